Background: an optimization exercise with open tools, aiming at small area. Do not read the settings as production practice. At most, simulation tests tie the RTL to the original design; equivalence was not proved. The runs stand in the order in which they began. Some may have run side by side, so a run need not build on the results above it, and the first need not be the original design. The series may have gaps, and a smaller design here may also do less where the tests do not look. For runs 2, 3 and 12, only the layout was checked, not whether the RTL still works. Power and IR drop assume default switching activity. The flow treats the clock pin as an ideal source, which a real chip does not have.

File: flow/design.v
`timescale 1ns/1ps
package cube_motor_pkg;
    localparam int QUEUE_DEPTH    = 256;
    localparam int QUEUE_AW       = 8;
    localparam int TICK_DIV       = 20;    
    localparam int STEPS_PER_MOVE = 50;
    localparam int SETTLE_TICKS   = 100;
    localparam int NUM_FACES      = 6;
    localparam int TICK_CNT_W = $clog2(TICK_DIV);
    localparam int SEQ_CNT_W  = $clog2((STEPS_PER_MOVE > SETTLE_TICKS) ?
                                       STEPS_PER_MOVE : SETTLE_TICKS);
    typedef enum logic [2:0] {
        FACE_EMPTY = 3'd0,
        FACE_TOP   = 3'd1,
        FACE_FRONT = 3'd2,
        FACE_RIGHT = 3'd3,
        FACE_BACK  = 3'd4,
        FACE_LEFT  = 3'd5,
        FACE_DOWN  = 3'd6
    } face_e;
    typedef struct packed {
        logic  ccw;     
        face_e face;
    } move_t;
    typedef enum logic [1:0] {
        PH_IDLE   = 2'd0,
        PH_TURN   = 2'd1,
        PH_SETTLE = 2'd2
    } seq_phase_e;
    typedef struct packed {
        logic                wr;
        logic [QUEUE_AW-1:0] addr;
        move_t               move;
    } queue_wr_t;
    typedef struct packed {
        logic [NUM_FACES-1:0] en_n;    
        logic                 dir;
        logic                 step;
    } motor_drive_t;
endpackage
`timescale 1ns/1ps
module step_tick_gen (
    input  logic i_clk,
    input  logic i_rst_n,
    output logic o_tick
);
    logic [cube_motor_pkg::TICK_CNT_W-1:0] cnt_r, cnt_w;
    logic                  wrap;
    assign wrap   = (cnt_r == cube_motor_pkg::TICK_CNT_W'(cube_motor_pkg::TICK_DIV - 1));
    assign o_tick = wrap;    
    always_comb begin
        if (wrap) begin
            cnt_w = '0;
        end else begin
            cnt_w = cnt_r + 1'b1;
        end
    end
    always_ff @(posedge i_clk or negedge i_rst_n) begin
        if (!i_rst_n) begin
            cnt_r <= '0;
        end else begin
            cnt_r <= cnt_w;
        end
    end
endmodule
`timescale 1ns/1ps
module move_queue_ram (
    input  logic                i_clk,
    input  logic                i_rst_n,
    input  cube_motor_pkg::queue_wr_t           i_wr,
    input  logic [cube_motor_pkg::QUEUE_AW-1:0] i_rd_addr,
    output cube_motor_pkg::move_t               o_cur_move,
    output cube_motor_pkg::move_t               o_next_move
);
    logic [3:0]                          mem_r [0:cube_motor_pkg::QUEUE_DEPTH-1];
    logic [cube_motor_pkg::QUEUE_AW-1:0] next_addr;
    assign next_addr = i_rd_addr + 1'b1;
    assign o_cur_move  = mem_r[i_rd_addr];
    assign o_next_move = mem_r[next_addr];    
    always_ff @(posedge i_clk or negedge i_rst_n) begin
        if (!i_rst_n) begin
            for (int i = 0; i < cube_motor_pkg::QUEUE_DEPTH; i++) begin
                mem_r[i] <= '0;
            end
        end else if (i_wr.wr) begin
            mem_r[i_wr.addr] <= i_wr.move;
        end
    end
endmodule
`timescale 1ns/1ps
module move_sequencer (
    input  logic                i_clk,
    input  logic                i_rst_n,
    input  logic                i_tick,
    input  logic                i_start,
    input  cube_motor_pkg::move_t               i_cur_move,
    input  cube_motor_pkg::move_t               i_next_move,
    output logic [cube_motor_pkg::QUEUE_AW-1:0] o_rd_addr,
    output cube_motor_pkg::seq_phase_e          o_phase,
    output cube_motor_pkg::move_t               o_move,
    output logic                o_step_stb,
    output logic                o_busy,
    output logic                o_done
);
    cube_motor_pkg::seq_phase_e           phase_r, phase_w;
    logic [cube_motor_pkg::QUEUE_AW-1:0]  addr_r, addr_w;
    logic [cube_motor_pkg::SEQ_CNT_W-1:0] cnt_r, cnt_w;     
    cube_motor_pkg::move_t                move_r, move_w;
    logic                 done_r, done_w;
    logic                 last_entry;
    logic                 steps_done;
    logic                 settle_done;
    assign o_rd_addr  = addr_r;
    assign o_phase    = phase_r;
    assign o_move     = move_r;
    assign o_step_stb = (phase_r == cube_motor_pkg::PH_TURN) && i_tick;
    assign o_busy     = (phase_r != cube_motor_pkg::PH_IDLE);
    assign o_done     = done_r;
    assign last_entry = (i_next_move.face == cube_motor_pkg::FACE_EMPTY) ||
                        (addr_r == cube_motor_pkg::QUEUE_AW'(cube_motor_pkg::QUEUE_DEPTH - 1));
    assign steps_done  = i_tick && (cnt_r == cube_motor_pkg::SEQ_CNT_W'(cube_motor_pkg::STEPS_PER_MOVE - 1));
    assign settle_done = i_tick && (cnt_r == cube_motor_pkg::SEQ_CNT_W'(cube_motor_pkg::SETTLE_TICKS - 1));
    always_comb begin
        phase_w = phase_r;
        addr_w  = addr_r;
        cnt_w   = cnt_r;
        move_w  = move_r;
        done_w  = 1'b0;
        case (phase_r)
            cube_motor_pkg::PH_IDLE: begin
                if (i_start) begin
                    if (i_cur_move.face == cube_motor_pkg::FACE_EMPTY) begin
                        done_w = 1'b1;    
                    end else begin
                        phase_w = cube_motor_pkg::PH_TURN;
                        move_w  = i_cur_move;
                        cnt_w   = '0;
                    end
                end
            end
            cube_motor_pkg::PH_TURN: begin
                if (steps_done) begin
                    phase_w = cube_motor_pkg::PH_SETTLE;
                    cnt_w   = '0;
                end else if (i_tick) begin
                    cnt_w = cnt_r + 1'b1;    
                end
            end
            cube_motor_pkg::PH_SETTLE: begin
                if (settle_done) begin
                    cnt_w = '0;
                    if (last_entry) begin
                        phase_w = cube_motor_pkg::PH_IDLE;
                        addr_w  = '0;
                        move_w  = '0;
                        done_w  = 1'b1;
                    end else begin
                        phase_w = cube_motor_pkg::PH_TURN;
                        addr_w  = addr_r + 1'b1;
                        move_w  = i_next_move;
                    end
                end else if (i_tick) begin
                    cnt_w = cnt_r + 1'b1;
                end
            end
            default: begin
                phase_w = cube_motor_pkg::PH_IDLE;
                addr_w  = '0;
                cnt_w   = '0;
            end
        endcase
    end
    always_ff @(posedge i_clk or negedge i_rst_n) begin
        if (!i_rst_n) begin
            phase_r <= cube_motor_pkg::PH_IDLE;
            addr_r  <= '0;
            cnt_r   <= '0;
            move_r  <= '0;
            done_r  <= 1'b0;
        end else begin
            phase_r <= phase_w;
            addr_r  <= addr_w;
            cnt_r   <= cnt_w;
            move_r  <= move_w;
            done_r  <= done_w;
        end
    end
endmodule
`timescale 1ns/1ps
module motor_drive_decode (
    input  logic         i_clk,
    input  logic         i_rst_n,
    input  cube_motor_pkg::seq_phase_e   i_phase,
    input  cube_motor_pkg::move_t        i_move,
    input  logic         i_step_stb,
    output cube_motor_pkg::motor_drive_t o_drive
);
    cube_motor_pkg::motor_drive_t drive_r, drive_w;
    assign o_drive = drive_r;
    always_comb begin
        drive_w.en_n = '1;    
        drive_w.dir  = ~i_move.ccw;
        drive_w.step = i_step_stb;
        for (int f = 0; f < cube_motor_pkg::NUM_FACES; f++) begin
            if ((i_phase == cube_motor_pkg::PH_TURN) && (3'(i_move.face) == 3'(f + 1))) begin
                drive_w.en_n[f] = 1'b0;
            end
        end
    end
    always_ff @(posedge i_clk or negedge i_rst_n) begin
        if (!i_rst_n) begin
            drive_r.en_n <= '1;
            drive_r.dir  <= 1'b1;
            drive_r.step <= 1'b0;
        end else begin
            drive_r <= drive_w;
        end
    end
endmodule
`timescale 1ns/1ps
module cube_motor_top (
    input  logic         i_clk,
    input  logic         i_rst_n,
    input  logic [12:0]  i_queue_wr,    
    input  logic         i_start,
    output logic [7:0]   o_drive,       
    output logic [3:0]   o_move,        
    output logic         o_busy,
    output logic         o_done
);
    logic                tick;
    logic [cube_motor_pkg::QUEUE_AW-1:0] rd_addr;
    cube_motor_pkg::move_t               cur_move;
    cube_motor_pkg::move_t               next_move;
    cube_motor_pkg::seq_phase_e          phase;
    logic                step_stb;
    cube_motor_pkg::queue_wr_t           queue_wr;
    cube_motor_pkg::motor_drive_t        drive;
    cube_motor_pkg::move_t               move;
    assign queue_wr = i_queue_wr;
    assign o_drive  = drive;
    assign o_move   = move;
    step_tick_gen tick0 (
        .i_clk   (i_clk),
        .i_rst_n (i_rst_n),
        .o_tick  (tick)
    );
    move_queue_ram queue0 (
        .i_clk       (i_clk),
        .i_rst_n     (i_rst_n),
        .i_wr        (queue_wr),
        .i_rd_addr   (rd_addr),
        .o_cur_move  (cur_move),
        .o_next_move (next_move)
    );
    move_sequencer seq0 (
        .i_clk       (i_clk),
        .i_rst_n     (i_rst_n),
        .i_tick      (tick),
        .i_start     (i_start),
        .i_cur_move  (cur_move),
        .i_next_move (next_move),
        .o_rd_addr   (rd_addr),
        .o_phase     (phase),
        .o_move      (move),
        .o_step_stb  (step_stb),
        .o_busy      (o_busy),
        .o_done      (o_done)
    );
    motor_drive_decode decode0 (
        .i_clk      (i_clk),
        .i_rst_n    (i_rst_n),
        .i_phase    (phase),
        .i_move     (move),
        .i_step_stb (step_stb),
        .o_drive    (drive)
    );
endmodule
File: flow/run.sh
#!/bin/bash
# synth_recipe.tcl (not shown) runs the flow's synth.tcl, then flattens the netlist and writes it again
# the make line also repeats each setting of config.mk as NAME=value (left out here)
make -C /OpenROAD-flow-scripts/flow DESIGN_CONFIG=/design/flow/config.mk WORK_HOME=/design/flow/orfs CLKGATE_MAP_FILE= SYNTH_SCRIPT=/design/flow/synth_recipe.tcl finish
File: flow/config.mk
export PLATFORM = sky130hd
export DESIGN_NAME = cube_motor_top
export DESIGN_NICKNAME = cube_motor_top
export VERILOG_FILES = /design/flow/design.v
export SDC_FILE = /design/flow/constraint.sdc
export NUM_CORES = 8
export LEC_CHECK = 0
export CAP_MARGIN = 20
export CORE_MARGIN = 2
export CORE_UTILIZATION = 20
export GPL_ROUTABILITY_DRIVEN = 1
export PLACE_DENSITY = 0.3
export SLEW_MARGIN = 20
File: flow/constraint.sdc
create_clock -name core_clock -period 10.0 [get_ports {i_clk}]
set_input_delay 2.0000 -clock core_clock [delete_from_list [all_inputs] [get_ports {i_clk}]]
set_output_delay 2.0000 -clock core_clock [all_outputs]
set_load 0.01 [all_outputs]
==> run_results.csv, run 1 <==
group,metric,value,unit
clock_network,clkTransAtPathRegs,0.07,ns
critical_path,cp_slowest_cell,"a211oi_1",
floorplan,die_area,307000,µm²
hold_path,hold_path_class,"reg2reg",
logic_synthesis,synth-main-ff-cell,"dfrtp_1",
logic_synthesis,netlist_instances,5795,
detailed_routing,via_count,74600,
clock_network,cts_setup_buffers,0,
critical_path,worstPathRequired,10.82,ns
timing,report.final.slew_viol_count,0,
floorplan,die_w,554,µm
logic_synthesis,synth-seq-cells,1059,
logic_synthesis,synth_edf_count,0,
clock_network,cts_resized,0,
critical_path,path_cells,"inv_1 > ha_4 > buf_4 > or3b_4 > buf_4 > nor2_1 > a32oi_1 > nand4_1 > a211oi_1 > nand4_1 > nor4b_2 > buf_4 > a2bb2oi_2 > o211ai_1 > a211oi_1 > a21oi_1",
global_routing,grt-ovfl-total,0,
critical_path,path_class,"reg2reg",
timing,finClkSkew,0.102,ns
timing,post-route-min-period,8.45,ns
critical_path,crit_start,"seq0.addr_r[1]",
final_layout,drive_gt1_share,34.5,%
logic_synthesis,synth_area,60600,µm²
floorplan,initial_core_util,20.1,%
timing,max_freq,118,MHz
logic_synthesis,ys_types,99,
timing,slew_headroom,3.61,%
timing,setup_viol,0,
clock_network,cts_tree,"done",
logic_synthesis,avgSynthCellArea,10.5,µm²
global_routing,grt_pass1_wl,994,mm
clock_network,cts_made_buffers,141,
floorplan,die_h,554,µm
global_routing,grt_max_degree,148,
final_layout,syn2layout_area_growth,22.9,%
clock_network,insertion_delay,0.92,ns
power,powerDensity,151,nW/µm²
critical_path,ff2ff_path_depth,16,
placed_design,placed_cell_area,69000,µm²
detailed_routing,routed_wl,840,mm
timing,finalHoldViolCount,0,
timing,fin_crit_sh,84.5,%
critical_path,path_max_fanout,26,
critical_path,worstPathArrival,9.27,ns
clock_network,clockBufferDepth,4,
detailed_routing,vias_per_cell,7.27,
final_layout,layout_commonest_cell,"mux2_2",
critical_path,rrSetupSlack,1.55,ns
critical_path,worst-path-stages,16,
final_layout,final_nets,5991,
detailed_routing,drtPass1Iterations,12,
timing,rsz0062_at_grt,"false",
critical_path,crit_family,"simple AND/OR/NAND/NOR gates",
final_layout,fin_area,74500,µm²
global_routing,antenna_found_initial,276,
placed_design,post-dp-hpwl,665,mm
clock_network,clockRootBuffer,"clkbuf_16",
detailed_routing,drc,0,
critical_path,timing.rr.end,"seq0.move_r[3]",
critical_path,cp-end-kind,"flip-flop",
global_routing,grt_pass1_vias,63300,
placed_design,port_buffers,29,
final_layout,mostFrequentLayoutCells,"mux2_2, dfrtp_1, buf_4, a22oi_1, nor2_1",
detailed_routing,wire_per_inst,81.8,µm
clock_network,ctsHoldBuffers,0,
logic_synthesis,ys_warn_count,5,
detailed_routing,detail-route-antenna-nets,0,
detailed_routing,drt_iter0_markers,14600,
clock_network,cts.htree.levels,4,
critical_path,startpoint_type,"flip-flop",
critical_path,r2r-start,"seq0.addr_r[1]",
clock_network,clock_sinks,1059,
status,status,"no timing/DRC/antenna violations",
job,drv_cap,0,
global_routing,track_usage,53.2,%
critical_path,endpoint,"seq0.move_r[3]",
logic_synthesis,synthArstFlopShare,100,%
timing,worst_slew_pin_slew,1.45,ns
floorplan,boundaryPins,30,
floorplan,core,302000,µm²
placed_design,routabilityCongestion,1.18,
logic_synthesis,syn_nets,5822,
logic_synthesis,seq_area_frac_synth,43.8,%
timing,finalSetupTns,0,ns
critical_path,crit_top_cell,"buf_4",
final_layout,nFillCells,32300,
critical_path,slowest_delay,0.98,ns
power,leakage,30.0,nW
power,ir_drop,0.113,mV
critical_path,cp_num_buf_inv,4,
floorplan,std_cell_rows,202,
==> registers in the layout (all words and copies together) (netlist names) <==
| register | cells |
|---|---|
| seq0.done_r | 1 |
| seq0.cnt_r | 7 |
| queue0.mem_r | 1024 |
| seq0.move_r | 4 |
| tick0.cnt_r | 5 |
| seq0.addr_r | 8 |
| decode0.drive_r | 8 |
| seq0.phase_r | 2 |
==> Yosys cell counts, drive strengths merged, types with 9 or more instances <==
master   instances  area share, %
a22oi          427            5.3
a32oi          156            2.3
o31ai           22           0.34
o32ai           29           0.42
nand4b           9           0.13
o21ai          133            1.1
and2            24           0.25
nor3            82           0.69
nor3b           12           0.15
a222oi          52           0.86
and3            53           0.55
inv             24           0.15
a31oi           58           0.62
o2111ai         14           0.20
a211oi          18           0.22
nand4           88           0.92
ha              11           0.23
nor4            69           0.73
nor2b           33           0.34
a221oi          34           0.49
clkbuf         355            2.2
a21oi          183            1.5
a311oi          20           0.29
o22ai          164            1.7
a22o            84            1.2
nand2          319            2.0
a32o            38           0.63
mux2          1053             20
o32a            10           0.17
o221ai          12           0.17
a211o           10           0.14
o211ai          30           0.37
nand3b          14           0.17
dfrtp         1052             43
nor2           369            2.3
nand2b          20           0.21
a2111oi         15           0.22
a2bb2oi         10           0.19
and3b           13           0.19
nor4b           10           0.15
or4             31           0.38
mux2i           48           0.82
nand3          255            2.1
buf            214            1.9
==> logic make-up after synthesis <==
group	after synthesis	synth area share [%]
fa+ha+maj	11	0.227
simple gates	1452	12.0
flops	1059	43.8
compound gates	1575	19.3
buf+inv	595	4.26
xor+xnor	2	0.0289
mux	1101	20.4
==> how the worst min path moves through the flow <==
stage                         startpoint            endpoint  slack, ns  cells past startpoint
after detailed placement  seq0.move_r[3]  decode0.drive_r[1]       0.42                      1
final                     seq0.move_r[3]  decode0.drive_r[1]       0.45                      1
after global placement    seq0.move_r[3]  decode0.drive_r[1]       0.43                      1
after floorplan           tick0.cnt_r[0]      tick0.cnt_r[0]       0.43                      1
after CTS                 seq0.move_r[3]  decode0.drive_r[1]       0.44                      1
after global routing      seq0.move_r[3]  decode0.drive_r[1]       0.45                      1
==> routing by layer <==
layer  vias up  global-route usage, %  wire, µm
li1      23200                      -         -
met1     40400                   60.5    319000
met2      8081                   69.9    321000
met3      2858                   28.9    105000
met4        48                   48.8     93600
met5         -                   1.39      1140
==> layout make-up <==
class | instances | area, µm² | area share [%]
Inverter | 26 | 98.8 | 0.133
Clock inverter | 41 | 497 | 0.667
Sequential cell | 1059 | 26500 | 35.6
Clock buffer | 200 | 4120 | 5.53
Tap cell | 3978 | 4980 | 6.68
Timing Repair Buffer | 595 | 5010 | 6.72
Antenna cell | 222 | 556 | 0.746
Multi-Input combinational cell | 4141 | 32700 | 43.9
==> power breakdown <==
part           switching (mW)  leakage [nW]  internal, mW  total, mW
Combinational           0.481          13.2         0.222      0.703
Sequential              0.746          14.5          4.47       5.22
Clock                    2.30          2.27          3.00       5.29
Total                    3.52          30.0          7.69       11.2
==> through the flow <==
| step | total power [mW] | hold slack [ns] | util [%] | setup slack (ns) | std cells |
|---|---|---|---|---|---|
| floorplan | 4.95 | 0.433 | - | 6.24 | 5795 |
| global placement | 5.88 | 0.427 | 22.8 | 0.0441 | 9769 |
| detailed placement | 5.88 | 0.422 | 22.8 | 2.23 | 9784 |
| CTS | 11.2 | 0.440 | 24.4 | 2.20 | 10000 |
| global route | 11.4 | 0.452 | 24.5 | 1.92 | 10100 |
| finish | 11.2 | 0.448 | 24.7 | 1.55 | 10300 |
==> run 2, diff against run 1 <==
==> flow/design.v (replaced) <==
`timescale 1ns/1ps
package cube_motor_pkg;
    localparam int QUEUE_DEPTH    = 256;
    localparam int QUEUE_AW       = 8;
    localparam int TICK_DIV       = 20;    
    localparam int STEPS_PER_MOVE = 50;
    localparam int SETTLE_TICKS   = 100;
    localparam int NUM_FACES      = 6;
    localparam int TICK_CNT_W = $clog2(TICK_DIV);
    localparam int SEQ_CNT_W  = $clog2((STEPS_PER_MOVE > SETTLE_TICKS) ?
                                       STEPS_PER_MOVE : SETTLE_TICKS);
    function automatic logic [3:0] enc_move(input logic [3:0] m);
        enc_move = {(m[2] ? (m[1:0] + 2'd1) : m[1:0]), m[2], m[3]};
    endfunction
    function automatic logic [3:0] dec_move(input logic [3:0] c);
        dec_move = {c[0], c[1], (c[1] ? (c[3:2] - 2'd1) : c[3:2])};
    endfunction
endpackage
`timescale 1ns/1ps
module step_tick_gen (
    input  logic i_clk,
    input  logic i_rst_n,
    output logic o_tick,      
    output logic o_wrapped    
);
    logic [cube_motor_pkg::TICK_CNT_W-1:0] cnt_r;
    assign o_tick    = (cnt_r == cube_motor_pkg::TICK_CNT_W'(cube_motor_pkg::TICK_DIV - 1));
    assign o_wrapped = (cnt_r == '0);
    always_ff @(posedge i_clk or negedge i_rst_n) begin
        if (!i_rst_n) begin
            cnt_r <= '0;
        end else if (o_tick) begin
            cnt_r <= '0;
        end else begin
            cnt_r <= cnt_r + 1'b1;
        end
    end
endmodule
`timescale 1ns/1ps
module move_queue_ram (
    input  logic        i_clk,
    input  logic        i_rst_n,
    input  logic [12:0] i_wr,           
    input  logic [7:0]  i_next_addr,
    output logic [3:0]  o_entry0,       
    output logic [3:0]  o_next          
);
    logic       wr;
    logic [7:0] waddr;
    logic [3:0] wcode;
    assign wr    = i_wr[12];
    assign waddr = i_wr[11:4];
    assign wcode = cube_motor_pkg::enc_move(i_wr[3:0]);
    logic [7:0] rot_r;
    logic [7:0] wpos;
    always_ff @(posedge i_clk) begin
        rot_r <= rot_r + 8'd1;
    end
    assign wpos = waddr + rot_r;
    logic [15:0]      row_n;      
    logic [15:0]      col_n;      
    logic [15:0][3:0] wcol;       
    always_comb begin
        for (int i = 0; i < 16; i++) begin
            row_n[i] = !(wr && (wpos[7:4] == 4'(i)));
            col_n[i] = !(wpos[3:0] == 4'(i));
            wcol[i]  = ((i % 2 == 0) ? ~wcode : wcode) | {4{col_n[i]}};
        end
    end
    logic [255:0] r1_r, r0_r, f1_r, f0_r;
    logic [255:0] r1_w, r0_w, f1_w, f0_w;
    for (genvar k = 0; k < 256; k++) begin : g_stage
        localparam int P = (k + 255) % 256;
        logic sel;
        sel_gate u_sel (
            .i_row_n (row_n[k / 16]),
            .i_col_n (col_n[k % 16]),
            .o_sel   (sel)
        );
        ring_cell u_cell (
            .i_row_n (row_n[k / 16]),
            .i_wcol  (wcol[k % 16]),
            .i_sel   (sel),
            .i_prev  ({r1_r[P], r0_r[P], f1_r[P], f0_r[P]}),
            .o_next  ({r1_w[k], r0_w[k], f1_w[k], f0_w[k]})
        );
    end
    localparam logic [255:0] ODD = {128{2'b10}};
    always_ff @(posedge i_clk or negedge i_rst_n) begin
        if (!i_rst_n) begin
            r1_r <= ODD;
            r0_r <= ODD;
        end else begin
            r1_r <= r1_w;
            r0_r <= r0_w;
        end
    end
    always_ff @(posedge i_clk) begin
        f1_r <= f1_w;
        f0_r <= f0_w;
    end
    logic [1:0] e0_r_r, e0_f_r;
    logic       wr0;
    assign wr0 = wr && (waddr == 8'd0);
    always_ff @(posedge i_clk or negedge i_rst_n) begin
        if (!i_rst_n) begin
            e0_r_r <= '0;
        end else if (wr0) begin
            e0_r_r <= wcode[3:2];
        end
    end
    always_ff @(posedge i_clk) begin
        if (wr0) begin
            e0_f_r <= wcode[1:0];
        end
    end
    assign o_entry0 = {e0_r_r, e0_f_r};
    logic [3:0] nxt_r;
    logic [7:0] tap_sum;
    assign tap_sum = i_next_addr + rot_r;
    always_ff @(posedge i_clk) begin
        if (wr && (waddr == i_next_addr)) begin
            nxt_r <= wcode;
        end else if (tap_sum == 8'd1) begin
            nxt_r <= {r1_r[0], r0_r[0], f1_r[0], f0_r[0]};
        end
    end
    assign o_next = nxt_r;
endmodule
module sel_gate (
    input  logic i_row_n,
    input  logic i_col_n,
    output logic o_sel
);
    assign o_sel = ~(i_row_n | i_col_n);
endmodule
module ring_cell (
    input  logic       i_row_n,
    input  logic       i_sel,
    input  logic [3:0] i_wcol,
    input  logic [3:0] i_prev,
    output logic [3:0] o_next
);
    assign o_next = ~(({4{i_row_n}} | i_wcol) & ({4{i_sel}} | i_prev));
endmodule
`timescale 1ns/1ps
module move_sequencer (
    input  logic        i_clk,
    input  logic        i_rst_n,
    input  logic        i_tick,
    input  logic        i_start,
    input  logic [3:0]  i_entry0,      
    input  logic [3:0]  i_next,        
    output logic [7:0]  o_next_addr,   
    output logic        o_turn,
    output logic [3:0]  o_move,
    output logic        o_busy,
    output logic        o_done
);
    localparam logic [1:0] PH_IDLE   = 2'd0;
    localparam logic [1:0] PH_TURN   = 2'd1;
    localparam logic [1:0] PH_SETTLE = 2'd2;
    logic [1:0] phase_r;
    logic [7:0] naddr_r;
    logic [6:0] cnt_r;
    logic [3:0] move_r;
    logic       done_r;
    logic entry0_empty, next_empty, last_entry, steps_done, settle_done;
    assign entry0_empty = (i_entry0[3:2] == 2'b00);
    assign next_empty   = (i_next[3:2] == 2'b00);
    assign last_entry   = next_empty || (naddr_r == 8'd0);
    assign steps_done   = i_tick && (cnt_r == 7'd49);
    assign settle_done  = i_tick && (cnt_r == 7'd99);
    assign o_next_addr = naddr_r;
    assign o_turn      = (phase_r == PH_TURN);
    assign o_move      = move_r;
    assign o_busy      = (phase_r != PH_IDLE);
    assign o_done      = done_r;
    always_ff @(posedge i_clk or negedge i_rst_n) begin
        if (!i_rst_n) begin
            phase_r <= PH_IDLE;
            naddr_r <= 8'd1;
            cnt_r   <= '0;
            move_r  <= '0;
            done_r  <= 1'b0;
        end else begin
            done_r <= 1'b0;
            case (phase_r)
                PH_IDLE: begin
                    if (i_start) begin
                        if (entry0_empty) begin
                            done_r <= 1'b1;
                        end else begin
                            phase_r <= PH_TURN;
                            move_r  <= cube_motor_pkg::dec_move(i_entry0);
                            cnt_r   <= '0;
                        end
                    end
                end
                PH_TURN: begin
                    if (steps_done) begin
                        phase_r <= PH_SETTLE;
                        cnt_r   <= '0;
                    end else if (i_tick) begin
                        cnt_r <= cnt_r + 1'b1;
                    end
                end
                PH_SETTLE: begin
                    if (settle_done) begin
                        cnt_r <= '0;
                        if (last_entry) begin
                            phase_r <= PH_IDLE;
                            naddr_r <= 8'd1;
                            move_r  <= '0;
                            done_r  <= 1'b1;
                        end else begin
                            phase_r <= PH_TURN;
                            naddr_r <= naddr_r + 1'b1;
                            move_r  <= cube_motor_pkg::dec_move(i_next);
                        end
                    end else if (i_tick) begin
                        cnt_r <= cnt_r + 1'b1;
                    end
                end
                default: begin
                    phase_r <= PH_IDLE;
                    naddr_r <= 8'd1;
                    cnt_r   <= '0;
                end
            endcase
        end
    end
endmodule
`timescale 1ns/1ps
module motor_drive_decode (
    input  logic        i_clk,
    input  logic        i_rst_n,
    input  logic        i_turn,
    input  logic        i_wrapped,
    input  logic [3:0]  i_move,
    output logic [7:0]  o_drive
);
    logic was_turn_r;
    logic dir_r;
    always_ff @(posedge i_clk or negedge i_rst_n) begin
        if (!i_rst_n) begin
            was_turn_r <= 1'b0;
            dir_r      <= 1'b1;
        end else begin
            was_turn_r <= i_turn;
            dir_r      <= ~i_move[3];
        end
    end
    always_comb begin
        o_drive[7:2] = '1;
        for (int f = 0; f < cube_motor_pkg::NUM_FACES; f++) begin
            if (was_turn_r && (i_move[2:0] == 3'(f + 1))) begin
                o_drive[f + 2] = 1'b0;
            end
        end
        o_drive[1] = dir_r;
        o_drive[0] = was_turn_r && i_wrapped;
    end
endmodule
`timescale 1ns/1ps
module cube_motor_top (
    input  logic         i_clk,
    input  logic         i_rst_n,
    input  logic [12:0]  i_queue_wr,    
    input  logic         i_start,
    output logic [7:0]   o_drive,       
    output logic [3:0]   o_move,        
    output logic         o_busy,
    output logic         o_done
);
    logic       tick;
    logic       wrapped;
    logic [7:0] next_addr;
    logic [3:0] entry0;
    logic [3:0] next_code;
    logic       turn;
    step_tick_gen tick0 (
        .i_clk     (i_clk),
        .i_rst_n   (i_rst_n),
        .o_tick    (tick),
        .o_wrapped (wrapped)
    );
    move_queue_ram queue0 (
        .i_clk       (i_clk),
        .i_rst_n     (i_rst_n),
        .i_wr        (i_queue_wr),
        .i_next_addr (next_addr),
        .o_entry0    (entry0),
        .o_next      (next_code)
    );
    move_sequencer seq0 (
        .i_clk       (i_clk),
        .i_rst_n     (i_rst_n),
        .i_tick      (tick),
        .i_start     (i_start),
        .i_entry0    (entry0),
        .i_next      (next_code),
        .o_next_addr (next_addr),
        .o_turn      (turn),
        .o_move      (o_move),
        .o_busy      (o_busy),
        .o_done      (o_done)
    );
    motor_drive_decode decode0 (
        .i_clk     (i_clk),
        .i_rst_n   (i_rst_n),
        .i_turn    (turn),
        .i_wrapped (wrapped),
        .i_move    (o_move),
        .o_drive   (o_drive)
    );
endmodule
--- a/flow/config.mk
+++ b/flow/config.mk
@@ -11,3 +11,4 @@
 export GPL_ROUTABILITY_DRIVEN = 1
 export PLACE_DENSITY = 0.3
 export SLEW_MARGIN = 20
+export SYNTH_HIERARCHICAL = 1
==> run_results.csv, run 2 <==
group,metric,value,unit
clock_network,insertion_delay,0.75,ns
detailed_routing,drt_iter0_markers,2227,
logic_synthesis,synth-compound-area-share,20.3,%
detailed_routing,routed_wl,144,mm
global_routing,antenna_found_initial,10,
timing,hold_ws,0.383,ns
final_layout,final_cells,5354,
timing,slew_headroom,21.9,%
floorplan,die_w,420,µm
timing,max_freq,183,MHz
timing,finClkSkew,0.0623,ns
clock_network,clkTransAtPathRegs,0.06,ns
timing,finalSetupTns,0,ns
status,status,"no timing/DRC/antenna violations",
clock_network,cts_made_buffers,117,
timing,fin_crit_sh,54.8,%
hold_path,hold_path_class,"reg2reg",
logic_synthesis,synth-main-ff-cell,"dfxtp_1",
clock_network,cts_tree,"done",
logic_synthesis,synthArstFlopShare,50.8,%
clock_network,clockBufferDepth,3,
detailed_routing,vias_per_cell,4.70,
logic_synthesis,synth_comb_area_leader,"compound AO/OA/AOI/OAI gates",
floorplan,die_area,176000,µm²
job,drv_cap,0,
placed_design,post-dp-hpwl,97.3,mm
floorplan,boundaryPins,30,
global_routing,grt_pass1_vias,24900,
critical_path,ff2ff_path_depth,9,
critical_path,cp-end-kind,"flip-flop",
clock_network,cts_setup_buffers,0,
final_layout,layout_commonest_cell,"o22ai_1",
power,ir_drop,0.129,mV
detailed_routing,drc,0,
logic_synthesis,yosysTopAreaCell,"dfxtp_1",
global_routing,track_usage,16.1,%
floorplan,die_h,420,µm
placed_design,routabilityCongestion,0.810,
timing,report.final.slew_viol_count,0,
power,leakage,16.0,nW
detailed_routing,wire_per_inst,26.9,µm
critical_path,cp_slowest_cell,"nand2_4",
critical_path,startpoint_type,"input pin",
critical_path,path_class,"in2reg",
critical_path,crit_start,"i_queue_wr[4]",
critical_path,worstPathArrival,6.05,ns
global_routing,grt_pass1_wl,200,mm
logic_synthesis,synthAdderAreaFrac,1.09,%
critical_path,rrSetupSlack,5.96,ns
timing,rsz0062_at_grt,"false",
critical_path,slowest_delay,0.73,ns
clock_network,clock_sinks,1069,
critical_path,path_max_fanout,80,
logic_synthesis,avgSynthCellArea,12.5,µm²
logic_synthesis,ys_warn_count,10,
detailed_routing,drtPass1Iterations,6,
clock_network,cts_resized,0,
timing,worst_slew_pin_slew,1.17,ns
clock_network,clockRootBuffer,"clkbuf_16",
global_routing,grt-ovfl-total,0,
logic_synthesis,synthSimpleGateAreaFrac,5.90,%
logic_synthesis,synth_xor_area_share,0.882,%
final_layout,mostFrequentLayoutCells,"o22ai_1, dfxtp_1, dfrtp_1, nor2_1, dfstp_2",
logic_synthesis,synth_area_leaders,"dfxtp_1, dfrtp_1, dfstp_2, o22ai_1, nor2_1",
logic_synthesis,yosysMostFrequentCell,"o22ai_1",
placed_design,port_buffers,29,
logic_synthesis,netlist_instances,2767,
timing,post-route-min-period,5.48,ns
logic_synthesis,seq_area_frac_synth,70.8,%
critical_path,path_cells,"clkdlybuf4s50_1 > ha_1 > fa_1 > a21o_1 > a22o_1 > mux2_2 > nor3_2 > nand2_4 > nor2_1 > o22ai_1",
critical_path,worstPathRequired,10.57,ns
clock_network,cts.htree.levels,3,
logic_synthesis,ys_types,63,
final_layout,final_nets,2978,
logic_synthesis,yosys-top-cells-count,"o22ai_1, dfxtp_1, dfrtp_1, nor2_1, dfstp_2",
placed_design,dp_cells,5123,
floorplan,initial_core_util,20.2,%
logic_synthesis,synth_edf_count,6,
logic_synthesis,synth.area.mux_share,0.528,%
final_layout,drive_gt1_share,17.2,%
logic_synthesis,synth_area,34600,µm²
detailed_routing,detail-route-antenna-nets,0,
floorplan,core,172000,µm²
detailed_routing,via_count,25200,
logic_synthesis,synth-seq-cells,1069,
power,powerDensity,229,nW/µm²
timing,setup_viol,0,
logic_synthesis,synth_top_area_share,30.1,%
final_layout,syn2layout_area_growth,21.6,%
floorplan,std_cell_rows,152,
timing,finalHoldViolCount,0,
global_routing,grt_max_degree,121,
logic_synthesis,syn_nets,2812,
critical_path,timing.rr.end,"queue0.r0_r[8]",
critical_path,endpoint,"queue0.r0_r[8]",
critical_path,r2r-start,"queue0.rot_r[0]",
clock_network,ctsHoldBuffers,0,
run 2: layout make-up:
| type | count | area [µm²] |
|---|---|---|
| Fill cell | 17800 | 130000 |
| Sequential cell | 1069 | 24500 |
| Multi-Input combinational cell | 1651 | 10100 |
| Clock buffer | 179 | 3430 |
| Tap cell | 2310 | 2890 |
| Timing Repair Buffer | 57 | 526 |
| Clock inverter | 45 | 507 |
| Inverter | 37 | 139 |
| Antenna cell | 6 | 15.0 |
run 2: cell families (layout without fill, tap and decap cells):
family,after synthesis,after routing
muxes,17,17
xor gates and xnor gates,34,34
DFF,1069,1069
other,0,6
adders and majority gates,29,29
buffers and inverters,47,318
AOI/OAI and AO/OA,1106,1106
and+or+nand+nor,465,465
run 2: Yosys stat by module (local to each module, per instance), excerpt:
module | flip-flops and latches | cells inside
sel_gate | 0 | 1
ring_cell | 0 | 4
move_sequencer | 22 | 159
motor_drive_decode | 2 | 11
step_tick_gen | 5 | 24
move_queue_ram | 1040 | 1293
run 2: layer usage:
metal	global-route usage [%]	vias to the layer above	share of wire, %
met5	0	-	0
met4	4.17	0	2.5
met3	3.27	168	5.7
met2	25.5	811	46
met1	22.1	13000	46
li1	-	11200	-
run 2: worst max-delay path, delay by kind of cell:
family	cells	cell delay (ns)
muxes	1	0.29
adders and majority gates	2	0.72
AOI/OAI and AO/OA	3	0.57
and+or+nand+nor	3	1.85
buffers and inverters	1	0.51
run 2: per-stage QoR:
stage                     cell area [µm²]  setup slack, ns  utilization (%)  power, mW
after global routing                42100             4.38             24.5       10.0
final                               42100             4.52             24.5       9.64
after CTS                           42100             4.42             24.5       9.78
after detailed placement            38100             3.62             22.2       5.34
after global placement              38100             3.72             22.2       5.35
after floorplan                     34600             4.65                -       4.99
run 2: how the worst min path moves through the flow:
stage	startpoint	to	slack [ns]	depth (start not counted)
after global routing	queue0.r0_r[186]	queue0.r0_r[187]	0.40	1
final	queue0.r0_r[154]	queue0.r0_r[155]	0.38	1
after global placement	queue0.r0_r[244]	queue0.r0_r[245]	0.37	1
after detailed placement	queue0.r0_r[186]	queue0.r0_r[187]	0.38	1
after floorplan	queue0.r0_r[100]	queue0.r0_r[101]	0.36	1
after CTS	queue0.r0_r[252]	queue0.r0_r[253]	0.39	1
run 2: power by group:
group | internal, mW | total [mW] | switching (mW)
Combinational | 0.131 | 0.445 | 0.314
Clock | 2.55 | 4.37 | 1.82
Sequential | 4.65 | 4.82 | 0.178
==> run 3, diff against run 2 <==
--- a/flow/design.v
+++ b/flow/design.v
@@ -157,77 +157,58 @@
     output logic        o_busy,
     output logic        o_done
 );
-    localparam logic [1:0] PH_IDLE   = 2'd0;
-    localparam logic [1:0] PH_TURN   = 2'd1;
-    localparam logic [1:0] PH_SETTLE = 2'd2;
-    logic [1:0] phase_r;
+    logic       busy_r;
     logic [7:0] naddr_r;
-    logic [6:0] cnt_r;
+    logic [7:0] cnt_r;
     logic [3:0] move_r;
     logic       done_r;
-    logic entry0_empty, next_empty, last_entry, steps_done, settle_done;
+    logic entry0_empty, next_empty, last_entry, move_done;
     assign entry0_empty = (i_entry0[3:2] == 2'b00);
     assign next_empty   = (i_next[3:2] == 2'b00);
     assign last_entry   = next_empty || (naddr_r == 8'd0);
-    assign steps_done   = i_tick && (cnt_r == 7'd49);
-    assign settle_done  = i_tick && (cnt_r == 7'd99);
+    assign move_done    = i_tick && (cnt_r == 8'd149);
     assign o_next_addr = naddr_r;
-    assign o_turn      = (phase_r == PH_TURN);
+    assign o_turn      = busy_r && (cnt_r < 8'd50);
     assign o_move      = move_r;
-    assign o_busy      = (phase_r != PH_IDLE);
+    assign o_busy      = busy_r;
     assign o_done      = done_r;
+    always_ff @(posedge i_clk) begin
+        if (!busy_r || move_done) begin
+            cnt_r <= '0;
+        end else if (i_tick) begin
+            cnt_r <= cnt_r + 1'b1;
+        end
+        if (!busy_r || (move_done && last_entry)) begin
+            naddr_r <= 8'd1;
+        end else if (move_done) begin
+            naddr_r <= naddr_r + 1'b1;
+        end
+    end
     always_ff @(posedge i_clk or negedge i_rst_n) begin
         if (!i_rst_n) begin
-            phase_r <= PH_IDLE;
-            naddr_r <= 8'd1;
-            cnt_r   <= '0;
+            busy_r  <= 1'b0;
             move_r  <= '0;
             done_r  <= 1'b0;
         end else begin
             done_r <= 1'b0;
-            case (phase_r)
-                PH_IDLE: begin
-                    if (i_start) begin
-                        if (entry0_empty) begin
-                            done_r <= 1'b1;
-                        end else begin
-                            phase_r <= PH_TURN;
-                            move_r  <= cube_motor_pkg::dec_move(i_entry0);
-                            cnt_r   <= '0;
-                        end
-                    end
-                end
-                PH_TURN: begin
-                    if (steps_done) begin
-                        phase_r <= PH_SETTLE;
-                        cnt_r   <= '0;
-                    end else if (i_tick) begin
-                        cnt_r <= cnt_r + 1'b1;
-                    end
-                end
-                PH_SETTLE: begin
-                    if (settle_done) begin
-                        cnt_r <= '0;
-                        if (last_entry) begin
-                            phase_r <= PH_IDLE;
-                            naddr_r <= 8'd1;
-                            move_r  <= '0;
-                            done_r  <= 1'b1;
-                        end else begin
-                            phase_r <= PH_TURN;
-                            naddr_r <= naddr_r + 1'b1;
-                            move_r  <= cube_motor_pkg::dec_move(i_next);
-                        end
-                    end else if (i_tick) begin
-                        cnt_r <= cnt_r + 1'b1;
+            if (!busy_r) begin
+                if (i_start) begin
+                    if (entry0_empty) begin
+                        done_r <= 1'b1;
+                    end else begin
+                        busy_r <= 1'b1;
+                        move_r <= cube_motor_pkg::dec_move(i_entry0);
                     end
                 end
-                default: begin
-                    phase_r <= PH_IDLE;
-                    naddr_r <= 8'd1;
-                    cnt_r   <= '0;
+            end else if (move_done) begin
+                if (last_entry) begin
+                    busy_r  <= 1'b0;
+                    move_r  <= '0;
+                    done_r  <= 1'b1;
+                end else begin
+                    move_r  <= cube_motor_pkg::dec_move(i_next);
                 end
-            endcase
+            end
         end
     end
 endmodule
==> flow/flow/run.sh (new file) <==
#!/bin/bash
# The standard layout, with clock tree synthesis told not to add dummy loads
# and to cluster the flip-flops into larger groups per leaf buffer.
set -euo pipefail
CTS="-sink_clustering_enable -repair_clock_nets -dont_use_dummy_load"
CTS="$CTS -buf_list sky130_fd_sc_hd__clkbuf_16"
CTS="$CTS -sink_clustering_size 30 -sink_clustering_max_diameter 60"
bash standard.sh "CTS_ARGS=$CTS" finish > orfs_make.log 2>&1
==> flow/standard.sh (new file) <==
#!/bin/bash
# synth_recipe.tcl (not shown) runs the flow's synth.tcl, then flattens the netlist and writes it again
# the make line also repeats each setting of config.mk as NAME=value (left out here)
make -C /OpenROAD-flow-scripts/flow DESIGN_CONFIG=/design/flow/config.mk WORK_HOME=/design/flow/orfs CLKGATE_MAP_FILE= SYNTH_SCRIPT=/design/flow/synth_recipe.tcl "${@:-finish}"
--- a/flow/config.mk
+++ b/flow/config.mk
@@ -7,8 +7,8 @@
 export LEC_CHECK = 0
 export CAP_MARGIN = 20
 export CORE_MARGIN = 2
-export CORE_UTILIZATION = 20
+export CORE_UTILIZATION = 50
 export GPL_ROUTABILITY_DRIVEN = 1
-export PLACE_DENSITY = 0.3
+export PLACE_DENSITY = 0.6
 export SLEW_MARGIN = 20
 export SYNTH_HIERARCHICAL = 1
removed: flow/run.sh
==> run_results.csv, run 3 <==
group,metric,value,unit
logic_synthesis,synth_edf_count,6,
power,powerDensity,201,nW/µm²
placed_design,routabilityCongestion,0.943,
final_layout,layout_commonest_cell,"o22ai_1",
floorplan,die_area,70700,µm²
clock_network,clock_sinks,1069,
global_routing,antenna_found_initial,2,
final_layout,mostFrequentLayoutCells,"o22ai_1, dfxtp_1, nor2_1, dfrtp_1, dfstp_2",
final_layout,final_nets,2889,
global_routing,grt-ovfl-total,0,
critical_path,worstPathRequired,10.49,ns
detailed_routing,vias_per_cell,6.56,
detailed_routing,drtPass1Iterations,7,
logic_synthesis,seq_area_frac_synth,71.2,%
clock_network,insertion_delay,0.66,ns
clock_network,cts_setup_buffers,0,
timing,finalSetupTns,0,ns
detailed_routing,via_count,24500,
timing,hold_ws,0.369,ns
placed_design,port_buffers,29,
clock_network,cts.htree.levels,2,
floorplan,die_w,266,µm
floorplan,core,68200,µm²
critical_path,worstPathArrival,6.05,ns
final_layout,syn2layout_area_growth,8.96,%
final_layout,final_cells,3729,
global_routing,grt_pass1_vias,23400,
clock_network,clockBufferDepth,3,
logic_synthesis,synthArstFlopShare,49.3,%
power,leakage,14.4,nW
logic_synthesis,synth-seq-cells,1069,
clock_network,cts_tree,"done",
power,total_power,7.52,mW
placed_design,dp_cells,3669,
job,drv_cap,0,
detailed_routing,wire_per_inst,29.1,µm
logic_synthesis,ys_warn_count,10,
global_routing,grt_max_degree,151,
global_routing,track_usage,30.5,%
critical_path,startpoint_type,"input pin",
logic_synthesis,synth_top_area_share,31.3,%
clock_network,ctsHoldBuffers,0,
logic_synthesis,synth-main-ff-cell,"dfxtp_1",
timing,max_freq,180,MHz
hold_path,hold_path_class,"reg2reg",
clock_network,cts_resized,0,
detailed_routing,detail-route-antenna-nets,0,
global_routing,grt_pass1_wl,158,mm
timing,worst_slew_pin_slew,1.13,ns
timing,fin_crit_sh,55.6,%
detailed_routing,drc,0,
timing,finClkSkew,0.0484,ns
power,ir_drop,0.145,mV
detailed_routing,routed_wl,108,mm
critical_path,path_max_fanout,41,
logic_synthesis,synth_area_leaders,"dfxtp_1, dfrtp_1, dfstp_2, o22ai_1, nor2_1",
detailed_routing,drt_iter0_markers,2820,
logic_synthesis,syn_nets,2786,
logic_synthesis,ys_types,56,
floorplan,boundaryPins,30,
critical_path,path_class,"in2reg",
logic_synthesis,netlist_instances,2745,
clock_network,cts_made_buffers,59,
floorplan,initial_core_util,50.3,%
timing,finalHoldViolCount,0,
floorplan,die_h,266,µm
logic_synthesis,yosys-top-cells-count,"o22ai_1, dfxtp_1, nor2_1, dfrtp_1, dfstp_2",
status,status,"no timing/DRC/antenna violations",
logic_synthesis,yosysMostFrequentCell,"o22ai_1",
logic_synthesis,yosysTopAreaCell,"dfxtp_1",
timing,report.final.slew_viol_count,0,
logic_synthesis,avgSynthCellArea,12.5,µm²
logic_synthesis,synth_area,34300,µm²
critical_path,cp-end-kind,"flip-flop",
final_layout,drive_gt1_share,13.2,%
clock_network,clkTransAtPathRegs,0.09,ns
floorplan,std_cell_rows,96,
timing,slew_headroom,24.3,%
timing,setup_viol,0,
timing,post-route-min-period,5.56,ns
timing,rsz0062_at_grt,"false",
clock_network,clockRootBuffer,"clkbuf_16",
placed_design,post-dp-hpwl,71.4,mm
==> run 3: cell types whose count changed in the layout (fill, tap and decap cells not counted), moves of 11 or more <==
| cell | change |
|---|---|
| clkbuf_8 | -25 |
| dfrtp_1 | -15 |
| clkbuf_1 | -36 |
| clkbuf_16 | -59 |
| nand2_2 | +16 |
| clkinv_2 | -29 |
| nor2_1 | +11 |
| dfxtp_1 | +16 |
| xnor2_1 | +12 |
| nand2_4 | -16 |
==> run 3: layer usage <==
metal | track usage (%) | routed length [µm]
met4 | 13.2 | 5140
met2 | 47.6 | 49600
met3 | 5.88 | 8740
met1 | 41.7 | 45000
met5 | 0 | 10
==> run 3: cells by family after synthesis <==
kind of cell    share of synthesized area, %
compound gates                          19.7
flops                                   71.2
simple gates                            6.10
xor+xnor                                1.25
buf+inv                                0.507
fa+ha+maj                              0.956
mux                                    0.281
==> run 3: worst paths after layout <==
check | end | slack (ns) | cells past startpoint | startpoint
worst max register to register | queue0.r0_r[152] | 5.88 | 10 | queue0.rot_r[0]
worst min register to register | queue0.r1_r[13] | 0.37 | 1 | queue0.r1_r[12]
min in group asynchronous | queue0.r0_r[126] | 1.39 | 1 | i_rst_n
max in group asynchronous | queue0.r0_r[64] | 6.90 | 2 | i_rst_n
worst min-delay path | queue0.r1_r[13] | 0.37 | 1 | queue0.r1_r[12]
worst max-delay path | queue0.r0_r[152] | 4.44 | 11 | i_queue_wr[4]
==> run 3: power breakdown <==
group          internal [mW]  leakage, nW  total [mW]  switching (mW)
clock                   1.04        0.727        2.34            1.29
sequential              4.64         11.5        4.79           0.150
combinational          0.128         2.21       0.399           0.271
total                   5.81         14.4        7.52            1.71
==> run 3: worst max-delay path, cell delays in order <==
cell and delay, ns:
clkdlybuf4s50_1 0.47, ha_1 0.26, fa_1 0.45, a21o_1 0.23, a21oi_1 0.25, xor2_1 0.14
nor3_1 0.55, nand2_2 0.74, buf_4 0.52, nor2_1 0.28, o22ai_1 0.13
==> run 3: layout make-up <==
type | count | area, µm²
antenna | 1 | 2.50
clock buffer | 59 | 1480
fill | 5714 | 30900
inverter | 31 | 116
multi-input combinational | 1634 | 9750
sequential | 1069 | 24400
tap | 882 | 1100
timing repair buffer | 53 | 500
==> run 3: per-stage QoR <==
step           utilization, %  instance area [µm²]  setup WS [ns]
5_1_grt                  54.8                37400           4.22
2_1_floorplan               -                34300           4.65
6_report                 54.8                37400           4.44
3_3_place_gp             52.6                35900           3.99
4_1_cts                  54.8                37400           4.57
3_5_place_dp             52.6                35900           3.90
==> run 3: per-module statistics from Yosys (local to each module, per instance), a selection <==
| module | cell area (µm²) | cells | flip-flops and latches |
|---|---|---|---|
| step_tick_gen | 253 | 24 | 5 |
| motor_drive_decode | 129 | 11 | 2 |
| ring_cell | 25.0 | 4 | 0 |
| sel_gate | 3.75 | 1 | 0 |
| move_sequencer | 1180 | 137 | 22 |
| move_queue_ram | 25400 | 1293 | 1040 |
==> run 4, diff against run 3 <==
--- a/flow/design.v
+++ b/flow/design.v
@@ -162,10 +162,13 @@
     logic [7:0] cnt_r;
     logic [3:0] move_r;
     logic       done_r;
-    logic entry0_empty, next_empty, last_entry, move_done;
-    assign entry0_empty = (i_entry0[3:2] == 2'b00);
-    assign next_empty   = (i_next[3:2] == 2'b00);
-    assign last_entry   = next_empty || (naddr_r == 8'd0);
+    logic [3:0] src;
+    logic [3:0] src_move;
+    logic src_empty, last_entry, move_done;
+    assign src        = busy_r ? i_next : i_entry0;
+    assign src_empty  = (src[3:2] == 2'b00);
+    assign src_move   = cube_motor_pkg::dec_move(src);
+    assign last_entry = src_empty || (naddr_r == 8'd0);
     assign move_done    = i_tick && (cnt_r == 8'd149);
     assign o_next_addr = naddr_r;
     assign o_turn      = busy_r && (cnt_r < 8'd50);
@@ -193,11 +196,11 @@
             done_r <= 1'b0;
             if (!busy_r) begin
                 if (i_start) begin
-                    if (entry0_empty) begin
+                    if (src_empty) begin
                         done_r <= 1'b1;
                     end else begin
                         busy_r <= 1'b1;
-                        move_r <= cube_motor_pkg::dec_move(i_entry0);
+                        move_r <= src_move;
                     end
                 end
             end else if (move_done) begin
@@ -206,7 +209,7 @@
                     move_r  <= '0;
                     done_r  <= 1'b1;
                 end else begin
-                    move_r  <= cube_motor_pkg::dec_move(i_next);
+                    move_r  <= src_move;
                 end
             end
         end
--- a/flow/flow/run.sh
+++ b/flow/flow/run.sh
@@ -4,5 +4,5 @@
 set -euo pipefail
 CTS="-sink_clustering_enable -repair_clock_nets -dont_use_dummy_load"
 CTS="$CTS -buf_list sky130_fd_sc_hd__clkbuf_16"
-CTS="$CTS -sink_clustering_size 30 -sink_clustering_max_diameter 60"
+CTS="$CTS -sink_clustering_size 30 -sink_clustering_max_diameter 100"
 bash standard.sh "CTS_ARGS=$CTS" finish > orfs_make.log 2>&1
==> run_results.csv, run 4 <==
group,metric,value,unit
status,status,"no timing/DRC/antenna violations",
final_layout,layout_commonest_cell,"o22ai_1",
timing,report.final.slew_viol_count,0,
final_layout,syn2layout_area_growth,7.69,%
logic_synthesis,synthArstFlopShare,49.3,%
floorplan,std_cell_rows,95,
critical_path,cp_slowest_cell,"fa_1",
detailed_routing,wire_per_inst,29.1,µm
global_routing,grt_pass1_wl,157,mm
final_layout,mostFrequentLayoutCells,"o22ai_1, dfxtp_1, nor2_1, dfrtp_1, dfstp_2",
clock_network,cts.htree.levels,2,
power,powerDensity,195,nW/µm²
timing,rsz0062_at_grt,"false",
floorplan,die_w,266,µm
timing,finalSetupTns,0,ns
logic_synthesis,ys_types,53,
logic_synthesis,ys_warn_count,10,
floorplan,initial_core_util,50.7,%
timing,finClkSkew,0.0365,ns
final_layout,utilization,54.6,%
logic_synthesis,synth_area,34300,µm²
floorplan,boundaryPins,30,
critical_path,path_class,"in2reg",
clock_network,clockBufferDepth,3,
floorplan,core,67500,µm²
critical_path,endpoint,"queue0.r1_r[15]",
power,leakage,14.2,nW
critical_path,startpoint_type,"input pin",
logic_synthesis,seq_area_frac_synth,71.3,%
logic_synthesis,syn_nets,2771,
critical_path,crit_top_cell,"nand2_1",
final_layout,final_nets,2859,
detailed_routing,detail-route-antenna-nets,0,
logic_synthesis,synth_top_area_share,31.3,%
detailed_routing,routed_wl,107,mm
logic_synthesis,avgSynthCellArea,12.5,µm²
critical_path,slowest_delay,0.80,ns
final_layout,drive_gt1_share,12.9,%
clock_network,clockRootBuffer,"clkbuf_16",
critical_path,r2r-start,"queue0.rot_r[0]",
power,total_power,7.19,mW
detailed_routing,drtPass1Iterations,8,
global_routing,antenna_found_initial,1,
detailed_routing,drc,0,
critical_path,ff2ff_path_depth,6,
timing,worst_slew_pin_slew,1.19,ns
logic_synthesis,synth_area_leaders,"dfxtp_1, dfrtp_1, dfstp_2, o22ai_1, nor2_1",
global_routing,grt_max_degree,168,
clock_network,cts_setup_buffers,0,
clock_network,cts_resized,0,
timing,slew_headroom,20.0,%
logic_synthesis,synth-main-ff-cell,"dfxtp_1",
critical_path,worstPathArrival,6.00,ns
clock_network,clkTransAtPathRegs,0.11,ns
hold_path,hold_path_class,"reg2reg",
critical_path,rrSetupSlack,5.92,ns
logic_synthesis,synth_edf_count,6,
global_routing,grt_pass1_vias,23300,
placed_design,post-dp-hpwl,71.4,mm
logic_synthesis,yosysTopAreaCell,"dfxtp_1",
final_layout,antennaDiodeCount,0,
floorplan,die_h,266,µm
job,drv_cap,0,
logic_synthesis,yosysMostFrequentCell,"o22ai_1",
power,ir_drop,0.140,mV
placed_design,routabilityCongestion,0.961,
logic_synthesis,synth-seq-cells,1069,
clock_network,clock_sinks,1069,
logic_synthesis,netlist_instances,2731,
timing,setup_viol,0,
critical_path,path_max_fanout,16,
detailed_routing,drt_iter0_markers,2625,
detailed_routing,via_count,24300,
placed_design,port_buffers,29,
critical_path,path_cells,"clkdlybuf4s50_1 > ha_1 > fa_1 > nand2_1 > nor3_1 > nand2_1 > o22ai_1",
clock_network,ctsHoldBuffers,0,
timing,max_freq,180,MHz
floorplan,die_area,70600,µm²
detailed_routing,vias_per_cell,6.58,
timing,post-route-min-period,5.55,ns
hold_path,whs_path_depth,1,
timing,finalHoldViolCount,0,
logic_synthesis,yosys-top-cells-count,"o22ai_1, dfxtp_1, nor2_1, dfrtp_1, dfstp_2",
critical_path,worstPathRequired,10.45,ns
clock_network,cts_made_buffers,42,
global_routing,track_usage,30.3,%
critical_path,timing.rr.end,"queue0.r1_r[15]",
final_layout,nFillCells,5598,
clock_network,insertion_delay,0.62,ns
critical_path,crit_start,"i_queue_wr[4]",
timing,fin_crit_sh,55.5,%
hold_path,hold_start,"queue0.r1_r[88]",
clock_network,cts_tree,"done",
global_routing,grt-ovfl-total,0,
critical_path,cp-end-kind,"flip-flop",
-- run 4: changes by cell type in the layout (fill, tap and decap cells not counted), moves of 4 or more --
cell	before	now
mux2_2	5	9
a21oi_1	18	13
clkbuf_16	59	42
inv_1	31	26
nand3_1	13	7
-- run 4: stage by stage --
stage / hold slack, ns / std cells / instance area (µm²) / setup WS (ns)
after floorplan: 0.364 / 2731 / 34300 / 4.65
after global placement: 0.373 / 3648 / 35800 / 3.97
after detailed placement: 0.372 / 3648 / 35800 / 3.89
after CTS: 0.366 / 3690 / 36900 / 4.55
after global routing: 0.373 / 3690 / 36900 / 4.17
final: 0.359 / 3690 / 36900 / 4.45
-- run 4: layout make-up --
| class | count | area [µm²] | share of cell area, % |
|---|---|---|---|
| clock buffer | 42 | 1050 | 2.85 |
| inverter | 26 | 97.6 | 0.265 |
| multi-input combinational | 1627 | 9730 | 26.4 |
| sequential | 1069 | 24400 | 66.2 |
| tap | 873 | 1090 | 2.96 |
| timing repair buffer | 53 | 500 | 1.36 |
-- run 4: cells by family after synthesis --
family          after synthesis  synth area share, %
simple gates                470                 6.01
flops                      1069                 71.3
mux                          16                0.500
xor+xnor                     47                 1.22
fa+ha+maj                    24                0.920
buf+inv                      35                0.427
compound gates             1070                 19.6
-- run 4: modules after synthesis, one instance, submodules excluded, a selection --
| module | flops+latches | times used | cell area [µm²] |
|---|---|---|---|
| motor_drive_decode | 2 | 1 | 129 |
| move_queue_ram | 1040 | 1 | 25400 |
| move_sequencer | 22 | 1 | 1150 |
| ring_cell | 0 | 256 | 25.0 |
| sel_gate | 0 | 256 | 3.75 |
| step_tick_gen | 5 | 1 | 253 |
-- run 4: report_power, final --
part | switching (mW) | internal, mW
clock network | 1.24 | 0.761
logic | 0.276 | 0.128
registers | 0.145 | 4.64
total | 1.66 | 5.53
-- run 4: routing by layer --
metal / global-route usage, % / vias to the layer above / wire length (µm)
met1: 42.5 / 12200 / 45100
met3: 5.06 / 221 / 8760
met5: 0 / - / 0
met2: 45.2 / 1202 / 46800
li1: - / 10700 / -
met4: 16.3 / 0 / 6640
-- run 4: worst max-delay path: cells and delay by family --
kind	cells	cell delay, ns
adder cells (fa/ha/maj)	2	1.06
AND/OR/NAND/NOR	3	1.71
buffers and inverters	1	0.47
AO/OA/AOI/OAI	1	0.75
-- run 4: how the worst min path moves through the flow --
stage	to	slack (ns)
6_report	queue0.r1_r[89]	0.36
5_1_grt	queue0.r1_r[137]	0.37
4_1_cts	queue0.r1_r[89]	0.37
3_5_place_dp	queue0.r0_r[185]	0.37
3_3_place_gp	queue0.r0_r[105]	0.37
2_1_floorplan	queue0.r0_r[101]	0.36
==> run 5, diff against run 4 <==
==> flow/run.sh (new file) <==
#!/bin/bash
# synth_recipe.tcl (not shown) runs the flow's synth.tcl, then flattens the netlist and writes it again
# the make line also repeats each setting of config.mk as NAME=value (left out here)
make -C /OpenROAD-flow-scripts/flow DESIGN_CONFIG=/design/flow/config.mk WORK_HOME=/design/flow/orfs CLKGATE_MAP_FILE= SYNTH_SCRIPT=/design/flow/synth_recipe.tcl finish
--- a/flow/config.mk
+++ b/flow/config.mk
@@ -7,8 +7,8 @@
 export LEC_CHECK = 0
 export CAP_MARGIN = 20
 export CORE_MARGIN = 2
-export CORE_UTILIZATION = 50
+export CORE_UTILIZATION = 40
 export GPL_ROUTABILITY_DRIVEN = 1
-export PLACE_DENSITY = 0.6
+export PLACE_DENSITY = 0.5
 export SLEW_MARGIN = 20
 export SYNTH_HIERARCHICAL = 1
removed: flow/flow/run.sh
removed: flow/standard.sh
==> run_results.csv, run 5 <==
group,metric,value,unit
detailed_routing,wire_per_inst,28.0,µm
timing,rsz0062_at_grt,"false",
logic_synthesis,seq_area_frac_synth,71.3,%
power,powerDensity,231,nW/µm²
clock_network,clock_sinks,1069,
final_layout,final_nets,2927,
placed_design,routabilityCongestion,0.895,
global_routing,grt_pass1_wl,166,mm
logic_synthesis,ys_warn_count,10,
logic_synthesis,synth-seq-cells,1069,
logic_synthesis,netlist_instances,2731,
critical_path,path_class,"in2reg",
global_routing,grt-ovfl-total,0,
clock_network,ctsHoldBuffers,0,
final_layout,syn2layout_area_growth,16.2,%
logic_synthesis,yosys-top-cells-count,"o22ai_1, dfxtp_1, nor2_1, dfrtp_1, dfstp_2",
global_routing,antenna_found_initial,6,
logic_synthesis,ys_types,53,
clock_network,cts_made_buffers,107,
clock_network,cts_tree,"done",
final_layout,layout_commonest_cell,"o22ai_1",
placed_design,placed_cell_area,36200,µm²
global_routing,grtUsageMet3,5.19,%
timing,setup_viol,0,
timing,report.final.slew_viol_count,0,
job,drv_cap,0,
global_routing,track_usage,26.1,%
detailed_routing,drt_iter0_markers,2398,
timing,finalHoldViolCount,0,
status,status,"no timing/DRC/antenna violations",
logic_synthesis,synth_edf_count,6,
timing,fin_ws,4.50,ns
hold_path,whs_path_depth,1,
logic_synthesis,syn_nets,2771,
power,leakage,15.5,nW
detailed_routing,via_count,24800,
critical_path,startpoint_type,"input pin",
clock_network,insertion_delay,0.68,ns
final_layout,drive_gt1_share,16.7,%
global_routing,grt_max_degree,137,
logic_synthesis,synthArstFlopShare,49.3,%
floorplan,die_w,297,µm
logic_synthesis,synth_area,34300,µm²
global_routing,grt_pass1_vias,24400,
critical_path,cp-end-kind,"flip-flop",
detailed_routing,routed_wl,116,mm
hold_path,hold_path_class,"reg2reg",
clock_network,cts.htree.levels,3,
final_layout,mostFrequentLayoutCells,"o22ai_1, dfxtp_1, nor2_1, dfrtp_1, dfstp_2",
logic_synthesis,synth-main-ff-cell,"dfxtp_1",
detailed_routing,detail-route-antenna-nets,0,
floorplan,die_h,297,µm
critical_path,ff2ff_path_depth,10,
logic_synthesis,synth_area_leaders,"dfxtp_1, dfrtp_1, dfstp_2, o22ai_1, nor2_1",
logic_synthesis,avgSynthCellArea,12.5,µm²
placed_design,post-dp-hpwl,75.1,mm
critical_path,worstPathArrival,6.02,ns
timing,max_freq,182,MHz
timing,fin_crit_sh,55.0,%
floorplan,core,85000,µm²
clock_network,clkTransAtPathRegs,0.06,ns
detailed_routing,vias_per_cell,6.01,
logic_synthesis,yosysTopAreaCell,"dfxtp_1",
detailed_routing,drtPass1Iterations,5,
final_layout,fin_area,39800,µm²
global_routing,use_met2,41.1,%
final_layout,final_cells,4126,
timing,hold_ws,0.379,ns
floorplan,std_cell_rows,107,
timing,post-route-min-period,5.50,ns
logic_synthesis,yosysMostFrequentCell,"o22ai_1",
clock_network,cts_resized,0,
power,ir_drop,0.151,mV
logic_synthesis,synth_top_area_share,31.3,%
global_routing,grt_use_met1,34.9,%
clock_network,clockRootBuffer,"clkbuf_16",
timing,finClkSkew,0.0235,ns
floorplan,boundaryPins,30,
timing,finalSetupTns,0,ns
placed_design,port_buffers,29,
clock_network,cts_setup_buffers,0,
critical_path,worstPathRequired,10.52,ns
critical_path,path_max_fanout,41,
timing,worst_slew_pin_slew,1.22,ns
placed_design,dp_cells,3921,
global_routing,top_usage_layer,"met2",
floorplan,die_area,88000,µm²
detailed_routing,drc,0,
timing,slew_headroom,18.4,%
placed_design,dpl_worst_slack,3.91,ns
floorplan,initial_core_util,40.3,%
clock_network,clockBufferDepth,3,
==> run 5: cell counts after synthesis <==
Identical to the previous run, type by type.
==> run 5: logic make-up (layout without fill, tap and decap cells) <==
family          after synthesis  count (layout)  share of synthesized area [%]
fa+ha+maj                    24              24                          0.920
simple gates                470             470                           6.01
compound gates             1070            1070                           19.6
mux                          16              16                          0.500
xor+xnor                     47              47                           1.22
other cells                   0               1                              0
buf+inv                      35             285                          0.427
flops                      1069            1069                           71.3
==> run 5: cell type report <==
type / instances / area, µm²
Fill cell: 7495 / 45200
Sequential cell: 1069 / 24400
Multi-Input combinational cell: 1627 / 9740
Clock buffer: 173 / 3310
Tap cell: 1144 / 1430
Timing Repair Buffer: 56 / 531
Clock inverter: 30 / 272
Inverter: 26 / 97.6
Antenna cell: 1 / 2.50
==> run 5: per-module statistics from Yosys, one instance, submodules excluded, a selection <==
module | cells inside | copies in the design
move_sequencer | 123 | 1
step_tick_gen | 24 | 1
sel_gate | 1 | 256
move_queue_ram | 1293 | 1
motor_drive_decode | 11 | 1
ring_cell | 4 | 256
==> run 5: through the flow <==
stage                     total power [mW]  util [%]
after CTS                             9.26      46.8
final                                 9.20      46.8
after global placement                5.26      42.6
after detailed placement              5.26      42.6
after global routing                  9.49      46.8
after floorplan                       4.99         -
==> run 5: final timing paths <==
path	startpoint	end	slack [ns]
setup / recovery	i_queue_wr[4]	queue0.f1_r[129]	4.50
hold / removal	queue0.r0_r[62]	queue0.r0_r[63]	0.38
hold reg to reg	queue0.r0_r[62]	queue0.r0_r[63]	0.38
min in group asynchronous	i_rst_n	queue0.r0_r[158]	1.21
setup reg to reg	queue0.rot_r[0]	queue0.f1_r[129]	5.93
max in group asynchronous	i_rst_n	queue0.r0_r[228]	6.62
==> run 5: worst max-delay path, stage by stage <==
cell,delay (ns)
clkdlybuf4s50_1,0.48
ha_1,0.26
fa_1,0.46
a21o_1,0.23
a22o_1,0.18
mux2_2,0.29
nor3_2,0.42
nand2_2,0.66
buf_4,0.53
nor2_1,0.30
o22ai_1,0.12
==> run 5: routing by layer <==
| metal | routed length [µm] | vias up |
|---|---|---|
| li1 | - | 11000 |
| met1 | 49000 | 12400 |
| met2 | 52500 | 1140 |
| met3 | 8380 | 218 |
| met4 | 5620 | 0 |
| met5 | 0 | - |
==> run 5: power by group <==
group          switching [mW]  total [mW]  internal, mW
logic                   0.278       0.407         0.129
clock network            1.67        4.00          2.34
registers               0.151        4.79          4.64
total                    2.10        9.20          7.11
==> run 6, diff against run 5 <==
--- a/flow/design.v
+++ b/flow/design.v
@@ -23,16 +23,18 @@
     output logic o_tick,      
     output logic o_wrapped    
 );
-    logic [cube_motor_pkg::TICK_CNT_W-1:0] cnt_r;
-    assign o_tick    = (cnt_r == cube_motor_pkg::TICK_CNT_W'(cube_motor_pkg::TICK_DIV - 1));
-    assign o_wrapped = (cnt_r == '0);
+    localparam logic [4:0] S0  = 5'd1;
+    localparam logic [4:0] S19 = 5'd6;
+    logic [4:0] lfsr_r;
+    assign o_tick    = (lfsr_r == S19);
+    assign o_wrapped = (lfsr_r == S0);
     always_ff @(posedge i_clk or negedge i_rst_n) begin
         if (!i_rst_n) begin
-            cnt_r <= '0;
+            lfsr_r <= S0;
         end else if (o_tick) begin
-            cnt_r <= '0;
+            lfsr_r <= S0;
         end else begin
-            cnt_r <= cnt_r + 1'b1;
+            lfsr_r <= {lfsr_r[3:0], lfsr_r[4] ^ lfsr_r[2]};
         end
     end
 endmodule
@@ -56,30 +58,32 @@
     always_ff @(posedge i_clk) begin
         rot_r <= rot_r + 8'd1;
     end
-    assign wpos = waddr + rot_r;
-    logic [15:0]      row_n;      
-    logic [15:0]      col_n;      
-    logic [15:0][3:0] wcol;       
+    assign wpos = waddr + ~rot_r;
+    logic [31:0]     row_n;      
+    logic [7:0]      col_n;      
+    logic [7:0][3:0] wcol;       
     always_comb begin
-        for (int i = 0; i < 16; i++) begin
-            row_n[i] = !(wr && (wpos[7:4] == 4'(i)));
-            col_n[i] = !(wpos[3:0] == 4'(i));
-            wcol[i]  = ((i % 2 == 0) ? ~wcode : wcode) | {4{col_n[i]}};
+        for (int i = 0; i < 32; i++) begin
+            row_n[i] = !(wr && (wpos[7:3] == 5'(i)));
+        end
+        for (int j = 0; j < 8; j++) begin
+            col_n[j] = !(wpos[2:0] == 3'(j));
+            wcol[j]  = ((j % 2 == 0) ? ~wcode : wcode) | {4{col_n[j]}};
         end
     end
     logic [255:0] r1_r, r0_r, f1_r, f0_r;
     logic [255:0] r1_w, r0_w, f1_w, f0_w;
     for (genvar k = 0; k < 256; k++) begin : g_stage
-        localparam int P = (k + 255) % 256;
+        localparam int P = (k + 1) % 256;
         logic sel;
         sel_gate u_sel (
-            .i_row_n (row_n[k / 16]),
-            .i_col_n (col_n[k % 16]),
+            .i_row_n (row_n[k / 8]),
+            .i_col_n (col_n[k % 8]),
             .o_sel   (sel)
         );
         ring_cell u_cell (
-            .i_row_n (row_n[k / 16]),
-            .i_wcol  (wcol[k % 16]),
+            .i_row_n (row_n[k / 8]),
+            .i_wcol  (wcol[k % 8]),
             .i_sel   (sel),
             .i_prev  ({r1_r[P], r0_r[P], f1_r[P], f0_r[P]}),
             .o_next  ({r1_w[k], r0_w[k], f1_w[k], f0_w[k]})
@@ -116,12 +120,10 @@
     end
     assign o_entry0 = {e0_r_r, e0_f_r};
     logic [3:0] nxt_r;
-    logic [7:0] tap_sum;
-    assign tap_sum = i_next_addr + rot_r;
     always_ff @(posedge i_clk) begin
         if (wr && (waddr == i_next_addr)) begin
             nxt_r <= wcode;
-        end else if (tap_sum == 8'd1) begin
+        end else if (rot_r == i_next_addr) begin
             nxt_r <= {r1_r[0], r0_r[0], f1_r[0], f0_r[0]};
         end
     end
==> flow/flow/run.sh (new file) <==
#!/bin/bash
# The standard layout, with clock tree synthesis told not to add dummy loads
# and to cluster the flip-flops into larger groups per leaf buffer.
set -euo pipefail
CTS="-sink_clustering_enable -repair_clock_nets -dont_use_dummy_load"
CTS="$CTS -buf_list sky130_fd_sc_hd__clkbuf_16"
CTS="$CTS -sink_clustering_size 30 -sink_clustering_max_diameter 100"
bash standard.sh "CTS_ARGS=$CTS" finish > orfs_make.log 2>&1
==> flow/standard.sh (new file) <==
#!/bin/bash
# synth_recipe.tcl (not shown) runs the flow's synth.tcl, then flattens the netlist and writes it again
# the make line also repeats each setting of config.mk as NAME=value (left out here)
make -C /OpenROAD-flow-scripts/flow DESIGN_CONFIG=/design/flow/config.mk WORK_HOME=/design/flow/orfs CLKGATE_MAP_FILE= SYNTH_SCRIPT=/design/flow/synth_recipe.tcl "${@:-finish}"
--- a/flow/config.mk
+++ b/flow/config.mk
@@ -7,8 +7,8 @@
 export LEC_CHECK = 0
 export CAP_MARGIN = 20
 export CORE_MARGIN = 2
-export CORE_UTILIZATION = 40
+export CORE_UTILIZATION = 50
 export GPL_ROUTABILITY_DRIVEN = 1
-export PLACE_DENSITY = 0.5
+export PLACE_DENSITY = 0.6
 export SLEW_MARGIN = 20
 export SYNTH_HIERARCHICAL = 1
removed: flow/run.sh
==> run_results.csv, run 6 <==
group,metric,value,unit
final_layout,antennaDiodeCount,0,
critical_path,path_max_fanout,21,
detailed_routing,drt_iter0_markers,2978,
global_routing,grt_pass1_vias,23400,
logic_synthesis,ys_types,60,
clock_network,clkTransAtPathRegs,0.11,ns
detailed_routing,drc,0,
clock_network,cts.htree.levels,2,
final_layout,drive_gt1_share,15.6,%
timing,worst_slew_pin_slew,1.08,ns
timing,max_freq,175,MHz
global_routing,antenna_found_initial,1,
floorplan,core,67200,µm²
timing,post-route-min-period,5.72,ns
hold_path,hold_path_class,"reg2reg",
logic_synthesis,yosys-top-cells-count,"o22ai_1, dfxtp_1, nor2_1, dfrtp_1, dfstp_2",
logic_synthesis,synth-seq-cells,1069,
power,leakage,14.4,nW
final_layout,fin_area,37000,µm²
clock_network,cts_setup_buffers,0,
logic_synthesis,synthArstFlopShare,49.3,%
final_layout,layout_commonest_cell,"o22ai_1",
timing,rsz0062_at_grt,"false",
floorplan,die_w,265,µm
clock_network,clockBufferDepth,3,
logic_synthesis,synth_edf_count,6,
global_routing,grt_max_degree,180,
placed_design,post-dp-hpwl,54.6,mm
critical_path,slowest_delay,0.88,ns
clock_network,clockRootBuffer,"clkbuf_16",
floorplan,die_area,70000,µm²
critical_path,worstPathArrival,6.18,ns
clock_network,insertion_delay,0.63,ns
critical_path,cp_slowest_cell,"clkinv_1",
logic_synthesis,synth_area,33900,µm²
power,powerDensity,194,nW/µm²
logic_synthesis,yosysMostFrequentCell,"o22ai_1",
clock_network,clock_sinks,1069,
timing,finClkSkew,0.0329,ns
timing,finalHoldViolCount,0,
logic_synthesis,avgSynthCellArea,12.7,µm²
timing,fin_crit_sh,57.2,%
floorplan,die_h,265,µm
clock_network,ctsHoldBuffers,0,
global_routing,grt-ovfl-total,0,
logic_synthesis,seq_area_frac_synth,71.9,%
job,drv_cap,0,
final_layout,mostFrequentLayoutCells,"o22ai_1, dfxtp_1, nor2_1, dfrtp_1, dfstp_2",
final_layout,syn2layout_area_growth,8.85,%
critical_path,cp_num_buf_inv,3,
placed_design,placed_cell_area,35900,µm²
detailed_routing,vias_per_cell,6.69,
timing,finalSetupTns,0,ns
logic_synthesis,synth-main-ff-cell,"dfxtp_1",
detailed_routing,drtPass1Iterations,6,
logic_synthesis,yosysTopAreaCell,"dfxtp_1",
timing,setup_viol,0,
timing,report.final.slew_viol_count,0,
logic_synthesis,syn_nets,2702,
logic_synthesis,synth_top_area_share,31.6,%
placed_design,routabilityCongestion,0.857,
power,total_power,7.16,mW
power,ir_drop,0.114,mV
logic_synthesis,netlist_instances,2672,
critical_path,worstPathRequired,10.46,ns
detailed_routing,detail-route-antenna-nets,0,
clock_network,cts_tree,"done",
clock_network,cts_made_buffers,41,
floorplan,initial_core_util,50.5,%
placed_design,port_buffers,29,
global_routing,grt_pass1_wl,158,mm
critical_path,startpoint_type,"input pin",
global_routing,track_usage,30.7,%
timing,slew_headroom,27.9,%
final_layout,final_nets,2828,
critical_path,path_cells,"clkdlybuf4s50_1 > ha_1 > fa_1 > xnor2_1 > nor3_1 > clkinv_1 > buf_4 > nor2_1 > o22ai_1",
critical_path,path_class,"in2reg",
logic_synthesis,ys_warn_count,10,
detailed_routing,via_count,24500,
detailed_routing,routed_wl,109,mm
status,status,"no timing/DRC/antenna violations",
logic_synthesis,synth_area_leaders,"dfxtp_1, dfstp_2, dfrtp_1, o22ai_1, nor2_1",
critical_path,crit_family,"buffers and inverters",
floorplan,std_cell_rows,95,
detailed_routing,wire_per_inst,29.7,µm
floorplan,boundaryPins,30,
critical_path,cp-end-kind,"flip-flop",
clock_network,cts_resized,0,
==> run 6: changes by cell type in the layout (fill, tap and decap cells not counted), moves of 10 or more <==
cell | previous run | this run
nand2_2 | 16 | 26
buf_4 | 25 | 59
inv_1 | 26 | 16
nand2_1 | 70 | 30
clkinv_2 | 18 | 0
clkbuf_1 | 30 | 0
nand2b_1 | 22 | 3
nor3_1 | 18 | 8
clkbuf_16 | 109 | 41
a21oi_1 | 13 | 3
clkbuf_8 | 34 | 0
==> run 6: modules after synthesis, one instance, submodules excluded, a selection <==
| module | copies in the design | cells | flops+latches | cell area [µm²] |
|---|---|---|---|---|
| move_queue_ram | 1 | 1244 | 1040 | 25100 |
| step_tick_gen | 1 | 14 | 5 | 188 |
| move_sequencer | 1 | 123 | 22 | 1150 |
| motor_drive_decode | 1 | 11 | 2 | 129 |
| sel_gate | 256 | 1 | 0 | 3.75 |
| ring_cell | 256 | 4 | 0 | 25.0 |
==> run 6: through the flow <==
| step | hold slack, ns | util [%] | worst slack (ns) | instances |
|---|---|---|---|---|
| 2_1_floorplan | 0.364 | - | 4.92 | 2672 |
| 3_3_place_gp | 0.367 | 53.4 | 3.65 | 3626 |
| 3_5_place_dp | 0.371 | 53.4 | 3.55 | 3626 |
| 4_1_cts | 0.385 | 54.9 | 4.21 | 3667 |
| 5_1_grt | 0.393 | 55.0 | 4.08 | 3669 |
| 6_report | 0.377 | 55.0 | 4.28 | 3669 |
==> run 6: worst paths after layout <==
kind | to | depth (start not counted) | start | slack, ns
max | queue0.f0_r[124] | 9 | i_queue_wr[4] | 4.28
min | queue0.r0_r[225] | 1 | queue0.r0_r[226] | 0.38
max in group asynchronous | queue0.r1_r[196] | 2 | i_rst_n | 6.90
min reg2reg | queue0.r0_r[225] | 1 | queue0.r0_r[226] | 0.38
max reg2reg | queue0.f0_r[124] | 9 | queue0.rot_r[0] | 5.65
min in group asynchronous | tick0.lfsr_r[1] | 1 | i_rst_n | 1.43
==> run 6: power by group <==
| part | switching, mW | internal [mW] |
|---|---|---|
| clock network | 1.26 | 0.745 |
| logic | 0.297 | 0.134 |
| registers | 0.0958 | 4.63 |
==> run 6: logic make-up (layout without fill, tap and decap cells) <==
family	after synthesis	in the layout	share of synthesized area, %
adders and majority gates	14	14	0.538
buffers and inverters	32	156	0.420
DFF	1069	1069	71.9
xor gates and xnor gates	47	47	1.21
and+or+nand+nor	437	437	5.66
muxes	12	12	0.383
AOI/OAI and AO/OA	1061	1061	19.8
==> run 6: area by class of cell <==
class                      count  area (µm²)
clock buffer                  41        1030
fill                        5490       30200
inverter                      23        86.3
multi-input combinational   1571        9500
sequential                  1069       24400
tap                          873        1090
timing repair buffer          92         821
==> run 6: worst reg2reg max path, delay by kind of cell (launching register included) <==
family	cells	cell delay (ns)
XOR/XNOR	1	0.27
flip-flops	1	0.41
buffers and inverters	3	1.59
AO/OA/AOI/OAI	1	0.14
adder cells (fa/ha/maj)	2	0.68
AND/OR/NAND/NOR	2	1.12
==> run 6: layer usage <==
layer	track usage [%]	part of all wire, %	vias to the layer above
li1	-	-	10600
met1	45.2	44	12600
met2	46.9	45	1158
met3	4.80	8.2	206
met4	9.43	3.3	0
met5	0	0	-
==> run 7, diff against run 6 <==
==> flow/flow/run.sh (replaced) <==
#!/bin/bash
# The standard layout, with two changes: clock tree synthesis adds no dummy
# loads and clusters the flip-flops into larger groups per leaf buffer, and
# the port buffers are the smallest buffer rather than a delay cell.
set -euo pipefail
CTS="-sink_clustering_enable -repair_clock_nets -dont_use_dummy_load"
CTS="$CTS -buf_list sky130_fd_sc_hd__clkbuf_16"
CTS="$CTS -sink_clustering_size 30 -sink_clustering_max_diameter 100"
bash standard.sh "CTS_ARGS=$CTS" \
    "BUFFER_PORTS_ARGS=-buffer_cell sky130_fd_sc_hd__buf_1" \
    finish > orfs_make.log 2>&1
==> run_results.csv, run 7 <==
group,metric,value,unit
final_layout,syn2layout_area_growth,8.27,%
detailed_routing,drc,0,
timing,fin_ws,4.65,ns
final_layout,regArea,24400,µm²
timing,fin_crit_sh,53.5,%
power,leakage,14.3,nW
placed_design,routabilityCongestion,0.821,
global_routing,grt_max_degree,152,
final_layout,nFillCells,5567,
timing,finalHoldViolCount,0,
clock_network,cts.htree.levels,2,
logic_synthesis,synth_top_area_share,31.6,%
global_routing,grt-ovfl-total,0,
hold_path,hold_path_class,"reg2reg",
critical_path,startpoint_type,"input pin",
logic_synthesis,synth_area,33900,µm²
logic_synthesis,synth_edf_count,6,
logic_synthesis,yosys-top-cells-count,"o22ai_1, dfxtp_1, nor2_1, dfrtp_1, dfstp_2",
detailed_routing,drtPass1Iterations,6,
floorplan,die_h,265,µm
global_routing,grt_pass1_wl,156,mm
clock_network,cts_resized,0,
timing,rsz0062_at_grt,"false",
clock_network,insertion_delay,0.63,ns
clock_network,cts_setup_buffers,0,
clock_network,clockRootBuffer,"clkbuf_16",
logic_synthesis,syn_nets,2702,
floorplan,initial_core_util,50.5,%
critical_path,path_class,"in2reg",
placed_design,port_buffers,29,
logic_synthesis,synthArstFlopShare,49.3,%
clock_network,cts_tree,"done",
timing,setup_viol,0,
power,total_power,7.14,mW
detailed_routing,via_count,24300,
timing,slew_headroom,25.2,%
clock_network,cts_made_buffers,41,
power,powerDensity,194,nW/µm²
logic_synthesis,synth-seq-cells,1069,
critical_path,worstPathArrival,5.81,ns
timing,finalSetupTns,0,ns
clock_network,ctsHoldBuffers,0,
detailed_routing,vias_per_cell,6.64,
global_routing,grt_pass1_vias,23400,
critical_path,path_max_fanout,26,
final_layout,drive_gt1_share,15.5,%
job,drv_cap,0,
timing,max_freq,187,MHz
logic_synthesis,seq_area_frac_synth,71.9,%
global_routing,track_usage,30.2,%
critical_path,slowest_delay,0.90,ns
placed_design,post-dp-hpwl,53.8,mm
floorplan,die_area,70000,µm²
floorplan,core,67200,µm²
floorplan,die_w,265,µm
critical_path,rrSetupSlack,5.68,ns
logic_synthesis,yosysMostFrequentCell,"o22ai_1",
timing,worst_slew_pin_slew,1.11,ns
critical_path,cp_slowest_cell,"nor3_1",
critical_path,worstPathRequired,10.47,ns
detailed_routing,routed_wl,107,mm
logic_synthesis,ys_warn_count,10,
critical_path,cp-end-kind,"flip-flop",
clock_network,clock_sinks,1069,
final_layout,antennaDiodeCount,0,
logic_synthesis,synth_area_leaders,"dfxtp_1, dfstp_2, dfrtp_1, o22ai_1, nor2_1",
power,ir_drop,0.104,mV
clock_network,clkTransAtPathRegs,0.11,ns
global_routing,antenna_found_initial,0,
logic_synthesis,avgSynthCellArea,12.7,µm²
floorplan,std_cell_rows,95,
logic_synthesis,synth-main-ff-cell,"dfxtp_1",
final_layout,layout_commonest_cell,"o22ai_1",
detailed_routing,drt_iter0_markers,2660,
critical_path,path_cells,"buf_1 > ha_1 > fa_1 > xnor2_1 > nor3_1 > clkinv_1 > buf_4 > nor2_1 > o22ai_1",
floorplan,boundaryPins,30,
detailed_routing,detail-route-antenna-nets,0,
detailed_routing,wire_per_inst,29.1,µm
timing,post-route-min-period,5.35,ns
final_layout,multi_input_area,9510,µm²
timing,report.final.slew_viol_count,0,
status,status,"no timing/DRC/antenna violations",
clock_network,clockBufferDepth,3,
logic_synthesis,netlist_instances,2672,
final_layout,final_nets,2826,
logic_synthesis,yosysTopAreaCell,"dfxtp_1",
logic_synthesis,ys_types,60,
final_layout,mostFrequentLayoutCells,"o22ai_1, dfxtp_1, nor2_1, dfrtp_1, dfstp_2",
placed_design,dpl_worst_slack,4.08,ns
timing,finClkSkew,0.0641,ns
## run 7: area by class of cell
| type | instances | area share [%] |
|---|---|---|
| Inverter | 23 | 0.235 |
| Tap cell | 873 | 2.97 |
| Multi-Input combinational cell | 1571 | 25.9 |
| Clock buffer | 41 | 2.79 |
| Timing Repair Buffer | 90 | 1.67 |
| Sequential cell | 1069 | 66.4 |
## run 7: cell families after synthesis
family | Yosys count | share of synthesized area [%]
flip-flops | 1069 | 71.9
buffers and inverters | 32 | 0.420
AND/OR/NAND/NOR | 437 | 5.66
adder cells (fa/ha/maj) | 14 | 0.538
multiplexers | 12 | 0.383
AO/OA/AOI/OAI | 1061 | 19.8
XOR/XNOR | 47 | 1.21
## run 7: power by group
part           total (mW)  leakage [nW]  switching, mW  internal (mW)
logic               0.420          2.30          0.291          0.129
registers            4.73          11.5         0.0946           4.63
clock network        1.99         0.505           1.25          0.745
total                7.14          14.3           1.63           5.51
## run 7: final timing paths
kind | start | endpoint | cells past startpoint
worst min-delay path | queue0.r0_r[100] | queue0.r0_r[99] | 1
worst max register to register | queue0.rot_r[0] | queue0.r0_r[156] | 9
min in group asynchronous | i_rst_n | queue0.e0_r_r[0] | 1
worst max-delay path | i_queue_wr[4] | queue0.r0_r[156] | 9
max in group asynchronous | i_rst_n | queue0.r1_r[146] | 3
worst min register to register | queue0.r0_r[100] | queue0.r0_r[99] | 1
## run 7: modules after synthesis (local to each module, per instance), excerpt
module / area [µm²] / copies in the design / cells inside / flip-flops and latches
motor_drive_decode: 129 / 1 / 11 / 2
move_queue_ram: 25100 / 1 / 1244 / 1040
move_sequencer: 1150 / 1 / 123 / 22
ring_cell: 25.0 / 256 / 4 / 0
sel_gate: 3.75 / 256 / 1 / 0
step_tick_gen: 188 / 1 / 14 / 5
## run 7: per-stage QoR
stage	hold WS [ns]	area, µm²	util [%]	instances
5_1_grt	0.392	36800	54.7	3667
6_report	0.382	36800	54.7	3667
4_1_cts	0.378	36700	54.7	3667
2_1_floorplan	0.364	33900	-	2672
3_5_place_dp	0.371	35700	53.2	3626
3_3_place_gp	0.367	35700	53.2	3625
## run 7: worst max-delay path, delay by kind of cell
kind / cells / cell delay [ns]
adders and majority gates: 2 / 0.71
xor gates and xnor gates: 1 / 0.27
buffers and inverters: 3 / 1.42
and+or+nand+nor: 2 / 1.25
AOI/OAI and AO/OA: 1 / 0.14
## run 7: routing by layer
layer	track usage [%]	routed length, µm	up-vias
met1	43.9	46400	12400
met2	46.2	47300	1104
met3	5.13	8980	245
li1	-	-	10600
met4	9.97	3950	0
met5	0	0	-
==> run 8, diff against run 7 <==
--- a/flow/config.mk
+++ b/flow/config.mk
@@ -7,8 +7,8 @@
 export LEC_CHECK = 0
 export CAP_MARGIN = 20
 export CORE_MARGIN = 2
-export CORE_UTILIZATION = 50
+export CORE_UTILIZATION = 60
 export GPL_ROUTABILITY_DRIVEN = 1
-export PLACE_DENSITY = 0.6
+export PLACE_DENSITY = 0.7
 export SLEW_MARGIN = 20
 export SYNTH_HIERARCHICAL = 1
==> run_results.csv, run 8 <==
group,metric,value,unit
status,status,"no timing/DRC/antenna violations",
logic_synthesis,synth_edf_count,6,
hold_path,hold_start,"queue0.r1_r[244]",
detailed_routing,via_count,24800,
critical_path,startpoint_type,"input pin",
detailed_routing,vias_per_cell,6.98,
logic_synthesis,synth-main-ff-cell,"dfxtp_1",
logic_synthesis,ys_types,60,
logic_synthesis,yosysMostFrequentCell,"o22ai_1",
critical_path,worstPathArrival,5.66,ns
final_layout,utilization,65.2,%
clock_network,clockBufferDepth,3,
clock_network,clockRootBuffer,"clkbuf_16",
floorplan,core,56200,µm²
timing,slew_headroom,22.4,%
critical_path,path_max_fanout,17,
global_routing,grt-ovfl-total,0,
timing,worst_slew_pin_slew,1.16,ns
placed_design,routabilityCongestion,0.880,
critical_path,timing.rr.end,"queue0.r0_r[229]",
critical_path,path_class,"in2reg",
critical_path,ff2ff_path_depth,9,
logic_synthesis,synth_top_area_share,31.6,%
logic_synthesis,netlist_instances,2672,
global_routing,antenna_found_initial,0,
critical_path,rrSetupSlack,5.86,ns
detailed_routing,drc,0,
timing,post-route-min-period,5.16,ns
global_routing,grt_pass1_wl,151,mm
global_routing,grt_max_degree,165,
power,ir_drop,0.133,mV
placed_design,placed_cell_area,35600,µm²
hold_path,hold_end,"queue0.r1_r[243]",
hold_path,whs_path_depth,1,
global_routing,track_usage,34.9,%
timing,setup_viol,0,
logic_synthesis,avgSynthCellArea,12.7,µm²
clock_network,cts_made_buffers,41,
final_layout,syn2layout_area_growth,7.85,%
clock_network,cts_resized,0,
final_layout,mostFrequentLayoutCells,"o22ai_1, dfxtp_1, nor2_1, dfrtp_1, dfstp_2",
final_layout,final_nets,2830,
timing,rsz0062_at_grt,"false",
clock_network,ctsHoldBuffers,0,
critical_path,cp-end-kind,"flip-flop",
timing,finClkSkew,0.0685,ns
logic_synthesis,ys_warn_count,10,
floorplan,die_h,242,µm
final_layout,antennaDiodeCount,0,
timing,report.final.slew_viol_count,0,
detailed_routing,drtPass1Iterations,6,
timing,fin_ws,4.84,ns
timing,finalHoldViolCount,0,
final_layout,fin_area,36600,µm²
critical_path,worstPathRequired,10.50,ns
final_layout,drive_gt1_share,15.7,%
logic_synthesis,syn_nets,2702,
job,drv_cap,0,
global_routing,grt_pass1_vias,23600,
logic_synthesis,synth-seq-cells,1069,
critical_path,r2r-start,"queue0.rot_r[0]",
detailed_routing,drt_iter0_markers,3066,
placed_design,dpl_worst_slack,4.07,ns
timing,max_freq,194,MHz
logic_synthesis,synth_area_leaders,"dfxtp_1, dfstp_2, dfrtp_1, o22ai_1, nor2_1",
clock_network,cts_setup_buffers,0,
power,leakage,14.3,nW
clock_network,cts.htree.levels,2,
floorplan,boundaryPins,30,
clock_network,clock_sinks,1069,
floorplan,std_cell_rows,87,
critical_path,crit_start,"i_queue_wr[4]",
power,total_power,7.13,mW
hold_path,hold_path_class,"reg2reg",
floorplan,initial_core_util,60.4,%
final_layout,layout_commonest_cell,"o22ai_1",
logic_synthesis,synth_area,33900,µm²
final_layout,nFillCells,4199,
placed_design,post-dp-hpwl,53.8,mm
clock_network,insertion_delay,0.63,ns
logic_synthesis,synthArstFlopShare,49.3,%
final_layout,multi_input_area,9490,µm²
power,powerDensity,195,nW/µm²
clock_network,clkTransAtPathRegs,0.11,ns
logic_synthesis,seq_area_frac_synth,71.9,%
final_layout,regArea,24400,µm²
logic_synthesis,yosys-top-cells-count,"o22ai_1, dfxtp_1, nor2_1, dfrtp_1, dfstp_2",
logic_synthesis,yosysTopAreaCell,"dfxtp_1",
timing,fin_crit_sh,51.6,%
clock_network,cts_tree,"done",
floorplan,die_w,242,µm
floorplan,die_area,58500,µm²
detailed_routing,detail-route-antenna-nets,0,
detailed_routing,routed_wl,104,mm
timing,finalSetupTns,0,ns
detailed_routing,wire_per_inst,29.2,µm
placed_design,port_buffers,29,
-- run 8: changes by cell type in the layout (fill, tap and decap cells not counted), sizes merged --
cell / change
clkinv: -3
buf: +4
inv: +3
-- run 8: layout make-up --
cell class	count	share of cell area (%)
multi-input combinational	1571	25.9
timing repair buffer	94	1.76
clock buffer	41	2.80
tap	756	2.58
sequential	1069	66.7
inverter	23	0.236
-- run 8: Yosys stat by module, one instance, submodules excluded, a selection --
module	cells inside	flip-flops and latches	times used	cell area, µm²
step_tick_gen	14	5	1	188
ring_cell	4	0	256	25.0
move_sequencer	123	22	1	1150
sel_gate	1	0	256	3.75
move_queue_ram	1244	1040	1	25100
motor_drive_decode	11	2	1	129
-- run 8: routing by layer --
| layer | vias to the layer above | wire length [µm] | track usage (%) |
|---|---|---|---|
| met3 | 339 | 10500 | 6.13 |
| met5 | - | 0 | 0 |
| met1 | 12500 | 42800 | 50.9 |
| met4 | 0 | 5130 | 14.5 |
| li1 | 10600 | - | - |
| met2 | 1372 | 45500 | 52.2 |
-- run 8: cells by family (layout without fill, tap and decap cells) --
family,after synthesis,in the layout,synth area share [%]
DFF,1069,1069,71.9
AOI/OAI and AO/OA,1061,1061,19.8
and+or+nand+nor,437,437,5.66
xor gates and xnor gates,47,47,1.21
buffers and inverters,32,158,0.420
adders and majority gates,14,14,0.538
muxes,12,12,0.383
-- run 8: where the power goes --
group	total, mW	internal, mW	leakage, nW	switching, mW
Combinational	0.419	0.129	2.27	0.290
Clock	1.98	0.744	0.505	1.24
Sequential	4.73	4.63	11.5	0.0952
Total	7.13	5.51	14.3	1.62
-- run 8: how the worst max path moves through the flow --
| stage | to | slack, ns | cells after the start |
|---|---|---|---|
| after floorplan | queue0.r0_r[100] | 4.92 | 9 |
| after global placement | queue0.r0_r[34] | 4.25 | 10 |
| after detailed placement | queue0.r0_r[234] | 4.07 | 10 |
| after CTS | queue0.r0_r[234] | 4.71 | 10 |
| after global routing | queue0.f0_r[64] | 4.71 | 11 |
| final | queue0.r0_r[229] | 4.84 | 9 |
-- run 8: worst max-delay path: stages --
cell and delay, ns:
buf_1 0.13, ha_1 0.25, fa_1 0.48, xnor2_1 0.29, nor2_1 0.34, clkinv_1 0.97, buf_4 0.64, nor2_1 0.34
o22ai_1 0.19
-- run 8: metrics by stage --
step           instances  hold WS [ns]
6_report            3554         0.375
5_1_grt             3554         0.394
4_1_cts             3554         0.381
3_5_place_dp        3513         0.375
3_3_place_gp        3512         0.366
2_1_floorplan       2672         0.364
==> run 9, diff against run 8 <==
--- a/flow/design.v
+++ b/flow/design.v
@@ -55,20 +55,39 @@
     assign wcode = cube_motor_pkg::enc_move(i_wr[3:0]);
     logic [7:0] rot_r;
     logic [7:0] wpos;
+    logic       pwr_r;
+    logic [7:0] paddr_r;
+    logic [3:0] pcode_r;
+    logic       clr_r;       
+    logic [3:0] rcode;       
+    always_ff @(posedge i_clk or negedge i_rst_n) begin
+        if (!i_rst_n) begin
+            pwr_r <= 1'b0;
+            clr_r <= 1'b1;
+        end else begin
+            pwr_r <= wr;
+            clr_r <= 1'b0;
+        end
+    end
+    always_ff @(posedge i_clk) begin
+        paddr_r <= waddr;
+        pcode_r <= wcode;
+    end
+    assign rcode = clr_r ? 4'b0000 : pcode_r;
     always_ff @(posedge i_clk) begin
         rot_r <= rot_r + 8'd1;
     end
-    assign wpos = waddr + ~rot_r;
+    assign wpos = paddr_r + ~rot_r;
     logic [31:0]     row_n;      
     logic [7:0]      col_n;      
     logic [7:0][3:0] wcol;       
     always_comb begin
         for (int i = 0; i < 32; i++) begin
-            row_n[i] = !(wr && (wpos[7:3] == 5'(i)));
+            row_n[i] = !(clr_r || (pwr_r && (wpos[7:3] == 5'(i))));
         end
         for (int j = 0; j < 8; j++) begin
-            col_n[j] = !(wpos[2:0] == 3'(j));
-            wcol[j]  = ((j % 2 == 0) ? ~wcode : wcode) | {4{col_n[j]}};
+            col_n[j] = !(clr_r || (wpos[2:0] == 3'(j)));
+            wcol[j]  = ((j % 2 == 0) ? ~rcode : rcode) | {4{col_n[j]}};
         end
     end
     logic [255:0] r1_r, r0_r, f1_r, f0_r;
@@ -89,17 +108,9 @@
             .o_next  ({r1_w[k], r0_w[k], f1_w[k], f0_w[k]})
         );
     end
-    localparam logic [255:0] ODD = {128{2'b10}};
-    always_ff @(posedge i_clk or negedge i_rst_n) begin
-        if (!i_rst_n) begin
-            r1_r <= ODD;
-            r0_r <= ODD;
-        end else begin
-            r1_r <= r1_w;
-            r0_r <= r0_w;
-        end
-    end
     always_ff @(posedge i_clk) begin
+        r1_r <= r1_w;
+        r0_r <= r0_w;
         f1_r <= f1_w;
         f0_r <= f0_w;
     end
@@ -123,6 +134,8 @@
     always_ff @(posedge i_clk) begin
         if (wr && (waddr == i_next_addr)) begin
             nxt_r <= wcode;
+        end else if (pwr_r && (paddr_r == i_next_addr)) begin
+            nxt_r <= pcode_r;    
         end else if (rot_r == i_next_addr) begin
             nxt_r <= {r1_r[0], r0_r[0], f1_r[0], f0_r[0]};
         end
--- a/flow/config.mk
+++ b/flow/config.mk
@@ -7,8 +7,8 @@
 export LEC_CHECK = 0
 export CAP_MARGIN = 20
 export CORE_MARGIN = 2
-export CORE_UTILIZATION = 60
+export CORE_UTILIZATION = 50
 export GPL_ROUTABILITY_DRIVEN = 1
-export PLACE_DENSITY = 0.7
+export PLACE_DENSITY = 0.6
 export SLEW_MARGIN = 20
 export SYNTH_HIERARCHICAL = 1
==> run_results.csv, run 9 <==
group,metric,value,unit
logic_synthesis,yosysMostFrequentCell,"dfxtp_1",
global_routing,grt_pass1_vias,22000,
clock_network,clockRootBuffer,"clkbuf_16",
power,powerDensity,230,nW/µm²
critical_path,path_max_fanout,40,
timing,setup_viol,0,
status,status,"no timing/DRC/antenna violations",
logic_synthesis,netlist_instances,2717,
global_routing,grt_max_degree,46,
final_layout,mostFrequentLayoutCells,"dfxtp_1, o22ai_1, nor2_1, buf_4",
logic_synthesis,syn_nets,2747,
floorplan,die_h,255,µm
placed_design,dp_cells,3650,
critical_path,cp-end-kind,"flip-flop",
logic_synthesis,synth_top_area_share,67.2,%
hold_path,hold_end,"queue0.r0_r[28]",
logic_synthesis,yosysTopAreaCell,"dfxtp_1",
final_layout,syn2layout_area_growth,9.26,%
global_routing,antenna_found_initial,2,
clock_network,cts.htree.levels,2,
global_routing,track_usage,29.2,%
clock_network,ctsHoldBuffers,0,
logic_synthesis,synth_edf_count,6,
placed_design,placed_cell_area,33400,µm²
critical_path,rrSetupSlack,5.89,ns
timing,fin_ws,5.89,ns
logic_synthesis,ys_types,67,
logic_synthesis,synth_area_leaders,"dfxtp_1, o22ai_1, nor2_1, xnor2_1, dfrtp_1",
global_routing,grt-ovfl-total,0,
job,drv_cap,0,
clock_network,cts_setup_buffers,0,
placed_design,port_buffers,29,
detailed_routing,drc,0,
timing,max_freq,243,MHz
clock_network,cts_made_buffers,42,
final_layout,layout_commonest_cell,"dfxtp_1",
placed_design,post-dp-hpwl,51.3,mm
critical_path,timing.rr.end,"queue0.r0_r[109]",
detailed_routing,drtPass1Iterations,6,
logic_synthesis,seq_area_frac_synth,69.1,%
hold_path,whs_path_depth,1,
logic_synthesis,synth-main-ff-cell,"dfxtp_1",
clock_network,clkTransAtPathRegs,0.11,ns
final_layout,final_nets,2879,
final_layout,final_cells,3694,
logic_synthesis,avgSynthCellArea,11.6,µm²
final_layout,drive_gt1_share,7.80,%
critical_path,worstPathRequired,10.48,ns
floorplan,std_cell_rows,92,
hold_path,hold_path_class,"reg2reg",
floorplan,die_w,255,µm
placed_design,dpl_worst_slack,6.01,ns
clock_network,clockBufferDepth,3,
detailed_routing,detail-route-antenna-nets,0,
floorplan,core,62700,µm²
power,leakage,12.9,nW
clock_network,insertion_delay,0.63,ns
logic_synthesis,yosys-top-cells-count,"dfxtp_1, o22ai_1, nor2_1, nand2_1, xnor2_1",
critical_path,ff2ff_path_depth,10,
timing,rsz0062_at_grt,"false",
timing,finClkSkew,0.0355,ns
placed_design,routabilityCongestion,0.803,
detailed_routing,via_count,23400,
detailed_routing,drt_iter0_markers,2494,
clock_network,cts_tree,"done",
floorplan,boundaryPins,30,
timing,hold_ws,0.387,ns
clock_network,cts_resized,0,
timing,fin_crit_sh,41.2,%
critical_path,worstPathArrival,4.60,ns
critical_path,path_class,"reg2reg",
timing,report.final.slew_viol_count,0,
timing,finalHoldViolCount,0,
floorplan,initial_core_util,50.3,%
timing,slew_headroom,16.1,%
critical_path,startpoint_type,"flip-flop",
global_routing,grt_pass1_wl,143,mm
logic_synthesis,synth_area,31600,µm²
final_layout,fin_area,34500,µm²
hold_path,hold_start,"queue0.r0_r[29]",
timing,worst_slew_pin_slew,1.25,ns
critical_path,r2r-start,"queue0.rot_r[0]",
timing,post-route-min-period,4.12,ns
logic_synthesis,synth-seq-cells,1083,
clock_network,clock_sinks,1083,
timing,finalSetupTns,0,ns
detailed_routing,wire_per_inst,26.7,µm
detailed_routing,vias_per_cell,6.35,
floorplan,die_area,65200,µm²
logic_synthesis,synthArstFlopShare,1.57,%
detailed_routing,routed_wl,98.8,mm
logic_synthesis,ys_warn_count,10,
power,ir_drop,0.155,mV
run 9: how the worst max path moves through the flow:
stage	start	endpoint	slack [ns]	cells after the start
2_1_floorplan	queue0.rot_r[0]	queue0.r0_r[100]	6.03	10
3_3_place_gp	queue0.rot_r[0]	queue0.r0_r[109]	6.14	10
3_5_place_dp	queue0.rot_r[0]	queue0.r0_r[109]	6.01	10
4_1_cts	queue0.rot_r[0]	queue0.r0_r[109]	6.02	10
5_1_grt	queue0.rot_r[0]	queue0.r0_r[109]	5.81	10
6_report	queue0.rot_r[0]	queue0.r0_r[109]	5.89	10
run 9: where the power goes:
| group | switching [mW] | internal, mW |
|---|---|---|
| clock | 1.24 | 0.762 |
| sequential | 0.189 | 4.92 |
| combinational | 0.536 | 0.290 |
run 9: layout make-up:
cell class	instances	area (µm²)
Antenna cell	1	2.50
Clock buffer	42	1050
Fill cell	5348	28200
Inverter	18	67.6
Multi-Input combinational cell	1603	9850
Sequential cell	1083	21800
Tap cell	846	1060
Timing Repair Buffer	101	647
run 9: through the flow:
step,utilization [%],power [mW]
after floorplan,-,5.65
after global placement,53.3,5.97
after detailed placement,53.3,5.99
after CTS,55.0,7.94
after global routing,55.0,8.21
final,55.0,7.94
run 9: critical path, stage by stage, from the launching register on:
cell and delay, ns:
dfxtp_1 0.40, inv_1 0.10, ha_1 0.23, fa_1 0.46, a211o_1 0.34, a2111oi_2 0.38, nor3_1 0.17, nor2_1 0.94
a21oi_4 0.45, nor2_1 0.36, o22ai_1 0.15
run 9: modules after synthesis, one instance, submodules excluded, a selection:
module | flip-flops and latches | times used | area [µm²] | cells inside
ring_cell | 0 | 256 | 25.0 | 4
sel_gate | 0 | 256 | 3.75 | 1
step_tick_gen | 5 | 1 | 188 | 14
motor_drive_decode | 2 | 1 | 129 | 11
move_sequencer | 22 | 1 | 1150 | 123
move_queue_ram | 1054 | 1 | 22700 | 1289
run 9: logic make-up after synthesis:
| family | share of synthesized area (%) |
|---|---|
| compound gates | 22.0 |
| fa+ha+maj | 0.578 |
| xor+xnor | 1.49 |
| other cells | 0.0119 |
| flops | 69.1 |
| mux | 0.467 |
| buf+inv | 0.440 |
| simple gates | 5.87 |
run 9: routing by layer:
metal	routed length, µm	vias up	GRT usage (%)
li1	-	10800	-
met3	7170	200	3.54
met1	42600	11500	40.2
met5	11	-	0
met4	3100	2	9.26
met2	45900	972	48.0
==> run 10, diff against run 9 <==
--- a/flow/design.v
+++ b/flow/design.v
@@ -9,12 +9,6 @@
     localparam int TICK_CNT_W = $clog2(TICK_DIV);
     localparam int SEQ_CNT_W  = $clog2((STEPS_PER_MOVE > SETTLE_TICKS) ?
                                        STEPS_PER_MOVE : SETTLE_TICKS);
-    function automatic logic [3:0] enc_move(input logic [3:0] m);
-        enc_move = {(m[2] ? (m[1:0] + 2'd1) : m[1:0]), m[2], m[3]};
-    endfunction
-    function automatic logic [3:0] dec_move(input logic [3:0] c);
-        dec_move = {c[0], c[1], (c[1] ? (c[3:2] - 2'd1) : c[3:2])};
-    endfunction
 endpackage
 `timescale 1ns/1ps
 module step_tick_gen (
@@ -44,15 +38,15 @@
     input  logic        i_rst_n,
     input  logic [12:0] i_wr,           
     input  logic [7:0]  i_next_addr,
-    output logic [3:0]  o_entry0,       
-    output logic [3:0]  o_next          
+    output logic [3:0]  o_entry0,
+    output logic [3:0]  o_next
 );
     logic       wr;
     logic [7:0] waddr;
-    logic [3:0] wcode;
+    logic [3:0] wcode;       
     assign wr    = i_wr[12];
     assign waddr = i_wr[11:4];
-    assign wcode = cube_motor_pkg::enc_move(i_wr[3:0]);
+    assign wcode = i_wr[3:0];
     logic [7:0] rot_r;
     logic [7:0] wpos;
     logic       pwr_r;
@@ -114,33 +108,34 @@
         f1_r <= f1_w;
         f0_r <= f0_w;
     end
-    logic [1:0] e0_r_r, e0_f_r;
+    logic [2:0] e0_face_r;
+    logic       e0_ccw_r;    
     logic       wr0;
     assign wr0 = wr && (waddr == 8'd0);
     always_ff @(posedge i_clk or negedge i_rst_n) begin
         if (!i_rst_n) begin
-            e0_r_r <= '0;
+            e0_face_r <= '0;
         end else if (wr0) begin
-            e0_r_r <= wcode[3:2];
+            e0_face_r <= wcode[2:0];
         end
     end
     always_ff @(posedge i_clk) begin
         if (wr0) begin
-            e0_f_r <= wcode[1:0];
+            e0_ccw_r <= wcode[3];
         end
     end
-    assign o_entry0 = {e0_r_r, e0_f_r};
+    assign o_entry0 = {e0_ccw_r, e0_face_r};
     logic [3:0] nxt_r;
+    logic       phit;
+    assign phit = pwr_r && (paddr_r == i_next_addr);
     always_ff @(posedge i_clk) begin
-        if (wr && (waddr == i_next_addr)) begin
-            nxt_r <= wcode;
-        end else if (pwr_r && (paddr_r == i_next_addr)) begin
-            nxt_r <= pcode_r;    
+        if (phit) begin
+            nxt_r <= pcode_r;
         end else if (rot_r == i_next_addr) begin
             nxt_r <= {r1_r[0], r0_r[0], f1_r[0], f0_r[0]};
         end
     end
-    assign o_next = nxt_r;
+    assign o_next = phit ? pcode_r : nxt_r;
 endmodule
 module sel_gate (
     input  logic i_row_n,
@@ -164,7 +159,7 @@
     input  logic        i_rst_n,
     input  logic        i_tick,
     input  logic        i_start,
-    input  logic [3:0]  i_entry0,      
+    input  logic [3:0]  i_entry0,
     input  logic [3:0]  i_next,        
     output logic [7:0]  o_next_addr,   
     output logic        o_turn,
@@ -181,8 +176,8 @@
     logic [3:0] src_move;
     logic src_empty, last_entry, move_done;
     assign src        = busy_r ? i_next : i_entry0;
-    assign src_empty  = (src[3:2] == 2'b00);
-    assign src_move   = cube_motor_pkg::dec_move(src);
+    assign src_empty  = (src[2:0] == 3'd0);
+    assign src_move   = src;
     assign last_entry = src_empty || (naddr_r == 8'd0);
     assign move_done    = i_tick && (cnt_r == 8'd149);
     assign o_next_addr = naddr_r;
==> run_results.csv, run 10 <==
group,metric,value,unit
status,status,"no timing/DRC/antenna violations",
floorplan,die_area,64800,µm²
critical_path,startpoint_type,"flip-flop",
logic_synthesis,ys_warn_count,10,
timing,slew_headroom,26.8,%
detailed_routing,routed_wl,99.2,mm
placed_design,routabilityCongestion,0.834,
clock_network,clock_sinks,1083,
clock_network,clkTransAtPathRegs,0.11,ns
logic_synthesis,ys_types,62,
global_routing,grt_pass1_wl,143,mm
final_layout,utilization,55.4,%
placed_design,placed_cell_area,33200,µm²
detailed_routing,via_count,23600,
detailed_routing,detail-route-antenna-nets,0,
logic_synthesis,yosysMostFrequentCell,"dfxtp_1",
critical_path,path_max_fanout,40,
timing,fin_ws,5.99,ns
clock_network,clockRootBuffer,"clkbuf_16",
logic_synthesis,synth_area,31400,µm²
critical_path,cp_num_buf_inv,1,
timing,rsz0062_at_grt,"false",
clock_network,cts_made_buffers,42,
clock_network,ctsHoldBuffers,0,
logic_synthesis,synth_top_area_share,67.7,%
critical_path,crit_family,"simple AND/OR/NAND/NOR gates",
final_layout,layout_commonest_cell,"dfxtp_1",
placed_design,post-dp-hpwl,50.1,mm
logic_synthesis,syn_nets,2736,
global_routing,grt_pass1_vias,21900,
final_layout,final_nets,2860,
timing,setup_viol,0,
placed_design,port_buffers,29,
critical_path,worst-path-stages,10,
timing,fin_crit_sh,40.1,%
timing,worst_slew_pin_slew,1.09,ns
global_routing,grt-ovfl-total,0,
timing,finClkSkew,0.0666,ns
hold_path,hold_end,"queue0.f0_r[248]",
critical_path,path_class,"reg2reg",
final_layout,mostFrequentLayoutCells,"dfxtp_1, o22ai_1, nor2_1, buf_4, clkbuf_16",
detailed_routing,drt_iter0_markers,2647,
power,leakage,12.8,nW
timing,finalSetupTns,0,ns
final_layout,antennaDiodeCount,0,
logic_synthesis,synth-seq-cells,1083,
logic_synthesis,yosys-top-cells-count,"dfxtp_1, o22ai_1, nor2_1, nand2_1, a21oi_1",
floorplan,die_h,254,µm
critical_path,timing.rr.end,"queue0.r0_r[58]",
clock_network,cts_tree,"done",
logic_synthesis,synth_area_leaders,"dfxtp_1, o22ai_1, nor2_1, dfrtp_1, nand2_1",
logic_synthesis,synth_edf_count,5,
timing,report.final.slew_viol_count,0,
logic_synthesis,yosysTopAreaCell,"dfxtp_1",
critical_path,crit_top_cell,"nor2_1",
floorplan,std_cell_rows,91,
detailed_routing,vias_per_cell,6.44,
critical_path,ff2ff_path_depth,10,
logic_synthesis,synth-main-ff-cell,"dfxtp_1",
detailed_routing,wire_per_inst,27.1,µm
logic_synthesis,netlist_instances,2707,
global_routing,grt_max_degree,49,
detailed_routing,drc,0,
logic_synthesis,avgSynthCellArea,11.6,µm²
critical_path,r2r-start,"queue0.rot_r[0]",
clock_network,clockBufferDepth,3,
logic_synthesis,synthArstFlopShare,1.66,%
job,drv_cap,0,
clock_network,cts_resized,0,
critical_path,cp-end-kind,"flip-flop",
floorplan,boundaryPins,30,
final_layout,fin_area,34300,µm²
placed_design,dpl_worst_slack,6.11,ns
timing,finalHoldViolCount,0,
clock_network,cts.htree.levels,2,
timing,post-route-min-period,4.01,ns
global_routing,antenna_found_initial,0,
clock_network,cts_setup_buffers,0,
hold_path,whs_path_depth,1,
clock_network,insertion_delay,0.62,ns
final_layout,syn2layout_area_growth,9.26,%
critical_path,cp_slowest_cell,"nor2_1",
hold_path,hold_start,"queue0.f0_r[249]",
detailed_routing,drtPass1Iterations,6,
critical_path,worstPathRequired,10.46,ns
power,ir_drop,0.163,mV
critical_path,path_cells,"inv_1 > ha_1 > fa_1 > a211oi_2 > nor4b_1 > or3_1 > nor2_1 > a21oi_4 > nor2_1 > o22ai_1",
final_layout,nFillCells,5239,
final_layout,drive_gt1_share,7.42,%
critical_path,worstPathArrival,4.47,ns
power,powerDensity,230,nW/µm²
hold_path,hold_path_class,"reg2reg",
logic_synthesis,seq_area_frac_synth,69.6,%
floorplan,core,61800,µm²
floorplan,initial_core_util,50.7,%
floorplan,die_w,254,µm
critical_path,rrSetupSlack,5.99,ns
global_routing,track_usage,30.0,%
timing,max_freq,249,MHz
critical_path,slowest_delay,0.75,ns
run 10: final cells by class:
| type | count | area (µm²) | area share, % |
|---|---|---|---|
| sequential | 1083 | 21800 | 63.7 |
| multi-input combinational | 1592 | 9680 | 28.2 |
| clock buffer | 42 | 1050 | 3.07 |
| tap | 837 | 1050 | 3.06 |
| timing repair buffer | 95 | 606 | 1.77 |
| inverter | 17 | 63.8 | 0.186 |
run 10: layer usage:
| layer | global-route usage [%] | wire length (µm) | vias to the layer above |
|---|---|---|---|
| li1 | - | - | 10800 |
| met1 | 42.9 | 43600 | 11600 |
| met2 | 46.9 | 43900 | 1097 |
| met3 | 4.51 | 8360 | 206 |
| met4 | 9.65 | 3330 | 0 |
| met5 | 0 | 0 | - |
run 10: metrics by stage:
step / hold slack [ns] / cells / total power [mW]
floorplan: 0.388 / 2707 / 5.61
global placement: 0.393 / 3624 / 5.92
detailed placement: 0.393 / 3624 / 5.94
CTS: 0.382 / 3666 / 7.89
global route: 0.368 / 3666 / 8.16
finish: 0.381 / 3666 / 7.89
run 10: modules after synthesis, one instance, submodules excluded, excerpt:
module | flops+latches | cells inside | times used
motor_drive_decode | 2 | 11 | 1
sel_gate | 0 | 1 | 256
move_sequencer | 22 | 123 | 1
step_tick_gen | 5 | 14 | 1
move_queue_ram | 1054 | 1279 | 1
ring_cell | 0 | 4 | 256
run 10: cell families after synthesis:
logic type,count (synthesis),synth area share (%)
flops,1083,69.6
fa+ha+maj,13,0.542
other cells,1,0.0120
simple gates,426,5.90
xor+xnor,40,1.12
mux,8,0.287
buf+inv,32,0.447
compound gates,1104,22.1
run 10: worst max path at each step:
| stage | start | to | slack (ns) |
|---|---|---|---|
| after floorplan | queue0.rot_r[0] | queue0.r0_r[100] | 6.02 |
| after global placement | queue0.rot_r[0] | queue0.r0_r[57] | 6.28 |
| after detailed placement | queue0.rot_r[0] | queue0.r0_r[58] | 6.11 |
| after CTS | queue0.rot_r[0] | queue0.r0_r[58] | 6.14 |
| after global routing | queue0.rot_r[0] | queue0.r0_r[50] | 5.89 |
| final | queue0.rot_r[0] | queue0.r0_r[58] | 5.99 |
run 10: worst reg2reg max path, delay by kind of cell (launching register included):
| family | cells | cell delay, ns |
|---|---|---|
| buffers and inverters | 1 | 0.09 |
| adders and majority gates | 2 | 0.73 |
| and+or+nand+nor | 4 | 1.71 |
| AOI/OAI and AO/OA | 3 | 1.00 |
| DFF | 1 | 0.38 |
run 10: where the power goes:
group / internal, mW / switching (mW) / total [mW]
Combinational: 0.278 / 0.514 / 0.792
Sequential: 4.90 / 0.188 / 5.09
Clock: 0.762 / 1.25 / 2.01
Total: 5.94 / 1.95 / 7.89
==> run 11, diff against run 10 <==
==> flow/flow/run.sh (replaced) <==
#!/bin/bash
# The standard layout, with two changes: clock tree synthesis adds no dummy
# loads and drives clusters of up to 28 flip-flops from each leaf buffer
# (buf_12, the smallest cell strong enough), and the port buffers are the
# smallest buffer rather than a delay cell.
set -euo pipefail
CTS="-sink_clustering_enable -repair_clock_nets -dont_use_dummy_load"
CTS="$CTS -buf_list sky130_fd_sc_hd__buf_12"
CTS="$CTS -sink_clustering_size 28 -sink_clustering_max_diameter 80"
bash standard.sh "CTS_ARGS=$CTS" \
    "BUFFER_PORTS_ARGS=-buffer_cell sky130_fd_sc_hd__buf_1" \
    finish > orfs_make.log 2>&1
==> run_results.csv, run 11 <==
group,metric,value,unit
status,status,"no timing/DRC/antenna violations",
critical_path,worstPathArrival,4.40,ns
logic_synthesis,netlist_instances,2707,
logic_synthesis,ys_types,62,
placed_design,dpl_worst_slack,6.11,ns
placed_design,port_buffers,29,
clock_network,cts_tree,"done",
clock_network,clockRootBuffer,"buf_12",
clock_network,clockBufferDepth,3,
global_routing,grt_pass1_vias,21900,
clock_network,clkTransAtPathRegs,0.11,ns
logic_synthesis,seq_area_frac_synth,69.6,%
clock_network,insertion_delay,0.59,ns
timing,setup_viol,0,
detailed_routing,detail-route-antenna-nets,0,
timing,slew_headroom,25.7,%
placed_design,routabilityCongestion,0.834,
placed_design,post-dp-hpwl,50.1,mm
clock_network,cts_resized,0,
detailed_routing,wl_met3,9.09,mm
global_routing,track_usage,30.1,%
timing,fin_crit_sh,39.8,%
clock_network,cts.htree.levels,2,
final_layout,drive_gt1_share,7.52,%
logic_synthesis,synth_area_leaders,"dfxtp_1, o22ai_1, nor2_1, dfrtp_1, nand2_1",
logic_synthesis,avgSynthCellArea,11.6,µm²
logic_synthesis,synth-main-ff-cell,"dfxtp_1",
clock_network,ctsHoldBuffers,0,
global_routing,grt-ovfl-total,0,
critical_path,worstPathRequired,10.42,ns
logic_synthesis,synth_top_area_share,67.7,%
timing,worst_slew_pin_slew,1.11,ns
floorplan,die_h,254,µm
critical_path,cp-end-kind,"flip-flop",
timing,finalHoldViolCount,0,
final_layout,layout_commonest_cell,"dfxtp_1",
logic_synthesis,yosysTopAreaCell,"dfxtp_1",
detailed_routing,met2_length,44.0,mm
timing,fin_ws,6.02,ns
timing,post-route-min-period,3.98,ns
clock_network,cts_made_buffers,45,
job,drv_cap,0,
clock_network,cts_setup_buffers,0,
floorplan,core,61800,µm²
detailed_routing,top_layer,"met4",
power,leakage,12.7,nW
detailed_routing,vias_per_cell,6.48,
floorplan,die_area,64800,µm²
floorplan,std_cell_rows,91,
timing,finalSetupTns,0,ns
timing,rsz0062_at_grt,"false",
floorplan,die_w,254,µm
logic_synthesis,yosys-top-cells-count,"dfxtp_1, o22ai_1, nor2_1, nand2_1, a21oi_1",
logic_synthesis,synth-seq-cells,1083,
power,ir_drop,0.156,mV
logic_synthesis,synth_edf_count,5,
logic_synthesis,synthArstFlopShare,1.66,%
detailed_routing,drc,0,
global_routing,grt_max_degree,49,
detailed_routing,routed_wl,99.3,mm
floorplan,boundaryPins,30,
power,powerDensity,231,nW/µm²
final_layout,mostFrequentLayoutCells,"dfxtp_1, o22ai_1, nor2_1, buf_4, buf_12",
detailed_routing,wire_per_inst,27.1,µm
logic_synthesis,ys_warn_count,10,
clock_network,clock_sinks,1083,
detailed_routing,drtPass1Iterations,6,
timing,report.final.slew_viol_count,0,
floorplan,initial_core_util,50.7,%
critical_path,startpoint_type,"flip-flop",
logic_synthesis,syn_nets,2736,
logic_synthesis,synth_area,31400,µm²
timing,max_freq,251,MHz
timing,finClkSkew,0.0733,ns
logic_synthesis,yosysMostFrequentCell,"dfxtp_1",
final_layout,final_nets,2863,
detailed_routing,drt_iter0_markers,2823,
global_routing,grt_pass1_wl,143,mm
detailed_routing,drt-met1-wl,43.1,mm
final_layout,syn2layout_area_growth,8.78,%
final_layout,antennaDiodeCount,0,
critical_path,path_max_fanout,40,
critical_path,path_class,"reg2reg",
hold_path,hold_path_class,"reg2reg",
detailed_routing,via_count,23800,
global_routing,antenna_found_initial,0,
run 11: logic make-up (layout without fill, tap and decap cells):
kind of cell	count (synthesis)	in the layout	synth area share, %
compound gates	1104	1104	22.1
other cells	1	1	0.0120
flops	1083	1083	69.6
simple gates	426	426	5.90
mux	8	8	0.287
xor+xnor	40	40	1.12
fa+ha+maj	13	13	0.542
buf+inv	32	157	0.447
run 11: cell type report:
type                    count  area, µm²
fillers                  5237      27700
flip-flops and latches   1083      21800
multi-input cells        1592       9680
well taps                 837       1050
clock buffers              45        901
repair buffers             95        606
inverters                  17       63.8
run 11: power by group:
| group | leakage [nW] | total (mW) | internal, mW | switching, mW |
|---|---|---|---|---|
| logic | 3.12 | 0.793 | 0.278 | 0.515 |
| clock network | 0.423 | 1.99 | 0.703 | 1.28 |
| registers | 9.16 | 5.09 | 4.90 | 0.189 |
run 11: worst paths after layout:
kind | from | endpoint | slack, ns | cells past startpoint
max | queue0.rot_r[0] | queue0.r0_r[58] | 6.02 | 10
min | queue0.r0_r[175] | queue0.r0_r[174] | 0.37 | 1
max reg2reg | queue0.rot_r[0] | queue0.r0_r[58] | 6.02 | 10
min reg2reg | queue0.r0_r[175] | queue0.r0_r[174] | 0.37 | 1
max in group asynchronous | i_rst_n | decode0.dir_r | 8.26 | 1
min in group asynchronous | i_rst_n | queue0.e0_face_r[2] | 1.40 | 1
run 11: Yosys stat by module (local to each module, per instance), excerpt:
module	area, µm²	cells
move_queue_ram	22600	1279
move_sequencer	1100	123
step_tick_gen	188	14
motor_drive_decode	129	11
ring_cell	25.0	4
sel_gate	3.75	1
run 11: per-stage QoR:
step                      instance area (µm²)  power [mW]  util, %  hold slack [ns]  std cells
after floorplan                         31400        5.61        -            0.388       2707
after global placement                  33200        5.92     53.7            0.393       3624
after detailed placement                33200        5.94     53.7            0.393       3624
after CTS                               34100        7.87     55.2            0.373       3669
after global routing                    34100        8.14     55.2            0.376       3669
final                                   34100        7.87     55.2            0.367       3669
run 11: critical path, stage by stage, from the launching register on:
cell and delay [ns]:
dfxtp_1 0.39, inv_1 0.09, ha_1 0.27, fa_1 0.47, a211oi_2 0.42, nor4b_1 0.13, or3_1 0.43, nor2_1 0.73
a21oi_4 0.42, nor2_1 0.37, o22ai_1 0.14
run 11: per-layer routing:
layer  vias to the layer above  global-route usage (%)
met3                       211                    4.85
li1                      10700                       -
met4                         0                    9.28
met2                      1141                    46.8
met5                         -                       0
met1                     11700                    43.0
==> run 12, diff against run 11 <==
--- a/flow/design.v
+++ b/flow/design.v
@@ -72,15 +72,15 @@
         rot_r <= rot_r + 8'd1;
     end
     assign wpos = paddr_r + ~rot_r;
-    logic [31:0]     row_n;      
-    logic [7:0]      col_n;      
-    logic [7:0][3:0] wcol;       
+    logic [15:0]      row_n;      
+    logic [15:0]      col_n;      
+    logic [15:0][3:0] wcol;       
     always_comb begin
-        for (int i = 0; i < 32; i++) begin
-            row_n[i] = !(clr_r || (pwr_r && (wpos[7:3] == 5'(i))));
+        for (int i = 0; i < 16; i++) begin
+            row_n[i] = !(clr_r || (pwr_r && (wpos[7:4] == 4'(i))));
         end
-        for (int j = 0; j < 8; j++) begin
-            col_n[j] = !(clr_r || (wpos[2:0] == 3'(j)));
+        for (int j = 0; j < 16; j++) begin
+            col_n[j] = !(clr_r || (wpos[3:0] == 4'(j)));
             wcol[j]  = ((j % 2 == 0) ? ~rcode : rcode) | {4{col_n[j]}};
         end
     end
@@ -90,13 +90,13 @@
         localparam int P = (k + 1) % 256;
         logic sel;
         sel_gate u_sel (
-            .i_row_n (row_n[k / 8]),
-            .i_col_n (col_n[k % 8]),
+            .i_row_n (row_n[k / 16]),
+            .i_col_n (col_n[k % 16]),
             .o_sel   (sel)
         );
         ring_cell u_cell (
-            .i_row_n (row_n[k / 8]),
-            .i_wcol  (wcol[k % 8]),
+            .i_row_n (row_n[k / 16]),
+            .i_wcol  (wcol[k % 16]),
             .i_sel   (sel),
             .i_prev  ({r1_r[P], r0_r[P], f1_r[P], f0_r[P]}),
             .o_next  ({r1_w[k], r0_w[k], f1_w[k], f0_w[k]})
==> run_results.csv, run 12 <==
group,metric,value,unit
status,status,"no timing/DRC/antenna violations",
placed_design,post-dp-hpwl,68.6,mm
logic_synthesis,yosysTopAreaCell,"dfxtp_1",
floorplan,initial_core_util,50.5,%
final_layout,final_cells,3701,
placed_design,routabilityCongestion,0.939,
critical_path,path_class,"reg2reg",
logic_synthesis,seq_area_frac_synth,68.8,%
critical_path,cp-end-kind,"flip-flop",
hold_path,hold_start,"queue0.f0_r[86]",
job,drv_cap,0,
detailed_routing,drc,0,
global_routing,track_usage,30.4,%
logic_synthesis,synth_edf_count,5,
final_layout,syn2layout_area_growth,9.33,%
logic_synthesis,synth-compound-area-share,22.6,%
critical_path,rrSetupSlack,5.95,ns
clock_network,ctsHoldBuffers,0,
logic_synthesis,synthSimpleGateAreaFrac,5.76,%
clock_network,clockRootBuffer,"buf_12",
clock_network,cts_resized,0,
final_layout,drive_gt1_share,6.37,%
logic_synthesis,ys_warn_count,10,
placed_design,port_buffers,29,
logic_synthesis,avgSynthCellArea,11.6,µm²
logic_synthesis,synth_area,31700,µm²
logic_synthesis,synthArstFlopShare,1.66,%
power,ir_drop,0.187,mV
clock_network,clock_sinks,1083,
timing,setup_viol,0,
floorplan,die_w,256,µm
logic_synthesis,synth_area_leaders,"dfxtp_1, o22ai_1, nor2_1, dfrtp_1, a31oi_1",
critical_path,path_cells,"inv_1 > ha_1 > inv_1 > fa_1 > nor2_2 > nand4_1 > o22ai_1",
power,total_power,7.93,mW
timing,report.final.slew_viol_count,0,
placed_design,dp_cells,3654,
timing,hold_ws,0.378,ns
global_routing,grt_pass1_wl,149,mm
floorplan,die_h,256,µm
critical_path,crit_top_cell,"inv_1",
final_layout,mostFrequentLayoutCells,"dfxtp_1, o22ai_1, nor2_1, buf_4, buf_12",
timing,slew_headroom,23.8,%
hold_path,whs_path_depth,1,
global_routing,grt_max_degree,81,
logic_synthesis,synth-main-ff-cell,"dfxtp_1",
floorplan,boundaryPins,30,
critical_path,timing.rr.end,"queue0.r0_r[110]",
final_layout,antennaDiodeCount,0,
detailed_routing,drtPass1Iterations,7,
floorplan,die_area,65500,µm²
detailed_routing,vias_per_cell,6.50,
clock_network,clockBufferDepth,3,
clock_network,cts_tree,"done",
logic_synthesis,synth_xor_area_share,1.10,%
logic_synthesis,syn_nets,2770,
placed_design,placed_cell_area,33700,µm²
timing,finalHoldViolCount,0,
hold_path,hold_end,"queue0.f0_r[85]",
logic_synthesis,synth_comb_area_leader,"compound AO/OA/AOI/OAI gates",
critical_path,worstPathArrival,4.48,ns
clock_network,insertion_delay,0.58,ns
logic_synthesis,synthAdderAreaFrac,0.536,%
detailed_routing,detail-route-antenna-nets,0,
logic_synthesis,yosys-top-cells-count,"dfxtp_1, o22ai_1, nor2_1, a31oi_1, nand4_1",
critical_path,r2r-start,"queue0.rot_r[0]",
power,powerDensity,228,nW/µm²
final_layout,fin_area,34700,µm²
critical_path,worstPathRequired,10.42,ns
detailed_routing,routed_wl,103,mm
clock_network,cts_setup_buffers,0,
clock_network,cts.htree.levels,2,
logic_synthesis,netlist_instances,2741,
critical_path,crit_family,"simple AND/OR/NAND/NOR gates",
detailed_routing,via_count,24000,
timing,post-route-min-period,4.05,ns
logic_synthesis,yosysMostFrequentCell,"dfxtp_1",
critical_path,path_max_fanout,20,
clock_network,clkTransAtPathRegs,0.11,ns
power,leakage,12.7,nW
critical_path,startpoint_type,"flip-flop",
hold_path,hold_path_class,"reg2reg",
logic_synthesis,ys_types,63,
clock_network,cts_made_buffers,47,
critical_path,ff2ff_path_depth,7,
timing,finalSetupTns,0,ns
critical_path,cp_num_buf_inv,2,
floorplan,std_cell_rows,92,
global_routing,grt_pass1_vias,22400,
timing,max_freq,247,MHz
global_routing,antenna_found_initial,3,
floorplan,core,62900,µm²
timing,worst_slew_pin_slew,1.12,ns
final_layout,final_nets,2886,
final_layout,layout_commonest_cell,"dfxtp_1",
detailed_routing,drt_iter0_markers,2797,
critical_path,cp_slowest_cell,"nand4_1",
critical_path,slowest_delay,1.05,ns
logic_synthesis,synth.area.mux_share,0.454,%
logic_synthesis,synth-seq-cells,1083,
timing,finClkSkew,0.0426,ns
detailed_routing,wire_per_inst,27.8,µm
logic_synthesis,synth_top_area_share,66.9,%
timing,rsz0062_at_grt,"false",
timing,fin_crit_sh,40.5,%
global_routing,grt-ovfl-total,0,
run 12: cell count changes after synthesis, moves of 3 or more:
| cell | before | now |
|---|---|---|
| nand2b_1 | 8 | 4 |
| nand2_1 | 57 | 20 |
| o221ai_1 | 3 | 0 |
| clkbuf_1 | 9 | 21 |
| buf_2 | 0 | 8 |
| buf_1 | 1 | 5 |
| nor3_1 | 11 | 5 |
| a31oi_1 | 4 | 51 |
| a41oi_1 | 1 | 17 |
| a21oi_1 | 38 | 9 |
| nor2_1 | 288 | 282 |
| nand4_1 | 8 | 39 |
| mux2_2 | 8 | 11 |
| a31o_2 | 3 | 0 |
run 12: logic make-up (layout without fill, tap and decap cells):
| group | Yosys count | after routing |
|---|---|---|
| buf+inv | 56 | 170 |
| flops | 1083 | 1083 |
| xor+xnor | 40 | 40 |
| simple gates | 404 | 404 |
| compound gates | 1131 | 1131 |
| fa+ha+maj | 13 | 13 |
| other cells | 1 | 1 |
| mux | 13 | 13 |
run 12: per-module statistics from Yosys, one instance, submodules excluded, a selection:
module / copies in the design / flops+latches / cells inside
step_tick_gen: 1 / 5 / 14
ring_cell: 256 / 0 / 4
move_sequencer: 1 / 22 / 123
motor_drive_decode: 1 / 2 / 11
move_queue_ram: 1 / 1054 / 1313
sel_gate: 256 / 0 / 1
run 12: area by class of cell:
type / instances / area, µm²
clock buffers: 47 / 941
fillers: 5372 / 28200
inverters: 17 / 63.8
multi-input cells: 1602 / 10100
flip-flops and latches: 1083 / 21800
well taps: 846 / 1060
repair buffers: 106 / 713
run 12: worst max path at each step:
stage,startpoint,end,slack [ns],cells after the start
after floorplan,queue0.rot_r[0],queue0.r0_r[192],4.48,10
after global placement,queue0.rot_r[0],queue0.r1_r[143],6.17,12
final,queue0.rot_r[0],queue0.r0_r[110],5.95,7
after CTS,queue0.rot_r[0],queue0.r0_r[63],6.04,12
after detailed placement,queue0.rot_r[0],queue0.r0_r[63],6.11,12
after global routing,queue0.rot_r[0],queue0.r1_r[143],5.72,12
run 12: where the power goes:
group | total (mW) | switching, mW | internal (mW)
clock network | 2.02 | 1.29 | 0.732
registers | 5.15 | 0.300 | 4.85
logic | 0.755 | 0.486 | 0.269
run 12: per-stage QoR:
step | utilization [%] | worst slack (ns)
after floorplan | - | 4.48
after global placement | 53.5 | 6.17
after detailed placement | 53.7 | 6.11
after CTS | 55.2 | 6.04
after global routing | 55.2 | 5.72
final | 55.2 | 5.95
run 12: routing by layer:
metal | global-route usage [%] | part of all wire (%) | up-vias
met5 | 0 | 0 | -
met4 | 9.10 | 3.2 | 0
met3 | 5.54 | 8.9 | 171
met2 | 48.1 | 45 | 1175
met1 | 42.5 | 43 | 11700
li1 | - | - | 11000
==> run 13, diff against run 12 <==
--- a/flow/design.v
+++ b/flow/design.v
@@ -72,15 +72,15 @@
         rot_r <= rot_r + 8'd1;
     end
     assign wpos = paddr_r + ~rot_r;
-    logic [15:0]      row_n;      
-    logic [15:0]      col_n;      
-    logic [15:0][3:0] wcol;       
+    logic [31:0]     row_n;      
+    logic [7:0]      col_n;      
+    logic [7:0][3:0] wcol;       
     always_comb begin
-        for (int i = 0; i < 16; i++) begin
-            row_n[i] = !(clr_r || (pwr_r && (wpos[7:4] == 4'(i))));
+        for (int i = 0; i < 32; i++) begin
+            row_n[i] = !(clr_r || (pwr_r && (wpos[7:3] == 5'(i))));
         end
-        for (int j = 0; j < 16; j++) begin
-            col_n[j] = !(clr_r || (wpos[3:0] == 4'(j)));
+        for (int j = 0; j < 8; j++) begin
+            col_n[j] = !(clr_r || (wpos[2:0] == 3'(j)));
             wcol[j]  = ((j % 2 == 0) ? ~rcode : rcode) | {4{col_n[j]}};
         end
     end
@@ -90,13 +90,13 @@
         localparam int P = (k + 1) % 256;
         logic sel;
         sel_gate u_sel (
-            .i_row_n (row_n[k / 16]),
-            .i_col_n (col_n[k % 16]),
+            .i_row_n (row_n[k / 8]),
+            .i_col_n (col_n[k % 8]),
             .o_sel   (sel)
         );
         ring_cell u_cell (
-            .i_row_n (row_n[k / 16]),
-            .i_wcol  (wcol[k % 16]),
+            .i_row_n (row_n[k / 8]),
+            .i_wcol  (wcol[k % 8]),
             .i_sel   (sel),
             .i_prev  ({r1_r[P], r0_r[P], f1_r[P], f0_r[P]}),
             .o_next  ({r1_w[k], r0_w[k], f1_w[k], f0_w[k]})
==> flow/run.sh (new file) <==
#!/bin/bash
# synth_recipe.tcl (not shown) runs the flow's synth.tcl, then flattens the netlist and writes it again
# the make line also repeats each setting of config.mk as NAME=value (left out here)
make -C /OpenROAD-flow-scripts/flow DESIGN_CONFIG=/design/flow/config.mk WORK_HOME=/design/flow/orfs CLKGATE_MAP_FILE= SYNTH_SCRIPT=/design/flow/synth_recipe.tcl finish
--- a/flow/config.mk
+++ b/flow/config.mk
@@ -8,6 +8,9 @@
 export CAP_MARGIN = 20
 export CORE_MARGIN = 2
 export CORE_UTILIZATION = 50
+export CTS_BUF_LIST = sky130_fd_sc_hd__clkbuf_16
+export CTS_CLUSTER_DIAMETER = 80
+export CTS_CLUSTER_SIZE = 24
 export GPL_ROUTABILITY_DRIVEN = 1
 export PLACE_DENSITY = 0.6
 export SLEW_MARGIN = 20
removed: flow/flow/run.sh
removed: flow/standard.sh
==> run_results.csv, run 13 <==
group,metric,value,unit
status,status,"no timing/DRC/antenna violations",
critical_path,path_cells,"inv_1 > ha_1 > fa_1 > a211oi_2 > nor4b_1 > or3_1 > nor2_1 > a21oi_4 > nor2_1 > o22ai_1",
timing,finClkSkew,0.0182,ns
placed_design,post-dp-hpwl,51.2,mm
timing,worst_slew_pin_slew,1.05,ns
floorplan,die_w,254,µm
logic_synthesis,synth_top_area_share,67.7,%
timing,finalHoldViolCount,0,
final_layout,mostFrequentLayoutCells,"dfxtp_1, o22ai_1, nor2_1, buf_4, clkbuf_16",
logic_synthesis,yosysMostFrequentCell,"dfxtp_1",
global_routing,grt_pass1_wl,142,mm
power,p_comb_share,9.8,%
floorplan,boundaryPins,30,
timing,finalSetupTns,0,ns
logic_synthesis,yosys-top-cells-count,"dfxtp_1, o22ai_1, nor2_1, nand2_1, a21oi_1",
final_layout,syn2layout_area_growth,10.9,%
logic_synthesis,syn_nets,2736,
detailed_routing,vias_per_cell,6.38,
final_layout,antennaDiodeCount,0,
global_routing,grt_max_degree,49,
logic_synthesis,synth_edf_count,5,
final_layout,layout_commonest_cell,"dfxtp_1",
power,switching_power,2.01,mW
detailed_routing,wire_per_inst,26.9,µm
final_layout,nFillCells,5193,
floorplan,die_area,64800,µm²
placed_design,placed_cell_area,33400,µm²
clock_network,cts_made_buffers,51,
logic_synthesis,synthArstFlopShare,1.66,%
detailed_routing,detail-route-antenna-nets,0,
timing,setup_viol,0,
final_layout,multi_input_area,9650,µm²
logic_synthesis,seq_area_frac_synth,69.6,%
critical_path,worstPathArrival,4.60,ns
power,pwr-share-seq,62.3,%
power,p_int,6.15,mW
floorplan,core,61800,µm²
logic_synthesis,yosysTopAreaCell,"dfxtp_1",
critical_path,worstPathRequired,10.48,ns
critical_path,crit_family,"simple AND/OR/NAND/NOR gates",
detailed_routing,routed_wl,99.3,mm
detailed_routing,via_count,23500,
power,ir_drop,0.147,mV
timing,post-route-min-period,4.12,ns
clock_network,clkTransAtPathRegs,0.10,ns
clock_network,insertion_delay,0.63,ns
clock_network,clockBufferDepth,3,
final_layout,fin_area,34800,µm²
logic_synthesis,synth-seq-cells,1083,
critical_path,path_max_fanout,40,
logic_synthesis,ys_warn_count,10,
logic_synthesis,synth-main-ff-cell,"dfxtp_1",
logic_synthesis,synth_area_leaders,"dfxtp_1, o22ai_1, nor2_1, dfrtp_1, nand2_1",
final_layout,drive_gt1_share,8.03,%
power,clockPowerShare,27.9,%
critical_path,startpoint_type,"flip-flop",
placed_design,routabilityCongestion,0.855,
critical_path,slowest_delay,0.80,ns
clock_network,cts.htree.levels,2,
power,total_power,8.16,mW
final_layout,final_nets,2874,
critical_path,path_class,"reg2reg",
logic_synthesis,avgSynthCellArea,11.6,µm²
detailed_routing,drtPass1Iterations,5,
clock_network,cts_setup_buffers,0,
global_routing,grt-ovfl-total,0,
timing,slew_headroom,29.3,%
detailed_routing,drt_iter0_markers,2848,
floorplan,std_cell_rows,91,
floorplan,initial_core_util,50.7,%
global_routing,antenna_found_initial,0,
timing,fin_crit_sh,41.2,%
power,leakage,13.0,nW
detailed_routing,drc,0,
clock_network,cts_resized,0,
final_layout,regArea,21800,µm²
clock_network,clockRootBuffer,"clkbuf_16",
logic_synthesis,synth_area,31400,µm²
placed_design,port_buffers,29,
floorplan,die_h,254,µm
critical_path,cp_num_buf_inv,1,
clock_network,ctsHoldBuffers,0,
clock_network,cts_tree,"done",
global_routing,track_usage,30.0,%
timing,rsz0062_at_grt,"false",
timing,max_freq,243,MHz
critical_path,cp_slowest_cell,"nor2_1",
global_routing,grt_pass1_vias,21900,
logic_synthesis,ys_types,62,
final_layout,utilization,56.3,%
hold_path,hold_path_class,"reg2reg",
power,powerDensity,235,nW/µm²
critical_path,crit_top_cell,"nor2_1",
timing,report.final.slew_viol_count,0,
critical_path,cp-end-kind,"flip-flop",
logic_synthesis,netlist_instances,2707,
job,drv_cap,0,
clock_network,clock_sinks,1083,
power,swShare,24.7,%
-- run 13: changes by cell type in the layout (fill, tap and decap cells not counted), sizes merged, moves of 16 or more --
cell / before / now
a21oi: 9 / 40
a31oi: 51 / 4
a41oi: 17 / 1
buf: 153 / 71
clkbuf: 0 / 52
clkdlybuf4s50: 0 / 29
nand2: 21 / 58
nand4: 39 / 8
-- run 13: area by class of cell --
cell class / instances / share of cell area [%]
flip-flops and latches: 1083 / 62.7
multi-input cells: 1592 / 27.7
clock buffers: 52 / 3.74
well taps: 837 / 3.01
repair buffers: 100 / 2.37
clock inverters: 7 / 0.234
inverters: 17 / 0.183
-- run 13: power groups by stage --
stage	clock [mW]	combinational (mW)	sequential, mW
floorplan	0	0.501	5.11
global placement	0	0.747	5.17
detailed placement	0	0.770	5.17
CTS	2.30	0.774	5.08
global route	2.46	0.848	5.13
finish	2.28	0.796	5.08
-- run 13: through the flow --
step	hold slack [ns]	setup slack, ns	instances
after floorplan	0.388	6.02	2707
after global placement	0.391	6.11	3629
after detailed placement	0.394	6.00	3629
after CTS	0.408	5.87	3688
after global routing	0.411	5.70	3688
final	0.402	5.88	3688
-- run 13: final timing paths --
| check | startpoint | to | slack, ns | depth (start not counted) |
|---|---|---|---|---|
| worst max-delay path | queue0.rot_r[0] | queue0.r1_r[62] | 5.88 | 10 |
| worst min-delay path | queue0.r0_r[111] | queue0.r0_r[110] | 0.40 | 1 |
| worst max register to register | queue0.rot_r[0] | queue0.r1_r[62] | 5.88 | 10 |
| worst min register to register | queue0.r0_r[111] | queue0.r0_r[110] | 0.40 | 1 |
| max in group asynchronous | i_rst_n | tick0.lfsr_r[3] | 7.66 | 1 |
| min in group asynchronous | i_rst_n | seq0.busy_r | 1.82 | 1 |
-- run 13: Yosys stat by module, one instance, submodules excluded, excerpt --
module              flops+latches  copies in the design
move_queue_ram               1054                     1
move_sequencer                 22                     1
step_tick_gen                   5                     1
motor_drive_decode              2                     1
ring_cell                       0                   256
sel_gate                        0                   256
-- run 13: kinds of logic after synthesis --
family / share of synthesized area [%]
xor+xnor: 1.12
other cells: 0.0120
buf+inv: 0.447
simple gates: 5.90
compound gates: 22.1
mux: 0.287
fa+ha+maj: 0.542
flops: 69.6
-- run 13: worst reg2reg max path, delay by kind of cell (launching register included) --
kind / cells / cell delay [ns]
and+or+nand+nor: 4 / 1.76
DFF: 1 / 0.39
buffers and inverters: 1 / 0.10
adders and majority gates: 2 / 0.70
AOI/OAI and AO/OA: 3 / 1.02
-- run 13: per-layer routing --
| metal | vias up | routed length [µm] | track usage [%] |
|---|---|---|---|
| met4 | 0 | 3680 | 11.3 |
| met5 | - | 0 | 0 |
| met1 | 11400 | 43000 | 41.5 |
| met3 | 235 | 6930 | 3.58 |
| li1 | 10800 | - | - |
| met2 | 1091 | 45700 | 48.4 |

## separate check: timing with driven ports
The flow's constraints put no driver on any port. The routed layouts listed below were extracted and timed again, unchanged, in two steps. Step 1: set_driving_cell puts a clkbuf_16 on i_clk and a buf_2 on each other input, an assumption about the parent block. Step 2 adds t to the input delays and takes it off the output delays; t is the mean of the earliest and latest rising clock arrival at the registers after step 1. Input paths then give back, and output paths get back, about the clock's delay inside the block. a / b / c = no drivers / after step 1 / after step 2; a / b = the first two.
| run | shift t [ns] | setup WS [ns] | hold WS [ns] | clock arrival spread, ns |
|---|---|---|---|---|
| run 1 | 0.988 | 1.554 / 1.554 / 1.554 | 0.448 / 0.448 / 0.448 | 0.104 / 0.104 |
| run 2 | 0.795 | 4.523 / 4.568 / 3.773 | 0.383 / 0.383 / 0.383 | 0.063 / 0.063 |
| run 3 | 0.692 | 4.439 / 4.478 / 3.786 | 0.369 / 0.369 / 0.369 | 0.052 / 0.052 |
| run 4 | 0.667 | 4.447 / 4.483 / 3.816 | 0.359 / 0.359 / 0.359 | 0.044 / 0.044 |
| run 5 | 0.726 | 4.498 / 4.538 / 3.812 | 0.379 / 0.379 / 0.379 | 0.027 / 0.028 |
| run 6 | 0.675 | 4.279 / 4.313 / 3.638 | 0.377 / 0.377 / 0.377 | 0.046 / 0.046 |
| run 7 | 0.662 | 4.654 / 4.693 / 4.030 | 0.382 / 0.382 / 0.382 | 0.065 / 0.065 |
| run 8 | 0.664 | 4.839 / 4.867 / 4.203 | 0.375 / 0.375 / 0.375 | 0.074 / 0.074 |
| run 9 | 0.679 | 5.885 / 5.885 / 5.885 | 0.387 / 0.387 / 0.387 | 0.042 / 0.042 |
| run 10 | 0.651 | 5.989 / 5.989 / 5.989 | 0.381 / 0.381 / 0.381 | 0.066 / 0.067 |
| run 11 | 0.613 | 6.021 / 6.021 / 6.021 | 0.367 / 0.367 / 0.367 | 0.074 / 0.073 |
| run 12 | 0.618 | 5.945 / 5.945 / 5.945 | 0.378 / 0.378 / 0.378 | 0.047 / 0.046 |
| run 13 | 0.685 | 5.876 / 5.859 / 5.876 | 0.402 / 0.402 / 0.402 | 0.021 / 0.021 |
After both steps every run listed still meets setup and hold. The setup slack of run 2, which loses most, moves by +0.045 ns with the drivers and by -0.750 ns with both steps.
